Source: an optimization exercise on an open RTL-to-GDS flow (aim: a short achievable clock period and few clock cycles per item). Production flows keep margins and buffers that such runs may drop.
The RTL was checked by simulation tests, not by an equivalence proof against the original design.
Runs are listed by start time; runs that overlapped did not see each other's results, and the first one shown may already differ from the original design.
Some runs may be left out. An edit can pass the tests and still lose a function that they never use.
No activity file was given, so power comes from the tool's default toggle rates.

$ cat design/flow/run.sh
#!/bin/bash
# synth_recipe.tcl (not shown) runs the flow's synth.tcl, then flattens the netlist and writes it again
# the make line also repeats each setting of config.mk as NAME=value (left out here)
make -C /OpenROAD-flow-scripts/flow DESIGN_CONFIG=/design/flow/config.mk WORK_HOME=/design/flow/orfs CLKGATE_MAP_FILE= SYNTH_SCRIPT=/design/flow/synth_recipe.tcl finish
$ cat design/flow/config.mk
export PLATFORM = sky130hd
export DESIGN_NAME = backend_top
export DESIGN_NICKNAME = backend_top
export VERILOG_FILES = /design/flow/design.v
export SDC_FILE = /design/flow/constraint.sdc
export NUM_CORES = 4
export LEC_CHECK = 0
export ABC_CLOCK_PERIOD_IN_PS = 3000
export CAP_MARGIN = 20
export CORE_MARGIN = 2
export CORE_UTILIZATION = 40
export SETUP_SLACK_MARGIN = 5
export SLEW_MARGIN = 20
$ cat design/flow/constraint.sdc
create_clock -name core_clock -period 12.0 [get_ports {clk_i}]
set_input_delay 2.4000 -clock core_clock [delete_from_list [all_inputs] [get_ports {clk_i}]]
set_output_delay 2.4000 -clock core_clock [all_outputs]
set_load 0.01 [all_outputs]
$ cat design/flow/design.v
`default_nettype none
package backend_pkg;
  typedef struct packed {
    logic                       op_add;    
    logic                       op_sub;
    logic                       op_and;
    logic                       op_or;
    logic                       op_xor;
    logic                       op_mul;
    logic                       use_imm;   
    logic                       use_rd;    
    logic                       wen;       
    logic [5-1:0] rd;
    logic [5-1:0] rs1;
    logic [5-1:0] rs2;
    logic [11:0]                imm;
  } decoded_instr_t;
endpackage
`default_nettype wire
`default_nettype none
module backend_decoder (
  input  logic [31:0]                 instr_i,
  output backend_pkg::decoded_instr_t decoded_o
);
  localparam logic [6:0] OpcodeOp    = 7'b0110011;
  localparam logic [6:0] OpcodeOpImm = 7'b0010011;
  logic [6:0] opcode;
  logic [2:0] funct3;
  logic [6:0] funct7;
  logic       is_op;
  logic       is_addi;
  logic       legal;
  assign opcode = instr_i[6:0];
  assign funct3 = instr_i[14:12];
  assign funct7 = instr_i[31:25];
  assign is_op   = opcode == OpcodeOp;
  assign is_addi = opcode == OpcodeOpImm && funct3 == 3'b000;
  always_comb begin
    decoded_o.op_add  = is_addi || (is_op && {funct7, funct3} == {7'b0000000, 3'b000});
    decoded_o.op_sub  = is_op && {funct7, funct3} == {7'b0100000, 3'b000};
    decoded_o.op_and  = is_op && {funct7, funct3} == {7'b0000000, 3'b111};
    decoded_o.op_or   = is_op && {funct7, funct3} == {7'b0000000, 3'b110};
    decoded_o.op_xor  = is_op && {funct7, funct3} == {7'b0000000, 3'b100};
    decoded_o.op_mul  = is_op && {funct7, funct3} == {7'b0000001, 3'b000};
    decoded_o.use_imm = is_addi;
    legal = decoded_o.op_add | decoded_o.op_sub | decoded_o.op_and |
            decoded_o.op_or | decoded_o.op_xor | decoded_o.op_mul;
    decoded_o.use_rd  = legal;
    decoded_o.wen     = legal && instr_i[11:7] != '0;
    decoded_o.rd      = legal ? instr_i[11:7] : '0;
    decoded_o.rs1     = legal ? instr_i[19:15] : '0;
    decoded_o.rs2     = (legal && !is_addi) ? instr_i[24:20] : '0;
    decoded_o.imm     = instr_i[31:20];
  end
endmodule
`default_nettype wire
`default_nettype none
module backend_reg_file (
  input  logic                       clk_i,
  input  logic [5-1:0] raddr_a_i,
  input  logic [5-1:0] raddr_b_i,
  output logic [32-1:0]   rdata_a_o,
  output logic [32-1:0]   rdata_b_o,
  input  logic                       we_i,
  input  logic [5-1:0] waddr_i,
  input  logic [32-1:0]   wdata_i
);
  logic [32-1:0] regs_q [1:32-1];
  always_ff @(posedge clk_i) begin
    if (we_i && waddr_i != '0) begin
      regs_q[waddr_i] <= wdata_i;
    end
  end
  assign rdata_a_o = (raddr_a_i == '0) ? '0 : regs_q[raddr_a_i];
  assign rdata_b_o = (raddr_b_i == '0) ? '0 : regs_q[raddr_b_i];
endmodule
`default_nettype wire
`default_nettype none
module backend_multiplier (
  input  logic        clk_i,
  input  logic [31:0] a_i,
  input  logic [31:0] b_i,
  output logic [31:0] product_o
);
  logic ps1;
  logic pc2;
  logic ps3;
  logic pc4;
  logic ps5;
  logic pc6;
  logic ps7;
  logic pc8;
  logic ps9;
  logic pc10;
  logic ps11;
  logic pc12;
  logic ps13;
  logic pc14;
  logic ps15;
  logic pc16;
  logic ps17;
  logic pc18;
  logic ps19;
  logic pc20;
  logic ps21;
  logic pc22;
  logic ps23;
  logic pc24;
  logic ps25;
  logic pc26;
  logic ps27;
  logic pc28;
  logic ps29;
  logic pc30;
  logic ps31;
  logic pc32;
  logic ps33;
  logic pc34;
  logic ps35;
  logic pc36;
  logic ps37;
  logic pc38;
  logic ps39;
  logic pc40;
  logic ps41;
  logic pc42;
  logic ps43;
  logic pc44;
  logic ps45;
  logic pc46;
  logic ps47;
  logic pc48;
  logic ps49;
  logic pc50;
  logic ps51;
  logic pc52;
  logic ps53;
  logic pc54;
  logic ps55;
  logic pc56;
  logic ps57;
  logic pc58;
  logic ps59;
  logic pc60;
  logic ps61;
  logic pc62;
  logic ps63;
  logic pc64;
  logic ps65;
  logic pc66;
  logic ps67;
  logic pc68;
  logic ps69;
  logic pc70;
  logic ps71;
  logic pc72;
  logic ps73;
  logic pc74;
  logic ps75;
  logic pc76;
  logic ps77;
  logic pc78;
  logic ps79;
  logic pc80;
  logic ps81;
  logic pc82;
  logic ps83;
  logic pc84;
  logic ps85;
  logic pc86;
  logic ps87;
  logic pc88;
  logic ps89;
  logic pc90;
  logic ps91;
  logic pc92;
  logic ps93;
  logic pc94;
  logic ps95;
  logic pc96;
  logic ps97;
  logic pc98;
  logic ps99;
  logic pc100;
  logic ps101;
  logic pc102;
  logic ps103;
  logic pc104;
  logic ps105;
  logic pc106;
  logic ps107;
  logic pc108;
  logic ps109;
  logic pc110;
  logic ps111;
  logic pc112;
  logic ps113;
  logic pc114;
  logic ps115;
  logic pc116;
  logic ps117;
  logic pc118;
  logic ps119;
  logic pc120;
  logic ps121;
  logic pc122;
  logic ps123;
  logic pc124;
  logic ps125;
  logic pc126;
  logic ps127;
  logic pc128;
  logic ps129;
  logic pc130;
  logic ps131;
  logic pc132;
  logic ps133;
  logic pc134;
  logic ps135;
  logic pc136;
  logic ps137;
  logic pc138;
  logic ps139;
  logic pc140;
  logic ps141;
  logic pc142;
  logic ps143;
  logic pc144;
  logic ps145;
  logic pc146;
  logic ps147;
  logic pc148;
  logic ps149;
  logic pc150;
  logic ps151;
  logic pc152;
  logic ps153;
  logic pc154;
  logic ps155;
  logic pc156;
  logic ps157;
  logic pc158;
  logic ps159;
  logic pc160;
  logic ps161;
  logic pc162;
  logic ps163;
  logic pc164;
  logic ps165;
  logic pc166;
  logic ps167;
  logic pc168;
  logic ps169;
  logic pc170;
  logic ps171;
  logic pc172;
  logic ps173;
  logic pc174;
  logic ps175;
  logic pc176;
  logic ps177;
  logic pc178;
  logic ps179;
  logic pc180;
  logic ps181;
  logic pc182;
  logic ps183;
  logic pc184;
  logic ps185;
  logic pc186;
  logic ps187;
  logic pc188;
  logic ps189;
  logic pc190;
  logic ps191;
  logic pc192;
  logic ps193;
  logic pc194;
  logic ps195;
  logic pc196;
  logic ps197;
  logic pc198;
  logic ps199;
  logic pc200;
  logic ps201;
  logic pc202;
  logic ps203;
  logic pc204;
  logic ps205;
  logic pc206;
  logic ps207;
  logic pc208;
  logic ps209;
  logic pc210;
  logic ps211;
  logic pc212;
  logic ps213;
  logic pc214;
  logic ps215;
  logic pc216;
  logic ps217;
  logic pc218;
  logic ps219;
  logic pc220;
  logic ps221;
  logic pc222;
  logic ps223;
  logic pc224;
  logic ps225;
  logic pc226;
  logic ps227;
  logic pc228;
  logic ps229;
  logic pc230;
  logic ps231;
  logic pc232;
  logic ps233;
  logic pc234;
  logic ps235;
  logic pc236;
  logic ps237;
  logic pc238;
  logic ps239;
  logic pc240;
  logic ps241;
  logic pc242;
  logic ps243;
  logic pc244;
  logic ps245;
  logic pc246;
  logic ps247;
  logic pc248;
  logic ps249;
  logic pc250;
  logic ps251;
  logic pc252;
  logic ps253;
  logic pc254;
  logic ps255;
  logic pc256;
  logic ps257;
  logic pc258;
  logic ps259;
  logic pc260;
  logic ps261;
  logic pc262;
  logic ps263;
  logic pc264;
  logic ps265;
  logic pc266;
  logic ps267;
  logic pc268;
  logic ps269;
  logic pc270;
  logic ps271;
  logic pc272;
  logic ps273;
  logic pc274;
  logic ps275;
  logic pc276;
  logic ps277;
  logic pc278;
  logic ps279;
  logic pc280;
  logic ps281;
  logic pc282;
  logic ps283;
  logic pc284;
  logic ps285;
  logic pc286;
  logic ps287;
  logic pc288;
  logic ps289;
  logic pc290;
  logic ps291;
  logic pc292;
  logic ps293;
  logic pc294;
  logic ps295;
  logic pc296;
  logic ps297;
  logic pc298;
  logic ps299;
  logic pc300;
  logic ps301;
  logic pc302;
  logic ps303;
  logic pc304;
  logic ps305;
  logic pc306;
  logic ps307;
  logic pc308;
  logic ps309;
  logic pc310;
  logic ps311;
  logic pc312;
  logic ps313;
  logic pc314;
  logic ps315;
  logic pc316;
  logic ps317;
  logic pc318;
  logic ps319;
  logic pc320;
  logic ps321;
  logic pc322;
  logic ps323;
  logic pc324;
  logic ps325;
  logic pc326;
  logic ps327;
  logic pc328;
  logic ps329;
  logic pc330;
  logic ps331;
  logic pc332;
  logic ps333;
  logic pc334;
  logic ps335;
  logic pc336;
  logic ps337;
  logic pc338;
  logic ps339;
  logic pc340;
  logic ps341;
  logic pc342;
  logic ps343;
  logic pc344;
  logic ps345;
  logic pc346;
  logic ps347;
  logic pc348;
  logic ps349;
  logic pc350;
  logic ps351;
  logic pc352;
  logic ps353;
  logic pc354;
  logic ps355;
  logic pc356;
  logic ps357;
  logic pc358;
  logic ps359;
  logic pc360;
  logic ps361;
  logic pc362;
  logic ps363;
  logic pc364;
  logic ps365;
  logic pc366;
  logic ps367;
  logic pc368;
  logic ps369;
  logic pc370;
  logic ps371;
  logic pc372;
  logic ps373;
  logic pc374;
  logic ps375;
  logic pc376;
  logic ps377;
  logic pc378;
  logic ps379;
  logic pc380;
  logic ps381;
  logic pc382;
  logic ps383;
  logic pc384;
  logic ps385;
  logic pc386;
  logic ps387;
  logic pc388;
  logic ps389;
  logic pc390;
  logic ps391;
  logic pc392;
  logic ps393;
  logic pc394;
  logic ps395;
  logic pc396;
  logic ps397;
  logic pc398;
  logic ps399;
  logic pc400;
  logic ps401;
  logic pc402;
  logic ps403;
  logic pc404;
  logic ps405;
  logic pc406;
  logic ps407;
  logic pc408;
  logic ps409;
  logic pc410;
  logic ps411;
  logic pc412;
  logic ps413;
  logic pc414;
  logic ps415;
  logic pc416;
  logic ps417;
  logic pc418;
  logic ps419;
  logic pc420;
  logic ps421;
  logic pc422;
  logic ps423;
  logic pc424;
  logic ps425;
  logic pc426;
  logic ps427;
  logic pc428;
  logic ps429;
  logic pc430;
  logic ps431;
  logic pc432;
  logic ps433;
  logic pc434;
  logic ps435;
  logic pc436;
  logic ps437;
  logic pc438;
  logic ps439;
  logic pc440;
  logic ps441;
  logic pc442;
  logic ps443;
  logic pc444;
  logic ps445;
  logic pc446;
  logic ps447;
  logic pc448;
  logic ps449;
  logic pc450;
  logic ps451;
  logic pc452;
  logic ps453;
  logic pc454;
  logic ps455;
  logic pc456;
  logic ps457;
  logic pc458;
  logic ps459;
  logic pc460;
  logic ps461;
  logic pc462;
  logic ps463;
  logic pc464;
  logic ps465;
  logic pc466;
  logic ps467;
  logic pc468;
  logic ps469;
  logic pc470;
  logic ps471;
  logic pc472;
  logic ps473;
  logic pc474;
  logic ps475;
  logic pc476;
  logic ps477;
  logic pc478;
  logic ps479;
  logic pc480;
  logic ps481;
  logic pc482;
  logic ps483;
  logic pc484;
  logic ps485;
  logic pc486;
  logic ps487;
  logic pc488;
  logic ps489;
  logic pc490;
  logic ps491;
  logic pc492;
  logic ps493;
  logic pc494;
  logic ps495;
  logic pc496;
  logic ps497;
  logic pc498;
  logic ps499;
  logic pc500;
  logic ps501;
  logic pc502;
  logic ps503;
  logic pc504;
  logic ps505;
  logic pc506;
  logic ps507;
  logic pc508;
  logic ps509;
  logic pc510;
  logic ps511;
  logic pc512;
  logic ps513;
  logic pc514;
  logic ps515;
  logic pc516;
  logic ps517;
  logic pc518;
  logic ps519;
  logic pc520;
  logic ps521;
  logic pc522;
  logic ps523;
  logic pc524;
  logic ps525;
  logic pc526;
  logic ps527;
  logic pc528;
  logic ps529;
  logic pc530;
  logic ps531;
  logic pc532;
  logic ps533;
  logic pc534;
  logic ps535;
  logic pc536;
  logic ps537;
  logic pc538;
  logic ps539;
  logic pc540;
  logic ps541;
  logic pc542;
  logic ps543;
  logic pc544;
  logic ps545;
  logic pc546;
  logic ps547;
  logic pc548;
  logic ps549;
  logic pc550;
  logic ps551;
  logic pc552;
  logic ps553;
  logic pc554;
  logic ps555;
  logic pc556;
  logic ps557;
  logic pc558;
  logic ps559;
  logic pc560;
  logic ps561;
  logic pc562;
  logic ps563;
  logic pc564;
  logic ps565;
  logic pc566;
  logic ps567;
  logic pc568;
  logic ps569;
  logic pc570;
  logic ps571;
  logic pc572;
  logic ps573;
  logic pc574;
  logic ps575;
  logic pc576;
  logic ps577;
  logic pc578;
  logic ps579;
  logic pc580;
  logic ps581;
  logic pc582;
  logic ps583;
  logic pc584;
  logic ps585;
  logic pc586;
  logic ps587;
  logic pc588;
  logic ps589;
  logic pc590;
  logic ps591;
  logic pc592;
  logic ps593;
  logic pc594;
  logic ps595;
  logic pc596;
  logic ps597;
  logic pc598;
  logic ps599;
  logic pc600;
  logic ps601;
  logic pc602;
  logic ps603;
  logic pc604;
  logic ps605;
  logic pc606;
  logic ps607;
  logic pc608;
  logic ps609;
  logic pc610;
  logic ps611;
  logic pc612;
  logic ps613;
  logic pc614;
  logic ps615;
  logic pc616;
  logic ps617;
  logic pc618;
  logic ps619;
  logic pc620;
  logic ps621;
  logic pc622;
  logic ps623;
  logic pc624;
  logic ps625;
  logic pc626;
  logic ps627;
  logic pc628;
  logic ps629;
  logic pc630;
  logic ps631;
  logic pc632;
  logic ps633;
  logic pc634;
  logic ps635;
  logic pc636;
  logic ps637;
  logic pc638;
  logic ps639;
  logic pc640;
  logic ps641;
  logic pc642;
  logic ps643;
  logic pc644;
  logic ps645;
  logic pc646;
  logic ps647;
  logic pc648;
  logic ps649;
  logic pc650;
  logic ps651;
  logic pc652;
  logic ps653;
  logic pc654;
  logic ps655;
  logic pc656;
  logic ps657;
  logic pc658;
  logic ps659;
  logic pc660;
  logic ps661;
  logic pc662;
  logic ps663;
  logic pc664;
  logic ps665;
  logic pc666;
  logic ps667;
  logic pc668;
  logic ps669;
  logic pc670;
  logic ps671;
  logic pc672;
  logic ps673;
  logic pc674;
  logic ps675;
  logic pc676;
  logic ps677;
  logic pc678;
  logic ps679;
  logic pc680;
  logic ps681;
  logic pc682;
  logic ps683;
  logic pc684;
  logic ps685;
  logic pc686;
  logic ps687;
  logic pc688;
  logic ps689;
  logic pc690;
  logic ps691;
  logic pc692;
  logic ps693;
  logic pc694;
  logic ps695;
  logic pc696;
  logic ps697;
  logic pc698;
  logic ps699;
  logic pc700;
  logic ps701;
  logic pc702;
  logic ps703;
  logic pc704;
  logic ps705;
  logic pc706;
  logic ps707;
  logic pc708;
  logic ps709;
  logic pc710;
  logic ps711;
  logic pc712;
  logic ps713;
  logic pc714;
  logic ps715;
  logic pc716;
  logic ps717;
  logic pc718;
  logic ps719;
  logic pc720;
  logic ps721;
  logic pc722;
  logic ps723;
  logic pc724;
  logic ps725;
  logic pc726;
  logic ps727;
  logic pc728;
  logic ps729;
  logic pc730;
  logic ps731;
  logic pc732;
  logic ps733;
  logic pc734;
  logic ps735;
  logic pc736;
  logic ps737;
  logic pc738;
  logic ps739;
  logic pc740;
  logic ps741;
  logic pc742;
  logic ps743;
  logic pc744;
  logic ps745;
  logic pc746;
  logic ps747;
  logic pc748;
  logic ps749;
  logic pc750;
  logic ps751;
  logic pc752;
  logic ps753;
  logic pc754;
  logic ps755;
  logic pc756;
  logic ps757;
  logic pc758;
  logic ps759;
  logic pc760;
  logic ps761;
  logic pc762;
  logic ps763;
  logic pc764;
  logic ps765;
  logic pc766;
  logic ps767;
  logic pc768;
  logic ps769;
  logic pc770;
  logic ps771;
  logic pc772;
  logic ps773;
  logic pc774;
  logic ps775;
  logic pc776;
  logic ps777;
  logic pc778;
  logic ps779;
  logic pc780;
  logic ps781;
  logic pc782;
  logic ps783;
  logic pc784;
  logic ps785;
  logic pc786;
  logic ps787;
  logic pc788;
  logic ps789;
  logic pc790;
  logic ps791;
  logic pc792;
  logic ps793;
  logic pc794;
  logic ps795;
  logic pc796;
  logic ps797;
  logic pc798;
  logic ps799;
  logic pc800;
  logic ps801;
  logic pc802;
  logic ps803;
  logic pc804;
  logic ps805;
  logic pc806;
  logic ps807;
  logic pc808;
  logic ps809;
  logic pc810;
  logic ps811;
  logic pc812;
  logic r0_0_q;
  logic r1_0_q;
  logic r1_1_q;
  logic r2_0_q;
  logic r2_1_q;
  logic r2_2_q;
  logic r3_0_q;
  logic r3_1_q;
  logic r3_2_q;
  logic r3_3_q;
  logic r4_0_q;
  logic r4_1_q;
  logic r4_2_q;
  logic r4_3_q;
  logic r5_0_q;
  logic r5_1_q;
  logic r5_2_q;
  logic r5_3_q;
  logic r6_0_q;
  logic r6_1_q;
  logic r6_2_q;
  logic r6_3_q;
  logic r7_0_q;
  logic r7_1_q;
  logic r7_2_q;
  logic r7_3_q;
  logic r8_0_q;
  logic r8_1_q;
  logic r8_2_q;
  logic r8_3_q;
  logic r9_0_q;
  logic r9_1_q;
  logic r9_2_q;
  logic r9_3_q;
  logic r10_0_q;
  logic r10_1_q;
  logic r10_2_q;
  logic r10_3_q;
  logic r11_0_q;
  logic r11_1_q;
  logic r11_2_q;
  logic r11_3_q;
  logic r12_0_q;
  logic r12_1_q;
  logic r12_2_q;
  logic r12_3_q;
  logic r13_0_q;
  logic r13_1_q;
  logic r13_2_q;
  logic r13_3_q;
  logic r14_0_q;
  logic r14_1_q;
  logic r14_2_q;
  logic r14_3_q;
  logic r15_0_q;
  logic r15_1_q;
  logic r15_2_q;
  logic r15_3_q;
  logic r16_0_q;
  logic r16_1_q;
  logic r16_2_q;
  logic r16_3_q;
  logic r17_0_q;
  logic r17_1_q;
  logic r17_2_q;
  logic r17_3_q;
  logic r18_0_q;
  logic r18_1_q;
  logic r18_2_q;
  logic r18_3_q;
  logic r19_0_q;
  logic r19_1_q;
  logic r19_2_q;
  logic r19_3_q;
  logic r20_0_q;
  logic r20_1_q;
  logic r20_2_q;
  logic r20_3_q;
  logic r21_0_q;
  logic r21_1_q;
  logic r21_2_q;
  logic r21_3_q;
  logic r22_0_q;
  logic r22_1_q;
  logic r22_2_q;
  logic r22_3_q;
  logic r23_0_q;
  logic r23_1_q;
  logic r23_2_q;
  logic r23_3_q;
  logic r24_0_q;
  logic r24_1_q;
  logic r24_2_q;
  logic r24_3_q;
  logic r25_0_q;
  logic r25_1_q;
  logic r25_2_q;
  logic r25_3_q;
  logic r26_0_q;
  logic r26_1_q;
  logic r26_2_q;
  logic r26_3_q;
  logic r27_0_q;
  logic r27_1_q;
  logic r27_2_q;
  logic r27_3_q;
  logic r28_0_q;
  logic r28_1_q;
  logic r28_2_q;
  logic r28_3_q;
  logic r29_0_q;
  logic r29_1_q;
  logic r29_2_q;
  logic r29_3_q;
  logic r30_0_q;
  logic r30_1_q;
  logic r30_2_q;
  logic r30_3_q;
  logic r31_0_q;
  logic r31_1_q;
  logic r31_2_q;
  logic r31_3_q;
  logic qs813;
  logic qc814;
  logic qs815;
  logic qc816;
  logic qs817;
  logic qc818;
  logic qs819;
  logic qc820;
  logic qs821;
  logic qc822;
  logic qs823;
  logic qc824;
  logic qs825;
  logic qc826;
  logic qs827;
  logic qc828;
  logic qs829;
  logic qc830;
  logic qs831;
  logic qc832;
  logic qs833;
  logic qc834;
  logic qs835;
  logic qc836;
  logic qs837;
  logic qc838;
  logic qs839;
  logic qc840;
  logic qs841;
  logic qc842;
  logic qs843;
  logic qc844;
  logic qs845;
  logic qc846;
  logic qs847;
  logic qc848;
  logic qs849;
  logic qc850;
  logic qs851;
  logic qc852;
  logic qs853;
  logic qc854;
  logic qs855;
  logic qc856;
  logic qs857;
  logic qc858;
  logic qs859;
  logic qc860;
  logic qs861;
  logic qc862;
  logic qs863;
  logic qc864;
  logic qs865;
  logic qc866;
  logic qs867;
  logic qc868;
  logic qs869;
  logic qc870;
  logic qs871;
  logic qc872;
  logic qs873;
  logic qc874;
  logic qs875;
  logic qc876;
  logic qs877;
  logic qc878;
  logic qs879;
  logic qc880;
  logic qs881;
  logic qc882;
  logic qs883;
  logic qc884;
  logic qs885;
  logic qc886;
  logic qs887;
  logic qc888;
  logic qs889;
  logic qc890;
  logic qs891;
  logic qc892;
  logic qs893;
  logic qc894;
  logic qs895;
  logic qc896;
  logic qs897;
  logic qc898;
  logic qs899;
  logic qc900;
  logic qs901;
  logic qc902;
  logic qs903;
  logic qc904;
  logic qs905;
  logic qc906;
  logic qs907;
  logic qc908;
  logic qs909;
  logic qc910;
  logic qs911;
  logic qc912;
  logic qs913;
  logic qc914;
  logic qs915;
  logic qc916;
  logic qs917;
  logic qc918;
  logic qs919;
  logic qc920;
  logic qs921;
  logic qc922;
  logic qs923;
  logic qc924;
  logic qs925;
  logic qc926;
  logic qs927;
  logic qc928;
  logic qs929;
  logic qc930;
  logic [31:0] sum_a;
  logic [31:0] sum_b;
  assign ps1 = (a_i[28] & b_i[0]) ^ (a_i[27] & b_i[1]);
  assign pc2 = (a_i[28] & b_i[0]) & (a_i[27] & b_i[1]);
  assign ps3 = (a_i[29] & b_i[0]) ^ (a_i[28] & b_i[1]) ^ (a_i[27] & b_i[2]);
  assign pc4 = ((a_i[29] & b_i[0]) & (a_i[28] & b_i[1])) | ((a_i[29] & b_i[0]) & (a_i[27] & b_i[2])) | ((a_i[28] & b_i[1]) & (a_i[27] & b_i[2]));
  assign ps5 = (a_i[26] & b_i[3]) ^ (a_i[25] & b_i[4]);
  assign pc6 = (a_i[26] & b_i[3]) & (a_i[25] & b_i[4]);
  assign ps7 = (a_i[30] & b_i[0]) ^ (a_i[29] & b_i[1]) ^ (a_i[28] & b_i[2]);
  assign pc8 = ((a_i[30] & b_i[0]) & (a_i[29] & b_i[1])) | ((a_i[30] & b_i[0]) & (a_i[28] & b_i[2])) | ((a_i[29] & b_i[1]) & (a_i[28] & b_i[2]));
  assign ps9 = (a_i[27] & b_i[3]) ^ (a_i[26] & b_i[4]) ^ (a_i[25] & b_i[5]);
  assign pc10 = ((a_i[27] & b_i[3]) & (a_i[26] & b_i[4])) | ((a_i[27] & b_i[3]) & (a_i[25] & b_i[5])) | ((a_i[26] & b_i[4]) & (a_i[25] & b_i[5]));
  assign ps11 = (a_i[24] & b_i[6]) ^ (a_i[23] & b_i[7]);
  assign pc12 = (a_i[24] & b_i[6]) & (a_i[23] & b_i[7]);
  assign ps13 = (a_i[31] & b_i[0]) ^ (a_i[30] & b_i[1]) ^ (a_i[29] & b_i[2]);
  assign pc14 = ((a_i[31] & b_i[0]) & (a_i[30] & b_i[1])) | ((a_i[31] & b_i[0]) & (a_i[29] & b_i[2])) | ((a_i[30] & b_i[1]) & (a_i[29] & b_i[2]));
  assign ps15 = (a_i[28] & b_i[3]) ^ (a_i[27] & b_i[4]) ^ (a_i[26] & b_i[5]);
  assign pc16 = ((a_i[28] & b_i[3]) & (a_i[27] & b_i[4])) | ((a_i[28] & b_i[3]) & (a_i[26] & b_i[5])) | ((a_i[27] & b_i[4]) & (a_i[26] & b_i[5]));
  assign ps17 = (a_i[25] & b_i[6]) ^ (a_i[24] & b_i[7]) ^ (a_i[23] & b_i[8]);
  assign pc18 = ((a_i[25] & b_i[6]) & (a_i[24] & b_i[7])) | ((a_i[25] & b_i[6]) & (a_i[23] & b_i[8])) | ((a_i[24] & b_i[7]) & (a_i[23] & b_i[8]));
  assign ps19 = (a_i[22] & b_i[9]) ^ (a_i[21] & b_i[10]);
  assign pc20 = (a_i[22] & b_i[9]) & (a_i[21] & b_i[10]);
  assign ps21 = (a_i[19] & b_i[0]) ^ (a_i[18] & b_i[1]);
  assign pc22 = (a_i[19] & b_i[0]) & (a_i[18] & b_i[1]);
  assign ps23 = (a_i[20] & b_i[0]) ^ (a_i[19] & b_i[1]) ^ (a_i[18] & b_i[2]);
  assign pc24 = ((a_i[20] & b_i[0]) & (a_i[19] & b_i[1])) | ((a_i[20] & b_i[0]) & (a_i[18] & b_i[2])) | ((a_i[19] & b_i[1]) & (a_i[18] & b_i[2]));
  assign ps25 = (a_i[17] & b_i[3]) ^ (a_i[16] & b_i[4]);
  assign pc26 = (a_i[17] & b_i[3]) & (a_i[16] & b_i[4]);
  assign ps27 = (a_i[21] & b_i[0]) ^ (a_i[20] & b_i[1]) ^ (a_i[19] & b_i[2]);
  assign pc28 = ((a_i[21] & b_i[0]) & (a_i[20] & b_i[1])) | ((a_i[21] & b_i[0]) & (a_i[19] & b_i[2])) | ((a_i[20] & b_i[1]) & (a_i[19] & b_i[2]));
  assign ps29 = (a_i[18] & b_i[3]) ^ (a_i[17] & b_i[4]) ^ (a_i[16] & b_i[5]);
  assign pc30 = ((a_i[18] & b_i[3]) & (a_i[17] & b_i[4])) | ((a_i[18] & b_i[3]) & (a_i[16] & b_i[5])) | ((a_i[17] & b_i[4]) & (a_i[16] & b_i[5]));
  assign ps31 = (a_i[15] & b_i[6]) ^ (a_i[14] & b_i[7]);
  assign pc32 = (a_i[15] & b_i[6]) & (a_i[14] & b_i[7]);
  assign ps33 = (a_i[22] & b_i[0]) ^ (a_i[21] & b_i[1]) ^ (a_i[20] & b_i[2]);
  assign pc34 = ((a_i[22] & b_i[0]) & (a_i[21] & b_i[1])) | ((a_i[22] & b_i[0]) & (a_i[20] & b_i[2])) | ((a_i[21] & b_i[1]) & (a_i[20] & b_i[2]));
  assign ps35 = (a_i[19] & b_i[3]) ^ (a_i[18] & b_i[4]) ^ (a_i[17] & b_i[5]);
  assign pc36 = ((a_i[19] & b_i[3]) & (a_i[18] & b_i[4])) | ((a_i[19] & b_i[3]) & (a_i[17] & b_i[5])) | ((a_i[18] & b_i[4]) & (a_i[17] & b_i[5]));
  assign ps37 = (a_i[16] & b_i[6]) ^ (a_i[15] & b_i[7]) ^ (a_i[14] & b_i[8]);
  assign pc38 = ((a_i[16] & b_i[6]) & (a_i[15] & b_i[7])) | ((a_i[16] & b_i[6]) & (a_i[14] & b_i[8])) | ((a_i[15] & b_i[7]) & (a_i[14] & b_i[8]));
  assign ps39 = (a_i[13] & b_i[9]) ^ (a_i[12] & b_i[10]);
  assign pc40 = (a_i[13] & b_i[9]) & (a_i[12] & b_i[10]);
  assign ps41 = (a_i[23] & b_i[0]) ^ (a_i[22] & b_i[1]) ^ (a_i[21] & b_i[2]);
  assign pc42 = ((a_i[23] & b_i[0]) & (a_i[22] & b_i[1])) | ((a_i[23] & b_i[0]) & (a_i[21] & b_i[2])) | ((a_i[22] & b_i[1]) & (a_i[21] & b_i[2]));
  assign ps43 = (a_i[20] & b_i[3]) ^ (a_i[19] & b_i[4]) ^ (a_i[18] & b_i[5]);
  assign pc44 = ((a_i[20] & b_i[3]) & (a_i[19] & b_i[4])) | ((a_i[20] & b_i[3]) & (a_i[18] & b_i[5])) | ((a_i[19] & b_i[4]) & (a_i[18] & b_i[5]));
  assign ps45 = (a_i[17] & b_i[6]) ^ (a_i[16] & b_i[7]) ^ (a_i[15] & b_i[8]);
  assign pc46 = ((a_i[17] & b_i[6]) & (a_i[16] & b_i[7])) | ((a_i[17] & b_i[6]) & (a_i[15] & b_i[8])) | ((a_i[16] & b_i[7]) & (a_i[15] & b_i[8]));
  assign ps47 = (a_i[14] & b_i[9]) ^ (a_i[13] & b_i[10]) ^ (a_i[12] & b_i[11]);
  assign pc48 = ((a_i[14] & b_i[9]) & (a_i[13] & b_i[10])) | ((a_i[14] & b_i[9]) & (a_i[12] & b_i[11])) | ((a_i[13] & b_i[10]) & (a_i[12] & b_i[11]));
  assign ps49 = (a_i[11] & b_i[12]) ^ (a_i[10] & b_i[13]);
  assign pc50 = (a_i[11] & b_i[12]) & (a_i[10] & b_i[13]);
  assign ps51 = (a_i[24] & b_i[0]) ^ (a_i[23] & b_i[1]) ^ (a_i[22] & b_i[2]);
  assign pc52 = ((a_i[24] & b_i[0]) & (a_i[23] & b_i[1])) | ((a_i[24] & b_i[0]) & (a_i[22] & b_i[2])) | ((a_i[23] & b_i[1]) & (a_i[22] & b_i[2]));
  assign ps53 = (a_i[21] & b_i[3]) ^ (a_i[20] & b_i[4]) ^ (a_i[19] & b_i[5]);
  assign pc54 = ((a_i[21] & b_i[3]) & (a_i[20] & b_i[4])) | ((a_i[21] & b_i[3]) & (a_i[19] & b_i[5])) | ((a_i[20] & b_i[4]) & (a_i[19] & b_i[5]));
  assign ps55 = (a_i[18] & b_i[6]) ^ (a_i[17] & b_i[7]) ^ (a_i[16] & b_i[8]);
  assign pc56 = ((a_i[18] & b_i[6]) & (a_i[17] & b_i[7])) | ((a_i[18] & b_i[6]) & (a_i[16] & b_i[8])) | ((a_i[17] & b_i[7]) & (a_i[16] & b_i[8]));
  assign ps57 = (a_i[15] & b_i[9]) ^ (a_i[14] & b_i[10]) ^ (a_i[13] & b_i[11]);
  assign pc58 = ((a_i[15] & b_i[9]) & (a_i[14] & b_i[10])) | ((a_i[15] & b_i[9]) & (a_i[13] & b_i[11])) | ((a_i[14] & b_i[10]) & (a_i[13] & b_i[11]));
  assign ps59 = (a_i[12] & b_i[12]) ^ (a_i[11] & b_i[13]) ^ (a_i[10] & b_i[14]);
  assign pc60 = ((a_i[12] & b_i[12]) & (a_i[11] & b_i[13])) | ((a_i[12] & b_i[12]) & (a_i[10] & b_i[14])) | ((a_i[11] & b_i[13]) & (a_i[10] & b_i[14]));
  assign ps61 = (a_i[9] & b_i[15]) ^ (a_i[8] & b_i[16]);
  assign pc62 = (a_i[9] & b_i[15]) & (a_i[8] & b_i[16]);
  assign ps63 = (a_i[25] & b_i[0]) ^ (a_i[24] & b_i[1]) ^ (a_i[23] & b_i[2]);
  assign pc64 = ((a_i[25] & b_i[0]) & (a_i[24] & b_i[1])) | ((a_i[25] & b_i[0]) & (a_i[23] & b_i[2])) | ((a_i[24] & b_i[1]) & (a_i[23] & b_i[2]));
  assign ps65 = (a_i[22] & b_i[3]) ^ (a_i[21] & b_i[4]) ^ (a_i[20] & b_i[5]);
  assign pc66 = ((a_i[22] & b_i[3]) & (a_i[21] & b_i[4])) | ((a_i[22] & b_i[3]) & (a_i[20] & b_i[5])) | ((a_i[21] & b_i[4]) & (a_i[20] & b_i[5]));
  assign ps67 = (a_i[19] & b_i[6]) ^ (a_i[18] & b_i[7]) ^ (a_i[17] & b_i[8]);
  assign pc68 = ((a_i[19] & b_i[6]) & (a_i[18] & b_i[7])) | ((a_i[19] & b_i[6]) & (a_i[17] & b_i[8])) | ((a_i[18] & b_i[7]) & (a_i[17] & b_i[8]));
  assign ps69 = (a_i[16] & b_i[9]) ^ (a_i[15] & b_i[10]) ^ (a_i[14] & b_i[11]);
  assign pc70 = ((a_i[16] & b_i[9]) & (a_i[15] & b_i[10])) | ((a_i[16] & b_i[9]) & (a_i[14] & b_i[11])) | ((a_i[15] & b_i[10]) & (a_i[14] & b_i[11]));
  assign ps71 = (a_i[13] & b_i[12]) ^ (a_i[12] & b_i[13]) ^ (a_i[11] & b_i[14]);
  assign pc72 = ((a_i[13] & b_i[12]) & (a_i[12] & b_i[13])) | ((a_i[13] & b_i[12]) & (a_i[11] & b_i[14])) | ((a_i[12] & b_i[13]) & (a_i[11] & b_i[14]));
  assign ps73 = (a_i[10] & b_i[15]) ^ (a_i[9] & b_i[16]) ^ (a_i[8] & b_i[17]);
  assign pc74 = ((a_i[10] & b_i[15]) & (a_i[9] & b_i[16])) | ((a_i[10] & b_i[15]) & (a_i[8] & b_i[17])) | ((a_i[9] & b_i[16]) & (a_i[8] & b_i[17]));
  assign ps75 = (a_i[7] & b_i[18]) ^ (a_i[6] & b_i[19]);
  assign pc76 = (a_i[7] & b_i[18]) & (a_i[6] & b_i[19]);
  assign ps77 = (a_i[26] & b_i[0]) ^ (a_i[25] & b_i[1]) ^ (a_i[24] & b_i[2]);
  assign pc78 = ((a_i[26] & b_i[0]) & (a_i[25] & b_i[1])) | ((a_i[26] & b_i[0]) & (a_i[24] & b_i[2])) | ((a_i[25] & b_i[1]) & (a_i[24] & b_i[2]));
  assign ps79 = (a_i[23] & b_i[3]) ^ (a_i[22] & b_i[4]) ^ (a_i[21] & b_i[5]);
  assign pc80 = ((a_i[23] & b_i[3]) & (a_i[22] & b_i[4])) | ((a_i[23] & b_i[3]) & (a_i[21] & b_i[5])) | ((a_i[22] & b_i[4]) & (a_i[21] & b_i[5]));
  assign ps81 = (a_i[20] & b_i[6]) ^ (a_i[19] & b_i[7]) ^ (a_i[18] & b_i[8]);
  assign pc82 = ((a_i[20] & b_i[6]) & (a_i[19] & b_i[7])) | ((a_i[20] & b_i[6]) & (a_i[18] & b_i[8])) | ((a_i[19] & b_i[7]) & (a_i[18] & b_i[8]));
  assign ps83 = (a_i[17] & b_i[9]) ^ (a_i[16] & b_i[10]) ^ (a_i[15] & b_i[11]);
  assign pc84 = ((a_i[17] & b_i[9]) & (a_i[16] & b_i[10])) | ((a_i[17] & b_i[9]) & (a_i[15] & b_i[11])) | ((a_i[16] & b_i[10]) & (a_i[15] & b_i[11]));
  assign ps85 = (a_i[14] & b_i[12]) ^ (a_i[13] & b_i[13]) ^ (a_i[12] & b_i[14]);
  assign pc86 = ((a_i[14] & b_i[12]) & (a_i[13] & b_i[13])) | ((a_i[14] & b_i[12]) & (a_i[12] & b_i[14])) | ((a_i[13] & b_i[13]) & (a_i[12] & b_i[14]));
  assign ps87 = (a_i[11] & b_i[15]) ^ (a_i[10] & b_i[16]) ^ (a_i[9] & b_i[17]);
  assign pc88 = ((a_i[11] & b_i[15]) & (a_i[10] & b_i[16])) | ((a_i[11] & b_i[15]) & (a_i[9] & b_i[17])) | ((a_i[10] & b_i[16]) & (a_i[9] & b_i[17]));
  assign ps89 = (a_i[8] & b_i[18]) ^ (a_i[7] & b_i[19]) ^ (a_i[6] & b_i[20]);
  assign pc90 = ((a_i[8] & b_i[18]) & (a_i[7] & b_i[19])) | ((a_i[8] & b_i[18]) & (a_i[6] & b_i[20])) | ((a_i[7] & b_i[19]) & (a_i[6] & b_i[20]));
  assign ps91 = (a_i[5] & b_i[21]) ^ (a_i[4] & b_i[22]);
  assign pc92 = (a_i[5] & b_i[21]) & (a_i[4] & b_i[22]);
  assign ps93 = (a_i[27] & b_i[0]) ^ (a_i[26] & b_i[1]) ^ (a_i[25] & b_i[2]);
  assign pc94 = ((a_i[27] & b_i[0]) & (a_i[26] & b_i[1])) | ((a_i[27] & b_i[0]) & (a_i[25] & b_i[2])) | ((a_i[26] & b_i[1]) & (a_i[25] & b_i[2]));
  assign ps95 = (a_i[24] & b_i[3]) ^ (a_i[23] & b_i[4]) ^ (a_i[22] & b_i[5]);
  assign pc96 = ((a_i[24] & b_i[3]) & (a_i[23] & b_i[4])) | ((a_i[24] & b_i[3]) & (a_i[22] & b_i[5])) | ((a_i[23] & b_i[4]) & (a_i[22] & b_i[5]));
  assign ps97 = (a_i[21] & b_i[6]) ^ (a_i[20] & b_i[7]) ^ (a_i[19] & b_i[8]);
  assign pc98 = ((a_i[21] & b_i[6]) & (a_i[20] & b_i[7])) | ((a_i[21] & b_i[6]) & (a_i[19] & b_i[8])) | ((a_i[20] & b_i[7]) & (a_i[19] & b_i[8]));
  assign ps99 = (a_i[18] & b_i[9]) ^ (a_i[17] & b_i[10]) ^ (a_i[16] & b_i[11]);
  assign pc100 = ((a_i[18] & b_i[9]) & (a_i[17] & b_i[10])) | ((a_i[18] & b_i[9]) & (a_i[16] & b_i[11])) | ((a_i[17] & b_i[10]) & (a_i[16] & b_i[11]));
  assign ps101 = (a_i[15] & b_i[12]) ^ (a_i[14] & b_i[13]) ^ (a_i[13] & b_i[14]);
  assign pc102 = ((a_i[15] & b_i[12]) & (a_i[14] & b_i[13])) | ((a_i[15] & b_i[12]) & (a_i[13] & b_i[14])) | ((a_i[14] & b_i[13]) & (a_i[13] & b_i[14]));
  assign ps103 = (a_i[12] & b_i[15]) ^ (a_i[11] & b_i[16]) ^ (a_i[10] & b_i[17]);
  assign pc104 = ((a_i[12] & b_i[15]) & (a_i[11] & b_i[16])) | ((a_i[12] & b_i[15]) & (a_i[10] & b_i[17])) | ((a_i[11] & b_i[16]) & (a_i[10] & b_i[17]));
  assign ps105 = (a_i[9] & b_i[18]) ^ (a_i[8] & b_i[19]) ^ (a_i[7] & b_i[20]);
  assign pc106 = ((a_i[9] & b_i[18]) & (a_i[8] & b_i[19])) | ((a_i[9] & b_i[18]) & (a_i[7] & b_i[20])) | ((a_i[8] & b_i[19]) & (a_i[7] & b_i[20]));
  assign ps107 = (a_i[6] & b_i[21]) ^ (a_i[5] & b_i[22]) ^ (a_i[4] & b_i[23]);
  assign pc108 = ((a_i[6] & b_i[21]) & (a_i[5] & b_i[22])) | ((a_i[6] & b_i[21]) & (a_i[4] & b_i[23])) | ((a_i[5] & b_i[22]) & (a_i[4] & b_i[23]));
  assign ps109 = (a_i[3] & b_i[24]) ^ (a_i[2] & b_i[25]);
  assign pc110 = (a_i[3] & b_i[24]) & (a_i[2] & b_i[25]);
  assign ps111 = ps1 ^ (a_i[26] & b_i[2]) ^ (a_i[25] & b_i[3]);
  assign pc112 = (ps1 & (a_i[26] & b_i[2])) | (ps1 & (a_i[25] & b_i[3])) | ((a_i[26] & b_i[2]) & (a_i[25] & b_i[3]));
  assign ps113 = (a_i[24] & b_i[4]) ^ (a_i[23] & b_i[5]) ^ (a_i[22] & b_i[6]);
  assign pc114 = ((a_i[24] & b_i[4]) & (a_i[23] & b_i[5])) | ((a_i[24] & b_i[4]) & (a_i[22] & b_i[6])) | ((a_i[23] & b_i[5]) & (a_i[22] & b_i[6]));
  assign ps115 = (a_i[21] & b_i[7]) ^ (a_i[20] & b_i[8]) ^ (a_i[19] & b_i[9]);
  assign pc116 = ((a_i[21] & b_i[7]) & (a_i[20] & b_i[8])) | ((a_i[21] & b_i[7]) & (a_i[19] & b_i[9])) | ((a_i[20] & b_i[8]) & (a_i[19] & b_i[9]));
  assign ps117 = (a_i[18] & b_i[10]) ^ (a_i[17] & b_i[11]) ^ (a_i[16] & b_i[12]);
  assign pc118 = ((a_i[18] & b_i[10]) & (a_i[17] & b_i[11])) | ((a_i[18] & b_i[10]) & (a_i[16] & b_i[12])) | ((a_i[17] & b_i[11]) & (a_i[16] & b_i[12]));
  assign ps119 = (a_i[15] & b_i[13]) ^ (a_i[14] & b_i[14]) ^ (a_i[13] & b_i[15]);
  assign pc120 = ((a_i[15] & b_i[13]) & (a_i[14] & b_i[14])) | ((a_i[15] & b_i[13]) & (a_i[13] & b_i[15])) | ((a_i[14] & b_i[14]) & (a_i[13] & b_i[15]));
  assign ps121 = (a_i[12] & b_i[16]) ^ (a_i[11] & b_i[17]) ^ (a_i[10] & b_i[18]);
  assign pc122 = ((a_i[12] & b_i[16]) & (a_i[11] & b_i[17])) | ((a_i[12] & b_i[16]) & (a_i[10] & b_i[18])) | ((a_i[11] & b_i[17]) & (a_i[10] & b_i[18]));
  assign ps123 = (a_i[9] & b_i[19]) ^ (a_i[8] & b_i[20]) ^ (a_i[7] & b_i[21]);
  assign pc124 = ((a_i[9] & b_i[19]) & (a_i[8] & b_i[20])) | ((a_i[9] & b_i[19]) & (a_i[7] & b_i[21])) | ((a_i[8] & b_i[20]) & (a_i[7] & b_i[21]));
  assign ps125 = (a_i[6] & b_i[22]) ^ (a_i[5] & b_i[23]) ^ (a_i[4] & b_i[24]);
  assign pc126 = ((a_i[6] & b_i[22]) & (a_i[5] & b_i[23])) | ((a_i[6] & b_i[22]) & (a_i[4] & b_i[24])) | ((a_i[5] & b_i[23]) & (a_i[4] & b_i[24]));
  assign ps127 = (a_i[3] & b_i[25]) ^ (a_i[2] & b_i[26]) ^ (a_i[1] & b_i[27]);
  assign pc128 = ((a_i[3] & b_i[25]) & (a_i[2] & b_i[26])) | ((a_i[3] & b_i[25]) & (a_i[1] & b_i[27])) | ((a_i[2] & b_i[26]) & (a_i[1] & b_i[27]));
  assign ps129 = pc2 ^ ps3 ^ ps5;
  assign pc130 = (pc2 & ps3) | (pc2 & ps5) | (ps3 & ps5);
  assign ps131 = (a_i[24] & b_i[5]) ^ (a_i[23] & b_i[6]) ^ (a_i[22] & b_i[7]);
  assign pc132 = ((a_i[24] & b_i[5]) & (a_i[23] & b_i[6])) | ((a_i[24] & b_i[5]) & (a_i[22] & b_i[7])) | ((a_i[23] & b_i[6]) & (a_i[22] & b_i[7]));
  assign ps133 = (a_i[21] & b_i[8]) ^ (a_i[20] & b_i[9]) ^ (a_i[19] & b_i[10]);
  assign pc134 = ((a_i[21] & b_i[8]) & (a_i[20] & b_i[9])) | ((a_i[21] & b_i[8]) & (a_i[19] & b_i[10])) | ((a_i[20] & b_i[9]) & (a_i[19] & b_i[10]));
  assign ps135 = (a_i[18] & b_i[11]) ^ (a_i[17] & b_i[12]) ^ (a_i[16] & b_i[13]);
  assign pc136 = ((a_i[18] & b_i[11]) & (a_i[17] & b_i[12])) | ((a_i[18] & b_i[11]) & (a_i[16] & b_i[13])) | ((a_i[17] & b_i[12]) & (a_i[16] & b_i[13]));
  assign ps137 = (a_i[15] & b_i[14]) ^ (a_i[14] & b_i[15]) ^ (a_i[13] & b_i[16]);
  assign pc138 = ((a_i[15] & b_i[14]) & (a_i[14] & b_i[15])) | ((a_i[15] & b_i[14]) & (a_i[13] & b_i[16])) | ((a_i[14] & b_i[15]) & (a_i[13] & b_i[16]));
  assign ps139 = (a_i[12] & b_i[17]) ^ (a_i[11] & b_i[18]) ^ (a_i[10] & b_i[19]);
  assign pc140 = ((a_i[12] & b_i[17]) & (a_i[11] & b_i[18])) | ((a_i[12] & b_i[17]) & (a_i[10] & b_i[19])) | ((a_i[11] & b_i[18]) & (a_i[10] & b_i[19]));
  assign ps141 = (a_i[9] & b_i[20]) ^ (a_i[8] & b_i[21]) ^ (a_i[7] & b_i[22]);
  assign pc142 = ((a_i[9] & b_i[20]) & (a_i[8] & b_i[21])) | ((a_i[9] & b_i[20]) & (a_i[7] & b_i[22])) | ((a_i[8] & b_i[21]) & (a_i[7] & b_i[22]));
  assign ps143 = (a_i[6] & b_i[23]) ^ (a_i[5] & b_i[24]) ^ (a_i[4] & b_i[25]);
  assign pc144 = ((a_i[6] & b_i[23]) & (a_i[5] & b_i[24])) | ((a_i[6] & b_i[23]) & (a_i[4] & b_i[25])) | ((a_i[5] & b_i[24]) & (a_i[4] & b_i[25]));
  assign ps145 = (a_i[3] & b_i[26]) ^ (a_i[2] & b_i[27]) ^ (a_i[1] & b_i[28]);
  assign pc146 = ((a_i[3] & b_i[26]) & (a_i[2] & b_i[27])) | ((a_i[3] & b_i[26]) & (a_i[1] & b_i[28])) | ((a_i[2] & b_i[27]) & (a_i[1] & b_i[28]));
  assign ps147 = pc4 ^ pc6 ^ ps7;
  assign pc148 = (pc4 & pc6) | (pc4 & ps7) | (pc6 & ps7);
  assign ps149 = ps9 ^ ps11 ^ (a_i[22] & b_i[8]);
  assign pc150 = (ps9 & ps11) | (ps9 & (a_i[22] & b_i[8])) | (ps11 & (a_i[22] & b_i[8]));
  assign ps151 = (a_i[21] & b_i[9]) ^ (a_i[20] & b_i[10]) ^ (a_i[19] & b_i[11]);
  assign pc152 = ((a_i[21] & b_i[9]) & (a_i[20] & b_i[10])) | ((a_i[21] & b_i[9]) & (a_i[19] & b_i[11])) | ((a_i[20] & b_i[10]) & (a_i[19] & b_i[11]));
  assign ps153 = (a_i[18] & b_i[12]) ^ (a_i[17] & b_i[13]) ^ (a_i[16] & b_i[14]);
  assign pc154 = ((a_i[18] & b_i[12]) & (a_i[17] & b_i[13])) | ((a_i[18] & b_i[12]) & (a_i[16] & b_i[14])) | ((a_i[17] & b_i[13]) & (a_i[16] & b_i[14]));
  assign ps155 = (a_i[15] & b_i[15]) ^ (a_i[14] & b_i[16]) ^ (a_i[13] & b_i[17]);
  assign pc156 = ((a_i[15] & b_i[15]) & (a_i[14] & b_i[16])) | ((a_i[15] & b_i[15]) & (a_i[13] & b_i[17])) | ((a_i[14] & b_i[16]) & (a_i[13] & b_i[17]));
  assign ps157 = (a_i[12] & b_i[18]) ^ (a_i[11] & b_i[19]) ^ (a_i[10] & b_i[20]);
  assign pc158 = ((a_i[12] & b_i[18]) & (a_i[11] & b_i[19])) | ((a_i[12] & b_i[18]) & (a_i[10] & b_i[20])) | ((a_i[11] & b_i[19]) & (a_i[10] & b_i[20]));
  assign ps159 = (a_i[9] & b_i[21]) ^ (a_i[8] & b_i[22]) ^ (a_i[7] & b_i[23]);
  assign pc160 = ((a_i[9] & b_i[21]) & (a_i[8] & b_i[22])) | ((a_i[9] & b_i[21]) & (a_i[7] & b_i[23])) | ((a_i[8] & b_i[22]) & (a_i[7] & b_i[23]));
  assign ps161 = (a_i[6] & b_i[24]) ^ (a_i[5] & b_i[25]) ^ (a_i[4] & b_i[26]);
  assign pc162 = ((a_i[6] & b_i[24]) & (a_i[5] & b_i[25])) | ((a_i[6] & b_i[24]) & (a_i[4] & b_i[26])) | ((a_i[5] & b_i[25]) & (a_i[4] & b_i[26]));
  assign ps163 = (a_i[3] & b_i[27]) ^ (a_i[2] & b_i[28]) ^ (a_i[1] & b_i[29]);
  assign pc164 = ((a_i[3] & b_i[27]) & (a_i[2] & b_i[28])) | ((a_i[3] & b_i[27]) & (a_i[1] & b_i[29])) | ((a_i[2] & b_i[28]) & (a_i[1] & b_i[29]));
  assign ps165 = pc8 ^ pc10 ^ pc12;
  assign pc166 = (pc8 & pc10) | (pc8 & pc12) | (pc10 & pc12);
  assign ps167 = ps13 ^ ps15 ^ ps17;
  assign pc168 = (ps13 & ps15) | (ps13 & ps17) | (ps15 & ps17);
  assign ps169 = ps19 ^ (a_i[20] & b_i[11]) ^ (a_i[19] & b_i[12]);
  assign pc170 = (ps19 & (a_i[20] & b_i[11])) | (ps19 & (a_i[19] & b_i[12])) | ((a_i[20] & b_i[11]) & (a_i[19] & b_i[12]));
  assign ps171 = (a_i[18] & b_i[13]) ^ (a_i[17] & b_i[14]) ^ (a_i[16] & b_i[15]);
  assign pc172 = ((a_i[18] & b_i[13]) & (a_i[17] & b_i[14])) | ((a_i[18] & b_i[13]) & (a_i[16] & b_i[15])) | ((a_i[17] & b_i[14]) & (a_i[16] & b_i[15]));
  assign ps173 = (a_i[15] & b_i[16]) ^ (a_i[14] & b_i[17]) ^ (a_i[13] & b_i[18]);
  assign pc174 = ((a_i[15] & b_i[16]) & (a_i[14] & b_i[17])) | ((a_i[15] & b_i[16]) & (a_i[13] & b_i[18])) | ((a_i[14] & b_i[17]) & (a_i[13] & b_i[18]));
  assign ps175 = (a_i[12] & b_i[19]) ^ (a_i[11] & b_i[20]) ^ (a_i[10] & b_i[21]);
  assign pc176 = ((a_i[12] & b_i[19]) & (a_i[11] & b_i[20])) | ((a_i[12] & b_i[19]) & (a_i[10] & b_i[21])) | ((a_i[11] & b_i[20]) & (a_i[10] & b_i[21]));
  assign ps177 = (a_i[9] & b_i[22]) ^ (a_i[8] & b_i[23]) ^ (a_i[7] & b_i[24]);
  assign pc178 = ((a_i[9] & b_i[22]) & (a_i[8] & b_i[23])) | ((a_i[9] & b_i[22]) & (a_i[7] & b_i[24])) | ((a_i[8] & b_i[23]) & (a_i[7] & b_i[24]));
  assign ps179 = (a_i[6] & b_i[25]) ^ (a_i[5] & b_i[26]) ^ (a_i[4] & b_i[27]);
  assign pc180 = ((a_i[6] & b_i[25]) & (a_i[5] & b_i[26])) | ((a_i[6] & b_i[25]) & (a_i[4] & b_i[27])) | ((a_i[5] & b_i[26]) & (a_i[4] & b_i[27]));
  assign ps181 = (a_i[3] & b_i[28]) ^ (a_i[2] & b_i[29]) ^ (a_i[1] & b_i[30]);
  assign pc182 = ((a_i[3] & b_i[28]) & (a_i[2] & b_i[29])) | ((a_i[3] & b_i[28]) & (a_i[1] & b_i[30])) | ((a_i[2] & b_i[29]) & (a_i[1] & b_i[30]));
  assign ps183 = (a_i[13] & b_i[0]) ^ (a_i[12] & b_i[1]);
  assign pc184 = (a_i[13] & b_i[0]) & (a_i[12] & b_i[1]);
  assign ps185 = (a_i[14] & b_i[0]) ^ (a_i[13] & b_i[1]) ^ (a_i[12] & b_i[2]);
  assign pc186 = ((a_i[14] & b_i[0]) & (a_i[13] & b_i[1])) | ((a_i[14] & b_i[0]) & (a_i[12] & b_i[2])) | ((a_i[13] & b_i[1]) & (a_i[12] & b_i[2]));
  assign ps187 = (a_i[11] & b_i[3]) ^ (a_i[10] & b_i[4]);
  assign pc188 = (a_i[11] & b_i[3]) & (a_i[10] & b_i[4]);
  assign ps189 = (a_i[15] & b_i[0]) ^ (a_i[14] & b_i[1]) ^ (a_i[13] & b_i[2]);
  assign pc190 = ((a_i[15] & b_i[0]) & (a_i[14] & b_i[1])) | ((a_i[15] & b_i[0]) & (a_i[13] & b_i[2])) | ((a_i[14] & b_i[1]) & (a_i[13] & b_i[2]));
  assign ps191 = (a_i[12] & b_i[3]) ^ (a_i[11] & b_i[4]) ^ (a_i[10] & b_i[5]);
  assign pc192 = ((a_i[12] & b_i[3]) & (a_i[11] & b_i[4])) | ((a_i[12] & b_i[3]) & (a_i[10] & b_i[5])) | ((a_i[11] & b_i[4]) & (a_i[10] & b_i[5]));
  assign ps193 = (a_i[9] & b_i[6]) ^ (a_i[8] & b_i[7]);
  assign pc194 = (a_i[9] & b_i[6]) & (a_i[8] & b_i[7]);
  assign ps195 = (a_i[16] & b_i[0]) ^ (a_i[15] & b_i[1]) ^ (a_i[14] & b_i[2]);
  assign pc196 = ((a_i[16] & b_i[0]) & (a_i[15] & b_i[1])) | ((a_i[16] & b_i[0]) & (a_i[14] & b_i[2])) | ((a_i[15] & b_i[1]) & (a_i[14] & b_i[2]));
  assign ps197 = (a_i[13] & b_i[3]) ^ (a_i[12] & b_i[4]) ^ (a_i[11] & b_i[5]);
  assign pc198 = ((a_i[13] & b_i[3]) & (a_i[12] & b_i[4])) | ((a_i[13] & b_i[3]) & (a_i[11] & b_i[5])) | ((a_i[12] & b_i[4]) & (a_i[11] & b_i[5]));
  assign ps199 = (a_i[10] & b_i[6]) ^ (a_i[9] & b_i[7]) ^ (a_i[8] & b_i[8]);
  assign pc200 = ((a_i[10] & b_i[6]) & (a_i[9] & b_i[7])) | ((a_i[10] & b_i[6]) & (a_i[8] & b_i[8])) | ((a_i[9] & b_i[7]) & (a_i[8] & b_i[8]));
  assign ps201 = (a_i[7] & b_i[9]) ^ (a_i[6] & b_i[10]);
  assign pc202 = (a_i[7] & b_i[9]) & (a_i[6] & b_i[10]);
  assign ps203 = (a_i[17] & b_i[0]) ^ (a_i[16] & b_i[1]) ^ (a_i[15] & b_i[2]);
  assign pc204 = ((a_i[17] & b_i[0]) & (a_i[16] & b_i[1])) | ((a_i[17] & b_i[0]) & (a_i[15] & b_i[2])) | ((a_i[16] & b_i[1]) & (a_i[15] & b_i[2]));
  assign ps205 = (a_i[14] & b_i[3]) ^ (a_i[13] & b_i[4]) ^ (a_i[12] & b_i[5]);
  assign pc206 = ((a_i[14] & b_i[3]) & (a_i[13] & b_i[4])) | ((a_i[14] & b_i[3]) & (a_i[12] & b_i[5])) | ((a_i[13] & b_i[4]) & (a_i[12] & b_i[5]));
  assign ps207 = (a_i[11] & b_i[6]) ^ (a_i[10] & b_i[7]) ^ (a_i[9] & b_i[8]);
  assign pc208 = ((a_i[11] & b_i[6]) & (a_i[10] & b_i[7])) | ((a_i[11] & b_i[6]) & (a_i[9] & b_i[8])) | ((a_i[10] & b_i[7]) & (a_i[9] & b_i[8]));
  assign ps209 = (a_i[8] & b_i[9]) ^ (a_i[7] & b_i[10]) ^ (a_i[6] & b_i[11]);
  assign pc210 = ((a_i[8] & b_i[9]) & (a_i[7] & b_i[10])) | ((a_i[8] & b_i[9]) & (a_i[6] & b_i[11])) | ((a_i[7] & b_i[10]) & (a_i[6] & b_i[11]));
  assign ps211 = (a_i[5] & b_i[12]) ^ (a_i[4] & b_i[13]);
  assign pc212 = (a_i[5] & b_i[12]) & (a_i[4] & b_i[13]);
  assign ps213 = (a_i[18] & b_i[0]) ^ (a_i[17] & b_i[1]) ^ (a_i[16] & b_i[2]);
  assign pc214 = ((a_i[18] & b_i[0]) & (a_i[17] & b_i[1])) | ((a_i[18] & b_i[0]) & (a_i[16] & b_i[2])) | ((a_i[17] & b_i[1]) & (a_i[16] & b_i[2]));
  assign ps215 = (a_i[15] & b_i[3]) ^ (a_i[14] & b_i[4]) ^ (a_i[13] & b_i[5]);
  assign pc216 = ((a_i[15] & b_i[3]) & (a_i[14] & b_i[4])) | ((a_i[15] & b_i[3]) & (a_i[13] & b_i[5])) | ((a_i[14] & b_i[4]) & (a_i[13] & b_i[5]));
  assign ps217 = (a_i[12] & b_i[6]) ^ (a_i[11] & b_i[7]) ^ (a_i[10] & b_i[8]);
  assign pc218 = ((a_i[12] & b_i[6]) & (a_i[11] & b_i[7])) | ((a_i[12] & b_i[6]) & (a_i[10] & b_i[8])) | ((a_i[11] & b_i[7]) & (a_i[10] & b_i[8]));
  assign ps219 = (a_i[9] & b_i[9]) ^ (a_i[8] & b_i[10]) ^ (a_i[7] & b_i[11]);
  assign pc220 = ((a_i[9] & b_i[9]) & (a_i[8] & b_i[10])) | ((a_i[9] & b_i[9]) & (a_i[7] & b_i[11])) | ((a_i[8] & b_i[10]) & (a_i[7] & b_i[11]));
  assign ps221 = (a_i[6] & b_i[12]) ^ (a_i[5] & b_i[13]) ^ (a_i[4] & b_i[14]);
  assign pc222 = ((a_i[6] & b_i[12]) & (a_i[5] & b_i[13])) | ((a_i[6] & b_i[12]) & (a_i[4] & b_i[14])) | ((a_i[5] & b_i[13]) & (a_i[4] & b_i[14]));
  assign ps223 = (a_i[3] & b_i[15]) ^ (a_i[2] & b_i[16]);
  assign pc224 = (a_i[3] & b_i[15]) & (a_i[2] & b_i[16]);
  assign ps225 = ps21 ^ (a_i[17] & b_i[2]) ^ (a_i[16] & b_i[3]);
  assign pc226 = (ps21 & (a_i[17] & b_i[2])) | (ps21 & (a_i[16] & b_i[3])) | ((a_i[17] & b_i[2]) & (a_i[16] & b_i[3]));
  assign ps227 = (a_i[15] & b_i[4]) ^ (a_i[14] & b_i[5]) ^ (a_i[13] & b_i[6]);
  assign pc228 = ((a_i[15] & b_i[4]) & (a_i[14] & b_i[5])) | ((a_i[15] & b_i[4]) & (a_i[13] & b_i[6])) | ((a_i[14] & b_i[5]) & (a_i[13] & b_i[6]));
  assign ps229 = (a_i[12] & b_i[7]) ^ (a_i[11] & b_i[8]) ^ (a_i[10] & b_i[9]);
  assign pc230 = ((a_i[12] & b_i[7]) & (a_i[11] & b_i[8])) | ((a_i[12] & b_i[7]) & (a_i[10] & b_i[9])) | ((a_i[11] & b_i[8]) & (a_i[10] & b_i[9]));
  assign ps231 = (a_i[9] & b_i[10]) ^ (a_i[8] & b_i[11]) ^ (a_i[7] & b_i[12]);
  assign pc232 = ((a_i[9] & b_i[10]) & (a_i[8] & b_i[11])) | ((a_i[9] & b_i[10]) & (a_i[7] & b_i[12])) | ((a_i[8] & b_i[11]) & (a_i[7] & b_i[12]));
  assign ps233 = (a_i[6] & b_i[13]) ^ (a_i[5] & b_i[14]) ^ (a_i[4] & b_i[15]);
  assign pc234 = ((a_i[6] & b_i[13]) & (a_i[5] & b_i[14])) | ((a_i[6] & b_i[13]) & (a_i[4] & b_i[15])) | ((a_i[5] & b_i[14]) & (a_i[4] & b_i[15]));
  assign ps235 = (a_i[3] & b_i[16]) ^ (a_i[2] & b_i[17]) ^ (a_i[1] & b_i[18]);
  assign pc236 = ((a_i[3] & b_i[16]) & (a_i[2] & b_i[17])) | ((a_i[3] & b_i[16]) & (a_i[1] & b_i[18])) | ((a_i[2] & b_i[17]) & (a_i[1] & b_i[18]));
  assign ps237 = pc22 ^ ps23 ^ ps25;
  assign pc238 = (pc22 & ps23) | (pc22 & ps25) | (ps23 & ps25);
  assign ps239 = (a_i[15] & b_i[5]) ^ (a_i[14] & b_i[6]) ^ (a_i[13] & b_i[7]);
  assign pc240 = ((a_i[15] & b_i[5]) & (a_i[14] & b_i[6])) | ((a_i[15] & b_i[5]) & (a_i[13] & b_i[7])) | ((a_i[14] & b_i[6]) & (a_i[13] & b_i[7]));
  assign ps241 = (a_i[12] & b_i[8]) ^ (a_i[11] & b_i[9]) ^ (a_i[10] & b_i[10]);
  assign pc242 = ((a_i[12] & b_i[8]) & (a_i[11] & b_i[9])) | ((a_i[12] & b_i[8]) & (a_i[10] & b_i[10])) | ((a_i[11] & b_i[9]) & (a_i[10] & b_i[10]));
  assign ps243 = (a_i[9] & b_i[11]) ^ (a_i[8] & b_i[12]) ^ (a_i[7] & b_i[13]);
  assign pc244 = ((a_i[9] & b_i[11]) & (a_i[8] & b_i[12])) | ((a_i[9] & b_i[11]) & (a_i[7] & b_i[13])) | ((a_i[8] & b_i[12]) & (a_i[7] & b_i[13]));
  assign ps245 = (a_i[6] & b_i[14]) ^ (a_i[5] & b_i[15]) ^ (a_i[4] & b_i[16]);
  assign pc246 = ((a_i[6] & b_i[14]) & (a_i[5] & b_i[15])) | ((a_i[6] & b_i[14]) & (a_i[4] & b_i[16])) | ((a_i[5] & b_i[15]) & (a_i[4] & b_i[16]));
  assign ps247 = (a_i[3] & b_i[17]) ^ (a_i[2] & b_i[18]) ^ (a_i[1] & b_i[19]);
  assign pc248 = ((a_i[3] & b_i[17]) & (a_i[2] & b_i[18])) | ((a_i[3] & b_i[17]) & (a_i[1] & b_i[19])) | ((a_i[2] & b_i[18]) & (a_i[1] & b_i[19]));
  assign ps249 = pc24 ^ pc26 ^ ps27;
  assign pc250 = (pc24 & pc26) | (pc24 & ps27) | (pc26 & ps27);
  assign ps251 = ps29 ^ ps31 ^ (a_i[13] & b_i[8]);
  assign pc252 = (ps29 & ps31) | (ps29 & (a_i[13] & b_i[8])) | (ps31 & (a_i[13] & b_i[8]));
  assign ps253 = (a_i[12] & b_i[9]) ^ (a_i[11] & b_i[10]) ^ (a_i[10] & b_i[11]);
  assign pc254 = ((a_i[12] & b_i[9]) & (a_i[11] & b_i[10])) | ((a_i[12] & b_i[9]) & (a_i[10] & b_i[11])) | ((a_i[11] & b_i[10]) & (a_i[10] & b_i[11]));
  assign ps255 = (a_i[9] & b_i[12]) ^ (a_i[8] & b_i[13]) ^ (a_i[7] & b_i[14]);
  assign pc256 = ((a_i[9] & b_i[12]) & (a_i[8] & b_i[13])) | ((a_i[9] & b_i[12]) & (a_i[7] & b_i[14])) | ((a_i[8] & b_i[13]) & (a_i[7] & b_i[14]));
  assign ps257 = (a_i[6] & b_i[15]) ^ (a_i[5] & b_i[16]) ^ (a_i[4] & b_i[17]);
  assign pc258 = ((a_i[6] & b_i[15]) & (a_i[5] & b_i[16])) | ((a_i[6] & b_i[15]) & (a_i[4] & b_i[17])) | ((a_i[5] & b_i[16]) & (a_i[4] & b_i[17]));
  assign ps259 = (a_i[3] & b_i[18]) ^ (a_i[2] & b_i[19]) ^ (a_i[1] & b_i[20]);
  assign pc260 = ((a_i[3] & b_i[18]) & (a_i[2] & b_i[19])) | ((a_i[3] & b_i[18]) & (a_i[1] & b_i[20])) | ((a_i[2] & b_i[19]) & (a_i[1] & b_i[20]));
  assign ps261 = pc28 ^ pc30 ^ pc32;
  assign pc262 = (pc28 & pc30) | (pc28 & pc32) | (pc30 & pc32);
  assign ps263 = ps33 ^ ps35 ^ ps37;
  assign pc264 = (ps33 & ps35) | (ps33 & ps37) | (ps35 & ps37);
  assign ps265 = ps39 ^ (a_i[11] & b_i[11]) ^ (a_i[10] & b_i[12]);
  assign pc266 = (ps39 & (a_i[11] & b_i[11])) | (ps39 & (a_i[10] & b_i[12])) | ((a_i[11] & b_i[11]) & (a_i[10] & b_i[12]));
  assign ps267 = (a_i[9] & b_i[13]) ^ (a_i[8] & b_i[14]) ^ (a_i[7] & b_i[15]);
  assign pc268 = ((a_i[9] & b_i[13]) & (a_i[8] & b_i[14])) | ((a_i[9] & b_i[13]) & (a_i[7] & b_i[15])) | ((a_i[8] & b_i[14]) & (a_i[7] & b_i[15]));
  assign ps269 = (a_i[6] & b_i[16]) ^ (a_i[5] & b_i[17]) ^ (a_i[4] & b_i[18]);
  assign pc270 = ((a_i[6] & b_i[16]) & (a_i[5] & b_i[17])) | ((a_i[6] & b_i[16]) & (a_i[4] & b_i[18])) | ((a_i[5] & b_i[17]) & (a_i[4] & b_i[18]));
  assign ps271 = (a_i[3] & b_i[19]) ^ (a_i[2] & b_i[20]) ^ (a_i[1] & b_i[21]);
  assign pc272 = ((a_i[3] & b_i[19]) & (a_i[2] & b_i[20])) | ((a_i[3] & b_i[19]) & (a_i[1] & b_i[21])) | ((a_i[2] & b_i[20]) & (a_i[1] & b_i[21]));
  assign ps273 = pc34 ^ pc36 ^ pc38;
  assign pc274 = (pc34 & pc36) | (pc34 & pc38) | (pc36 & pc38);
  assign ps275 = pc40 ^ ps41 ^ ps43;
  assign pc276 = (pc40 & ps41) | (pc40 & ps43) | (ps41 & ps43);
  assign ps277 = ps45 ^ ps47 ^ ps49;
  assign pc278 = (ps45 & ps47) | (ps45 & ps49) | (ps47 & ps49);
  assign ps279 = (a_i[9] & b_i[14]) ^ (a_i[8] & b_i[15]) ^ (a_i[7] & b_i[16]);
  assign pc280 = ((a_i[9] & b_i[14]) & (a_i[8] & b_i[15])) | ((a_i[9] & b_i[14]) & (a_i[7] & b_i[16])) | ((a_i[8] & b_i[15]) & (a_i[7] & b_i[16]));
  assign ps281 = (a_i[6] & b_i[17]) ^ (a_i[5] & b_i[18]) ^ (a_i[4] & b_i[19]);
  assign pc282 = ((a_i[6] & b_i[17]) & (a_i[5] & b_i[18])) | ((a_i[6] & b_i[17]) & (a_i[4] & b_i[19])) | ((a_i[5] & b_i[18]) & (a_i[4] & b_i[19]));
  assign ps283 = (a_i[3] & b_i[20]) ^ (a_i[2] & b_i[21]) ^ (a_i[1] & b_i[22]);
  assign pc284 = ((a_i[3] & b_i[20]) & (a_i[2] & b_i[21])) | ((a_i[3] & b_i[20]) & (a_i[1] & b_i[22])) | ((a_i[2] & b_i[21]) & (a_i[1] & b_i[22]));
  assign ps285 = pc42 ^ pc44 ^ pc46;
  assign pc286 = (pc42 & pc44) | (pc42 & pc46) | (pc44 & pc46);
  assign ps287 = pc48 ^ pc50 ^ ps51;
  assign pc288 = (pc48 & pc50) | (pc48 & ps51) | (pc50 & ps51);
  assign ps289 = ps53 ^ ps55 ^ ps57;
  assign pc290 = (ps53 & ps55) | (ps53 & ps57) | (ps55 & ps57);
  assign ps291 = ps59 ^ ps61 ^ (a_i[7] & b_i[17]);
  assign pc292 = (ps59 & ps61) | (ps59 & (a_i[7] & b_i[17])) | (ps61 & (a_i[7] & b_i[17]));
  assign ps293 = (a_i[6] & b_i[18]) ^ (a_i[5] & b_i[19]) ^ (a_i[4] & b_i[20]);
  assign pc294 = ((a_i[6] & b_i[18]) & (a_i[5] & b_i[19])) | ((a_i[6] & b_i[18]) & (a_i[4] & b_i[20])) | ((a_i[5] & b_i[19]) & (a_i[4] & b_i[20]));
  assign ps295 = (a_i[3] & b_i[21]) ^ (a_i[2] & b_i[22]) ^ (a_i[1] & b_i[23]);
  assign pc296 = ((a_i[3] & b_i[21]) & (a_i[2] & b_i[22])) | ((a_i[3] & b_i[21]) & (a_i[1] & b_i[23])) | ((a_i[2] & b_i[22]) & (a_i[1] & b_i[23]));
  assign ps297 = pc52 ^ pc54 ^ pc56;
  assign pc298 = (pc52 & pc54) | (pc52 & pc56) | (pc54 & pc56);
  assign ps299 = pc58 ^ pc60 ^ pc62;
  assign pc300 = (pc58 & pc60) | (pc58 & pc62) | (pc60 & pc62);
  assign ps301 = ps63 ^ ps65 ^ ps67;
  assign pc302 = (ps63 & ps65) | (ps63 & ps67) | (ps65 & ps67);
  assign ps303 = ps69 ^ ps71 ^ ps73;
  assign pc304 = (ps69 & ps71) | (ps69 & ps73) | (ps71 & ps73);
  assign ps305 = ps75 ^ (a_i[5] & b_i[20]) ^ (a_i[4] & b_i[21]);
  assign pc306 = (ps75 & (a_i[5] & b_i[20])) | (ps75 & (a_i[4] & b_i[21])) | ((a_i[5] & b_i[20]) & (a_i[4] & b_i[21]));
  assign ps307 = (a_i[3] & b_i[22]) ^ (a_i[2] & b_i[23]) ^ (a_i[1] & b_i[24]);
  assign pc308 = ((a_i[3] & b_i[22]) & (a_i[2] & b_i[23])) | ((a_i[3] & b_i[22]) & (a_i[1] & b_i[24])) | ((a_i[2] & b_i[23]) & (a_i[1] & b_i[24]));
  assign ps309 = pc64 ^ pc66 ^ pc68;
  assign pc310 = (pc64 & pc66) | (pc64 & pc68) | (pc66 & pc68);
  assign ps311 = pc70 ^ pc72 ^ pc74;
  assign pc312 = (pc70 & pc72) | (pc70 & pc74) | (pc72 & pc74);
  assign ps313 = pc76 ^ ps77 ^ ps79;
  assign pc314 = (pc76 & ps77) | (pc76 & ps79) | (ps77 & ps79);
  assign ps315 = ps81 ^ ps83 ^ ps85;
  assign pc316 = (ps81 & ps83) | (ps81 & ps85) | (ps83 & ps85);
  assign ps317 = ps87 ^ ps89 ^ ps91;
  assign pc318 = (ps87 & ps89) | (ps87 & ps91) | (ps89 & ps91);
  assign ps319 = (a_i[3] & b_i[23]) ^ (a_i[2] & b_i[24]) ^ (a_i[1] & b_i[25]);
  assign pc320 = ((a_i[3] & b_i[23]) & (a_i[2] & b_i[24])) | ((a_i[3] & b_i[23]) & (a_i[1] & b_i[25])) | ((a_i[2] & b_i[24]) & (a_i[1] & b_i[25]));
  assign ps321 = pc78 ^ pc80 ^ pc82;
  assign pc322 = (pc78 & pc80) | (pc78 & pc82) | (pc80 & pc82);
  assign ps323 = pc84 ^ pc86 ^ pc88;
  assign pc324 = (pc84 & pc86) | (pc84 & pc88) | (pc86 & pc88);
  assign ps325 = pc90 ^ pc92 ^ ps93;
  assign pc326 = (pc90 & pc92) | (pc90 & ps93) | (pc92 & ps93);
  assign ps327 = ps95 ^ ps97 ^ ps99;
  assign pc328 = (ps95 & ps97) | (ps95 & ps99) | (ps97 & ps99);
  assign ps329 = ps101 ^ ps103 ^ ps105;
  assign pc330 = (ps101 & ps103) | (ps101 & ps105) | (ps103 & ps105);
  assign ps331 = ps107 ^ ps109 ^ (a_i[1] & b_i[26]);
  assign pc332 = (ps107 & ps109) | (ps107 & (a_i[1] & b_i[26])) | (ps109 & (a_i[1] & b_i[26]));
  assign ps333 = pc94 ^ pc96 ^ pc98;
  assign pc334 = (pc94 & pc96) | (pc94 & pc98) | (pc96 & pc98);
  assign ps335 = pc100 ^ pc102 ^ pc104;
  assign pc336 = (pc100 & pc102) | (pc100 & pc104) | (pc102 & pc104);
  assign ps337 = pc106 ^ pc108 ^ pc110;
  assign pc338 = (pc106 & pc108) | (pc106 & pc110) | (pc108 & pc110);
  assign ps339 = ps111 ^ ps113 ^ ps115;
  assign pc340 = (ps111 & ps113) | (ps111 & ps115) | (ps113 & ps115);
  assign ps341 = ps117 ^ ps119 ^ ps121;
  assign pc342 = (ps117 & ps119) | (ps117 & ps121) | (ps119 & ps121);
  assign ps343 = ps123 ^ ps125 ^ ps127;
  assign pc344 = (ps123 & ps125) | (ps123 & ps127) | (ps125 & ps127);
  assign ps345 = pc112 ^ pc114 ^ pc116;
  assign pc346 = (pc112 & pc114) | (pc112 & pc116) | (pc114 & pc116);
  assign ps347 = pc118 ^ pc120 ^ pc122;
  assign pc348 = (pc118 & pc120) | (pc118 & pc122) | (pc120 & pc122);
  assign ps349 = pc124 ^ pc126 ^ pc128;
  assign pc350 = (pc124 & pc126) | (pc124 & pc128) | (pc126 & pc128);
  assign ps351 = ps129 ^ ps131 ^ ps133;
  assign pc352 = (ps129 & ps131) | (ps129 & ps133) | (ps131 & ps133);
  assign ps353 = ps135 ^ ps137 ^ ps139;
  assign pc354 = (ps135 & ps137) | (ps135 & ps139) | (ps137 & ps139);
  assign ps355 = ps141 ^ ps143 ^ ps145;
  assign pc356 = (ps141 & ps143) | (ps141 & ps145) | (ps143 & ps145);
  assign ps357 = pc130 ^ pc132 ^ pc134;
  assign pc358 = (pc130 & pc132) | (pc130 & pc134) | (pc132 & pc134);
  assign ps359 = pc136 ^ pc138 ^ pc140;
  assign pc360 = (pc136 & pc138) | (pc136 & pc140) | (pc138 & pc140);
  assign ps361 = pc142 ^ pc144 ^ pc146;
  assign pc362 = (pc142 & pc144) | (pc142 & pc146) | (pc144 & pc146);
  assign ps363 = ps147 ^ ps149 ^ ps151;
  assign pc364 = (ps147 & ps149) | (ps147 & ps151) | (ps149 & ps151);
  assign ps365 = ps153 ^ ps155 ^ ps157;
  assign pc366 = (ps153 & ps155) | (ps153 & ps157) | (ps155 & ps157);
  assign ps367 = ps159 ^ ps161 ^ ps163;
  assign pc368 = (ps159 & ps161) | (ps159 & ps163) | (ps161 & ps163);
  assign ps369 = pc148 ^ pc150 ^ pc152;
  assign pc370 = (pc148 & pc150) | (pc148 & pc152) | (pc150 & pc152);
  assign ps371 = pc154 ^ pc156 ^ pc158;
  assign pc372 = (pc154 & pc156) | (pc154 & pc158) | (pc156 & pc158);
  assign ps373 = pc160 ^ pc162 ^ pc164;
  assign pc374 = (pc160 & pc162) | (pc160 & pc164) | (pc162 & pc164);
  assign ps375 = ps165 ^ ps167 ^ ps169;
  assign pc376 = (ps165 & ps167) | (ps165 & ps169) | (ps167 & ps169);
  assign ps377 = ps171 ^ ps173 ^ ps175;
  assign pc378 = (ps171 & ps173) | (ps171 & ps175) | (ps173 & ps175);
  assign ps379 = ps177 ^ ps179 ^ ps181;
  assign pc380 = (ps177 & ps179) | (ps177 & ps181) | (ps179 & ps181);
  assign ps381 = (a_i[9] & b_i[0]) ^ (a_i[8] & b_i[1]);
  assign pc382 = (a_i[9] & b_i[0]) & (a_i[8] & b_i[1]);
  assign ps383 = (a_i[10] & b_i[0]) ^ (a_i[9] & b_i[1]) ^ (a_i[8] & b_i[2]);
  assign pc384 = ((a_i[10] & b_i[0]) & (a_i[9] & b_i[1])) | ((a_i[10] & b_i[0]) & (a_i[8] & b_i[2])) | ((a_i[9] & b_i[1]) & (a_i[8] & b_i[2]));
  assign ps385 = (a_i[7] & b_i[3]) ^ (a_i[6] & b_i[4]);
  assign pc386 = (a_i[7] & b_i[3]) & (a_i[6] & b_i[4]);
  assign ps387 = (a_i[11] & b_i[0]) ^ (a_i[10] & b_i[1]) ^ (a_i[9] & b_i[2]);
  assign pc388 = ((a_i[11] & b_i[0]) & (a_i[10] & b_i[1])) | ((a_i[11] & b_i[0]) & (a_i[9] & b_i[2])) | ((a_i[10] & b_i[1]) & (a_i[9] & b_i[2]));
  assign ps389 = (a_i[8] & b_i[3]) ^ (a_i[7] & b_i[4]) ^ (a_i[6] & b_i[5]);
  assign pc390 = ((a_i[8] & b_i[3]) & (a_i[7] & b_i[4])) | ((a_i[8] & b_i[3]) & (a_i[6] & b_i[5])) | ((a_i[7] & b_i[4]) & (a_i[6] & b_i[5]));
  assign ps391 = (a_i[5] & b_i[6]) ^ (a_i[4] & b_i[7]);
  assign pc392 = (a_i[5] & b_i[6]) & (a_i[4] & b_i[7]);
  assign ps393 = (a_i[12] & b_i[0]) ^ (a_i[11] & b_i[1]) ^ (a_i[10] & b_i[2]);
  assign pc394 = ((a_i[12] & b_i[0]) & (a_i[11] & b_i[1])) | ((a_i[12] & b_i[0]) & (a_i[10] & b_i[2])) | ((a_i[11] & b_i[1]) & (a_i[10] & b_i[2]));
  assign ps395 = (a_i[9] & b_i[3]) ^ (a_i[8] & b_i[4]) ^ (a_i[7] & b_i[5]);
  assign pc396 = ((a_i[9] & b_i[3]) & (a_i[8] & b_i[4])) | ((a_i[9] & b_i[3]) & (a_i[7] & b_i[5])) | ((a_i[8] & b_i[4]) & (a_i[7] & b_i[5]));
  assign ps397 = (a_i[6] & b_i[6]) ^ (a_i[5] & b_i[7]) ^ (a_i[4] & b_i[8]);
  assign pc398 = ((a_i[6] & b_i[6]) & (a_i[5] & b_i[7])) | ((a_i[6] & b_i[6]) & (a_i[4] & b_i[8])) | ((a_i[5] & b_i[7]) & (a_i[4] & b_i[8]));
  assign ps399 = (a_i[3] & b_i[9]) ^ (a_i[2] & b_i[10]);
  assign pc400 = (a_i[3] & b_i[9]) & (a_i[2] & b_i[10]);
  assign ps401 = ps183 ^ (a_i[11] & b_i[2]) ^ (a_i[10] & b_i[3]);
  assign pc402 = (ps183 & (a_i[11] & b_i[2])) | (ps183 & (a_i[10] & b_i[3])) | ((a_i[11] & b_i[2]) & (a_i[10] & b_i[3]));
  assign ps403 = (a_i[9] & b_i[4]) ^ (a_i[8] & b_i[5]) ^ (a_i[7] & b_i[6]);
  assign pc404 = ((a_i[9] & b_i[4]) & (a_i[8] & b_i[5])) | ((a_i[9] & b_i[4]) & (a_i[7] & b_i[6])) | ((a_i[8] & b_i[5]) & (a_i[7] & b_i[6]));
  assign ps405 = (a_i[6] & b_i[7]) ^ (a_i[5] & b_i[8]) ^ (a_i[4] & b_i[9]);
  assign pc406 = ((a_i[6] & b_i[7]) & (a_i[5] & b_i[8])) | ((a_i[6] & b_i[7]) & (a_i[4] & b_i[9])) | ((a_i[5] & b_i[8]) & (a_i[4] & b_i[9]));
  assign ps407 = (a_i[3] & b_i[10]) ^ (a_i[2] & b_i[11]) ^ (a_i[1] & b_i[12]);
  assign pc408 = ((a_i[3] & b_i[10]) & (a_i[2] & b_i[11])) | ((a_i[3] & b_i[10]) & (a_i[1] & b_i[12])) | ((a_i[2] & b_i[11]) & (a_i[1] & b_i[12]));
  assign ps409 = pc184 ^ ps185 ^ ps187;
  assign pc410 = (pc184 & ps185) | (pc184 & ps187) | (ps185 & ps187);
  assign ps411 = (a_i[9] & b_i[5]) ^ (a_i[8] & b_i[6]) ^ (a_i[7] & b_i[7]);
  assign pc412 = ((a_i[9] & b_i[5]) & (a_i[8] & b_i[6])) | ((a_i[9] & b_i[5]) & (a_i[7] & b_i[7])) | ((a_i[8] & b_i[6]) & (a_i[7] & b_i[7]));
  assign ps413 = (a_i[6] & b_i[8]) ^ (a_i[5] & b_i[9]) ^ (a_i[4] & b_i[10]);
  assign pc414 = ((a_i[6] & b_i[8]) & (a_i[5] & b_i[9])) | ((a_i[6] & b_i[8]) & (a_i[4] & b_i[10])) | ((a_i[5] & b_i[9]) & (a_i[4] & b_i[10]));
  assign ps415 = (a_i[3] & b_i[11]) ^ (a_i[2] & b_i[12]) ^ (a_i[1] & b_i[13]);
  assign pc416 = ((a_i[3] & b_i[11]) & (a_i[2] & b_i[12])) | ((a_i[3] & b_i[11]) & (a_i[1] & b_i[13])) | ((a_i[2] & b_i[12]) & (a_i[1] & b_i[13]));
  assign ps417 = pc186 ^ pc188 ^ ps189;
  assign pc418 = (pc186 & pc188) | (pc186 & ps189) | (pc188 & ps189);
  assign ps419 = ps191 ^ ps193 ^ (a_i[7] & b_i[8]);
  assign pc420 = (ps191 & ps193) | (ps191 & (a_i[7] & b_i[8])) | (ps193 & (a_i[7] & b_i[8]));
  assign ps421 = (a_i[6] & b_i[9]) ^ (a_i[5] & b_i[10]) ^ (a_i[4] & b_i[11]);
  assign pc422 = ((a_i[6] & b_i[9]) & (a_i[5] & b_i[10])) | ((a_i[6] & b_i[9]) & (a_i[4] & b_i[11])) | ((a_i[5] & b_i[10]) & (a_i[4] & b_i[11]));
  assign ps423 = (a_i[3] & b_i[12]) ^ (a_i[2] & b_i[13]) ^ (a_i[1] & b_i[14]);
  assign pc424 = ((a_i[3] & b_i[12]) & (a_i[2] & b_i[13])) | ((a_i[3] & b_i[12]) & (a_i[1] & b_i[14])) | ((a_i[2] & b_i[13]) & (a_i[1] & b_i[14]));
  assign ps425 = pc190 ^ pc192 ^ pc194;
  assign pc426 = (pc190 & pc192) | (pc190 & pc194) | (pc192 & pc194);
  assign ps427 = ps195 ^ ps197 ^ ps199;
  assign pc428 = (ps195 & ps197) | (ps195 & ps199) | (ps197 & ps199);
  assign ps429 = ps201 ^ (a_i[5] & b_i[11]) ^ (a_i[4] & b_i[12]);
  assign pc430 = (ps201 & (a_i[5] & b_i[11])) | (ps201 & (a_i[4] & b_i[12])) | ((a_i[5] & b_i[11]) & (a_i[4] & b_i[12]));
  assign ps431 = (a_i[3] & b_i[13]) ^ (a_i[2] & b_i[14]) ^ (a_i[1] & b_i[15]);
  assign pc432 = ((a_i[3] & b_i[13]) & (a_i[2] & b_i[14])) | ((a_i[3] & b_i[13]) & (a_i[1] & b_i[15])) | ((a_i[2] & b_i[14]) & (a_i[1] & b_i[15]));
  assign ps433 = pc196 ^ pc198 ^ pc200;
  assign pc434 = (pc196 & pc198) | (pc196 & pc200) | (pc198 & pc200);
  assign ps435 = pc202 ^ ps203 ^ ps205;
  assign pc436 = (pc202 & ps203) | (pc202 & ps205) | (ps203 & ps205);
  assign ps437 = ps207 ^ ps209 ^ ps211;
  assign pc438 = (ps207 & ps209) | (ps207 & ps211) | (ps209 & ps211);
  assign ps439 = (a_i[3] & b_i[14]) ^ (a_i[2] & b_i[15]) ^ (a_i[1] & b_i[16]);
  assign pc440 = ((a_i[3] & b_i[14]) & (a_i[2] & b_i[15])) | ((a_i[3] & b_i[14]) & (a_i[1] & b_i[16])) | ((a_i[2] & b_i[15]) & (a_i[1] & b_i[16]));
  assign ps441 = pc204 ^ pc206 ^ pc208;
  assign pc442 = (pc204 & pc206) | (pc204 & pc208) | (pc206 & pc208);
  assign ps443 = pc210 ^ pc212 ^ ps213;
  assign pc444 = (pc210 & pc212) | (pc210 & ps213) | (pc212 & ps213);
  assign ps445 = ps215 ^ ps217 ^ ps219;
  assign pc446 = (ps215 & ps217) | (ps215 & ps219) | (ps217 & ps219);
  assign ps447 = ps221 ^ ps223 ^ (a_i[1] & b_i[17]);
  assign pc448 = (ps221 & ps223) | (ps221 & (a_i[1] & b_i[17])) | (ps223 & (a_i[1] & b_i[17]));
  assign ps449 = pc214 ^ pc216 ^ pc218;
  assign pc450 = (pc214 & pc216) | (pc214 & pc218) | (pc216 & pc218);
  assign ps451 = pc220 ^ pc222 ^ pc224;
  assign pc452 = (pc220 & pc222) | (pc220 & pc224) | (pc222 & pc224);
  assign ps453 = ps225 ^ ps227 ^ ps229;
  assign pc454 = (ps225 & ps227) | (ps225 & ps229) | (ps227 & ps229);
  assign ps455 = ps231 ^ ps233 ^ ps235;
  assign pc456 = (ps231 & ps233) | (ps231 & ps235) | (ps233 & ps235);
  assign ps457 = pc226 ^ pc228 ^ pc230;
  assign pc458 = (pc226 & pc228) | (pc226 & pc230) | (pc228 & pc230);
  assign ps459 = pc232 ^ pc234 ^ pc236;
  assign pc460 = (pc232 & pc234) | (pc232 & pc236) | (pc234 & pc236);
  assign ps461 = ps237 ^ ps239 ^ ps241;
  assign pc462 = (ps237 & ps239) | (ps237 & ps241) | (ps239 & ps241);
  assign ps463 = ps243 ^ ps245 ^ ps247;
  assign pc464 = (ps243 & ps245) | (ps243 & ps247) | (ps245 & ps247);
  assign ps465 = pc238 ^ pc240 ^ pc242;
  assign pc466 = (pc238 & pc240) | (pc238 & pc242) | (pc240 & pc242);
  assign ps467 = pc244 ^ pc246 ^ pc248;
  assign pc468 = (pc244 & pc246) | (pc244 & pc248) | (pc246 & pc248);
  assign ps469 = ps249 ^ ps251 ^ ps253;
  assign pc470 = (ps249 & ps251) | (ps249 & ps253) | (ps251 & ps253);
  assign ps471 = ps255 ^ ps257 ^ ps259;
  assign pc472 = (ps255 & ps257) | (ps255 & ps259) | (ps257 & ps259);
  assign ps473 = pc250 ^ pc252 ^ pc254;
  assign pc474 = (pc250 & pc252) | (pc250 & pc254) | (pc252 & pc254);
  assign ps475 = pc256 ^ pc258 ^ pc260;
  assign pc476 = (pc256 & pc258) | (pc256 & pc260) | (pc258 & pc260);
  assign ps477 = ps261 ^ ps263 ^ ps265;
  assign pc478 = (ps261 & ps263) | (ps261 & ps265) | (ps263 & ps265);
  assign ps479 = ps267 ^ ps269 ^ ps271;
  assign pc480 = (ps267 & ps269) | (ps267 & ps271) | (ps269 & ps271);
  assign ps481 = pc262 ^ pc264 ^ pc266;
  assign pc482 = (pc262 & pc264) | (pc262 & pc266) | (pc264 & pc266);
  assign ps483 = pc268 ^ pc270 ^ pc272;
  assign pc484 = (pc268 & pc270) | (pc268 & pc272) | (pc270 & pc272);
  assign ps485 = ps273 ^ ps275 ^ ps277;
  assign pc486 = (ps273 & ps275) | (ps273 & ps277) | (ps275 & ps277);
  assign ps487 = ps279 ^ ps281 ^ ps283;
  assign pc488 = (ps279 & ps281) | (ps279 & ps283) | (ps281 & ps283);
  assign ps489 = pc274 ^ pc276 ^ pc278;
  assign pc490 = (pc274 & pc276) | (pc274 & pc278) | (pc276 & pc278);
  assign ps491 = pc280 ^ pc282 ^ pc284;
  assign pc492 = (pc280 & pc282) | (pc280 & pc284) | (pc282 & pc284);
  assign ps493 = ps285 ^ ps287 ^ ps289;
  assign pc494 = (ps285 & ps287) | (ps285 & ps289) | (ps287 & ps289);
  assign ps495 = ps291 ^ ps293 ^ ps295;
  assign pc496 = (ps291 & ps293) | (ps291 & ps295) | (ps293 & ps295);
  assign ps497 = pc286 ^ pc288 ^ pc290;
  assign pc498 = (pc286 & pc288) | (pc286 & pc290) | (pc288 & pc290);
  assign ps499 = pc292 ^ pc294 ^ pc296;
  assign pc500 = (pc292 & pc294) | (pc292 & pc296) | (pc294 & pc296);
  assign ps501 = ps297 ^ ps299 ^ ps301;
  assign pc502 = (ps297 & ps299) | (ps297 & ps301) | (ps299 & ps301);
  assign ps503 = ps303 ^ ps305 ^ ps307;
  assign pc504 = (ps303 & ps305) | (ps303 & ps307) | (ps305 & ps307);
  assign ps505 = pc298 ^ pc300 ^ pc302;
  assign pc506 = (pc298 & pc300) | (pc298 & pc302) | (pc300 & pc302);
  assign ps507 = pc304 ^ pc306 ^ pc308;
  assign pc508 = (pc304 & pc306) | (pc304 & pc308) | (pc306 & pc308);
  assign ps509 = ps309 ^ ps311 ^ ps313;
  assign pc510 = (ps309 & ps311) | (ps309 & ps313) | (ps311 & ps313);
  assign ps511 = ps315 ^ ps317 ^ ps319;
  assign pc512 = (ps315 & ps317) | (ps315 & ps319) | (ps317 & ps319);
  assign ps513 = pc310 ^ pc312 ^ pc314;
  assign pc514 = (pc310 & pc312) | (pc310 & pc314) | (pc312 & pc314);
  assign ps515 = pc316 ^ pc318 ^ pc320;
  assign pc516 = (pc316 & pc318) | (pc316 & pc320) | (pc318 & pc320);
  assign ps517 = ps321 ^ ps323 ^ ps325;
  assign pc518 = (ps321 & ps323) | (ps321 & ps325) | (ps323 & ps325);
  assign ps519 = ps327 ^ ps329 ^ ps331;
  assign pc520 = (ps327 & ps329) | (ps327 & ps331) | (ps329 & ps331);
  assign ps521 = pc322 ^ pc324 ^ pc326;
  assign pc522 = (pc322 & pc324) | (pc322 & pc326) | (pc324 & pc326);
  assign ps523 = pc328 ^ pc330 ^ pc332;
  assign pc524 = (pc328 & pc330) | (pc328 & pc332) | (pc330 & pc332);
  assign ps525 = ps333 ^ ps335 ^ ps337;
  assign pc526 = (ps333 & ps335) | (ps333 & ps337) | (ps335 & ps337);
  assign ps527 = ps339 ^ ps341 ^ ps343;
  assign pc528 = (ps339 & ps341) | (ps339 & ps343) | (ps341 & ps343);
  assign ps529 = pc334 ^ pc336 ^ pc338;
  assign pc530 = (pc334 & pc336) | (pc334 & pc338) | (pc336 & pc338);
  assign ps531 = pc340 ^ pc342 ^ pc344;
  assign pc532 = (pc340 & pc342) | (pc340 & pc344) | (pc342 & pc344);
  assign ps533 = ps345 ^ ps347 ^ ps349;
  assign pc534 = (ps345 & ps347) | (ps345 & ps349) | (ps347 & ps349);
  assign ps535 = ps351 ^ ps353 ^ ps355;
  assign pc536 = (ps351 & ps353) | (ps351 & ps355) | (ps353 & ps355);
  assign ps537 = pc346 ^ pc348 ^ pc350;
  assign pc538 = (pc346 & pc348) | (pc346 & pc350) | (pc348 & pc350);
  assign ps539 = pc352 ^ pc354 ^ pc356;
  assign pc540 = (pc352 & pc354) | (pc352 & pc356) | (pc354 & pc356);
  assign ps541 = ps357 ^ ps359 ^ ps361;
  assign pc542 = (ps357 & ps359) | (ps357 & ps361) | (ps359 & ps361);
  assign ps543 = ps363 ^ ps365 ^ ps367;
  assign pc544 = (ps363 & ps365) | (ps363 & ps367) | (ps365 & ps367);
  assign ps545 = pc358 ^ pc360 ^ pc362;
  assign pc546 = (pc358 & pc360) | (pc358 & pc362) | (pc360 & pc362);
  assign ps547 = pc364 ^ pc366 ^ pc368;
  assign pc548 = (pc364 & pc366) | (pc364 & pc368) | (pc366 & pc368);
  assign ps549 = ps369 ^ ps371 ^ ps373;
  assign pc550 = (ps369 & ps371) | (ps369 & ps373) | (ps371 & ps373);
  assign ps551 = ps375 ^ ps377 ^ ps379;
  assign pc552 = (ps375 & ps377) | (ps375 & ps379) | (ps377 & ps379);
  assign ps553 = (a_i[6] & b_i[0]) ^ (a_i[5] & b_i[1]);
  assign pc554 = (a_i[6] & b_i[0]) & (a_i[5] & b_i[1]);
  assign ps555 = (a_i[7] & b_i[0]) ^ (a_i[6] & b_i[1]) ^ (a_i[5] & b_i[2]);
  assign pc556 = ((a_i[7] & b_i[0]) & (a_i[6] & b_i[1])) | ((a_i[7] & b_i[0]) & (a_i[5] & b_i[2])) | ((a_i[6] & b_i[1]) & (a_i[5] & b_i[2]));
  assign ps557 = (a_i[4] & b_i[3]) ^ (a_i[3] & b_i[4]);
  assign pc558 = (a_i[4] & b_i[3]) & (a_i[3] & b_i[4]);
  assign ps559 = (a_i[8] & b_i[0]) ^ (a_i[7] & b_i[1]) ^ (a_i[6] & b_i[2]);
  assign pc560 = ((a_i[8] & b_i[0]) & (a_i[7] & b_i[1])) | ((a_i[8] & b_i[0]) & (a_i[6] & b_i[2])) | ((a_i[7] & b_i[1]) & (a_i[6] & b_i[2]));
  assign ps561 = (a_i[5] & b_i[3]) ^ (a_i[4] & b_i[4]) ^ (a_i[3] & b_i[5]);
  assign pc562 = ((a_i[5] & b_i[3]) & (a_i[4] & b_i[4])) | ((a_i[5] & b_i[3]) & (a_i[3] & b_i[5])) | ((a_i[4] & b_i[4]) & (a_i[3] & b_i[5]));
  assign ps563 = (a_i[2] & b_i[6]) ^ (a_i[1] & b_i[7]);
  assign pc564 = (a_i[2] & b_i[6]) & (a_i[1] & b_i[7]);
  assign ps565 = ps381 ^ (a_i[7] & b_i[2]) ^ (a_i[6] & b_i[3]);
  assign pc566 = (ps381 & (a_i[7] & b_i[2])) | (ps381 & (a_i[6] & b_i[3])) | ((a_i[7] & b_i[2]) & (a_i[6] & b_i[3]));
  assign ps567 = (a_i[5] & b_i[4]) ^ (a_i[4] & b_i[5]) ^ (a_i[3] & b_i[6]);
  assign pc568 = ((a_i[5] & b_i[4]) & (a_i[4] & b_i[5])) | ((a_i[5] & b_i[4]) & (a_i[3] & b_i[6])) | ((a_i[4] & b_i[5]) & (a_i[3] & b_i[6]));
  assign ps569 = (a_i[2] & b_i[7]) ^ (a_i[1] & b_i[8]) ^ (a_i[0] & b_i[9]);
  assign pc570 = ((a_i[2] & b_i[7]) & (a_i[1] & b_i[8])) | ((a_i[2] & b_i[7]) & (a_i[0] & b_i[9])) | ((a_i[1] & b_i[8]) & (a_i[0] & b_i[9]));
  assign ps571 = pc382 ^ ps383 ^ ps385;
  assign pc572 = (pc382 & ps383) | (pc382 & ps385) | (ps383 & ps385);
  assign ps573 = (a_i[5] & b_i[5]) ^ (a_i[4] & b_i[6]) ^ (a_i[3] & b_i[7]);
  assign pc574 = ((a_i[5] & b_i[5]) & (a_i[4] & b_i[6])) | ((a_i[5] & b_i[5]) & (a_i[3] & b_i[7])) | ((a_i[4] & b_i[6]) & (a_i[3] & b_i[7]));
  assign ps575 = (a_i[2] & b_i[8]) ^ (a_i[1] & b_i[9]) ^ (a_i[0] & b_i[10]);
  assign pc576 = ((a_i[2] & b_i[8]) & (a_i[1] & b_i[9])) | ((a_i[2] & b_i[8]) & (a_i[0] & b_i[10])) | ((a_i[1] & b_i[9]) & (a_i[0] & b_i[10]));
  assign ps577 = pc384 ^ pc386 ^ ps387;
  assign pc578 = (pc384 & pc386) | (pc384 & ps387) | (pc386 & ps387);
  assign ps579 = ps389 ^ ps391 ^ (a_i[3] & b_i[8]);
  assign pc580 = (ps389 & ps391) | (ps389 & (a_i[3] & b_i[8])) | (ps391 & (a_i[3] & b_i[8]));
  assign ps581 = (a_i[2] & b_i[9]) ^ (a_i[1] & b_i[10]) ^ (a_i[0] & b_i[11]);
  assign pc582 = ((a_i[2] & b_i[9]) & (a_i[1] & b_i[10])) | ((a_i[2] & b_i[9]) & (a_i[0] & b_i[11])) | ((a_i[1] & b_i[10]) & (a_i[0] & b_i[11]));
  assign ps583 = pc388 ^ pc390 ^ pc392;
  assign pc584 = (pc388 & pc390) | (pc388 & pc392) | (pc390 & pc392);
  assign ps585 = ps393 ^ ps395 ^ ps397;
  assign pc586 = (ps393 & ps395) | (ps393 & ps397) | (ps395 & ps397);
  assign ps587 = ps399 ^ (a_i[1] & b_i[11]) ^ (a_i[0] & b_i[12]);
  assign pc588 = (ps399 & (a_i[1] & b_i[11])) | (ps399 & (a_i[0] & b_i[12])) | ((a_i[1] & b_i[11]) & (a_i[0] & b_i[12]));
  assign ps589 = pc394 ^ pc396 ^ pc398;
  assign pc590 = (pc394 & pc396) | (pc394 & pc398) | (pc396 & pc398);
  assign ps591 = pc400 ^ ps401 ^ ps403;
  assign pc592 = (pc400 & ps401) | (pc400 & ps403) | (ps401 & ps403);
  assign ps593 = ps405 ^ ps407 ^ (a_i[0] & b_i[13]);
  assign pc594 = (ps405 & ps407) | (ps405 & (a_i[0] & b_i[13])) | (ps407 & (a_i[0] & b_i[13]));
  assign ps595 = pc402 ^ pc404 ^ pc406;
  assign pc596 = (pc402 & pc404) | (pc402 & pc406) | (pc404 & pc406);
  assign ps597 = pc408 ^ ps409 ^ ps411;
  assign pc598 = (pc408 & ps409) | (pc408 & ps411) | (ps409 & ps411);
  assign ps599 = ps413 ^ ps415 ^ (a_i[0] & b_i[14]);
  assign pc600 = (ps413 & ps415) | (ps413 & (a_i[0] & b_i[14])) | (ps415 & (a_i[0] & b_i[14]));
  assign ps601 = pc410 ^ pc412 ^ pc414;
  assign pc602 = (pc410 & pc412) | (pc410 & pc414) | (pc412 & pc414);
  assign ps603 = pc416 ^ ps417 ^ ps419;
  assign pc604 = (pc416 & ps417) | (pc416 & ps419) | (ps417 & ps419);
  assign ps605 = ps421 ^ ps423 ^ (a_i[0] & b_i[15]);
  assign pc606 = (ps421 & ps423) | (ps421 & (a_i[0] & b_i[15])) | (ps423 & (a_i[0] & b_i[15]));
  assign ps607 = pc418 ^ pc420 ^ pc422;
  assign pc608 = (pc418 & pc420) | (pc418 & pc422) | (pc420 & pc422);
  assign ps609 = pc424 ^ ps425 ^ ps427;
  assign pc610 = (pc424 & ps425) | (pc424 & ps427) | (ps425 & ps427);
  assign ps611 = ps429 ^ ps431 ^ (a_i[0] & b_i[16]);
  assign pc612 = (ps429 & ps431) | (ps429 & (a_i[0] & b_i[16])) | (ps431 & (a_i[0] & b_i[16]));
  assign ps613 = pc426 ^ pc428 ^ pc430;
  assign pc614 = (pc426 & pc428) | (pc426 & pc430) | (pc428 & pc430);
  assign ps615 = pc432 ^ ps433 ^ ps435;
  assign pc616 = (pc432 & ps433) | (pc432 & ps435) | (ps433 & ps435);
  assign ps617 = ps437 ^ ps439 ^ (a_i[0] & b_i[17]);
  assign pc618 = (ps437 & ps439) | (ps437 & (a_i[0] & b_i[17])) | (ps439 & (a_i[0] & b_i[17]));
  assign ps619 = pc434 ^ pc436 ^ pc438;
  assign pc620 = (pc434 & pc436) | (pc434 & pc438) | (pc436 & pc438);
  assign ps621 = pc440 ^ ps441 ^ ps443;
  assign pc622 = (pc440 & ps441) | (pc440 & ps443) | (ps441 & ps443);
  assign ps623 = ps445 ^ ps447 ^ (a_i[0] & b_i[18]);
  assign pc624 = (ps445 & ps447) | (ps445 & (a_i[0] & b_i[18])) | (ps447 & (a_i[0] & b_i[18]));
  assign ps625 = pc442 ^ pc444 ^ pc446;
  assign pc626 = (pc442 & pc444) | (pc442 & pc446) | (pc444 & pc446);
  assign ps627 = pc448 ^ ps449 ^ ps451;
  assign pc628 = (pc448 & ps449) | (pc448 & ps451) | (ps449 & ps451);
  assign ps629 = ps453 ^ ps455 ^ (a_i[0] & b_i[19]);
  assign pc630 = (ps453 & ps455) | (ps453 & (a_i[0] & b_i[19])) | (ps455 & (a_i[0] & b_i[19]));
  assign ps631 = pc450 ^ pc452 ^ pc454;
  assign pc632 = (pc450 & pc452) | (pc450 & pc454) | (pc452 & pc454);
  assign ps633 = pc456 ^ ps457 ^ ps459;
  assign pc634 = (pc456 & ps457) | (pc456 & ps459) | (ps457 & ps459);
  assign ps635 = ps461 ^ ps463 ^ (a_i[0] & b_i[20]);
  assign pc636 = (ps461 & ps463) | (ps461 & (a_i[0] & b_i[20])) | (ps463 & (a_i[0] & b_i[20]));
  assign ps637 = pc458 ^ pc460 ^ pc462;
  assign pc638 = (pc458 & pc460) | (pc458 & pc462) | (pc460 & pc462);
  assign ps639 = pc464 ^ ps465 ^ ps467;
  assign pc640 = (pc464 & ps465) | (pc464 & ps467) | (ps465 & ps467);
  assign ps641 = ps469 ^ ps471 ^ (a_i[0] & b_i[21]);
  assign pc642 = (ps469 & ps471) | (ps469 & (a_i[0] & b_i[21])) | (ps471 & (a_i[0] & b_i[21]));
  assign ps643 = pc466 ^ pc468 ^ pc470;
  assign pc644 = (pc466 & pc468) | (pc466 & pc470) | (pc468 & pc470);
  assign ps645 = pc472 ^ ps473 ^ ps475;
  assign pc646 = (pc472 & ps473) | (pc472 & ps475) | (ps473 & ps475);
  assign ps647 = ps477 ^ ps479 ^ (a_i[0] & b_i[22]);
  assign pc648 = (ps477 & ps479) | (ps477 & (a_i[0] & b_i[22])) | (ps479 & (a_i[0] & b_i[22]));
  assign ps649 = pc474 ^ pc476 ^ pc478;
  assign pc650 = (pc474 & pc476) | (pc474 & pc478) | (pc476 & pc478);
  assign ps651 = pc480 ^ ps481 ^ ps483;
  assign pc652 = (pc480 & ps481) | (pc480 & ps483) | (ps481 & ps483);
  assign ps653 = ps485 ^ ps487 ^ (a_i[0] & b_i[23]);
  assign pc654 = (ps485 & ps487) | (ps485 & (a_i[0] & b_i[23])) | (ps487 & (a_i[0] & b_i[23]));
  assign ps655 = pc482 ^ pc484 ^ pc486;
  assign pc656 = (pc482 & pc484) | (pc482 & pc486) | (pc484 & pc486);
  assign ps657 = pc488 ^ ps489 ^ ps491;
  assign pc658 = (pc488 & ps489) | (pc488 & ps491) | (ps489 & ps491);
  assign ps659 = ps493 ^ ps495 ^ (a_i[0] & b_i[24]);
  assign pc660 = (ps493 & ps495) | (ps493 & (a_i[0] & b_i[24])) | (ps495 & (a_i[0] & b_i[24]));
  assign ps661 = pc490 ^ pc492 ^ pc494;
  assign pc662 = (pc490 & pc492) | (pc490 & pc494) | (pc492 & pc494);
  assign ps663 = pc496 ^ ps497 ^ ps499;
  assign pc664 = (pc496 & ps497) | (pc496 & ps499) | (ps497 & ps499);
  assign ps665 = ps501 ^ ps503 ^ (a_i[0] & b_i[25]);
  assign pc666 = (ps501 & ps503) | (ps501 & (a_i[0] & b_i[25])) | (ps503 & (a_i[0] & b_i[25]));
  assign ps667 = pc498 ^ pc500 ^ pc502;
  assign pc668 = (pc498 & pc500) | (pc498 & pc502) | (pc500 & pc502);
  assign ps669 = pc504 ^ ps505 ^ ps507;
  assign pc670 = (pc504 & ps505) | (pc504 & ps507) | (ps505 & ps507);
  assign ps671 = ps509 ^ ps511 ^ (a_i[0] & b_i[26]);
  assign pc672 = (ps509 & ps511) | (ps509 & (a_i[0] & b_i[26])) | (ps511 & (a_i[0] & b_i[26]));
  assign ps673 = pc506 ^ pc508 ^ pc510;
  assign pc674 = (pc506 & pc508) | (pc506 & pc510) | (pc508 & pc510);
  assign ps675 = pc512 ^ ps513 ^ ps515;
  assign pc676 = (pc512 & ps513) | (pc512 & ps515) | (ps513 & ps515);
  assign ps677 = ps517 ^ ps519 ^ (a_i[0] & b_i[27]);
  assign pc678 = (ps517 & ps519) | (ps517 & (a_i[0] & b_i[27])) | (ps519 & (a_i[0] & b_i[27]));
  assign ps679 = pc514 ^ pc516 ^ pc518;
  assign pc680 = (pc514 & pc516) | (pc514 & pc518) | (pc516 & pc518);
  assign ps681 = pc520 ^ ps521 ^ ps523;
  assign pc682 = (pc520 & ps521) | (pc520 & ps523) | (ps521 & ps523);
  assign ps683 = ps525 ^ ps527 ^ (a_i[0] & b_i[28]);
  assign pc684 = (ps525 & ps527) | (ps525 & (a_i[0] & b_i[28])) | (ps527 & (a_i[0] & b_i[28]));
  assign ps685 = pc522 ^ pc524 ^ pc526;
  assign pc686 = (pc522 & pc524) | (pc522 & pc526) | (pc524 & pc526);
  assign ps687 = pc528 ^ ps529 ^ ps531;
  assign pc688 = (pc528 & ps529) | (pc528 & ps531) | (ps529 & ps531);
  assign ps689 = ps533 ^ ps535 ^ (a_i[0] & b_i[29]);
  assign pc690 = (ps533 & ps535) | (ps533 & (a_i[0] & b_i[29])) | (ps535 & (a_i[0] & b_i[29]));
  assign ps691 = pc530 ^ pc532 ^ pc534;
  assign pc692 = (pc530 & pc532) | (pc530 & pc534) | (pc532 & pc534);
  assign ps693 = pc536 ^ ps537 ^ ps539;
  assign pc694 = (pc536 & ps537) | (pc536 & ps539) | (ps537 & ps539);
  assign ps695 = ps541 ^ ps543 ^ (a_i[0] & b_i[30]);
  assign pc696 = (ps541 & ps543) | (ps541 & (a_i[0] & b_i[30])) | (ps543 & (a_i[0] & b_i[30]));
  assign ps697 = pc538 ^ pc540 ^ pc542;
  assign pc698 = (pc538 & pc540) | (pc538 & pc542) | (pc540 & pc542);
  assign ps699 = pc544 ^ ps545 ^ ps547;
  assign pc700 = (pc544 & ps545) | (pc544 & ps547) | (ps545 & ps547);
  assign ps701 = ps549 ^ ps551 ^ (a_i[0] & b_i[31]);
  assign pc702 = (ps549 & ps551) | (ps549 & (a_i[0] & b_i[31])) | (ps551 & (a_i[0] & b_i[31]));
  assign ps703 = (a_i[4] & b_i[0]) ^ (a_i[3] & b_i[1]);
  assign pc704 = (a_i[4] & b_i[0]) & (a_i[3] & b_i[1]);
  assign ps705 = (a_i[5] & b_i[0]) ^ (a_i[4] & b_i[1]) ^ (a_i[3] & b_i[2]);
  assign pc706 = ((a_i[5] & b_i[0]) & (a_i[4] & b_i[1])) | ((a_i[5] & b_i[0]) & (a_i[3] & b_i[2])) | ((a_i[4] & b_i[1]) & (a_i[3] & b_i[2]));
  assign ps707 = (a_i[2] & b_i[3]) ^ (a_i[1] & b_i[4]);
  assign pc708 = (a_i[2] & b_i[3]) & (a_i[1] & b_i[4]);
  assign ps709 = ps553 ^ (a_i[4] & b_i[2]) ^ (a_i[3] & b_i[3]);
  assign pc710 = (ps553 & (a_i[4] & b_i[2])) | (ps553 & (a_i[3] & b_i[3])) | ((a_i[4] & b_i[2]) & (a_i[3] & b_i[3]));
  assign ps711 = (a_i[2] & b_i[4]) ^ (a_i[1] & b_i[5]) ^ (a_i[0] & b_i[6]);
  assign pc712 = ((a_i[2] & b_i[4]) & (a_i[1] & b_i[5])) | ((a_i[2] & b_i[4]) & (a_i[0] & b_i[6])) | ((a_i[1] & b_i[5]) & (a_i[0] & b_i[6]));
  assign ps713 = pc554 ^ ps555 ^ ps557;
  assign pc714 = (pc554 & ps555) | (pc554 & ps557) | (ps555 & ps557);
  assign ps715 = (a_i[2] & b_i[5]) ^ (a_i[1] & b_i[6]) ^ (a_i[0] & b_i[7]);
  assign pc716 = ((a_i[2] & b_i[5]) & (a_i[1] & b_i[6])) | ((a_i[2] & b_i[5]) & (a_i[0] & b_i[7])) | ((a_i[1] & b_i[6]) & (a_i[0] & b_i[7]));
  assign ps717 = pc556 ^ pc558 ^ ps559;
  assign pc718 = (pc556 & pc558) | (pc556 & ps559) | (pc558 & ps559);
  assign ps719 = ps561 ^ ps563 ^ (a_i[0] & b_i[8]);
  assign pc720 = (ps561 & ps563) | (ps561 & (a_i[0] & b_i[8])) | (ps563 & (a_i[0] & b_i[8]));
  assign ps721 = pc560 ^ pc562 ^ pc564;
  assign pc722 = (pc560 & pc562) | (pc560 & pc564) | (pc562 & pc564);
  assign ps723 = ps565 ^ ps567 ^ ps569;
  assign pc724 = (ps565 & ps567) | (ps565 & ps569) | (ps567 & ps569);
  assign ps725 = pc566 ^ pc568 ^ pc570;
  assign pc726 = (pc566 & pc568) | (pc566 & pc570) | (pc568 & pc570);
  assign ps727 = ps571 ^ ps573 ^ ps575;
  assign pc728 = (ps571 & ps573) | (ps571 & ps575) | (ps573 & ps575);
  assign ps729 = pc572 ^ pc574 ^ pc576;
  assign pc730 = (pc572 & pc574) | (pc572 & pc576) | (pc574 & pc576);
  assign ps731 = ps577 ^ ps579 ^ ps581;
  assign pc732 = (ps577 & ps579) | (ps577 & ps581) | (ps579 & ps581);
  assign ps733 = pc578 ^ pc580 ^ pc582;
  assign pc734 = (pc578 & pc580) | (pc578 & pc582) | (pc580 & pc582);
  assign ps735 = ps583 ^ ps585 ^ ps587;
  assign pc736 = (ps583 & ps585) | (ps583 & ps587) | (ps585 & ps587);
  assign ps737 = pc584 ^ pc586 ^ pc588;
  assign pc738 = (pc584 & pc586) | (pc584 & pc588) | (pc586 & pc588);
  assign ps739 = ps589 ^ ps591 ^ ps593;
  assign pc740 = (ps589 & ps591) | (ps589 & ps593) | (ps591 & ps593);
  assign ps741 = pc590 ^ pc592 ^ pc594;
  assign pc742 = (pc590 & pc592) | (pc590 & pc594) | (pc592 & pc594);
  assign ps743 = ps595 ^ ps597 ^ ps599;
  assign pc744 = (ps595 & ps597) | (ps595 & ps599) | (ps597 & ps599);
  assign ps745 = pc596 ^ pc598 ^ pc600;
  assign pc746 = (pc596 & pc598) | (pc596 & pc600) | (pc598 & pc600);
  assign ps747 = ps601 ^ ps603 ^ ps605;
  assign pc748 = (ps601 & ps603) | (ps601 & ps605) | (ps603 & ps605);
  assign ps749 = pc602 ^ pc604 ^ pc606;
  assign pc750 = (pc602 & pc604) | (pc602 & pc606) | (pc604 & pc606);
  assign ps751 = ps607 ^ ps609 ^ ps611;
  assign pc752 = (ps607 & ps609) | (ps607 & ps611) | (ps609 & ps611);
  assign ps753 = pc608 ^ pc610 ^ pc612;
  assign pc754 = (pc608 & pc610) | (pc608 & pc612) | (pc610 & pc612);
  assign ps755 = ps613 ^ ps615 ^ ps617;
  assign pc756 = (ps613 & ps615) | (ps613 & ps617) | (ps615 & ps617);
  assign ps757 = pc614 ^ pc616 ^ pc618;
  assign pc758 = (pc614 & pc616) | (pc614 & pc618) | (pc616 & pc618);
  assign ps759 = ps619 ^ ps621 ^ ps623;
  assign pc760 = (ps619 & ps621) | (ps619 & ps623) | (ps621 & ps623);
  assign ps761 = pc620 ^ pc622 ^ pc624;
  assign pc762 = (pc620 & pc622) | (pc620 & pc624) | (pc622 & pc624);
  assign ps763 = ps625 ^ ps627 ^ ps629;
  assign pc764 = (ps625 & ps627) | (ps625 & ps629) | (ps627 & ps629);
  assign ps765 = pc626 ^ pc628 ^ pc630;
  assign pc766 = (pc626 & pc628) | (pc626 & pc630) | (pc628 & pc630);
  assign ps767 = ps631 ^ ps633 ^ ps635;
  assign pc768 = (ps631 & ps633) | (ps631 & ps635) | (ps633 & ps635);
  assign ps769 = pc632 ^ pc634 ^ pc636;
  assign pc770 = (pc632 & pc634) | (pc632 & pc636) | (pc634 & pc636);
  assign ps771 = ps637 ^ ps639 ^ ps641;
  assign pc772 = (ps637 & ps639) | (ps637 & ps641) | (ps639 & ps641);
  assign ps773 = pc638 ^ pc640 ^ pc642;
  assign pc774 = (pc638 & pc640) | (pc638 & pc642) | (pc640 & pc642);
  assign ps775 = ps643 ^ ps645 ^ ps647;
  assign pc776 = (ps643 & ps645) | (ps643 & ps647) | (ps645 & ps647);
  assign ps777 = pc644 ^ pc646 ^ pc648;
  assign pc778 = (pc644 & pc646) | (pc644 & pc648) | (pc646 & pc648);
  assign ps779 = ps649 ^ ps651 ^ ps653;
  assign pc780 = (ps649 & ps651) | (ps649 & ps653) | (ps651 & ps653);
  assign ps781 = pc650 ^ pc652 ^ pc654;
  assign pc782 = (pc650 & pc652) | (pc650 & pc654) | (pc652 & pc654);
  assign ps783 = ps655 ^ ps657 ^ ps659;
  assign pc784 = (ps655 & ps657) | (ps655 & ps659) | (ps657 & ps659);
  assign ps785 = pc656 ^ pc658 ^ pc660;
  assign pc786 = (pc656 & pc658) | (pc656 & pc660) | (pc658 & pc660);
  assign ps787 = ps661 ^ ps663 ^ ps665;
  assign pc788 = (ps661 & ps663) | (ps661 & ps665) | (ps663 & ps665);
  assign ps789 = pc662 ^ pc664 ^ pc666;
  assign pc790 = (pc662 & pc664) | (pc662 & pc666) | (pc664 & pc666);
  assign ps791 = ps667 ^ ps669 ^ ps671;
  assign pc792 = (ps667 & ps669) | (ps667 & ps671) | (ps669 & ps671);
  assign ps793 = pc668 ^ pc670 ^ pc672;
  assign pc794 = (pc668 & pc670) | (pc668 & pc672) | (pc670 & pc672);
  assign ps795 = ps673 ^ ps675 ^ ps677;
  assign pc796 = (ps673 & ps675) | (ps673 & ps677) | (ps675 & ps677);
  assign ps797 = pc674 ^ pc676 ^ pc678;
  assign pc798 = (pc674 & pc676) | (pc674 & pc678) | (pc676 & pc678);
  assign ps799 = ps679 ^ ps681 ^ ps683;
  assign pc800 = (ps679 & ps681) | (ps679 & ps683) | (ps681 & ps683);
  assign ps801 = pc680 ^ pc682 ^ pc684;
  assign pc802 = (pc680 & pc682) | (pc680 & pc684) | (pc682 & pc684);
  assign ps803 = ps685 ^ ps687 ^ ps689;
  assign pc804 = (ps685 & ps687) | (ps685 & ps689) | (ps687 & ps689);
  assign ps805 = pc686 ^ pc688 ^ pc690;
  assign pc806 = (pc686 & pc688) | (pc686 & pc690) | (pc688 & pc690);
  assign ps807 = ps691 ^ ps693 ^ ps695;
  assign pc808 = (ps691 & ps693) | (ps691 & ps695) | (ps693 & ps695);
  assign ps809 = pc692 ^ pc694 ^ pc696;
  assign pc810 = (pc692 & pc694) | (pc692 & pc696) | (pc694 & pc696);
  assign ps811 = ps697 ^ ps699 ^ ps701;
  assign pc812 = (ps697 & ps699) | (ps697 & ps701) | (ps699 & ps701);
  always_ff @(posedge clk_i) begin
    r0_0_q <= (a_i[0] & b_i[0]);
    r1_0_q <= (a_i[1] & b_i[0]);
    r1_1_q <= (a_i[0] & b_i[1]);
    r2_0_q <= (a_i[2] & b_i[0]);
    r2_1_q <= (a_i[1] & b_i[1]);
    r2_2_q <= (a_i[0] & b_i[2]);
    r3_0_q <= (a_i[3] & b_i[0]);
    r3_1_q <= (a_i[2] & b_i[1]);
    r3_2_q <= (a_i[1] & b_i[2]);
    r3_3_q <= (a_i[0] & b_i[3]);
    r4_0_q <= ps703;
    r4_1_q <= (a_i[2] & b_i[2]);
    r4_2_q <= (a_i[1] & b_i[3]);
    r4_3_q <= (a_i[0] & b_i[4]);
    r5_0_q <= pc704;
    r5_1_q <= ps705;
    r5_2_q <= ps707;
    r5_3_q <= (a_i[0] & b_i[5]);
    r6_0_q <= pc706;
    r6_1_q <= pc708;
    r6_2_q <= ps709;
    r6_3_q <= ps711;
    r7_0_q <= pc710;
    r7_1_q <= pc712;
    r7_2_q <= ps713;
    r7_3_q <= ps715;
    r8_0_q <= pc714;
    r8_1_q <= pc716;
    r8_2_q <= ps717;
    r8_3_q <= ps719;
    r9_0_q <= pc718;
    r9_1_q <= pc720;
    r9_2_q <= ps721;
    r9_3_q <= ps723;
    r10_0_q <= pc722;
    r10_1_q <= pc724;
    r10_2_q <= ps725;
    r10_3_q <= ps727;
    r11_0_q <= pc726;
    r11_1_q <= pc728;
    r11_2_q <= ps729;
    r11_3_q <= ps731;
    r12_0_q <= pc730;
    r12_1_q <= pc732;
    r12_2_q <= ps733;
    r12_3_q <= ps735;
    r13_0_q <= pc734;
    r13_1_q <= pc736;
    r13_2_q <= ps737;
    r13_3_q <= ps739;
    r14_0_q <= pc738;
    r14_1_q <= pc740;
    r14_2_q <= ps741;
    r14_3_q <= ps743;
    r15_0_q <= pc742;
    r15_1_q <= pc744;
    r15_2_q <= ps745;
    r15_3_q <= ps747;
    r16_0_q <= pc746;
    r16_1_q <= pc748;
    r16_2_q <= ps749;
    r16_3_q <= ps751;
    r17_0_q <= pc750;
    r17_1_q <= pc752;
    r17_2_q <= ps753;
    r17_3_q <= ps755;
    r18_0_q <= pc754;
    r18_1_q <= pc756;
    r18_2_q <= ps757;
    r18_3_q <= ps759;
    r19_0_q <= pc758;
    r19_1_q <= pc760;
    r19_2_q <= ps761;
    r19_3_q <= ps763;
    r20_0_q <= pc762;
    r20_1_q <= pc764;
    r20_2_q <= ps765;
    r20_3_q <= ps767;
    r21_0_q <= pc766;
    r21_1_q <= pc768;
    r21_2_q <= ps769;
    r21_3_q <= ps771;
    r22_0_q <= pc770;
    r22_1_q <= pc772;
    r22_2_q <= ps773;
    r22_3_q <= ps775;
    r23_0_q <= pc774;
    r23_1_q <= pc776;
    r23_2_q <= ps777;
    r23_3_q <= ps779;
    r24_0_q <= pc778;
    r24_1_q <= pc780;
    r24_2_q <= ps781;
    r24_3_q <= ps783;
    r25_0_q <= pc782;
    r25_1_q <= pc784;
    r25_2_q <= ps785;
    r25_3_q <= ps787;
    r26_0_q <= pc786;
    r26_1_q <= pc788;
    r26_2_q <= ps789;
    r26_3_q <= ps791;
    r27_0_q <= pc790;
    r27_1_q <= pc792;
    r27_2_q <= ps793;
    r27_3_q <= ps795;
    r28_0_q <= pc794;
    r28_1_q <= pc796;
    r28_2_q <= ps797;
    r28_3_q <= ps799;
    r29_0_q <= pc798;
    r29_1_q <= pc800;
    r29_2_q <= ps801;
    r29_3_q <= ps803;
    r30_0_q <= pc802;
    r30_1_q <= pc804;
    r30_2_q <= ps805;
    r30_3_q <= ps807;
    r31_0_q <= pc806;
    r31_1_q <= pc808;
    r31_2_q <= ps809;
    r31_3_q <= ps811;
  end
  assign qs813 = r3_0_q ^ r3_1_q;
  assign qc814 = r3_0_q & r3_1_q;
  assign qs815 = r4_0_q ^ r4_1_q ^ r4_2_q;
  assign qc816 = (r4_0_q & r4_1_q) | (r4_0_q & r4_2_q) | (r4_1_q & r4_2_q);
  assign qs817 = r5_0_q ^ r5_1_q ^ r5_2_q;
  assign qc818 = (r5_0_q & r5_1_q) | (r5_0_q & r5_2_q) | (r5_1_q & r5_2_q);
  assign qs819 = r6_0_q ^ r6_1_q ^ r6_2_q;
  assign qc820 = (r6_0_q & r6_1_q) | (r6_0_q & r6_2_q) | (r6_1_q & r6_2_q);
  assign qs821 = r7_0_q ^ r7_1_q ^ r7_2_q;
  assign qc822 = (r7_0_q & r7_1_q) | (r7_0_q & r7_2_q) | (r7_1_q & r7_2_q);
  assign qs823 = r8_0_q ^ r8_1_q ^ r8_2_q;
  assign qc824 = (r8_0_q & r8_1_q) | (r8_0_q & r8_2_q) | (r8_1_q & r8_2_q);
  assign qs825 = r9_0_q ^ r9_1_q ^ r9_2_q;
  assign qc826 = (r9_0_q & r9_1_q) | (r9_0_q & r9_2_q) | (r9_1_q & r9_2_q);
  assign qs827 = r10_0_q ^ r10_1_q ^ r10_2_q;
  assign qc828 = (r10_0_q & r10_1_q) | (r10_0_q & r10_2_q) | (r10_1_q & r10_2_q);
  assign qs829 = r11_0_q ^ r11_1_q ^ r11_2_q;
  assign qc830 = (r11_0_q & r11_1_q) | (r11_0_q & r11_2_q) | (r11_1_q & r11_2_q);
  assign qs831 = r12_0_q ^ r12_1_q ^ r12_2_q;
  assign qc832 = (r12_0_q & r12_1_q) | (r12_0_q & r12_2_q) | (r12_1_q & r12_2_q);
  assign qs833 = r13_0_q ^ r13_1_q ^ r13_2_q;
  assign qc834 = (r13_0_q & r13_1_q) | (r13_0_q & r13_2_q) | (r13_1_q & r13_2_q);
  assign qs835 = r14_0_q ^ r14_1_q ^ r14_2_q;
  assign qc836 = (r14_0_q & r14_1_q) | (r14_0_q & r14_2_q) | (r14_1_q & r14_2_q);
  assign qs837 = r15_0_q ^ r15_1_q ^ r15_2_q;
  assign qc838 = (r15_0_q & r15_1_q) | (r15_0_q & r15_2_q) | (r15_1_q & r15_2_q);
  assign qs839 = r16_0_q ^ r16_1_q ^ r16_2_q;
  assign qc840 = (r16_0_q & r16_1_q) | (r16_0_q & r16_2_q) | (r16_1_q & r16_2_q);
  assign qs841 = r17_0_q ^ r17_1_q ^ r17_2_q;
  assign qc842 = (r17_0_q & r17_1_q) | (r17_0_q & r17_2_q) | (r17_1_q & r17_2_q);
  assign qs843 = r18_0_q ^ r18_1_q ^ r18_2_q;
  assign qc844 = (r18_0_q & r18_1_q) | (r18_0_q & r18_2_q) | (r18_1_q & r18_2_q);
  assign qs845 = r19_0_q ^ r19_1_q ^ r19_2_q;
  assign qc846 = (r19_0_q & r19_1_q) | (r19_0_q & r19_2_q) | (r19_1_q & r19_2_q);
  assign qs847 = r20_0_q ^ r20_1_q ^ r20_2_q;
  assign qc848 = (r20_0_q & r20_1_q) | (r20_0_q & r20_2_q) | (r20_1_q & r20_2_q);
  assign qs849 = r21_0_q ^ r21_1_q ^ r21_2_q;
  assign qc850 = (r21_0_q & r21_1_q) | (r21_0_q & r21_2_q) | (r21_1_q & r21_2_q);
  assign qs851 = r22_0_q ^ r22_1_q ^ r22_2_q;
  assign qc852 = (r22_0_q & r22_1_q) | (r22_0_q & r22_2_q) | (r22_1_q & r22_2_q);
  assign qs853 = r23_0_q ^ r23_1_q ^ r23_2_q;
  assign qc854 = (r23_0_q & r23_1_q) | (r23_0_q & r23_2_q) | (r23_1_q & r23_2_q);
  assign qs855 = r24_0_q ^ r24_1_q ^ r24_2_q;
  assign qc856 = (r24_0_q & r24_1_q) | (r24_0_q & r24_2_q) | (r24_1_q & r24_2_q);
  assign qs857 = r25_0_q ^ r25_1_q ^ r25_2_q;
  assign qc858 = (r25_0_q & r25_1_q) | (r25_0_q & r25_2_q) | (r25_1_q & r25_2_q);
  assign qs859 = r26_0_q ^ r26_1_q ^ r26_2_q;
  assign qc860 = (r26_0_q & r26_1_q) | (r26_0_q & r26_2_q) | (r26_1_q & r26_2_q);
  assign qs861 = r27_0_q ^ r27_1_q ^ r27_2_q;
  assign qc862 = (r27_0_q & r27_1_q) | (r27_0_q & r27_2_q) | (r27_1_q & r27_2_q);
  assign qs863 = r28_0_q ^ r28_1_q ^ r28_2_q;
  assign qc864 = (r28_0_q & r28_1_q) | (r28_0_q & r28_2_q) | (r28_1_q & r28_2_q);
  assign qs865 = r29_0_q ^ r29_1_q ^ r29_2_q;
  assign qc866 = (r29_0_q & r29_1_q) | (r29_0_q & r29_2_q) | (r29_1_q & r29_2_q);
  assign qs867 = r30_0_q ^ r30_1_q ^ r30_2_q;
  assign qc868 = (r30_0_q & r30_1_q) | (r30_0_q & r30_2_q) | (r30_1_q & r30_2_q);
  assign qs869 = r31_0_q ^ r31_1_q ^ r31_2_q;
  assign qc870 = (r31_0_q & r31_1_q) | (r31_0_q & r31_2_q) | (r31_1_q & r31_2_q);
  assign qs871 = r2_0_q ^ r2_1_q;
  assign qc872 = r2_0_q & r2_1_q;
  assign qs873 = qs813 ^ r3_2_q ^ r3_3_q;
  assign qc874 = (qs813 & r3_2_q) | (qs813 & r3_3_q) | (r3_2_q & r3_3_q);
  assign qs875 = qc814 ^ qs815 ^ r4_3_q;
  assign qc876 = (qc814 & qs815) | (qc814 & r4_3_q) | (qs815 & r4_3_q);
  assign qs877 = qc816 ^ qs817 ^ r5_3_q;
  assign qc878 = (qc816 & qs817) | (qc816 & r5_3_q) | (qs817 & r5_3_q);
  assign qs879 = qc818 ^ qs819 ^ r6_3_q;
  assign qc880 = (qc818 & qs819) | (qc818 & r6_3_q) | (qs819 & r6_3_q);
  assign qs881 = qc820 ^ qs821 ^ r7_3_q;
  assign qc882 = (qc820 & qs821) | (qc820 & r7_3_q) | (qs821 & r7_3_q);
  assign qs883 = qc822 ^ qs823 ^ r8_3_q;
  assign qc884 = (qc822 & qs823) | (qc822 & r8_3_q) | (qs823 & r8_3_q);
  assign qs885 = qc824 ^ qs825 ^ r9_3_q;
  assign qc886 = (qc824 & qs825) | (qc824 & r9_3_q) | (qs825 & r9_3_q);
  assign qs887 = qc826 ^ qs827 ^ r10_3_q;
  assign qc888 = (qc826 & qs827) | (qc826 & r10_3_q) | (qs827 & r10_3_q);
  assign qs889 = qc828 ^ qs829 ^ r11_3_q;
  assign qc890 = (qc828 & qs829) | (qc828 & r11_3_q) | (qs829 & r11_3_q);
  assign qs891 = qc830 ^ qs831 ^ r12_3_q;
  assign qc892 = (qc830 & qs831) | (qc830 & r12_3_q) | (qs831 & r12_3_q);
  assign qs893 = qc832 ^ qs833 ^ r13_3_q;
  assign qc894 = (qc832 & qs833) | (qc832 & r13_3_q) | (qs833 & r13_3_q);
  assign qs895 = qc834 ^ qs835 ^ r14_3_q;
  assign qc896 = (qc834 & qs835) | (qc834 & r14_3_q) | (qs835 & r14_3_q);
  assign qs897 = qc836 ^ qs837 ^ r15_3_q;
  assign qc898 = (qc836 & qs837) | (qc836 & r15_3_q) | (qs837 & r15_3_q);
  assign qs899 = qc838 ^ qs839 ^ r16_3_q;
  assign qc900 = (qc838 & qs839) | (qc838 & r16_3_q) | (qs839 & r16_3_q);
  assign qs901 = qc840 ^ qs841 ^ r17_3_q;
  assign qc902 = (qc840 & qs841) | (qc840 & r17_3_q) | (qs841 & r17_3_q);
  assign qs903 = qc842 ^ qs843 ^ r18_3_q;
  assign qc904 = (qc842 & qs843) | (qc842 & r18_3_q) | (qs843 & r18_3_q);
  assign qs905 = qc844 ^ qs845 ^ r19_3_q;
  assign qc906 = (qc844 & qs845) | (qc844 & r19_3_q) | (qs845 & r19_3_q);
  assign qs907 = qc846 ^ qs847 ^ r20_3_q;
  assign qc908 = (qc846 & qs847) | (qc846 & r20_3_q) | (qs847 & r20_3_q);
  assign qs909 = qc848 ^ qs849 ^ r21_3_q;
  assign qc910 = (qc848 & qs849) | (qc848 & r21_3_q) | (qs849 & r21_3_q);
  assign qs911 = qc850 ^ qs851 ^ r22_3_q;
  assign qc912 = (qc850 & qs851) | (qc850 & r22_3_q) | (qs851 & r22_3_q);
  assign qs913 = qc852 ^ qs853 ^ r23_3_q;
  assign qc914 = (qc852 & qs853) | (qc852 & r23_3_q) | (qs853 & r23_3_q);
  assign qs915 = qc854 ^ qs855 ^ r24_3_q;
  assign qc916 = (qc854 & qs855) | (qc854 & r24_3_q) | (qs855 & r24_3_q);
  assign qs917 = qc856 ^ qs857 ^ r25_3_q;
  assign qc918 = (qc856 & qs857) | (qc856 & r25_3_q) | (qs857 & r25_3_q);
  assign qs919 = qc858 ^ qs859 ^ r26_3_q;
  assign qc920 = (qc858 & qs859) | (qc858 & r26_3_q) | (qs859 & r26_3_q);
  assign qs921 = qc860 ^ qs861 ^ r27_3_q;
  assign qc922 = (qc860 & qs861) | (qc860 & r27_3_q) | (qs861 & r27_3_q);
  assign qs923 = qc862 ^ qs863 ^ r28_3_q;
  assign qc924 = (qc862 & qs863) | (qc862 & r28_3_q) | (qs863 & r28_3_q);
  assign qs925 = qc864 ^ qs865 ^ r29_3_q;
  assign qc926 = (qc864 & qs865) | (qc864 & r29_3_q) | (qs865 & r29_3_q);
  assign qs927 = qc866 ^ qs867 ^ r30_3_q;
  assign qc928 = (qc866 & qs867) | (qc866 & r30_3_q) | (qs867 & r30_3_q);
  assign qs929 = qc868 ^ qs869 ^ r31_3_q;
  assign qc930 = (qc868 & qs869) | (qc868 & r31_3_q) | (qs869 & r31_3_q);
  assign sum_a = {qc928, qc926, qc924, qc922, qc920, qc918, qc916, qc914, qc912, qc910, qc908, qc906, qc904, qc902, qc900, qc898, qc896, qc894, qc892, qc890, qc888, qc886, qc884, qc882, qc880, qc878, qc876, qc874, qc872, qs871, r1_0_q, r0_0_q};
  assign sum_b = {qs929, qs927, qs925, qs923, qs921, qs919, qs917, qs915, qs913, qs911, qs909, qs907, qs905, qs903, qs901, qs899, qs897, qs895, qs893, qs891, qs889, qs887, qs885, qs883, qs881, qs879, qs877, qs875, qs873, r2_2_q, r1_1_q, 1'b0};
  assign product_o = sum_a + sum_b;
endmodule
`default_nettype wire
`default_nettype none
module backend_top (
  input  logic        clk_i,
  input  logic        rst_ni,
  input  logic        fetch_valid_i,
  output logic        fetch_ready_o,
  input  logic [31:0] fetch_instr_i,
  output logic        commit_valid_o,
  output logic [37:0] commit_o
);
  localparam int unsigned XLEN = 32;
  localparam int unsigned AW   = 5;
  backend_pkg::decoded_instr_t in_dec;
  backend_pkg::decoded_instr_t s_q;
  backend_pkg::decoded_instr_t d_q;
  logic ready_q;
  logic s_valid_q;
  logic d_valid_q;
  logic accept;
  logic stall;
  logic advance;
  logic s_valid_d;
  backend_decoder decoder_inst (
    .instr_i   (fetch_instr_i),
    .decoded_o (in_dec)
  );
  assign fetch_ready_o = ready_q;
  assign accept        = fetch_valid_i && ready_q;
  assign advance       = !d_valid_q || !stall;
  assign s_valid_d     = s_valid_q ? !advance : (accept && !advance);
  always_ff @(posedge clk_i or negedge rst_ni) begin
    if (!rst_ni) begin
      ready_q   <= 1'b1;
      s_valid_q <= 1'b0;
      d_valid_q <= 1'b0;
    end else begin
      ready_q   <= !s_valid_d;
      s_valid_q <= s_valid_d;
      if (advance) begin
        d_valid_q <= s_valid_q || accept;
      end
    end
  end
  always_ff @(posedge clk_i) begin
    if (!s_valid_q) begin
      s_q <= in_dec;
    end
    if (advance) begin
      d_q <= s_valid_q ? s_q : in_dec;
    end
  end
  logic            e1_valid_q;
  logic            e1_add_q, e1_sub_q, e1_and_q, e1_or_q, e1_xor_q, e1_mul_q;
  logic            e1_use_rd_q;
  logic            e1_wen_q;
  logic [AW-1:0]   e1_rd_q;
  logic [XLEN-1:0] e1_a_q;
  logic [XLEN-1:0] e1_b_q;
  logic [XLEN-1:0] e1_result;
  logic            e2_valid_q;
  logic            e2_mul_q;
  logic            e2_use_rd_q;
  logic            e2_wen_q;
  logic [AW-1:0]   e2_rd_q;
  logic [XLEN-1:0] e2_alu_q;
  logic [XLEN-1:0] e2_product;
  logic [XLEN-1:0] e2_result;
  logic            c_valid_q;
  logic            c_use_rd_q;
  logic            c_wen_q;
  logic [AW-1:0]   c_rd_q;
  logic [XLEN-1:0] c_data_q;
  logic [XLEN-1:0] rf_a;
  logic [XLEN-1:0] rf_b;
  logic [XLEN-1:0] opnd_a;
  logic [XLEN-1:0] opnd_b;
  logic            e1_hit_a, e2_hit_a, c_hit_a;
  logic            e1_hit_b, e2_hit_b, c_hit_b;
  logic            issue;
  backend_reg_file reg_file_inst (
    .clk_i     (clk_i),
    .raddr_a_i (d_q.rs1),
    .raddr_b_i (d_q.rs2),
    .rdata_a_o (rf_a),
    .rdata_b_o (rf_b),
    .we_i      (c_valid_q && c_wen_q),
    .waddr_i   (c_rd_q),
    .wdata_i   (c_data_q)
  );
  assign e1_hit_a = e1_valid_q && e1_wen_q && e1_rd_q == d_q.rs1;
  assign e2_hit_a = e2_valid_q && e2_wen_q && e2_rd_q == d_q.rs1;
  assign c_hit_a  = c_valid_q  && c_wen_q  && c_rd_q  == d_q.rs1;
  assign e1_hit_b = e1_valid_q && e1_wen_q && e1_rd_q == d_q.rs2;
  assign e2_hit_b = e2_valid_q && e2_wen_q && e2_rd_q == d_q.rs2;
  assign c_hit_b  = c_valid_q  && c_wen_q  && c_rd_q  == d_q.rs2;
  always_comb begin
    opnd_a = rf_a;
    if (c_hit_a)  opnd_a = c_data_q;
    if (e2_hit_a) opnd_a = e2_result;
    if (e1_hit_a) opnd_a = e1_result;
    opnd_b = rf_b;
    if (c_hit_b)  opnd_b = c_data_q;
    if (e2_hit_b) opnd_b = e2_result;
    if (e1_hit_b) opnd_b = e1_result;
    if (d_q.use_imm) opnd_b = {{(XLEN - 12){d_q.imm[11]}}, d_q.imm};
  end
  assign stall = e1_valid_q && e1_mul_q && (e1_hit_a || (e1_hit_b && !d_q.use_imm));
  assign issue = d_valid_q && !stall;
  always_ff @(posedge clk_i or negedge rst_ni) begin
    if (!rst_ni) begin
      e1_valid_q <= 1'b0;
    end else begin
      e1_valid_q <= issue;
    end
  end
  always_ff @(posedge clk_i) begin
    e1_add_q    <= d_q.op_add;
    e1_sub_q    <= d_q.op_sub;
    e1_and_q    <= d_q.op_and;
    e1_or_q     <= d_q.op_or;
    e1_xor_q    <= d_q.op_xor;
    e1_mul_q    <= d_q.op_mul;
    e1_use_rd_q <= d_q.use_rd;
    e1_wen_q    <= d_q.wen;
    e1_rd_q     <= d_q.rd;
    e1_a_q      <= opnd_a;
    e1_b_q      <= opnd_b;
  end
  logic [XLEN-1:0] e1_sum;
  logic [XLEN-1:0] e1_diff;
  assign e1_sum  = e1_a_q + e1_b_q;
  assign e1_diff = e1_a_q - e1_b_q;
  assign e1_result = ({XLEN{e1_add_q}} & e1_sum) |
                     ({XLEN{e1_sub_q}} & e1_diff) |
                     ({XLEN{e1_and_q}} & (e1_a_q & e1_b_q)) |
                     ({XLEN{e1_or_q}}  & (e1_a_q | e1_b_q)) |
                     ({XLEN{e1_xor_q}} & (e1_a_q ^ e1_b_q));
  backend_multiplier multiplier_inst (
    .clk_i     (clk_i),
    .a_i       (e1_a_q),
    .b_i       (e1_b_q),
    .product_o (e2_product)
  );
  always_ff @(posedge clk_i or negedge rst_ni) begin
    if (!rst_ni) begin
      e2_valid_q <= 1'b0;
    end else begin
      e2_valid_q <= e1_valid_q;
    end
  end
  always_ff @(posedge clk_i) begin
    e2_mul_q    <= e1_mul_q;
    e2_use_rd_q <= e1_use_rd_q;
    e2_wen_q    <= e1_wen_q;
    e2_rd_q     <= e1_rd_q;
    e2_alu_q    <= e1_result;
  end
  assign e2_result = e2_mul_q ? e2_product : e2_alu_q;
  always_ff @(posedge clk_i or negedge rst_ni) begin
    if (!rst_ni) begin
      c_valid_q <= 1'b0;
    end else begin
      c_valid_q <= e2_valid_q;
    end
  end
  always_ff @(posedge clk_i) begin
    c_use_rd_q <= e2_use_rd_q;
    c_wen_q    <= e2_wen_q;
    c_rd_q     <= e2_rd_q;
    c_data_q   <= e2_result;
  end
  assign commit_valid_o = c_valid_q;
  assign commit_o       = {c_rd_q, c_use_rd_q, c_data_q};
endmodule
`default_nettype wire
==> results of run 1 <==
[layout make-up]
class | instances | area, sq um | area share
Multi-Input combinational cell | 3302 | 35500 | 0.420
Clock buffer | 189 | 3970 | 0.0469
Antenna cell | 1 | 2.50 | 0.0000296
Inverter | 444 | 1670 | 0.0197
Sequential cell | 1358 | 37500 | 0.444
Timing Repair Buffer | 223 | 1950 | 0.0230
Clock inverter | 78 | 860 | 0.0102
Tap cell | 2495 | 3120 | 0.0369
[layer usage]
layer / vias up / global-route usage / routed length (microns)
li1: 20224 / - / -
met1: 25798 / 0.345 / 98000
met2: 2648 / 0.417 / 119000
met3: 551 / 0.0472 / 21800
met4: 2 / 0.109 / 11900
met5: - / 0 / 7
[cells by family after synthesis]
group	Yosys count	synth area share
flops	1358	0.494
mux	723	0.186
xor+xnor	150	0.0173
fa+ha+maj	563	0.133
simple gates	1074	0.0592
compound gates	792	0.0689
buf+inv	794	0.0422
[through the flow]
step / cells / hold slack (ns)
6_report: 8090 / 0.335
4_1_cts: 8089 / 0.337
3_5_place_dp: 7822 / 0.324
3_3_place_gp: 7821 / 0.317
5_1_grt: 8090 / 0.341
2_1_floorplan: 5454 / 0.310
[registers in the layout (all words and copies together) (netlist names), 5 cells and up, named ones only]
name	cells
e1_a_q	32
e2_alu_q	32
d_q	36
c_rd_q	5
reg_file_inst.regs_q	992
e2_rd_q	5
e1_rd_q	5
c_data_q	32
s_q	36
e1_b_q	32
[path summary, 6_finish.rpt]
check	start	end	slack [ns]	depth (start not counted)
hold / removal	e2_use_rd_q	c_use_rd_q	0.34	0
min in group asynchronous	rst_ni	s_valid_q	1.88	1
hold reg to reg	e2_use_rd_q	c_use_rd_q	0.34	0
setup reg to reg	e1_a_q[11]	e1_b_q[23]	6.91	11
setup / recovery	c_data_q[19]	commit_o[19]	6.88	1
max in group asynchronous	rst_ni	ready_q	9.84	1
[layout by cell type (no fill, tap or decap), types with 14 or more instances in the layout]
cell | netlist | final
o21ai_0 | 150 | 150
nor4_1 | 16 | 15
clkbuf_1 | 229 | 34
mux2i_1 | 139 | 139
a31oi_1 | 18 | 18
fa_1 | 409 | 409
nand2_1 | 325 | 324
mux2_2 | 39 | 39
a22oi_1 | 26 | 26
a21oi_1 | 195 | 195
o221ai_1 | 20 | 20
nor3_1 | 26 | 24
nor2b_1 | 14 | 14
nand3_1 | 24 | 24
mux4_2 | 545 | 545
o31ai_1 | 23 | 23
nor2_1 | 574 | 545
nor2_4 | 0 | 29
o21bai_1 | 17 | 16
edfxtp_1 | 1028 | 1028
clkinv_2 | 0 | 27
ha_1 | 154 | 154
o211ai_1 | 75 | 75
clkdlybuf4s50_1 | 0 | 74
clkinv_1 | 13 | 38
nand2b_1 | 16 | 16
inv_1 | 423 | 423
dfxtp_1 | 324 | 311
xor2_1 | 47 | 47
xnor2_1 | 103 | 102
a21o_1 | 33 | 33
clkbuf_16 | 0 | 152
buf_4 | 21 | 142
nand4_1 | 17 | 17
a211oi_1 | 128 | 128
==> run summary, run 1 <==
* Average routed wire per standard cell at 30.9 microns
* Final setup viols at 0
* Main area contributors after synthesis: edfxtp_1 41%, mux4_2 16%, fa_1 11%
* Initial core utilization at 0.404
* Crit-path leading delay family: flip-flops
* Vias in the first global route at 50371
* DRC at 0
* WP data required at 9.60 ns
* Post CTS Setup Buffer Count at 0
* Synthesized flop and latch total at 1358
* Antenna violations before repair at 9
* Overflow after GRT at 0
* Top Ports at 75
* Clock Latency Late Sink at 0.79 ns
* Top cell type's share of synthesized area at 0.406
* Largest area contributor in the netlist: edfxtp_1
* Nets at 6074
* Cell count after synthesis at 5454
* Die area at 193000 sq um
* Finished Core Util at 0.450
* CTS root buffer: clkbuf_16
* Post-synthesis sequential area ratio at 0.494
* Area Overhead vs Synth at 11.4%
* Worst-path cell chain: clkdlybuf4s50_1
* DR pass1 iterations at 5
* Clock Skews at 0.0309 ns
* Final Hold Fails at 0
* Max Freq at 195 MHz
* DR vias/cell at 6.08
* Critical Path End Type: primary output
* Yosys cell types at 88
* Clock buffer depth at 3
* Slew Limit Fails at 0
* Synth warn at 4
* Ys flop type: edfxtp_1
* Cell area after layout at 84600 sq um
* Routability cong. at 0.976
* Core ar. at 188000 sq um
* Post-synth EDFFs at 1028
* Critical Path Start Type: flop
* WL final at 250 mm
* Post-CTS resize count at 0
* FFs w/ async S/R, synth at 0.00442
* Worst-path fanout max at 34
* Post-DP HPWL at 163 mm
* Crit path largest cell delay at 1.04 ns
* Antenna-violating nets left at 0
* Number of clock sinks at 1358
* Least-Margin Pin Slew at 1.14 ns
* Filler instances at 16663
* CTS clock-pin slew for the worst setup and hold paths at 0.07 ns
* Number of max-cap violations at 0
* PortBufs at 74
* Crit path max-delay cell type: dfxtp_1
* Number of buffers created by CTS at 147
* WS Path Type: reg2out
* Worst path arrival time at 2.72 ns
* Largest net degree at the start of global routing at 116
* Buf/Inv on CP at 1
* Fin crit share at 0.427
* Setup WS pre-CTS at 6.47 ns
* Top cells by count, synth: 1028 x edfxtp_1, 574 x nor2_1, 545 x mux4_2, 423 x inv_1, 409 x fa_1
* H-tree levels at 4
* Initial DRC Count at 6082
* Final min period at 5.12 ns
* Top-count cell post-synth: edfxtp_1
* Status: finished clean
* GRT Util Overall at 0.259
* Die width at 440 microns
* Slew headroom at 0.233
* Share of layout cells above drive strength 1 at 0.184
* Setup ws final at 6.88 ns
* Syn nets at 6052
* Routed via count at 49223
* Post-Synthesis Cell Area at 76000 sq um
* Setup TNS at 0 ns
* Hold/Removal Path Class: reg2reg
* CTS tree: done
* Unrepaired setup endpoints after global routing: false
* DP Area at 79800 sq um
* First-pass GRT wire length at 360 mm
* Avg Inst Size Synth at 13.9 sq um
* Std cell rows at 159
* Hold-fix buffers, CTS at 0
* Die Height at 440 microns
Testbench counts, summed over its fixed seeds: cycles 24,959, instructions 24,248.
Power of run 1 is not shown: the default activity estimate is doubtful for this run.
==> inputs of run 2 (changes only) <==
==> design/flow/flow/run.sh (new file) <==
#!/bin/bash
# Standard synthesis, then the standard layout with timing repair aimed
# well below the 12 ns clock so that the achieved period shrinks.
set -euo pipefail
bash standard.sh synth > synth.log 2>&1
bash standard.sh SETUP_SLACK_MARGIN=8.6 finish > layout.log 2>&1
==> design/flow/standard.sh (new file) <==
#!/bin/bash
# synth_recipe.tcl (not shown) runs the flow's synth.tcl, then flattens the netlist and writes it again
# the make line also repeats each setting of config.mk as NAME=value (left out here)
make -C /OpenROAD-flow-scripts/flow DESIGN_CONFIG=/design/flow/config.mk WORK_HOME=/design/flow/orfs CLKGATE_MAP_FILE= SYNTH_SCRIPT=/design/flow/synth_recipe.tcl "${@:-finish}"
--- a/design/flow/config.mk
+++ b/design/flow/config.mk
@@ -9,5 +9,4 @@
 export CAP_MARGIN = 20
 export CORE_MARGIN = 2
 export CORE_UTILIZATION = 40
-export SETUP_SLACK_MARGIN = 5
 export SLEW_MARGIN = 20
removed: design/flow/run.sh
==> run summary, run 2 <==
* Vias in the first global route at 52848
* CTS root buffer: clkbuf_16
* PortBufs at 74
* Max reg flops at 992
* WL final at 273 mm
* Number of buffers created by CTS at 148
* Final Hold Fails at 0
* Routed via count at 52209
* CTS clock-pin slew for the worst setup and hold paths at 0.06 ns
* Slew Limit Fails at 0
* Critical Path Start Type: flop
* Main area contributors after synthesis: edfxtp_1 41%, mux4_2 16%, fa_1 11%
* Syn nets at 6052
* Final min period at 3.98 ns
* First-pass GRT wire length at 386 mm
* Antenna violations before repair at 9
* Cell count after synthesis at 5454
* Die Height at 440 microns
* Number of max-cap violations at 0
* Worst path arrival time at 4.65 ns
* Area Overhead vs Synth at 23.4%
* FFs w/ async S/R, synth at 0.00442
* Largest regs: reg_file_inst.regs_q x992, d_q x36, s_q x36
* RR Endpoint: multiplier_inst.r28_3_q
* Post-synth EDFFs at 1028
* Initial core utilization at 0.404
* Average routed wire per standard cell at 32.2 microns
* Met2 routed WL at 126 mm
* Top cells by count, synth: 1028 x edfxtp_1, 574 x nor2_1, 545 x mux4_2, 423 x inv_1, 409 x fa_1
* Unrepaired setup endpoints after global routing: true
* Top cell type's share of synthesized area at 0.406
* Post-Synthesis Cell Area at 76000 sq um
* Hold/Removal Path Class: reg2reg
* Setup WS pre-CTS at 6.63 ns
* Fin crit share at 0.331
* Finished Core Util at 0.498
* Top Ports at 75
* Avg Inst Size Synth at 13.9 sq um
* Setup TNS at 0 ns
* Internal reg-to-reg setup slack at 8.02 ns
* Crit path from: e1_a_q[28]
* Std cell rows at 159
* Least-Margin Pin Slew at 1.10 ns
* Top reg by flops: reg_file_inst.regs_q
* Max Freq at 251 MHz
* Yosys cell types at 88
* Most common cell after layout, fill and taps aside: edfxtp_1
* Reg-to-Reg Start: e1_a_q[28]
* Clock Skews at 0.0443 ns
* Status: finished clean
* Ys flop type: edfxtp_1
* CTS tree: done
* Largest net degree at the start of global routing at 98
* Nets at 6454
* Critical Path Sink: multiplier_inst.r28_3_q
* H-tree levels at 4
* Post-DP HPWL at 160 mm
* Die area at 193000 sq um
* WL met1 at 102 mm
* Synth warn at 4
* Clock Latency Late Sink at 0.81 ns
* Final setup viols at 0
* WP data required at 12.67 ns
* DRC at 0
* Antenna-violating nets left at 0
* Uppermost layer routed: met5
* Setup ws final at 8.02 ns
* Met3 Routed Length at 29.8 mm
* Worst-path fanout max at 4
* Post-synthesis sequential area ratio at 0.494
* Number of clock sinks at 1358
* Largest area contributor in the netlist: edfxtp_1
* Core ar. at 188000 sq um
* Share of layout cells above drive strength 1 at 0.345
* R2R cell count at 11
* Synthesized flop and latch total at 1358
* Hold-fix buffers, CTS at 0
* Most frequent cells in the layout: 1028 x edfxtp_1, 545 x mux4_2, 510 x nor2_1
* WHS at 0.326 ns
* Critical Path End Type: flop
* Die width at 440 microns
* Routability cong. at 0.984
* Overflow after GRT at 0
* GRT Util Overall at 0.280
* Slew headroom at 0.269
* DR pass1 iterations at 6
* Top-count cell post-synth: edfxtp_1
* WS Path Type: reg2reg
* DR vias/cell at 6.16
* Initial DRC Count at 6526
* Clock buffer depth at 3
[run 2: cell types whose count changed in the layout (fill, tap and decap cells not counted), sizes merged]
cell / delta
clkbuf: +4
inv: -22
diode: +2
bufinv: +1
bufbuf: +36
clkdlybuf4s50: -51
dlygate4sd2: +3
nand3: +1
buf: +386
clkinvlp: +26
clkinv: -3
[run 2: area by class of cell]
cell class / instances / area [sq um]
diodes: 3 / 7.51
clock buffers: 189 / 3980
clock inverters: 80 / 947
fillers: 15762 / 94500
inverters: 444 / 1870
multi-input cells: 3303 / 38700
flip-flops and latches: 1358 / 37800
well taps: 2495 / 3120
repair buffers: 601 / 7240
[run 2: timing repair]
action	CTS	global route
pin swaps	184	200
endpoints found under the setup margin	295	224
setup buffers	261	75
resized for setup	1155	287
cloned	38	2
[run 2: cell families (layout without fill, tap and decap cells)]
group	count (synthesis)	in the layout	share of synthesized area
DFF	1358	1358	0.494
and+or+nand+nor	1074	1075	0.0592
buffers and inverters	794	1314	0.0422
AOI/OAI and AO/OA	792	792	0.0689
muxes	723	723	0.186
adders and majority gates	563	563	0.133
xor gates and xnor gates	150	150	0.0173
other	0	3	0
[run 2: worst max-delay path: stages, from the launching register on]
cell	delay, ns
dfxtp_4	0.38
buf_4	0.17
clkinvlp_4	0.17
nor2_4	0.14
ha_4	0.21
fa_2	0.61
inv_2	0.06
fa_2	0.54
inv_2	0.04
fa_1	0.47
fa_2	0.61
fa_2	0.43
[run 2: worst min path at each step]
stage	from	end	slack, ns	cells past startpoint
2_1_floorplan	e2_use_rd_q	c_use_rd_q	0.31	0
3_3_place_gp	e2_use_rd_q	c_use_rd_q	0.31	0
3_5_place_dp	e1_use_rd_q	e2_use_rd_q	0.32	0
4_1_cts	e2_use_rd_q	c_use_rd_q	0.33	0
5_1_grt	e1_use_rd_q	e2_use_rd_q	0.33	0
6_report	e2_use_rd_q	c_use_rd_q	0.33	0
[run 2: layer usage]
layer	global-route usage	up-vias
li1	-	21035
met1	0.365	27171
met2	0.442	3212
met3	0.0706	785
met4	0.126	6
met5	0	-
[run 2: stage by stage]
| step | instance area [sq um] | std cells |
|---|---|---|
| 2_1_floorplan | 76400 | 5454 |
| 6_report | 93700 | 8473 |
| 3_3_place_gp | 80000 | 7823 |
| 4_1_cts | 91900 | 8393 |
| 5_1_grt | 93700 | 8470 |
| 3_5_place_dp | 80000 | 7825 |
Power of run 2 is not shown: the default activity estimate is doubtful for this run.
## Run 3: large edit since run 2, in outline
design/flow/design.v: 2372 -> 1491 lines; modules unchanged: 0
  backend_decoder: edited, 35 -> 33 lines
  backend_reg_file: edited, 19 -> 27 lines
  backend_multiplier: edited, 2118 -> 1209 lines, shown in part
  backend_top: edited, 173 -> 197 lines
  code outside the modules changed too, not shown
==> module backend_decoder, changes in run 3 <==
@@ -28,8 +28,6 @@
     decoded_o.use_rd  = legal;
     decoded_o.wen     = legal && instr_i[11:7] != '0;
     decoded_o.rd      = legal ? instr_i[11:7] : '0;
-    decoded_o.rs1     = legal ? instr_i[19:15] : '0;
-    decoded_o.rs2     = (legal && !is_addi) ? instr_i[24:20] : '0;
-    decoded_o.imm     = instr_i[31:20];
+    decoded_o.imm     = {{(32 - 12){instr_i[31]}}, instr_i[31:20]};
   end
 endmodule
==> module backend_reg_file as of run 3 <==
module backend_reg_file (
  input  logic                       clk_i,
  input  logic [32-1:0] raddr_a_oh_i,
  input  logic [32-1:0] raddr_b_oh_i,
  output logic [32-1:0]   rdata_a_o,
  output logic [32-1:0]   rdata_b_o,
  input  logic                       we_i,
  input  logic [5-1:0] waddr_i,
  input  logic [32-1:0]   wdata_i
);
  logic [32-1:0] regs_q [1:32-1];
  always_ff @(posedge clk_i) begin
    for (int k = 1; k < 32; k++) begin
      if (we_i && waddr_i == 5'(k)) begin
        regs_q[k] <= wdata_i;
      end
    end
  end
  always_comb begin
    rdata_a_o = '0;
    rdata_b_o = '0;
    for (int k = 1; k < 32; k++) begin
      rdata_a_o = rdata_a_o | ({32{raddr_a_oh_i[k]}} & regs_q[k]);
      rdata_b_o = rdata_b_o | ({32{raddr_b_oh_i[k]}} & regs_q[k]);
    end
  end
endmodule
==> module backend_multiplier as of run 3, first 122 of 1209 lines <==
module backend_multiplier (
  input  logic        clk_i,
  input  logic [31:0] a_i,
  input  logic [31:0] b_i,
  output logic [31:0] product_o
);
  logic [15:0] bone;
  logic [15:0] btwo;
  logic [15:0] bneg;
  logic ps1;
  logic pc2;
  logic ps3;
  logic pc4;
  logic ps5;
  logic pc6;
  logic ps7;
  logic pc8;
  logic ps9;
  logic pc10;
  logic ps11;
  logic pc12;
  logic ps13;
  logic pc14;
  logic ps15;
  logic pc16;
  logic ps17;
  logic pc18;
  logic ps19;
  logic pc20;
  logic ps21;
  logic pc22;
  logic ps23;
  logic pc24;
  logic ps25;
  logic pc26;
  logic ps27;
  logic pc28;
  logic ps29;
  logic pc30;
  logic ps31;
  logic pc32;
  logic ps33;
  logic pc34;
  logic ps35;
  logic pc36;
  logic ps37;
  logic pc38;
  logic ps39;
  logic pc40;
  logic ps41;
  logic pc42;
  logic ps43;
  logic pc44;
  logic ps45;
  logic pc46;
  logic ps47;
  logic pc48;
  logic ps49;
  logic pc50;
  logic ps51;
  logic pc52;
  logic ps53;
  logic pc54;
  logic ps55;
  logic pc56;
  logic ps57;
  logic pc58;
  logic ps59;
  logic pc60;
  logic ps61;
  logic pc62;
  logic ps63;
  logic pc64;
  logic ps65;
  logic pc66;
  logic ps67;
  logic pc68;
  logic ps69;
  logic pc70;
  logic ps71;
  logic pc72;
  logic ps73;
  logic pc74;
  logic ps75;
  logic pc76;
  logic ps77;
  logic pc78;
  logic ps79;
  logic pc80;
  logic ps81;
  logic pc82;
  logic ps83;
  logic pc84;
  logic ps85;
  logic pc86;
  logic ps87;
  logic pc88;
  logic ps89;
  logic pc90;
  logic ps91;
  logic pc92;
  logic ps93;
  logic pc94;
  logic ps95;
  logic pc96;
  logic ps97;
  logic pc98;
  logic ps99;
  logic pc100;
  logic ps101;
  logic pc102;
  logic ps103;
  logic pc104;
  logic ps105;
  logic pc106;
  logic ps107;
  logic pc108;
  logic ps109;
  logic pc110;
  logic ps111;
  logic pc112;
  logic ps113;
==> module backend_top as of run 3 <==
module backend_top (
  input  logic        clk_i,
  input  logic        rst_ni,
  input  logic        fetch_valid_i,
  output logic        fetch_ready_o,
  input  logic [31:0] fetch_instr_i,
  output logic        commit_valid_o,
  output logic [37:0] commit_o
);
  localparam int unsigned XLEN = 32;
  localparam int unsigned AW   = 5;
  localparam int unsigned NREG = 32;
  logic [31:0]     s_instr_q;
  logic [31:0]     d_instr_q;
  logic [31:0]     d_instr_next;
  logic [NREG-1:0] d_rs1_oh_q;
  logic [NREG-1:0] d_rs2_oh_q;
  logic            ready_q;
  logic            s_valid_q;
  logic            d_valid_q;
  logic            accept;
  logic            stall;
  logic            advance;
  logic            s_valid_d;
  assign fetch_ready_o = ready_q;
  assign accept        = fetch_valid_i && ready_q;
  assign advance       = !d_valid_q || !stall;
  assign s_valid_d     = s_valid_q ? !advance : (accept && !advance);
  assign d_instr_next  = s_valid_q ? s_instr_q : fetch_instr_i;
  always_ff @(posedge clk_i or negedge rst_ni) begin
    if (!rst_ni) begin
      ready_q   <= 1'b1;
      s_valid_q <= 1'b0;
      d_valid_q <= 1'b0;
    end else begin
      ready_q   <= !s_valid_d;
      s_valid_q <= s_valid_d;
      if (advance) begin
        d_valid_q <= s_valid_q || accept;
      end
    end
  end
  always_ff @(posedge clk_i) begin
    if (!s_valid_q) begin
      s_instr_q <= fetch_instr_i;
    end
    if (advance) begin
      d_instr_q  <= d_instr_next;
      d_rs1_oh_q <= NREG'(1) << d_instr_next[19:15];
      d_rs2_oh_q <= NREG'(1) << d_instr_next[24:20];
    end
  end
  backend_pkg::decoded_instr_t d_dec;
  logic [AW-1:0] d_rs1;
  logic [AW-1:0] d_rs2;
  backend_decoder decoder_inst (
    .instr_i   (d_instr_q),
    .decoded_o (d_dec)
  );
  assign d_rs1 = d_instr_q[19:15];
  assign d_rs2 = d_instr_q[24:20];
  logic            e1_valid_q;
  logic            e1_add_q, e1_sub_q, e1_and_q, e1_or_q, e1_xor_q, e1_mul_q;
  logic            e1_use_rd_q;
  logic            e1_wen_q;
  logic [AW-1:0]   e1_rd_q;
  logic [XLEN-1:0] e1_a_q;
  logic [XLEN-1:0] e1_b_q;
  logic [XLEN-1:0] e1_sum;
  logic [XLEN-1:0] e1_diff;
  logic [XLEN-1:0] e1_result;
  logic            e2_valid_q;
  logic            e2_mul_q;
  logic            e2_use_rd_q;
  logic            e2_wen_q;
  logic [AW-1:0]   e2_rd_q;
  logic [XLEN-1:0] e2_alu_q;
  logic [XLEN-1:0] e2_product;
  logic [XLEN-1:0] e2_result;
  logic            c_valid_q;
  logic            c_use_rd_q;
  logic            c_wen_q;
  logic [AW-1:0]   c_rd_q;
  logic [XLEN-1:0] c_data_q;
  logic [XLEN-1:0] rf_a;
  logic [XLEN-1:0] rf_b;
  logic [XLEN-1:0] opnd_a;
  logic [XLEN-1:0] opnd_b;
  logic            issue;
  backend_reg_file reg_file_inst (
    .clk_i        (clk_i),
    .raddr_a_oh_i (d_rs1_oh_q),
    .raddr_b_oh_i (d_rs2_oh_q),
    .rdata_a_o    (rf_a),
    .rdata_b_o    (rf_b),
    .we_i         (c_valid_q && c_wen_q),
    .waddr_i      (c_rd_q),
    .wdata_i      (c_data_q)
  );
  logic e1_hit_a, e2_hit_a, w_hit_a;
  logic e1_hit_b, e2_hit_b, w_hit_b;
  assign e1_hit_a = e1_valid_q && e1_wen_q && e1_rd_q == d_rs1;
  assign e2_hit_a = e2_valid_q && e2_wen_q && e2_rd_q == d_rs1;
  assign w_hit_a  = c_valid_q && c_wen_q && c_rd_q == d_rs1;
  assign e1_hit_b = e1_valid_q && e1_wen_q && e1_rd_q == d_rs2;
  assign e2_hit_b = e2_valid_q && e2_wen_q && e2_rd_q == d_rs2;
  assign w_hit_b  = c_valid_q && c_wen_q && c_rd_q == d_rs2;
  logic sel_e1_a, sel_e2m_a, sel_e2a_a, sel_w_a, sel_rf_a;
  logic sel_e1_b, sel_e2m_b, sel_e2a_b, sel_w_b, sel_rf_b, sel_imm_b;
  assign sel_e1_a  = e1_hit_a;
  assign sel_e2m_a = !e1_hit_a && e2_hit_a && e2_mul_q;
  assign sel_e2a_a = !e1_hit_a && e2_hit_a && !e2_mul_q;
  assign sel_w_a   = !e1_hit_a && !e2_hit_a && w_hit_a;
  assign sel_rf_a  = !e1_hit_a && !e2_hit_a && !w_hit_a;
  assign sel_imm_b = d_dec.use_imm;
  assign sel_e1_b  = !d_dec.use_imm && e1_hit_b;
  assign sel_e2m_b = !d_dec.use_imm && !e1_hit_b && e2_hit_b && e2_mul_q;
  assign sel_e2a_b = !d_dec.use_imm && !e1_hit_b && e2_hit_b && !e2_mul_q;
  assign sel_w_b   = !d_dec.use_imm && !e1_hit_b && !e2_hit_b && w_hit_b;
  assign sel_rf_b  = !d_dec.use_imm && !e1_hit_b && !e2_hit_b && !w_hit_b;
  assign opnd_a = ({XLEN{sel_e1_a}}  & e1_result) |
                  ({XLEN{sel_e2m_a}} & e2_product) |
                  ({XLEN{sel_e2a_a}} & e2_alu_q) |
                  ({XLEN{sel_w_a}}   & c_data_q) |
                  ({XLEN{sel_rf_a}}  & rf_a);
  assign opnd_b = ({XLEN{sel_e1_b}}  & e1_result) |
                  ({XLEN{sel_e2m_b}} & e2_product) |
                  ({XLEN{sel_e2a_b}} & e2_alu_q) |
                  ({XLEN{sel_w_b}}   & c_data_q) |
                  ({XLEN{sel_rf_b}}  & rf_b) |
                  ({XLEN{sel_imm_b}} & d_dec.imm);
  assign stall = e1_valid_q && e1_mul_q && (e1_hit_a || (e1_hit_b && !d_dec.use_imm));
  assign issue = d_valid_q && !stall;
  always_ff @(posedge clk_i or negedge rst_ni) begin
    if (!rst_ni) begin
      e1_valid_q <= 1'b0;
    end else begin
      e1_valid_q <= issue;
    end
  end
  always_ff @(posedge clk_i) begin
    e1_add_q    <= d_dec.op_add;
    e1_sub_q    <= d_dec.op_sub;
    e1_and_q    <= d_dec.op_and;
    e1_or_q     <= d_dec.op_or;
    e1_xor_q    <= d_dec.op_xor;
    e1_mul_q    <= d_dec.op_mul;
    e1_use_rd_q <= d_dec.use_rd;
    e1_wen_q    <= d_dec.wen;
    e1_rd_q     <= d_dec.rd;
    e1_a_q      <= opnd_a;
    e1_b_q      <= opnd_b;
  end
  assign e1_sum  = e1_a_q + e1_b_q;
  assign e1_diff = e1_a_q - e1_b_q;
  assign e1_result = ({XLEN{e1_add_q}} & e1_sum) |
                     ({XLEN{e1_sub_q}} & e1_diff) |
                     ({XLEN{e1_and_q}} & (e1_a_q & e1_b_q)) |
                     ({XLEN{e1_or_q}}  & (e1_a_q | e1_b_q)) |
                     ({XLEN{e1_xor_q}} & (e1_a_q ^ e1_b_q));
  backend_multiplier multiplier_inst (
    .clk_i     (clk_i),
    .a_i       (e1_a_q),
    .b_i       (e1_b_q),
    .product_o (e2_product)
  );
  always_ff @(posedge clk_i or negedge rst_ni) begin
    if (!rst_ni) begin
      e2_valid_q <= 1'b0;
    end else begin
      e2_valid_q <= e1_valid_q;
    end
  end
  always_ff @(posedge clk_i) begin
    e2_mul_q    <= e1_mul_q;
    e2_use_rd_q <= e1_use_rd_q;
    e2_wen_q    <= e1_wen_q;
    e2_rd_q     <= e1_rd_q;
    e2_alu_q    <= e1_result;
  end
  assign e2_result = e2_mul_q ? e2_product : e2_alu_q;
  always_ff @(posedge clk_i or negedge rst_ni) begin
    if (!rst_ni) begin
      c_valid_q <= 1'b0;
    end else begin
      c_valid_q <= e2_valid_q;
    end
  end
  always_ff @(posedge clk_i) begin
    c_use_rd_q <= e2_use_rd_q;
    c_wen_q    <= e2_wen_q;
    c_rd_q     <= e2_rd_q;
    c_data_q   <= e2_result;
  end
  assign commit_valid_o = c_valid_q;
  assign commit_o       = {c_rd_q, c_use_rd_q, c_data_q};
endmodule
==> design/flow/flow/run.sh (replaced) <==
#!/bin/bash
# Standard synthesis, then the standard layout with timing repair aimed
# well below the 12 ns clock (the slack margin) so that the achieved
# period shrinks, and with resizing free to change cell footprints.
set -euo pipefail
bash standard.sh synth > synth.log 2>&1
bash standard.sh SETUP_SLACK_MARGIN=8.6 MATCH_CELL_FOOTPRINT=0 finish > layout.log 2>&1
==> run summary, run 3 <==
* Status: finished clean
* Max reg flops at 992
* PortBufs at 74
* Top cells by count, synth: 1086 x edfxtp_1, 517 x a21oi_1, 490 x clkbuf_1, 471 x nor2_1, 468 x a22oi_1
* Initial DRC Count at 16942
* Number of max-cap violations at 0
* Routability cong. at 0.989
* Top cell type's share of synthesized area at 0.442
* Largest family of logic cells by synthesized area: compound AO/OA/AOI/OAI gates
* Slew headroom at 0.163
* Syn nets at 7120
* Post-synthesis xor/xnor area fraction at 0.0215
* Number of clock sinks at 1372
* WP data required at 9.60 ns
* Ys flop type: edfxtp_1
* Slew Limit Fails at 0
* Critical Path Start Type: flop
* Buf/Inv on CP at 1
* Met3 GRT Util at 0.195
* Main area contributors after synthesis: edfxtp_1 44%, dfxtp_1 7.6%, fa_1 5.2%
* Number of buffers created by CTS at 147
* Clock Skews at 0.0555 ns
* Avg Inst Size Synth at 10.9 sq um
* Clock Latency Late Sink at 0.85 ns
* Std cell rows at 157
* Average routed wire per standard cell at 39.5 microns
* Post-synth EDFFs at 1086
* Hold/Removal Path Class: reg2reg
* Largest net degree at the start of global routing at 87
* Cell count after synthesis at 6738
* Final min period at 3.85 ns
* CTS root buffer: clkbuf_16
* Post-DP HPWL at 209 mm
* Post-synthesis sequential area ratio at 0.520
* CTS clock-pin slew for the worst setup and hold paths at 0.06 ns
* H-tree levels at 4
* Die area at 188000 sq um
* Compound-cell area share of the yosys netlist at 0.239
* Met2 usage at 0.518
* Initial core utilization at 0.403
* Share of layout cells above drive strength 1 at 0.254
* DRC at 0
* GRT Util Overall at 0.390
* Max Freq at 260 MHz
* Setup WS pre-CTS at 6.80 ns
* Crit-path leading delay family: flip-flops
* Pwr/cell area at 199 nW/um^2
* Clock buffer depth at 3
* Setup TNS at 0 ns
* Worst-path fanout max at 2
* Top reg by flops: reg_file_inst.regs_q
* WL final at 386 mm
* Largest area contributor in the netlist: edfxtp_1
* CTS tree: done
* Final setup viols at 0
* Synth warn at 5
* Busiest grt layer: met2
* Post-Synthesis Cell Area at 73700 sq um
* Antenna-violating nets left at 0
* Unrepaired setup endpoints after global routing: true
* Hold-fix buffers, CTS at 0
* WS Path Type: reg2out
* Fin crit share at 0.321
* Routed via count at 71651
* Crit path largest cell delay at 0.54 ns
* Max VDD drop at 299 uV
* Register area at 38700 sq um
* Critical Path End Type: primary output
* Multi-input gate area at 35700 sq um
* Filler instances at 15822
* Leak at 31.7 nW
* Finished Core Util at 0.510
* Synthesized flop and latch total at 1372
* FFs w/ async S/R, synth at 0.00437
* First-pass GRT wire length at 513 mm
* Least-Margin Pin Slew at 1.25 ns
* Setup ws final at 8.15 ns
* Simple-gate share of the synthesized area at 0.0866
* Top-count cell post-synth: edfxtp_1
* Met1 Use GR at 0.490
* Area Overhead vs Synth at 26.7%
* Die width at 433 microns
* Yosys cell types at 89
* Final Hold Fails at 0
* Core ar. at 183000 sq um
* Most common cell after layout, fill and taps aside: edfxtp_1
* Nets at 7550
* Overflow after GRT at 0
* Cell area after layout at 93400 sq um
* Die Height at 433 microns
* Vias in the first global route at 64888
* Mux cell area share after synthesis at 0.0104
* DP Area at 77800 sq um
* DR pass1 iterations at 14
* Most frequent cells in the layout: 1086 x edfxtp_1, 513 x buf_4, 461 x a22oi_1
* Crit path max-delay cell type: dfstp_2
* Top Ports at 75
* Adder-Cell Fraction of Synth Area at 0.0784
* Worst-path cell chain: buf_6
* DR vias/cell at 7.34
* Worst path arrival time at 1.45 ns
* Antenna violations before repair at 10
## run 3: worst paths after layout
| check | endpoint | startpoint | depth (start not counted) | slack, ns |
|---|---|---|---|---|
| worst max-delay path | fetch_ready_o | ready_q | 1 | 8.15 |
| worst min-delay path | c_use_rd_q | e2_use_rd_q | 0 | 0.32 |
| min in group asynchronous | e1_valid_q | rst_ni | 1 | 1.84 |
| max in group asynchronous | ready_q | rst_ni | 1 | 9.88 |
| worst min register to register | c_use_rd_q | e2_use_rd_q | 0 | 0.32 |
| worst max register to register | multiplier_inst.r29_1_q | e1_b_q[3] | 12 | 8.21 |
## run 3: cells by family (layout without fill, tap and decap cells)
kind of cell / count (synthesis) / in the layout
simple gates: 1399 / 1401
xor+xnor: 181 / 181
flops: 1372 / 1372
other cells: 0 / 7
compound gates: 2508 / 2508
fa+ha+maj: 347 / 347
buf+inv: 860 / 1406
mux: 71 / 71
## run 3: power breakdown
group / leakage, nW / switching [W] / internal [W]
Clock: 2.32 / 0.00207 / 0.00254
Sequential: 11.4 / 0.000161 / 0.00547
Combinational: 18.0 / 0.00511 / 0.00329
## run 3: repair_timing
item	4_1_cts	5_1_grt
resized for setup	1073	468
setup buffers	281	150
endpoints found under the setup margin	281	223
pin swaps	149	233
gates cloned	74	11
## run 3: per-layer routing
metal  vias to the layer above  routed length [microns]
met3                      2181                    74200
met1                     34316                   128000
met4                        16                    36100
met2                      8058                   147000
li1                      27080                        -
met5                         -                      539
## run 3: layout make-up
type                       count  share of cell area
timing repair inverter         1           0.0000803
clock inverter                86             0.00977
sequential                  1372               0.414
tap                         2464              0.0330
antenna                        7            0.000187
inverter                     273              0.0129
multi-input combinational   4508               0.382
clock buffer                 181              0.0414
timing repair buffer         865               0.107
## run 3: stage by stage
step	cells	total power, W	hold slack, ns
6_report	9757	0.0186	0.317
2_1_floorplan	6738	0.00930	0.310
5_1_grt	9751	0.0191	0.323
3_3_place_gp	8965	0.0115	0.314
4_1_cts	9587	0.0174	0.322
3_5_place_dp	8965	0.0115	0.315
Testbench counts for the RTL of run 3, summed over its fixed seeds: cycles 24,959, instructions 24,248.

## re-timing with driven ports
Ports are ideal in the flow. The routed layouts listed here were re-timed in OpenROAD.
Step 1: set_driving_cell puts a clkbuf_16 on clk_i and a buf_2 on each other input, an assumption about the parent block.
Step 2 moves the port delays by t, midway between the first and last clock arrival at a register: inputs arrive t later, outputs are due t later. That takes back most of the time a late clock gives input paths.
Three values: ideal, step 1, step 2; two values: the first two.
run	t, ns	setup WS [ns]	latest minus earliest clock arrival (ns)	worst data-port slew with drivers (ns)	cell pins on the clock port's net
run 1	0.860	6.879 / 6.794 / 6.524	0.038 / 0.038	0.06	1
run 2	0.877	8.023 / 8.023 / 7.220	0.045 / 0.045	0.06	1
run 3	0.897	8.154 / 8.078 / 8.026	0.058 / 0.058	0.07	1
After both steps setup and hold are still met in every run listed. For run 2, which loses most, drivers alone change the setup slack by 0.000 ns; drivers and shift together by -0.803 ns.
